Source: an optimization exercise on an open RTL-to-GDS flow (aim: small area and a short achievable clock period). Production flows keep margins and buffers that such runs may drop.
At most, simulation tests tie the RTL to the original design; equivalence was not proved.
Order is by start time. A run may have started before the one above it ended, and the first run may already hold edits.
Not every run is shown, and edits may drop behaviour that the tests do not exercise.
The RTL of runs 9 to 11 and 24 was laid out without a check of its function.
Power and IR drop assume default switching activity.

==> design/flow/design.v <==
module beam_topk_sort #(
    parameter int NBEAM_IN = 64,
    parameter int BEAM     = 16,
    parameter int PWR_W    = 32
) (
    input  logic                        i_clk,
    input  logic                        i_reset_n,
    input  logic                        i_pwr_vld,
    input  logic                        i_pwr_sop,
    input  logic [PWR_W-1:0]            i_pwr_data,
    output logic [BEAM-1:0][7:0]        o_beam_idx,
    output logic [BEAM-1:0][PWR_W-1:0]  o_beam_pwr,
    output logic                        o_rbg_load,
    output logic                        o_busy,
    output logic                        o_err_sop
);
    localparam int IW = 6;                        
    localparam logic [IW-1:0] CNT_LAST_C = IW'(NBEAM_IN - 1);
    logic            collect_r;      
    logic            flush_r;        
    logic [IW-1:0]   cnt_r;          
    logic            rbg_load_r;
    logic            err_sop_r;
    logic start_s, beam_s, take_s;
    assign start_s = i_pwr_vld &  i_pwr_sop;
    assign beam_s  = i_pwr_vld & ~i_pwr_sop;
    assign take_s  = beam_s & collect_r;          
    always_ff @(posedge i_clk) begin
        if (!i_reset_n) begin
            collect_r  <= 1'b0;
            flush_r    <= 1'b0;
            cnt_r      <= '0;
            rbg_load_r <= 1'b0;
            err_sop_r  <= 1'b0;
        end else begin
            rbg_load_r <= flush_r;
            err_sop_r  <= (start_s & collect_r) | (beam_s & ~collect_r);
            if (start_s) begin
                collect_r <= 1'b1;
                flush_r   <= 1'b0;
                cnt_r     <= IW'(1);
            end else if (take_s) begin
                cnt_r     <= cnt_r + IW'(1);
                if (cnt_r == CNT_LAST_C) begin
                    collect_r <= 1'b0;
                    flush_r   <= 1'b1;
                end else begin
                    flush_r   <= 1'b0;
                end
            end else begin
                flush_r   <= 1'b0;
            end
        end
    end
    logic [PWR_W-1:0] smp_pwr_r;
    logic [IW-1:0]    smp_idx_r;
    logic             smp_ins_r;     
    always_ff @(posedge i_clk) begin
        if (start_s | take_s) begin
            smp_pwr_r <= i_pwr_data;
            smp_idx_r <= start_s ? '0 : cnt_r;
        end
    end
    always_ff @(posedge i_clk) begin
        if (!i_reset_n) smp_ins_r <= 1'b0;
        else            smp_ins_r <= start_s | take_s;
    end
    logic [BEAM-1:0][PWR_W-1:0] list_pwr_r;
    logic [BEAM-1:0][IW-1:0]    list_idx_r;
    logic [BEAM-1:0]            list_vld_r;
    logic [BEAM-1:0]            ge_s;       
    logic [BEAM-1:0][PWR_W-1:0] ins_pwr_s;
    logic [BEAM-1:0][IW-1:0]    ins_idx_s;
    always_comb begin
        for (int i = 0; i < BEAM; i++)
            ge_s[i] = ~smp_ins_r | (list_vld_r[i] & (list_pwr_r[i] >= smp_pwr_r));
    end
    always_comb begin
        for (int i = 0; i < BEAM; i++) begin
            if (ge_s[i]) begin
                ins_pwr_s[i] = list_pwr_r[i];
                ins_idx_s[i] = list_idx_r[i];
            end else if (i == 0 || ge_s[(i == 0) ? 0 : i-1]) begin
                ins_pwr_s[i] = smp_pwr_r;
                ins_idx_s[i] = smp_idx_r;
            end else begin
                ins_pwr_s[i] = list_pwr_r[(i == 0) ? 0 : i-1];
                ins_idx_s[i] = list_idx_r[(i == 0) ? 0 : i-1];
            end
        end
    end
    always_ff @(posedge i_clk) begin
        list_pwr_r <= ins_pwr_s;
        list_idx_r <= ins_idx_s;
    end
    always_ff @(posedge i_clk) begin
        if (start_s)
            list_vld_r <= '0;
        else if (smp_ins_r)
            list_vld_r <= {list_vld_r[BEAM-2:0], 1'b1};
    end
    logic [BEAM-1:0][IW-1:0]    beam_idx_r;
    logic [BEAM-1:0][PWR_W-1:0] beam_pwr_r;
    always_ff @(posedge i_clk) begin
        if (!i_reset_n) begin
            for (int i = 0; i < BEAM; i++)
                beam_idx_r[i] <= IW'(i);
            beam_pwr_r <= '0;
        end else if (flush_r) begin
            beam_idx_r <= ins_idx_s;
            beam_pwr_r <= ins_pwr_s;
        end
    end
    always_comb begin
        for (int i = 0; i < BEAM; i++)
            o_beam_idx[i] = {{(8-IW){1'b0}}, beam_idx_r[i]};
    end
    assign o_beam_pwr = beam_pwr_r;
    assign o_rbg_load = rbg_load_r;
    assign o_busy     = collect_r;
    assign o_err_sop  = err_sop_r;
endmodule
==> design/flow/run.sh <==
#!/bin/bash
# synth_recipe.tcl (not shown) runs the flow's synth.tcl, then flattens the netlist and writes it again
# the make line also repeats each setting of config.mk as NAME=value (left out here)
make -C /OpenROAD-flow-scripts/flow DESIGN_CONFIG=/design/flow/config.mk WORK_HOME=/design/flow/orfs CLKGATE_MAP_FILE= SYNTH_SCRIPT=/design/flow/synth_recipe.tcl finish
==> design/flow/config.mk <==
export PLATFORM = sky130hd
export DESIGN_NAME = beam_topk_sort
export DESIGN_NICKNAME = beam_topk_sort
export VERILOG_FILES = /design/flow/design.v
export SDC_FILE = /design/flow/constraint.sdc
export NUM_CORES = 4
export LEC_CHECK = 0
export ABC_AREA = 1
export CAP_MARGIN = 20
export CORE_MARGIN = 2
export CORE_UTILIZATION = 40
export SLEW_MARGIN = 20
==> design/flow/constraint.sdc <==
create_clock -name core_clock -period 4.0 [get_ports {i_clk}]
set_input_delay 0.8000 -clock core_clock [delete_from_list [all_inputs] [get_ports {i_clk}]]
set_output_delay 0.8000 -clock core_clock [all_outputs]
set_load 0.01 [all_outputs]
==> impl_metrics.py, run 1 <==
metrics = {
    "status": {
        "status": "timing/DRC/antenna clean",
    },
    "hold_path": {
        "hold_class": "register to register",
    },
    "clock_tree": {
        "clock_latency_ns": 0.80,
        "post_cts_resized": 0,
        "post_cts_buffers": 0,
        "cts-root-buf": "clkbuf_16",
        "cts_sinks": 1281,
        "cts_tree": "built",
        "cts_buffers": 150,
        "clock_path_buffers": 3,
        "clk_pin_slew_worst_paths_ns": 0.06,
        "cts_max_level": 4,
        "hold_buffers": 0,
    },
    "critical_path": {
        "cp_common_cell": "nand2_1",
        "cp.arrival_ns": 4.28,
        "cp-end-kind": "register",
        "critPathBufInv": 4,
        "slowest_delay_ns": 0.66,
        "worstPathRequired_ns": 4.71,
        "crit_slowest_cell": "inv_2",
        "cp_max_fo": 37,
        "startpoint_type": "register",
        "crit_family": "buffers and inverters",
        "critPathKind": "register to register",
        "path_cells": "inv_2 > buf_4 > ha_1 > nand2_1 > nor2_1 > nand4_1 > nor2_1 > nor2_1 > nand2_1 > nand2_1 > nand2_1 > nand2_2 > inv_2 > nand2_1 > nand3_1 > nand2_1 > inv_1",
    },
    "global_routing": {
        "antenna_found_initial": 14,
        "grt_max_degree": 127,
        "grt_use_total": 0.307,
        "grt-ovfl-total": 0,
        "met2_usage": 0.502,
        "met3_usage": 0.0421,
        "grt_busiest_layer": "met2",
        "grt_pass1_vias": 63000,
        "use_met1": 0.377,
        "grt_first_pass_wirelength_um": 403000,
    },
    "drt": {
        "wl_per_cell_um": 21.2,
        "dr.pass1.iters": 8,
        "wirelength_um": 275000,
        "vias": 67000,
        "viasPerCell": 5.17,
        "drc": 0,
        "initialDrtViolationCount": 6523,
        "antenna_left": 0,
    },
    "cells_and_area": {
        "syn_to_final_growth_pct": 20.4,
        "fillers": 17100,
        "nets": 11200,
        "drive_above_1_share": 0.0534,
    },
    "sta": {
        "tns_ns": 0,
        "hold_viol_final": 0,
        "slew_violations": 0,
        "fmax_mhz": 280,
        "rsz0062_at_grt": "no",
        "clock_skew_ns": 0.0403,
        "worst_pin_slew_ns": 1.08,
        "slew_headroom": 0.282,
        "setup_viol": 0,
        "finalCriticalPeriod_ns": 3.57,
        "finalCritPeriodShare": 0.893,
    },
    "logic_synthesis": {
        "ys.warnings.count": 1,
        "synth_seq_cells": 1281,
        "syn-instance-count": 10200,
        "yosysSeqAreaShare": 0.383,
        "ys_types": 31,
        "netlist_area_um2": 67900,
        "syn_area_per_cell_um2": 6.68,
    },
    "die": {
        "fp-row-count": 151,
        "initial_core_util": 0.402,
        "die_w_um": 416,
        "ios": 679,
        "dieArea_um2": 173000,
        "core_area_um2": 169000,
        "die_y_um": 416,
    },
    "power_and_ir_drop": {
        "peakVddDrop_mv": 0.472,
        "p_leak_nw": 41.5,
        "power.total_mw": 46.8,
        "power_density_nw_per_um2": 573,
    },
    "job": {
        "cap_violations": 0,
    },
    "place": {
        "io_buffers": 646,
        "place_congestion": 0.945,
        "hpwl_um": 201000,
    },
}
==> cells in the mapped netlist, drive strengths merged <==
library cell     n  area (um^2)
clkbuf         271         1020
a211oi          15          178
inv           1293         4850
nand3         1690         8510
o211a            1         10.0
nand4           44          275
conb             1         3.75
nor3             5         25.0
or2             28          175
o21bai          13         97.6
nor4             2         12.5
o21a            30          225
and2            33          206
clkinv           2         7.51
a21o            16          120
nand2         2901        10900
buf            303         1860
dfxtp         1243        24900
ha             513         6420
nor2          1335         5010
edfxtp          38         1140
a21oi          263         1320
o21ai          118          591
==> final timing paths <==
kind | endpoint | startpoint | slack [ns] | cells past startpoint
setup / recovery | beam_pwr_r[74] | smp_pwr_r[4] | 0.43 | 17
hold / removal | list_vld_r[14] | list_vld_r[14] | 0.45 | 2
setup reg to reg | beam_pwr_r[74] | smp_pwr_r[4] | 0.43 | 17
hold reg to reg | list_vld_r[14] | list_vld_r[14] | 0.45 | 2
==> metal layers <==
layer	part of all wire	vias up	wire (um)
met5	0.00011	-	29
met4	0.074	4	20500
met3	0.064	687	17600
met2	0.46	2610	127000
met1	0.40	31000	110000
li1	-	32700	-
==> where the power goes <==
group	total [mW]	internal (mW)	switching (mW)
Combinational	13.2	4.79	8.45
Clock	14.6	8.77	5.85
Sequential	18.9	15.9	3.02
Total	46.8	29.5	17.3
==> flip-flops by register name, indices dropped and copies added (netlist names) <==
name	flops
beam_pwr_r	512
list_pwr_r	512
beam_idx_r	96
list_idx_r	96
smp_pwr_r	32
list_vld_r	16
cnt_r	6
smp_idx_r	6
collect_r	1
err_sop_r	1
flush_r	1
rbg_load_r	1
smp_ins_r	1
==> cell usage in the layout, fill, tap and decap left out, types with 26 or more instances in the layout <==
master / Yosys / layout
o21a_1: 30 / 30
o21ai_1: 33 / 33
nand2_1: 2885 / 2883
nand3_1: 1680 / 1680
inv_2: 16 / 47
dfxtp_1: 1243 / 1241
ha_1: 513 / 513
clkdlybuf4s50_1: 0 / 646
nand4_1: 44 / 44
o21ai_0: 85 / 85
clkbuf_1: 271 / 26
a21oi_1: 263 / 262
buf_12: 0 / 45
inv_1: 1277 / 1245
clkinv_2: 0 / 28
buf_4: 72 / 162
and2_1: 33 / 33
clkbuf_16: 0 / 152
clkbuf_8: 0 / 26
edfxtp_1: 38 / 38
conb_1: 1 / 32
or2_2: 28 / 28
nor2_1: 1335 / 1335
==> tightest hold or removal path, stage by stage (launching register included) <==
cell	delay (ns)
dfxtp_1	0.30
inv_1	0.06
a21oi_1	0.05
==> per-stage QoR <==
stage | setup WS, ns | hold WS, ns | instance area, um^2 | std cells | utilization
6_report | 0.427 | 0.449 | 81700 | 13000 | 0.484
5_1_grt | 0.123 | 0.468 | 81700 | 13000 | 0.484
4_1_cts | 0.425 | 0.452 | 81700 | 13000 | 0.484
3_5_place_dp | 0.449 | 0.440 | 76500 | 12700 | 0.453
3_3_place_gp | 0.469 | 0.432 | 76500 | 12700 | 0.453
2_1_floorplan | 1.10 | 0.422 | 68000 | 10200 | -
==> final cells by class <==
cell class                      instances  area [um^2]  area share
Timing Repair Buffer                  853         8580       0.105
Clock inverter                         67          927      0.0113
Antenna cell                            9         22.5    0.000276
Sequential cell                      1281        26000       0.319
Tap cell                             2218         2780      0.0340
Multi-Input combinational cell       7039        34200       0.419
Inverter                             1295         4870      0.0596
Clock buffer                          204         4260      0.0521
==> logic make-up (layout without fill, tap and decap cells) <==
| logic type | after synthesis | after routing | synth area share |
|---|---|---|---|
| other | 1 | 41 | 0.0000553 |
| flip-flops | 1281 | 1281 | 0.383 |
| AO/OA/AOI/OAI | 456 | 456 | 0.0374 |
| AND/OR/NAND/NOR | 6038 | 6038 | 0.370 |
| adder cells (fa/ha/maj) | 513 | 513 | 0.0946 |
| buffers and inverters | 1869 | 2419 | 0.114 |
==> inputs of run 2 (changes only) <==
--- a/design/flow/config.mk
+++ b/design/flow/config.mk
@@ -7,3 +7,2 @@
 export LEC_CHECK = 0
-export ABC_AREA = 1
 export CAP_MARGIN = 20
==> impl_metrics.py, run 2 <==
metrics = {
    "sta": {
        "tns_ns": 0,
        "finalCritPeriodShare": 0.994,
        "slew_violations": 0,
        "finalCriticalPeriod_ns": 3.98,
        "hold_viol_final": 0,
        "whs_ns": 0.457,
        "setup_viol": 0,
        "clock_skew_ns": 0.0388,
        "fmax_mhz": 251,
        "rsz0062_at_grt": "no",
        "slew_headroom": 0.0957,
        "worst_pin_slew_ns": 1.36,
    },
    "clock_tree": {
        "hold_buffers": 0,
        "clock_latency_ns": 0.79,
        "clk_pin_slew_worst_paths_ns": 0.06,
        "cts_sinks": 1281,
        "clock_path_buffers": 3,
        "cts_buffers": 148,
        "cts_tree": "built",
        "cts_max_level": 4,
        "cts-root-buf": "clkbuf_16",
    },
    "cells_and_area": {
        "multiInputGateArea_um2": 33500,
        "layout_commonest_cell": "dfxtp_1",
        "syn_to_final_growth_pct": 23.2,
        "seq_area_um2": 26000,
        "nets": 8275,
        "drive_above_1_share": 0.0839,
        "largestRegisters": "beam_pwr_r x512, list_pwr_r x512",
        "finalCoreUtilization": 0.494,
        "mostFrequentLayoutCells": "1241 x dfxtp_1, 1094 x nor2_1, 1009 x a21oi_1, 929 x nand3_1, 645 x clkdlybuf4s50_1",
        "fillers": 14600,
    },
    "logic_synthesis": {
        "yosysSeqAreaShare": 0.417,
        "synth_most_common_cell": "dfxtp_1",
        "ys.warnings.count": 1,
        "synth_common_cells": "1243 x dfxtp_1, 1095 x nor2_1, 1011 x a21oi_1",
        "syn-instance-count": 7263,
        "yosys.area.top_type": "dfxtp_1",
        "async_flop_share": 0,
        "synth_seq_cells": 1281,
        "synth_area_leaders": "dfxtp_1 40%, ha_1 10%, a21oi_1 8.1%",
        "netlist_area_um2": 62500,
        "syn_area_per_cell_um2": 8.60,
        "yosysTopAreaCellShare": 0.398,
        "synth-edff-count": 38,
        "ys.flop_type": "dfxtp_1",
        "ys_types": 77,
    },
    "critical_path": {
        "cp.arrival_ns": 4.62,
        "worstPathRequired_ns": 4.64,
        "critPathKind": "register to register",
        "crit_slowest_cell": "or4b_1",
        "slowest_delay_ns": 0.51,
        "worst_r2r_endpoint": "beam_pwr_r[12]",
        "r2r_start": "smp_pwr_r[5]",
        "cp_max_fo": 32,
        "reg2regPathDepth": 12,
        "crit_family": "buffers and inverters",
        "startpoint_type": "register",
        "rrSetupSlack_ns": 0.02,
        "cp-end-kind": "register",
        "critPathBufInv": 4,
        "path_cells": "clkinv_2 > buf_4 > ha_1 > nand4_1 > or4b_1 > a31oi_1 > o22ai_4 > buf_12 > buf_12 > mux2_2 > nor2_1 > nor2_1",
    },
    "place": {
        "hpwl_um": 201000,
        "io_buffers": 646,
        "place_congestion": 0.942,
    },
    "drt": {
        "dr.pass1.iters": 9,
        "initialDrtViolationCount": 8456,
        "vias": 61500,
        "antenna_left": 0,
        "drc": 0,
        "wl_per_cell_um": 28.9,
        "wirelength_um": 287000,
        "viasPerCell": 6.20,
    },
    "die": {
        "dieArea_um2": 159000,
        "die_w_um": 399,
        "initial_core_util": 0.401,
        "core_area_um2": 156000,
        "fp-row-count": 145,
        "die_y_um": 399,
        "ios": 679,
    },
    "global_routing": {
        "grt_pass1_vias": 54600,
        "grt_use_total": 0.344,
        "met2_usage": 0.495,
        "grt_busiest_layer": "met2",
        "use_met1": 0.482,
        "antenna_found_initial": 24,
        "met3_usage": 0.0688,
        "grt-ovfl-total": 0,
        "grt_first_pass_wirelength_um": 399000,
        "grt_max_degree": 219,
    },
    "hold_path": {
        "hold_class": "input port to register",
        "min_from": "i_reset_n",
        "worst_hold_path.num_cells": 3,
        "whs_endpoint": "beam_idx_r[89]",
    },
    "status": {
        "status": "timing/DRC/antenna clean",
    },
    "power_and_ir_drop": {
        "power_density_nw_per_um2": 573,
        "p_leak_nw": 29.0,
        "peakVddDrop_mv": 0.440,
    },
    "job": {
        "cap_violations": 0,
    },
}
## run 2: cells by family after synthesis
| logic type | share of synthesized area |
|---|---|
| xor gates and xnor gates | 0.000701 |
| muxes | 0.0554 |
| DFF | 0.417 |
| buffers and inverters | 0.0524 |
| adders and majority gates | 0.103 |
| and+or+nand+nor | 0.174 |
| other | 0.0000600 |
| AOI/OAI and AO/OA | 0.198 |
## run 2: worst register-to-register path, cell delays in order, from the launching register on
cell and delay, ns:
edfxtp_1 0.37, clkinv_2 0.34, buf_4 0.43, ha_1 0.40, nand4_1 0.10, or4b_1 0.51
a31oi_1 0.44, o22ai_4 0.23, buf_12 0.25, buf_12 0.19, mux2_2 0.29, nor2_1 0.23
nor2_1 0.08
## run 2: layout make-up
cell class / count / share of cell area
Multi-Input combinational cell: 5295 / 0.435
Sequential cell: 1281 / 0.338
Timing Repair Buffer: 932 / 0.125
Clock buffer: 221 / 0.0578
Tap cell: 2058 / 0.0335
Clock inverter: 44 / 0.00657
Inverter: 68 / 0.00345
Antenna cell: 17 / 0.000553
## run 2: timing repair
item	CTS	global route
setup endpoints to repair	0	110
hold endpoints to repair	0	0
resized for setup	0	2
setup buffers	0	5
## run 2: worst max path at each step
stage / startpoint / to / cells past startpoint
final: smp_pwr_r[5] / beam_pwr_r[12] / 12
after global routing: smp_pwr_r[21] / beam_pwr_r[183] / 10
after CTS: smp_pwr_r[5] / beam_pwr_r[393] / 12
after detailed placement: smp_pwr_r[5] / beam_pwr_r[393] / 12
after global placement: smp_pwr_r[0] / beam_pwr_r[393] / 11
after floorplan: smp_pwr_r[30] / beam_idx_r[0] / 13
## run 2: per-stage QoR
stage	total power [mW]	std cells	instance area (um^2)	setup slack, ns
after floorplan	25.3	7294	62600	0.870
after global placement	29.4	9628	71900	0.138
after detailed placement	29.8	9628	71900	0.102
after CTS	43.7	9893	76800	0.0684
after global routing	46.1	9899	76900	0.0215
final	44.1	9916	76900	0.0234
## run 2: power by group
group          leakage [nW]  total [mW]  internal (mW)  switching [mW]
Combinational          16.0        10.8           4.34            6.47
Sequential             10.6        19.2           15.5            3.73
Clock                  2.45        14.0           8.22            5.83
Total                  29.0        44.1           28.0            16.0
## run 2: per-layer routing
metal / vias up / routed length [um]
met3: 607 / 30900
li1: 27600 / -
met2: 3693 / 120000
met1: 29600 / 119000
met4: 14 / 16500
met5: - / 107
==> inputs of run 3 (changes only) <==
--- a/design/flow/config.mk
+++ b/design/flow/config.mk
@@ -9,3 +9,4 @@
 export CORE_MARGIN = 2
-export CORE_UTILIZATION = 40
+export CORE_UTILIZATION = 60
+export SETUP_SLACK_MARGIN = 1.5
 export SLEW_MARGIN = 20
==> impl_metrics.py, run 3 <==
metrics = {
    "status": {
        "status": "stopped before the end",
        "haltStage": "5_1_grt",
        "firstError": "[ERROR GRT-0232] Routing congestion too high. Check the congestion heatmap in the GUI.",
    },
    "place": {
        "place_congestion": 0.963,
        "hpwl_um": 179000,
        "io_buffers": 646,
        "dpl.cell_count": 8886,
    },
    "sta": {
        "endpoint_type": "register data pin",
        "worstEndpointGrtRepair": "beam_pwr_r[213]$_SDFFE_PN0P_/D",
    },
    "logic_synthesis": {
        "yosys.area.top_type": "dfxtp_1",
        "ys.warnings.count": 1,
        "ys.flop_type": "dfxtp_1",
        "synth_area_leaders": "dfxtp_1 40%, ha_1 10%, a21oi_1 8.1%",
        "netlist_area_um2": 62500,
        "synth_seq_cells": 1281,
        "synth_most_common_cell": "dfxtp_1",
        "syn_area_per_cell_um2": 8.60,
        "yosysTopAreaCellShare": 0.398,
        "synth_common_cells": "1243 x dfxtp_1, 1095 x nor2_1, 1011 x a21oi_1",
        "yosysSeqAreaShare": 0.417,
        "syn-instance-count": 7263,
        "async_flop_share": 0,
        "ys_types": 77,
        "synth-edff-count": 38,
    },
    "clock_tree": {
        "cts_max_level": 4,
        "cts_sinks": 1281,
        "hold_buffers": 0,
        "cts-root-buf": "clkbuf_16",
        "clock_path_buffers": 3,
        "cts_buffers": 140,
    },
    "global_routing": {
        "grt-ovfl-total": 34,
        "grt_max_degree": 193,
        "grt_use_total": 0.759,
    },
    "die": {
        "ios": 679,
        "fp-row-count": 118,
        "initial_core_util": 0.604,
        "die_y_um": 327,
        "die_w_um": 327,
    },
}
run 3: cell counts after synthesis:
No cell type changed its count.
run 3: per-layer routing:
| layer | overflow | global-route usage |
|---|---|---|
| met5 | 0 | 0.351 |
| met4 | 21 | 0.749 |
| met3 | 1 | 0.620 |
| met2 | 12 | 0.900 |
| met1 | 0 | 0.769 |
run 3: kinds of logic after synthesis:
group | count (synthesis) | synth area share
buf+inv | 719 | 0.0524
xor+xnor | 5 | 0.000701
flops | 1281 | 0.417
mux | 338 | 0.0554
other cells | 1 | 0.0000600
simple gates | 2439 | 0.174
compound gates | 1967 | 0.198
fa+ha+maj | 513 | 0.103
run 3: worst min-delay path by stage:
stage	start	to	slack (ns)	cells past startpoint
CTS	beam_pwr_r[483]	beam_pwr_r[483]	0.48	1
detailed placement	beam_pwr_r[483]	beam_pwr_r[483]	0.46	1
global placement	beam_idx_r[92]	beam_idx_r[92]	0.45	1
floorplan	list_idx_r[69]	list_idx_r[69]	0.44	2
run 3: stage by stage:
stage	hold WS, ns	cell area [um^2]	worst slack (ns)	utilization
after detailed placement	0.456	70800	0.257	0.685
after CTS	0.476	91100	0.851	0.882
after global placement	0.451	70800	0.374	0.685
after floorplan	0.442	63700	1.11	-
run 3: timing repair:
item                                     CTS
gates resized for setup                 1916
gates cloned                             207
endpoints found under the setup margin  1548
pin swaps                                285
setup buffers                            402
run 3: power groups by stage:
stage / Combinational, mW / Sequential (mW) / Clock [mW]
floorplan: 8.05 / 17.6 / 0
detailed placement: 10.6 / 19.2 / 0
global placement: 10.1 / 19.2 / 0
CTS: 15.0 / 19.5 / 13.4
==> inputs of run 4 (changes only) <==
--- a/design/flow/design.v
+++ b/design/flow/design.v
@@ -23,3 +23,3 @@
     logic            err_sop_r;
-    logic start_s, beam_s, take_s;
+    logic start_s, beam_s, take_s, acc_s;
     assign start_s = i_pwr_vld &  i_pwr_sop;
@@ -27,2 +27,3 @@
     assign take_s  = beam_s & collect_r;          
+    assign acc_s   = start_s | take_s;            
     always_ff @(posedge i_clk) begin
@@ -54,31 +55,17 @@
     end
-    logic [PWR_W-1:0] smp_pwr_r;
-    logic [IW-1:0]    smp_idx_r;
-    logic             smp_ins_r;     
-    always_ff @(posedge i_clk) begin
-        if (start_s | take_s) begin
-            smp_pwr_r <= i_pwr_data;
-            smp_idx_r <= start_s ? '0 : cnt_r;
-        end
-    end
-    always_ff @(posedge i_clk) begin
-        if (!i_reset_n) smp_ins_r <= 1'b0;
-        else            smp_ins_r <= start_s | take_s;
-    end
     logic [BEAM-1:0][PWR_W-1:0] list_pwr_r;
     logic [BEAM-1:0][IW-1:0]    list_idx_r;
-    logic [BEAM-1:0]            list_vld_r;
-    logic [BEAM-1:0]            ge_s;       
+    logic [BEAM-1:0]            list_vld_r;   
+    logic [PWR_W-1:0]           smp_pwr_r;    
+    logic [IW-1:0]              smp_idx_r;
+    logic [BEAM-1:0]            pos_ge_r;     
     logic [BEAM-1:0][PWR_W-1:0] ins_pwr_s;
     logic [BEAM-1:0][IW-1:0]    ins_idx_s;
-    always_comb begin
-        for (int i = 0; i < BEAM; i++)
-            ge_s[i] = ~smp_ins_r | (list_vld_r[i] & (list_pwr_r[i] >= smp_pwr_r));
-    end
+    logic [BEAM-1:0]            ins_vld_s;
     always_comb begin
         for (int i = 0; i < BEAM; i++) begin
-            if (ge_s[i]) begin
+            if (pos_ge_r[i]) begin
                 ins_pwr_s[i] = list_pwr_r[i];
                 ins_idx_s[i] = list_idx_r[i];
-            end else if (i == 0 || ge_s[(i == 0) ? 0 : i-1]) begin
+            end else if (i == 0 || pos_ge_r[(i == 0) ? 0 : i-1]) begin
                 ins_pwr_s[i] = smp_pwr_r;
@@ -90,2 +77,25 @@
         end
+        if (start_s)
+            ins_vld_s = '0;
+        else if (pos_ge_r[BEAM-1])
+            ins_vld_s = list_vld_r;
+        else
+            ins_vld_s = {list_vld_r[BEAM-2:0], 1'b1};
+    end
+    logic [BEAM-1:0] cmp_list_s;      
+    logic            cmp_smp_s;       
+    logic [BEAM-1:0] pos_ge_s;
+    always_comb begin
+        for (int i = 0; i < BEAM; i++)
+            cmp_list_s[i] = list_pwr_r[i] >= i_pwr_data;
+        cmp_smp_s = smp_pwr_r >= i_pwr_data;
+        for (int i = 0; i < BEAM; i++) begin
+            if (pos_ge_r[i])
+                pos_ge_s[i] = cmp_list_s[i];
+            else if (i == 0 || pos_ge_r[(i == 0) ? 0 : i-1])
+                pos_ge_s[i] = cmp_smp_s;
+            else
+                pos_ge_s[i] = cmp_list_s[(i == 0) ? 0 : i-1];
+            pos_ge_s[i] = ~acc_s | (ins_vld_s[i] & pos_ge_s[i]);
+        end
     end
@@ -94,8 +104,6 @@
         list_idx_r <= ins_idx_s;
-    end
-    always_ff @(posedge i_clk) begin
-        if (start_s)
-            list_vld_r <= '0;
-        else if (smp_ins_r)
-            list_vld_r <= {list_vld_r[BEAM-2:0], 1'b1};
+        list_vld_r <= ins_vld_s;
+        smp_pwr_r  <= i_pwr_data;
+        smp_idx_r  <= start_s ? '0 : cnt_r;
+        pos_ge_r   <= pos_ge_s;
     end
--- a/design/flow/config.mk
+++ b/design/flow/config.mk
@@ -9,4 +9,3 @@
 export CORE_MARGIN = 2
-export CORE_UTILIZATION = 60
-export SETUP_SLACK_MARGIN = 1.5
+export CORE_UTILIZATION = 40
 export SLEW_MARGIN = 20
==> impl_metrics.py, run 4 <==
metrics = {
    "critical_path": {
        "cp-end-kind": "register",
        "cp.arrival_ns": 4.09,
        "path_cells": "clkdlybuf4s50_1 > inv_1 > buf_4 > ha_1 > a21oi_1 > o21ai_0 > a221o_1 > a211oi_1 > a21oi_1 > a31oi_1 > o21ai_0",
        "crit_slowest_cell": "a211oi_1",
        "startpoint_type": "input port",
        "worstPathRequired_ns": 4.65,
        "critPathKind": "input port to register",
        "slowest_delay_ns": 0.69,
        "cp_max_fo": 6,
    },
    "global_routing": {
        "grt_max_degree": 142,
        "grt-ovfl-total": 0,
        "grt_use_total": 0.256,
        "antenna_found_initial": 4,
        "grt_pass1_vias": 46000,
        "grt_first_pass_wirelength_um": 301000,
    },
    "logic_synthesis": {
        "synth-edff-count": 0,
        "synth_area_leaders": "dfxtp_1 42%, mux2i_1 20%, ha_1 11%",
        "syn_area_per_cell_um2": 9.84,
        "synth_most_common_cell": "dfxtp_1",
        "netlist_area_um2": 61100,
        "syn-instance-count": 6208,
        "ys.flop_type": "dfxtp_1",
        "yosys.area.top_type": "dfxtp_1",
        "synth_common_cells": "1296 x dfxtp_1, 1198 x mux2i_1, 739 x nand2_1",
        "ys.warnings.count": 1,
        "yosysTopAreaCellShare": 0.425,
        "yosysSeqAreaShare": 0.425,
        "async_flop_share": 0,
        "ys_types": 63,
        "synth_seq_cells": 1296,
    },
    "job": {
        "cap_violations": 0,
    },
    "sta": {
        "slew_violations": 0,
        "setup_viol": 0,
        "worst_pin_slew_ns": 1.04,
        "fin_ws_ns": 0.564,
        "slew_headroom": 0.304,
        "hold_viol_final": 0,
        "finalCriticalPeriod_ns": 3.44,
        "finalCritPeriodShare": 0.859,
        "whs_ns": 0.472,
        "clock_skew_ns": 0.0218,
        "rsz0062_at_grt": "no",
        "tns_ns": 0,
        "fmax_mhz": 291,
    },
    "cells_and_area": {
        "fillers": 14100,
        "fin_cells": 8945,
        "mostFrequentLayoutCells": "1279 x dfxtp_1, 1198 x mux2i_1, 739 x nand2_1, 658 x o21ai_0, 645 x clkdlybuf4s50_1",
        "final_cell_area_um2": 75200,
        "syn_to_final_growth_pct": 23.1,
        "multiInputGateArea_um2": 33300,
        "finalCoreUtilization": 0.495,
        "drive_above_1_share": 0.0686,
        "seq_area_um2": 26000,
        "layout_commonest_cell": "dfxtp_1",
        "nets": 7388,
        "largestRegisters": "beam_pwr_r x512, list_pwr_r x512",
    },
    "clock_tree": {
        "cts_tree": "built",
        "post_cts_resized": 0,
        "cts_sinks": 1296,
        "hold_buffers": 0,
        "cts-root-buf": "clkbuf_16",
        "cts_buffers": 145,
        "post_cts_buffers": 0,
        "cts_max_level": 4,
        "clk_pin_slew_worst_paths_ns": 0.06,
        "clock_latency_ns": 0.78,
        "clock_path_buffers": 3,
    },
    "die": {
        "die_y_um": 395,
        "fp-row-count": 143,
        "dieArea_um2": 156000,
        "core_area_um2": 152000,
        "die_w_um": 395,
        "initial_core_util": 0.402,
        "ios": 679,
    },
    "drt": {
        "vias": 46100,
        "initialDrtViolationCount": 2548,
        "drc": 0,
        "antenna_left": 0,
        "wl_per_cell_um": 23.0,
        "viasPerCell": 5.16,
        "dr.pass1.iters": 5,
        "wirelength_um": 206000,
    },
    "power_and_ir_drop": {
        "power_density_nw_per_um2": 503,
        "peakVddDrop_mv": 0.371,
        "p_leak_nw": 31.1,
        "power.total_mw": 37.8,
    },
    "status": {
        "status": "timing/DRC/antenna clean",
    },
    "place": {
        "dpl_cell_area_um2": 70200,
        "dpl.cell_count": 8690,
        "pre_cts_slack_ns": -0.131,
        "place_congestion": 0.914,
        "io_buffers": 646,
        "hpwl_um": 160000,
    },
    "hold_path": {
        "hold_class": "register to register",
    },
}
-- run 4: changes by cell type after synthesis, sizes merged, moves of 38 or more --
cell,previous run,this run
a31oi,112,4
a21o,11,82
o221ai,409,0
dfxtp,1243,1296
buf,295,136
a21oi,1041,185
clkbuf,356,275
nor2b,28,581
edfxtp,38,0
nand2,209,739
o21ai,212,662
nor2,1096,83
nand3,929,30
mux2i,300,1198
-- run 4: report_power, final --
| group | internal, mW | leakage (nW) | switching, mW |
|---|---|---|---|
| logic | 3.01 | 18.0 | 4.47 |
| registers | 14.5 | 10.6 | 1.90 |
| clock network | 8.34 | 2.42 | 5.61 |
-- run 4: area by class of cell --
| cell class | instances | area share |
|---|---|---|
| multi-input combinational | 4474 | 0.443 |
| sequential | 1296 | 0.346 |
| timing repair buffer | 832 | 0.109 |
| clock buffer | 203 | 0.0557 |
| tap | 2030 | 0.0338 |
| clock inverter | 50 | 0.0102 |
| inverter | 58 | 0.00289 |
| antenna | 2 | 0.0000665 |
-- run 4: path summary, 6_finish.rpt --
| path | start | end | slack [ns] | depth (start not counted) |
|---|---|---|---|---|
| setup / recovery | i_pwr_data[25] | pos_ge_r[14] | 0.56 | 11 |
| hold / removal | beam_idx_r[54] | beam_idx_r[54] | 0.47 | 2 |
| setup reg to reg | smp_pwr_r[0] | pos_ge_r[8] | 1.08 | 11 |
| hold reg to reg | beam_idx_r[54] | beam_idx_r[54] | 0.47 | 2 |
-- run 4: routing by layer --
layer | vias to the layer above | track usage | wire length (um) | part of all wire
met4 | 2 | 0.0835 | 6370 | 0.031
met5 | - | 0 | 13 | 0.000063
met3 | 277 | 0.0692 | 13300 | 0.065
met2 | 1029 | 0.455 | 102000 | 0.50
met1 | 21800 | 0.297 | 84100 | 0.41
li1 | 23000 | - | - | -
-- run 4: worst max-delay path: cells and delay by family --
family                     cells  cell delay, ns
AOI/OAI and AO/OA              7            1.93
adders and majority gates      1            0.30
buffers and inverters          3            1.04
-- run 4: cell families (layout without fill, tap and decap cells) --
| kind of cell | count (synthesis) | count (layout) | share of synthesized area |
|---|---|---|---|
| fa+ha+maj | 545 | 545 | 0.112 |
| flops | 1296 | 1296 | 0.425 |
| compound gates | 1052 | 1052 | 0.0962 |
| xor+xnor | 5 | 5 | 0.000717 |
| simple gates | 1603 | 1603 | 0.131 |
| buf+inv | 469 | 1143 | 0.0327 |
| mux | 1237 | 1237 | 0.203 |
| other cells | 1 | 34 | 0.0000614 |
==> inputs of run 5 (changes only) <==
--- a/design/flow/config.mk
+++ b/design/flow/config.mk
@@ -7,5 +7,7 @@
 export LEC_CHECK = 0
+export ABC_CLOCK_PERIOD_IN_PS = 2500
 export CAP_MARGIN = 20
 export CORE_MARGIN = 2
-export CORE_UTILIZATION = 40
+export CORE_UTILIZATION = 45
+export SETUP_SLACK_MARGIN = 0.8
 export SLEW_MARGIN = 20
==> impl_metrics.py, run 5 <==
metrics = {
    "status": {
        "status": "timing/DRC/antenna clean",
    },
    "logic_synthesis": {
        "async_flop_share": 0,
        "ys.flop_type": "dfxtp_1",
        "synth_seq_cells": 1296,
        "yosys.area.top_type": "dfxtp_1",
        "yosysSeqAreaShare": 0.425,
        "synth-edff-count": 0,
        "syn_area_per_cell_um2": 9.84,
        "ys.warnings.count": 1,
        "synth_most_common_cell": "dfxtp_1",
        "yosysTopAreaCellShare": 0.425,
        "synth_common_cells": "1296 x dfxtp_1, 1198 x mux2i_1, 739 x nand2_1",
        "ys_types": 63,
        "netlist_area_um2": 61100,
        "syn-instance-count": 6208,
        "synth_area_leaders": "dfxtp_1 42%, mux2i_1 20%, ha_1 11%",
    },
    "critical_path": {
        "cp-end-kind": "register",
        "critPathKind": "input port to register",
        "worstPathRequired_ns": 4.65,
        "cp_max_fo": 10,
        "cp.arrival_ns": 3.79,
        "startpoint_type": "input port",
    },
    "global_routing": {
        "antenna_found_initial": 2,
        "grt_first_pass_wirelength_um": 298000,
        "grt_max_degree": 160,
        "grt-ovfl-total": 0,
        "grt_use_total": 0.287,
        "grt_pass1_vias": 45400,
    },
    "drt": {
        "vias": 46300,
        "dr.pass1.iters": 7,
        "viasPerCell": 5.33,
        "drc": 0,
        "wl_per_cell_um": 23.5,
        "antenna_left": 0,
        "wirelength_um": 204000,
        "initialDrtViolationCount": 2983,
    },
    "sta": {
        "whs_ns": 0.472,
        "finalCriticalPeriod_ns": 3.14,
        "worst_pin_slew_ns": 1.03,
        "slew_violations": 0,
        "tns_ns": 0,
        "rsz0062_at_grt": "yes",
        "finalCritPeriodShare": 0.785,
        "slew_headroom": 0.315,
        "clock_skew_ns": 0.0262,
        "hold_viol_final": 0,
        "setup_viol": 0,
        "fmax_mhz": 319,
    },
    "cells_and_area": {
        "mostFrequentLayoutCells": "1279 x dfxtp_1, 1198 x mux2i_1, 739 x nand2_1, 657 x o21ai_0, 644 x clkdlybuf4s50_1",
        "syn_to_final_growth_pct": 22.5,
        "layout_commonest_cell": "dfxtp_1",
        "drive_above_1_share": 0.0678,
        "nets": 7369,
        "largestRegisters": "beam_pwr_r x512, list_pwr_r x512",
    },
    "power_and_ir_drop": {
        "peakVddDrop_mv": 0.403,
        "p_leak_nw": 31.0,
        "power_density_nw_per_um2": 504,
    },
    "die": {
        "die_y_um": 373,
        "die_w_um": 373,
        "dieArea_um2": 139000,
        "initial_core_util": 0.452,
        "core_area_um2": 135000,
        "ios": 679,
        "fp-row-count": 135,
    },
    "place": {
        "place_congestion": 0.939,
        "io_buffers": 646,
        "hpwl_um": 155000,
    },
    "hold_path": {
        "hold_class": "register to register",
    },
    "clock_tree": {
        "clock_latency_ns": 0.77,
        "clock_path_buffers": 3,
        "cts-root-buf": "clkbuf_16",
        "cts_sinks": 1296,
        "cts_max_level": 4,
        "cts_buffers": 147,
        "cts_tree": "built",
        "clk_pin_slew_worst_paths_ns": 0.06,
    },
    "job": {
        "cap_violations": 0,
    },
}
[run 5: cell counts after synthesis]
No cell type changed its count.
[run 5: layer usage]
layer	routed length [um]	track usage
met5	0	0
met4	6300	0.0935
met3	12100	0.0610
met2	99700	0.499
met1	85800	0.350
[run 5: where the power goes]
group / leakage, nW / switching (mW) / internal, mW
combinational: 17.9 / 4.40 / 2.99
clock: 2.46 / 5.60 / 8.32
sequential: 10.6 / 1.94 / 14.5
[run 5: metrics by stage]
stage / cells / area (um^2) / setup WS, ns / util / power [mW]
finish: 8686 / 74900 / 0.860 / 0.554 / 37.7
global route: 8685 / 74900 / 0.799 / 0.554 / 39.6
CTS: 8683 / 74800 / 0.854 / 0.553 / 38.0
detailed placement: 8419 / 69800 / 0.0443 / 0.517 / 24.0
global placement: 8419 / 69800 / 0.00818 / 0.517 / 23.9
floorplan: 6239 / 61200 / 1.08 / - / 20.8
[run 5: layout make-up]
type	instances	area (um^2)
clock buffer	216	4420
clock inverter	48	577
antenna	2	5.00
multi-input combinational	4474	33300
fill	12100	60300
tap	1781	2230
sequential	1296	26000
inverter	58	221
timing repair buffer	811	8080
[run 5: logic make-up after synthesis]
family,Yosys count,share of synthesized area
compound gates,1052,0.0962
xor+xnor,5,0.000717
fa+ha+maj,545,0.112
buf+inv,469,0.0327
flops,1296,0.425
mux,1237,0.203
other cells,1,0.0000614
simple gates,1603,0.131
[run 5: what timing repair did]
item,in CTS,in global routing
setup buffers,0,1
endpoints found under the setup margin,0,12
gates resized for setup,0,10
hold buffers,0,0
[run 5: path summary, 6_finish.rpt]
kind	end	cells past startpoint	start	slack, ns
max reg2reg	pos_ge_r[11]	11	smp_pwr_r[0]	1.00
min reg2reg	list_idx_r[94]	2	list_idx_r[94]	0.47
min	list_idx_r[94]	2	list_idx_r[94]	0.47
max	pos_ge_r[13]	11	i_pwr_data[10]	0.86
[run 5: worst max-delay path: stages]
cell             delay (ns)
clkdlybuf4s50_1        0.49
inv_1                  0.43
buf_4                  0.25
ha_1                   0.24
nand2_1                0.07
o21ai_0                0.15
a211oi_1               0.44
o211ai_1               0.23
a21oi_1                0.28
o21ai_0                0.14
a31o_2                 0.25
==> inputs of run 6 (changes only) <==
--- a/design/flow/config.mk
+++ b/design/flow/config.mk
@@ -7,3 +7,2 @@
 export LEC_CHECK = 0
-export ABC_CLOCK_PERIOD_IN_PS = 2500
 export CAP_MARGIN = 20
@@ -11,3 +10,3 @@
 export CORE_UTILIZATION = 45
-export SETUP_SLACK_MARGIN = 0.8
+export SETUP_SLACK_MARGIN = 1.2
 export SLEW_MARGIN = 20
==> impl_metrics.py, run 6 <==
metrics = {
    "status": {
        "status": "timing/DRC/antenna clean",
    },
    "drt": {
        "dr.pass1.iters": 6,
        "wirelength_um": 207000,
        "vias": 46800,
        "initialDrtViolationCount": 2758,
        "antenna_left": 0,
        "drc": 0,
        "wl_per_cell_um": 23.6,
        "viasPerCell": 5.35,
    },
    "critical_path": {
        "cp-end-kind": "register",
        "critPathBufInv": 3,
        "cp_max_fo": 14,
        "worstPathRequired_ns": 4.67,
        "crit_family": "buffers and inverters",
        "slowest_delay_ns": 0.62,
        "critPathKind": "input port to register",
        "crit_slowest_cell": "or4_4",
        "cp.arrival_ns": 3.45,
        "startpoint_type": "input port",
        "path_cells": "clkdlybuf4s50_1 > inv_2 > buf_12 > ha_1 > nand3_1 > or4_4 > a31oi_4 > nor2_1 > mux2_2 > o311ai_2",
    },
    "clock_tree": {
        "hold_buffers": 0,
        "clk_pin_slew_worst_paths_ns": 0.06,
        "cts_max_level": 4,
        "cts-root-buf": "clkbuf_16",
        "clock_path_buffers": 3,
        "clock_latency_ns": 0.78,
        "cts_tree": "built",
        "cts_buffers": 146,
        "cts_sinks": 1296,
    },
    "cells_and_area": {
        "nets": 7424,
        "multiInputGateArea_um2": 33700,
        "drive_above_1_share": 0.0871,
        "fillers": 11900,
        "mostFrequentLayoutCells": "1279 x dfxtp_1, 1198 x mux2i_1, 738 x nand2_1, 646 x o21ai_0, 616 x clkdlybuf4s50_1",
        "seq_area_um2": 26000,
        "final_cell_area_um2": 76000,
        "layout_commonest_cell": "dfxtp_1",
        "syn_to_final_growth_pct": 24.3,
        "largestRegisters": "beam_pwr_r x512, list_pwr_r x512",
    },
    "die": {
        "ios": 679,
        "core_area_um2": 135000,
        "fp-row-count": 135,
        "die_w_um": 373,
        "initial_core_util": 0.452,
        "die_y_um": 373,
        "dieArea_um2": 139000,
    },
    "sta": {
        "finalCriticalPeriod_ns": 2.78,
        "tns_ns": 0,
        "finalCritPeriodShare": 0.696,
        "slew_violations": 0,
        "hold_viol_final": 0,
        "worst_pin_slew_ns": 1.12,
        "clock_skew_ns": 0.0273,
        "fmax_mhz": 359,
        "rsz0062_at_grt": "no",
        "slew_headroom": 0.256,
        "setup_viol": 0,
    },
    "logic_synthesis": {
        "synth_common_cells": "1296 x dfxtp_1, 1198 x mux2i_1, 739 x nand2_1",
        "yosys.area.top_type": "dfxtp_1",
        "ys.warnings.count": 1,
        "synth_most_common_cell": "dfxtp_1",
        "ys.flop_type": "dfxtp_1",
        "syn-instance-count": 6208,
        "yosysSeqAreaShare": 0.425,
        "netlist_area_um2": 61100,
        "synth_seq_cells": 1296,
        "synth_area_leaders": "dfxtp_1 42%, mux2i_1 20%, ha_1 11%",
        "ys_types": 63,
        "synth-edff-count": 0,
        "async_flop_share": 0,
        "syn_area_per_cell_um2": 9.84,
        "yosysTopAreaCellShare": 0.425,
    },
    "global_routing": {
        "grt_max_degree": 135,
        "grt-ovfl-total": 0,
        "grt_pass1_vias": 45600,
        "grt_use_total": 0.288,
        "grt_first_pass_wirelength_um": 298000,
        "antenna_found_initial": 4,
    },
    "hold_path": {
        "hold_class": "input port to register",
    },
    "power_and_ir_drop": {
        "p_leak_nw": 31.5,
        "peakVddDrop_mv": 0.456,
        "power.total_mw": 38.2,
        "power_density_nw_per_um2": 502,
    },
    "place": {
        "dpl_cell_area_um2": 69900,
        "place_congestion": 0.930,
        "io_buffers": 646,
        "hpwl_um": 155000,
    },
    "job": {
        "cap_violations": 0,
    },
}
[run 6: cell count changes in the layout (fill, tap and decap cells not counted), moves of 9 or more]
cell / delta
dlymetal6s2s_1: +16
a21oi_2: +13
buf_4: +33
buf_6: +9
clkdlybuf4s50_1: -28
o21ai_0: -11
inv_1: -24
clkinvlp_4: +19
a21oi_1: -13
[run 6: cell type report]
cell class,count,share of cell area
inverter,58,0.00384
timing repair buffer,867,0.115
tap,1781,0.0293
sequential,1296,0.342
clock buffer,214,0.0576
multi-input combinational,4474,0.444
clock inverter,49,0.00845
antenna,2,0.0000659
[run 6: worst register-to-register path: stages, from the launching register on]
cell and delay (ns):
dfxtp_1 0.31, buf_4 0.32, ha_1 0.22, a21oi_1 0.07, o21ai_2 0.16, a221oi_2 0.08, buf_4 0.18, buf_4 0.15
a211oi_4 0.31, a21boi_4 0.14, clkbuf_16 0.18, a2111o_1 0.40, o21ai_1 0.12
[run 6: cell families after synthesis]
group	Yosys count	share of synthesized area
fa+ha+maj	545	0.112
flops	1296	0.425
other cells	1	0.0000614
mux	1237	0.203
simple gates	1603	0.131
compound gates	1052	0.0962
buf+inv	469	0.0327
xor+xnor	5	0.000717
[run 6: routing by layer]
metal | GRT usage | vias up | routed length (um)
met2 | 0.501 | 1135 | 101000
met5 | 0 | - | 0
met3 | 0.0684 | 294 | 12700
li1 | - | 23100 | -
met1 | 0.348 | 22300 | 86800
met4 | 0.0929 | 0 | 6660
[run 6: repair_timing]
item / CTS / global route
endpoints found under the setup margin: 16 / 16
pin swaps: 12 / 22
gates resized for setup: 73 / 93
cloned: 0 / 2
setup buffers: 24 / 31
[run 6: worst paths after layout]
kind | start | end | slack, ns | cells after the start
worst max register to register | smp_pwr_r[16] | pos_ge_r[2] | 1.30 | 12
worst min register to register | beam_idx_r[87] | beam_idx_r[87] | 0.48 | 2
worst max-delay path | i_pwr_data[10] | pos_ge_r[1] | 1.22 | 10
worst min-delay path | i_pwr_data[23] | smp_pwr_r[23] | 0.23 | 1
[run 6: power breakdown]
part | switching, mW | internal [mW]
logic | 4.53 | 3.15
clock network | 5.66 | 8.38
registers | 1.96 | 14.5
total | 12.1 | 26.0
[run 6: through the flow]
stage               std cells  setup slack, ns   util  hold WS [ns]
global placement         8419           0.0423  0.517         0.459
finish                   8741             1.22  0.562         0.225
global route             8740             1.16  0.562         0.190
detailed placement       8419           0.0138  0.517         0.460
floorplan                6239             1.15      -         0.437
CTS                      8706             1.17  0.557         0.306
==> inputs of run 7 (changes only) <==
==> design/flow/flow/run.sh (new file) <==
#!/bin/bash
set -euo pipefail
bash standard.sh BUFFER_PORTS_ARGS="-buffer_cell sky130_fd_sc_hd__buf_2" finish > standard_flow.log 2>&1
==> design/flow/standard.sh (new file) <==
#!/bin/bash
# synth_recipe.tcl (not shown) runs the flow's synth.tcl, then flattens the netlist and writes it again
# the make line also repeats each setting of config.mk as NAME=value (left out here)
make -C /OpenROAD-flow-scripts/flow DESIGN_CONFIG=/design/flow/config.mk WORK_HOME=/design/flow/orfs CLKGATE_MAP_FILE= SYNTH_SCRIPT=/design/flow/synth_recipe.tcl "${@:-finish}"
removed: design/flow/run.sh
==> impl_metrics.py, run 7 <==
metrics = {
    "global_routing": {
        "grt-ovfl-total": 0,
        "grt_busiest_layer": "met2",
        "grt_pass1_vias": 45400,
        "met2_usage": 0.484,
        "grt_use_total": 0.283,
        "grt_max_degree": 132,
        "antenna_found_initial": 6,
        "grt_first_pass_wirelength_um": 293000,
        "use_met1": 0.338,
        "met3_usage": 0.0675,
    },
    "cells_and_area": {
        "layout_commonest_cell": "dfxtp_1",
        "largestRegisters": "beam_pwr_r x512, list_pwr_r x512",
        "mostFrequentLayoutCells": "1279 x dfxtp_1, 1198 x mux2i_1, 738 x nand2_1, 657 x o21ai_0, 645 x buf_2",
        "nets": 7383,
        "syn_to_final_growth_pct": 17.6,
        "drive_above_1_share": 0.167,
        "fillers": 12400,
        "finalCoreUtilization": 0.532,
    },
    "logic_synthesis": {
        "netlist_area_um2": 61100,
        "syn-instance-count": 6208,
        "syn_area_per_cell_um2": 9.84,
        "yosys.area.top_type": "dfxtp_1",
        "synth_area_leaders": "dfxtp_1 42%, mux2i_1 20%, ha_1 11%",
        "ys.flop_type": "dfxtp_1",
        "yosysTopAreaCellShare": 0.425,
        "synth_most_common_cell": "dfxtp_1",
        "async_flop_share": 0,
        "synth-edff-count": 0,
        "yosysSeqAreaShare": 0.425,
        "ys_types": 63,
        "synth_seq_cells": 1296,
        "ys.warnings.count": 1,
        "synth_common_cells": "1296 x dfxtp_1, 1198 x mux2i_1, 739 x nand2_1",
    },
    "clock_tree": {
        "cts_buffers": 146,
        "cts_tree": "built",
        "cts_sinks": 1296,
        "clock_path_buffers": 3,
        "cts_max_level": 4,
        "clock_latency_ns": 0.79,
        "clk_pin_slew_worst_paths_ns": 0.06,
        "hold_buffers": 0,
        "cts-root-buf": "clkbuf_16",
    },
    "sta": {
        "finalCriticalPeriod_ns": 2.86,
        "setup_viol": 0,
        "finalCritPeriodShare": 0.714,
        "hold_viol_final": 0,
        "slew_headroom": 0.261,
        "slew_violations": 0,
        "rsz0062_at_grt": "yes",
        "fmax_mhz": 350,
        "clock_skew_ns": 0.0230,
        "worst_pin_slew_ns": 1.11,
        "tns_ns": 0,
    },
    "power_and_ir_drop": {
        "switchingPower_mw": 12.1,
        "clkPwrFrac": 0.366,
        "p_comb_frac": 0.197,
        "power.internal_mw": 25.7,
        "peakVddDrop_mv": 0.382,
        "power.total_mw": 37.8,
        "p_sw_frac": 0.319,
        "power_density_nw_per_um2": 526,
        "p_leak_nw": 32.2,
        "power_frac_seq": 0.436,
    },
    "die": {
        "core_area_um2": 135000,
        "die_y_um": 373,
        "dieArea_um2": 139000,
        "ios": 679,
        "initial_core_util": 0.452,
        "die_w_um": 373,
        "fp-row-count": 135,
    },
    "hold_path": {
        "hold_class": "input port to register",
    },
    "job": {
        "cap_violations": 0,
    },
    "critical_path": {
        "critPathKind": "input port to register",
        "cp.arrival_ns": 3.53,
        "crit_slowest_cell": "a211oi_2",
        "slowest_delay_ns": 0.57,
        "path_cells": "buf_2 > inv_1 > buf_4 > ha_1 > nand2_1 > nor3_1 > a211oi_2 > o211ai_1 > a21oi_2 > mux2i_1 > a21o_1",
        "worstPathRequired_ns": 4.67,
        "cp-end-kind": "register",
        "cp_max_fo": 13,
        "startpoint_type": "input port",
    },
    "place": {
        "hpwl_um": 153000,
        "io_buffers": 646,
        "place_congestion": 0.936,
    },
    "drt": {
        "drc": 0,
        "initialDrtViolationCount": 3028,
        "wirelength_um": 202000,
        "wl_per_cell_um": 23.3,
        "dr.pass1.iters": 6,
        "vias": 46600,
        "antenna_left": 0,
        "viasPerCell": 5.35,
    },
    "status": {
        "status": "timing/DRC/antenna clean",
    },
}
==> run 7: cell counts after synthesis <==
No cell type changed its count.
==> run 7: repair_timing <==
item,CTS,global route
gates cloned,0,1
setup buffers,1,21
gates resized for setup,14,19
pin swaps,3,6
endpoints found under the setup margin,16,16
==> run 7: layer usage <==
metal | part of all wire | vias up | wire [um]
met4 | 0.040 | 0 | 8020
li1 | - | 23000 | -
met3 | 0.065 | 336 | 13200
met2 | 0.48 | 1200 | 97700
met1 | 0.41 | 22000 | 83500
met5 | 0 | - | 0
==> run 7: critical path: cells and delay by family <==
| family | cells | cell delay, ns |
|---|---|---|
| fa+ha+maj | 1 | 0.23 |
| simple gates | 2 | 0.15 |
| buf+inv | 3 | 0.87 |
| mux | 1 | 0.11 |
| compound gates | 4 | 1.36 |
==> run 7: cell type report <==
| cell class | instances | area [um^2] | area share |
|---|---|---|---|
| diodes | 4 | 10.0 | 0.000139 |
| clock buffers | 220 | 4370 | 0.0608 |
| clock inverters | 46 | 591 | 0.00822 |
| inverters | 58 | 267 | 0.00371 |
| multi-input cells | 4474 | 33500 | 0.466 |
| flip-flops and latches | 1296 | 26000 | 0.362 |
| well taps | 1781 | 2230 | 0.0310 |
| repair buffers | 826 | 4930 | 0.0686 |
==> run 7: logic make-up (layout without fill, tap and decap cells) <==
logic type	Yosys count	in the layout	synth area share
multiplexers	1237	1237	0.203
AND/OR/NAND/NOR	1603	1603	0.131
AO/OA/AOI/OAI	1052	1052	0.0962
buffers and inverters	469	1150	0.0327
XOR/XNOR	5	5	0.000717
flip-flops	1296	1296	0.425
adder cells (fa/ha/maj)	545	545	0.112
other	1	36	0.0000614
==> run 7: power by group through the flow <==
stage,logic [mW],clock network (mW),registers [mW]
detailed placement,7.28,0,16.7
finish,7.45,13.8,16.5
global route,8.33,14.6,16.6
floorplan,5.15,0,15.6
CTS,7.36,14.1,16.5
global placement,7.15,0,16.7
==> run 7: per-stage QoR <==
step	setup WS, ns	std cells	hold WS, ns	cell area, um^2
6_report	1.14	8705	0.135	71900
3_3_place_gp	0.0310	8412	0.452	66500
3_5_place_dp	0.0427	8412	0.455	66500
4_1_cts	1.13	8679	0.0534	71600
5_1_grt	1.17	8704	0.0939	71900
2_1_floorplan	1.15	6239	0.437	61300
==> run 7: final timing paths <==
path                            cells after the start            start  slack, ns             end
worst min-delay path                                1    i_pwr_data[2]       0.13    smp_pwr_r[2]
worst min register to register                      2   beam_idx_r[69]       0.47  beam_idx_r[69]
worst max-delay path                               11    i_pwr_data[6]       1.14     pos_ge_r[4]
worst max register to register                      9  list_pwr_r[128]       1.26     pos_ge_r[4]
==> inputs of run 8 (changes only) <==
--- a/design/flow/config.mk
+++ b/design/flow/config.mk
@@ -10,3 +10,3 @@
 export CORE_UTILIZATION = 45
-export SETUP_SLACK_MARGIN = 1.2
+export SETUP_SLACK_MARGIN = 1.7
 export SLEW_MARGIN = 20
==> impl_metrics.py, run 8 <==
metrics = {
    "die": {
        "die_y_um": 373,
        "core_area_um2": 135000,
        "die_w_um": 373,
        "ios": 679,
        "dieArea_um2": 139000,
        "initial_core_util": 0.452,
        "fp-row-count": 135,
    },
    "place": {
        "place_congestion": 0.910,
        "dpl_cell_area_um2": 66600,
        "hpwl_um": 152000,
        "io_buffers": 646,
    },
    "drt": {
        "viasPerCell": 5.35,
        "dr.pass1.iters": 7,
        "antenna_left": 0,
        "drc": 0,
        "wl_per_cell_um": 23.3,
        "wirelength_um": 203000,
        "initialDrtViolationCount": 2751,
        "vias": 46600,
    },
    "logic_synthesis": {
        "synth-edff-count": 0,
        "yosys.area.top_type": "dfxtp_1",
        "async_flop_share": 0,
        "ys_types": 63,
        "synth_seq_cells": 1296,
        "synth_common_cells": "1296 x dfxtp_1, 1198 x mux2i_1, 739 x nand2_1",
        "ys.flop_type": "dfxtp_1",
        "syn_area_per_cell_um2": 9.84,
        "yosysSeqAreaShare": 0.425,
        "ys.warnings.count": 1,
        "synth_most_common_cell": "dfxtp_1",
        "syn-instance-count": 6208,
        "synth_area_leaders": "dfxtp_1 42%, mux2i_1 20%, ha_1 11%",
        "yosysTopAreaCellShare": 0.425,
        "netlist_area_um2": 61100,
    },
    "cells_and_area": {
        "final_cell_area_um2": 72400,
        "nets": 7401,
        "drive_above_1_share": 0.175,
        "largestRegisters": "beam_pwr_r x512, list_pwr_r x512",
        "syn_to_final_growth_pct": 18.4,
        "mostFrequentLayoutCells": "1275 x dfxtp_1, 1198 x mux2i_1, 738 x nand2_1, 650 x o21ai_0, 643 x buf_2",
        "layout_commonest_cell": "dfxtp_1",
    },
    "critical_path": {
        "worst_r2r_endpoint": "pos_ge_r[8]",
        "worstPathRequired_ns": 4.66,
        "rrSetupSlack_ns": 1.37,
        "slowest_delay_ns": 0.63,
        "r2r_start": "smp_pwr_r[0]",
        "path_cells": "buf_2 > clkinvlp_4 > buf_6 > ha_4 > and4_1 > o21ai_1 > or4_1 > a31oi_2 > nor2_1 > mux2_4 > o311ai_4",
        "reg2regPathDepth": 12,
        "crit_slowest_cell": "or4_1",
        "critPathKind": "input port to register",
        "cp.arrival_ns": 3.29,
        "cp-end-kind": "register",
        "cp_max_fo": 11,
        "startpoint_type": "input port",
    },
    "sta": {
        "finalCriticalPeriod_ns": 2.63,
        "finalCritPeriodShare": 0.657,
        "hold_viol_final": 0,
        "worst_pin_slew_ns": 1.06,
        "tns_ns": 0,
        "setup_viol": 0,
        "slew_headroom": 0.296,
        "rsz0062_at_grt": "yes",
        "slew_violations": 0,
        "clock_skew_ns": 0.0341,
        "fmax_mhz": 381,
    },
    "power_and_ir_drop": {
        "p_leak_nw": 32.4,
        "power.total_mw": 37.7,
        "power_density_nw_per_um2": 521,
        "peakVddDrop_mv": 0.340,
    },
    "clock_tree": {
        "cts_max_level": 4,
        "cts_sinks": 1296,
        "clock_path_buffers": 3,
        "cts_tree": "built",
        "hold_buffers": 0,
        "clk_pin_slew_worst_paths_ns": 0.06,
        "cts_buffers": 147,
        "clock_latency_ns": 0.77,
        "cts-root-buf": "clkbuf_16",
    },
    "global_routing": {
        "grt_max_degree": 112,
        "grt_pass1_vias": 45500,
        "grt_use_total": 0.282,
        "grt-ovfl-total": 0,
        "grt_first_pass_wirelength_um": 293000,
        "antenna_found_initial": 4,
    },
    "status": {
        "status": "timing/DRC/antenna clean",
    },
    "job": {
        "cap_violations": 0,
    },
    "hold_path": {
        "hold_class": "input port to register",
        "min_from": "i_pwr_data[18]",
        "worst_hold_path.num_cells": 1,
        "whs_endpoint": "smp_pwr_r[18]",
    },
}
## run 8: cell counts after synthesis
Identical to the previous run, type by type.
## run 8: metal layers
metal  wire [um]  up-vias  GRT usage
met2       97300     1298      0.481
met3       14100      378     0.0754
met1       82100    21900      0.329
met4        9320        0      0.131
li1            -    23000          -
met5           0        -          0
## run 8: cells by family after synthesis
| kind of cell | after synthesis | synth area share |
|---|---|---|
| AO/OA/AOI/OAI | 1052 | 0.0962 |
| XOR/XNOR | 5 | 0.000717 |
| adder cells (fa/ha/maj) | 545 | 0.112 |
| buffers and inverters | 469 | 0.0327 |
| flip-flops | 1296 | 0.425 |
| multiplexers | 1237 | 0.203 |
| other | 1 | 0.0000614 |
| AND/OR/NAND/NOR | 1603 | 0.131 |
## run 8: worst max-delay path: cells and delay by family
family	cells	cell delay [ns]
AND/OR/NAND/NOR	3	0.87
multiplexers	1	0.29
adder cells (fa/ha/maj)	1	0.27
AO/OA/AOI/OAI	3	0.49
buffers and inverters	3	0.55
## run 8: how the worst max path moves through the flow
stage,startpoint,to,slack (ns)
5_1_grt,list_pwr_r[384],pos_ge_r[12],1.27
3_5_place_dp,i_pwr_data[7],pos_ge_r[4],0.1
4_1_cts,smp_pwr_r[0],pos_ge_r[8],1.40
3_3_place_gp,i_pwr_data[7],pos_ge_r[4],0.15
6_report,i_pwr_data[5],pos_ge_r[1],1.37
2_1_floorplan,i_pwr_data[5],pos_ge_r[8],1.15
## run 8: per-stage QoR
stage | setup slack, ns | hold WS, ns | utilization | instances
after global routing | 1.27 | 0.100 | 0.536 | 8715
after CTS | 1.40 | 0.0823 | 0.534 | 8706
after global placement | 0.153 | 0.450 | 0.493 | 8416
after detailed placement | 0.0992 | 0.451 | 0.493 | 8416
after floorplan | 1.15 | 0.437 | - | 6239
final | 1.37 | 0.138 | 0.536 | 8715
## run 8: layout make-up
type                    instances  area, um^2
fillers                     12400       62800
multi-input cells            4474       33700
flip-flops and latches       1296       26000
repair buffers                843        5230
clock buffers                 217        4400
well taps                    1781        2230
clock inverters                44         495
inverters                      58         285
diodes                          2        5.00
## run 8: power by group
part	switching [mW]	internal, mW	total (mW)
Sequential	1.88	14.5	16.4
Clock	5.60	8.08	13.7
Combinational	4.58	3.07	7.66
Total	12.1	25.7	37.7
## run 8: timing repair
| item | CTS | global route |
|---|---|---|
| gates resized for setup | 88 | 28 |
| pin swaps | 24 | 13 |
| setup buffers | 29 | 7 |
| setup endpoints to repair | 20 | 33 |
| cloned | 0 | 0 |
==> inputs of run 9 (changes only) <==
--- a/design/flow/design.v
+++ b/design/flow/design.v
@@ -18,5 +18,6 @@
     localparam logic [IW-1:0] CNT_LAST_C = IW'(NBEAM_IN - 1);
+    localparam int HW = PWR_W / 2;               
     logic            collect_r;      
     logic            flush_r;        
-    logic [IW-1:0]   cnt_r;          
+    logic [IW-1:0]   last_r;         
     logic            rbg_load_r;
@@ -32,3 +33,3 @@
             flush_r    <= 1'b0;
-            cnt_r      <= '0;
+            last_r     <= '0;
             rbg_load_r <= 1'b0;
@@ -41,6 +42,6 @@
                 flush_r   <= 1'b0;
-                cnt_r     <= IW'(1);
+                last_r    <= '0;
             end else if (take_s) begin
-                cnt_r     <= cnt_r + IW'(1);
-                if (cnt_r == CNT_LAST_C) begin
+                last_r    <= last_r + IW'(1);
+                if (last_r == CNT_LAST_C - IW'(1)) begin
                     collect_r <= 1'b0;
@@ -59,4 +60,33 @@
     logic [PWR_W-1:0]           smp_pwr_r;    
-    logic [IW-1:0]              smp_idx_r;
-    logic [BEAM-1:0]            pos_ge_r;     
+    logic                       smp_acc_r;    
+    logic [BEAM-1:0]            ge_r;         
+    logic [BEAM:0]              hi_gt_r, hi_eq_r, lo_ge_r;
+    logic [BEAM:0][PWR_W-1:0]   cmp_a_s;
+    always_comb begin
+        for (int i = 0; i < BEAM; i++)
+            cmp_a_s[i] = list_pwr_r[i];
+        cmp_a_s[BEAM] = smp_pwr_r;
+    end
+    always_ff @(posedge i_clk) begin
+        for (int i = 0; i <= BEAM; i++) begin
+            hi_gt_r[i] <= cmp_a_s[i][PWR_W-1:HW] >  i_pwr_data[PWR_W-1:HW];
+            hi_eq_r[i] <= cmp_a_s[i][PWR_W-1:HW] == i_pwr_data[PWR_W-1:HW];
+            lo_ge_r[i] <= cmp_a_s[i][HW-1:0]     >= i_pwr_data[HW-1:0];
+        end
+    end
+    logic [BEAM:0]   cmp_s;           
+    logic [BEAM-1:0] ge_s;            
+    always_comb begin
+        for (int i = 0; i <= BEAM; i++)
+            cmp_s[i] = hi_gt_r[i] | (hi_eq_r[i] & lo_ge_r[i]);
+        for (int i = 0; i < BEAM; i++) begin
+            if (ge_r[i])
+                ge_s[i] = cmp_s[i];
+            else if (i == 0 || ge_r[(i == 0) ? 0 : i-1])
+                ge_s[i] = cmp_s[BEAM];
+            else
+                ge_s[i] = cmp_s[(i == 0) ? 0 : i-1];
+            ge_s[i] = ~smp_acc_r | (list_vld_r[i] & ge_s[i]);
+        end
+    end
     logic [BEAM-1:0][PWR_W-1:0] ins_pwr_s;
@@ -66,8 +96,8 @@
         for (int i = 0; i < BEAM; i++) begin
-            if (pos_ge_r[i]) begin
+            if (ge_s[i]) begin
                 ins_pwr_s[i] = list_pwr_r[i];
                 ins_idx_s[i] = list_idx_r[i];
-            end else if (i == 0 || pos_ge_r[(i == 0) ? 0 : i-1]) begin
+            end else if (i == 0 || ge_s[(i == 0) ? 0 : i-1]) begin
                 ins_pwr_s[i] = smp_pwr_r;
-                ins_idx_s[i] = smp_idx_r;
+                ins_idx_s[i] = last_r;
             end else begin
@@ -79,3 +109,3 @@
             ins_vld_s = '0;
-        else if (pos_ge_r[BEAM-1])
+        else if (ge_s[BEAM-1])
             ins_vld_s = list_vld_r;
@@ -83,19 +113,2 @@
             ins_vld_s = {list_vld_r[BEAM-2:0], 1'b1};
-    end
-    logic [BEAM-1:0] cmp_list_s;      
-    logic            cmp_smp_s;       
-    logic [BEAM-1:0] pos_ge_s;
-    always_comb begin
-        for (int i = 0; i < BEAM; i++)
-            cmp_list_s[i] = list_pwr_r[i] >= i_pwr_data;
-        cmp_smp_s = smp_pwr_r >= i_pwr_data;
-        for (int i = 0; i < BEAM; i++) begin
-            if (pos_ge_r[i])
-                pos_ge_s[i] = cmp_list_s[i];
-            else if (i == 0 || pos_ge_r[(i == 0) ? 0 : i-1])
-                pos_ge_s[i] = cmp_smp_s;
-            else
-                pos_ge_s[i] = cmp_list_s[(i == 0) ? 0 : i-1];
-            pos_ge_s[i] = ~acc_s | (ins_vld_s[i] & pos_ge_s[i]);
-        end
     end
@@ -106,4 +119,4 @@
         smp_pwr_r  <= i_pwr_data;
-        smp_idx_r  <= start_s ? '0 : cnt_r;
-        pos_ge_r   <= pos_ge_s;
+        smp_acc_r  <= acc_s;
+        ge_r       <= ge_s;
     end
==> impl_metrics.py, run 9 <==
metrics = {
    "status": {
        "status": "timing/DRC/antenna clean",
    },
    "logic_synthesis": {
        "synth_most_common_cell": "dfxtp_1",
        "syn_area_per_cell_um2": 9.05,
        "yosys.area.top_type": "dfxtp_1",
        "synth_common_cells": "1342 x dfxtp_1, 988 x nand3_1, 706 x a21oi_1",
        "ys_types": 64,
        "async_flop_share": 0,
        "ys.flop_type": "dfxtp_1",
        "ys.warnings.count": 1,
        "syn-instance-count": 7230,
        "netlist_area_um2": 65400,
        "synth_area_leaders": "dfxtp_1 41%, ha_1 10%, mux2i_1 8.7%",
        "yosysTopAreaCellShare": 0.411,
        "synth_seq_cells": 1342,
        "yosysSeqAreaShare": 0.411,
        "synth-edff-count": 0,
    },
    "clock_tree": {
        "clk_pin_slew_worst_paths_ns": 0.06,
        "cts_buffers": 151,
        "cts-root-buf": "clkbuf_16",
        "clock_path_buffers": 3,
        "cts_tree": "built",
        "cts_sinks": 1342,
        "clock_latency_ns": 0.81,
        "hold_buffers": 0,
        "cts_max_level": 4,
    },
    "global_routing": {
        "grt_first_pass_wirelength_um": 413000,
        "grt-ovfl-total": 0,
        "grt_use_total": 0.383,
        "grt_max_degree": 213,
        "antenna_found_initial": 22,
        "grt_pass1_vias": 56700,
    },
    "critical_path": {
        "worstPathRequired_ns": 4.63,
        "critPathBufInv": 2,
        "crit_family": "compound AO/OA/AOI/OAI gates",
        "critPathKind": "register to register",
        "cp-end-kind": "register",
        "cp_max_fo": 9,
        "path_cells": "a21oi_4 > buf_8 > a2111oi_4 > nor2_4 > buf_4 > mux2i_1 > o221ai_1",
        "crit_slowest_cell": "a2111oi_4",
        "cp.arrival_ns": 2.99,
        "slowest_delay_ns": 0.53,
        "startpoint_type": "register",
    },
    "power_and_ir_drop": {
        "power.internal_mw": 28.1,
        "p_leak_nw": 34.9,
        "power.total_mw": 44.0,
        "switchingPower_mw": 15.9,
        "p_comb_frac": 0.236,
        "clkPwrFrac": 0.324,
        "peakVddDrop_mv": 0.425,
        "p_sw_frac": 0.361,
        "power_frac_seq": 0.440,
        "power_density_nw_per_um2": 575,
    },
    "sta": {
        "finalCriticalPeriod_ns": 2.36,
        "fin_ws_ns": 1.64,
        "fmax_mhz": 424,
        "slew_violations": 0,
        "whs_ns": 0.126,
        "finalCritPeriodShare": 0.590,
        "slew_headroom": 0.135,
        "setup_viol": 0,
        "hold_viol_final": 0,
        "worst_pin_slew_ns": 1.30,
        "tns_ns": 0,
        "rsz0062_at_grt": "yes",
        "clock_skew_ns": 0.0373,
    },
    "cells_and_area": {
        "layout_commonest_cell": "dfxtp_1",
        "nets": 8244,
        "drive_above_1_share": 0.168,
        "syn_to_final_growth_pct": 17.0,
        "mostFrequentLayoutCells": "1313 x dfxtp_1, 988 x nand3_1, 705 x a21oi_1, 690 x nor2_1, 645 x buf_2",
        "largestRegisters": "beam_pwr_r x512, list_pwr_r x512",
        "fin_cells": 9690,
    },
    "drt": {
        "viasPerCell": 6.53,
        "vias": 63200,
        "wirelength_um": 299000,
        "antenna_left": 0,
        "dr.pass1.iters": 7,
        "initialDrtViolationCount": 8343,
        "wl_per_cell_um": 30.8,
        "drc": 0,
    },
    "die": {
        "fp-row-count": 139,
        "core_area_um2": 144000,
        "dieArea_um2": 148000,
        "die_y_um": 385,
        "die_w_um": 385,
        "initial_core_util": 0.454,
        "ios": 679,
    },
    "place": {
        "io_buffers": 646,
        "hpwl_um": 196000,
        "place_congestion": 0.909,
        "dpl.cell_count": 9338,
        "pre_cts_slack_ns": 0.440,
    },
    "hold_path": {
        "hold_class": "input port to register",
    },
    "job": {
        "cap_violations": 0,
    },
}
[run 9: cell types whose count changed in the layout (fill, tap and decap cells not counted), moves of 448 or more]
| cell | delta |
|---|---|
| o221ai_1 | +493 |
| nor2b_1 | -579 |
| mux2i_1 | -658 |
| o21ai_0 | -448 |
| nor2_1 | +607 |
| nand3_1 | +958 |
| nand2_1 | -509 |
| a21oi_1 | +526 |
[run 9: kinds of logic after synthesis]
family,share of synthesized area
other,0.0000573
AO/OA/AOI/OAI,0.187
AND/OR/NAND/NOR,0.152
flip-flops,0.411
buffers and inverters,0.0514
XOR/XNOR,0.000803
multiplexers,0.0931
adder cells (fa/ha/maj),0.104
[run 9: path summary, 6_finish.rpt]
path,cells past startpoint,startpoint,end,slack [ns]
setup / recovery,7,lo_ge_r[16],beam_pwr_r[447],1.64
hold / removal,1,i_pwr_data[18],smp_pwr_r[18],0.13
setup reg to reg,7,lo_ge_r[16],beam_pwr_r[447],1.64
hold reg to reg,2,list_idx_r[92],list_idx_r[92],0.45
[run 9: layout make-up]
type	instances	area, um^2
antenna	2	5.00
clock buffer	221	4450
clock inverter	55	546
fill	13300	67500
inverter	130	528
multi-input combinational	5162	35800
sequential	1342	26900
tap	1903	2380
timing repair buffer	875	5870
[run 9: per-stage QoR]
step / utilization / instance area (um^2)
final: 0.531 / 76500
after global routing: 0.531 / 76500
after CTS: 0.529 / 76100
after detailed placement: 0.487 / 70200
after global placement: 0.487 / 70200
after floorplan: - / 65600
[run 9: power by group through the flow]
| stage | registers [mW] | logic [mW] | clock network, mW |
|---|---|---|---|
| 2_1_floorplan | 17.7 | 7.26 | 0 |
| 6_report | 19.4 | 10.4 | 14.3 |
| 5_1_grt | 19.5 | 11.5 | 14.9 |
| 3_3_place_gp | 19.4 | 9.53 | 0 |
| 3_5_place_dp | 19.5 | 9.82 | 0 |
| 4_1_cts | 19.2 | 10.0 | 14.3 |
[run 9: repair_timing]
item,in CTS,in global routing
setup buffers,46,15
gates cloned,9,3
setup endpoints to repair,1092,378
pin swaps,17,9
gates resized for setup,87,46
[run 9: layer usage]
metal | global-route usage | up-vias | routed length, um
met5 | 0 | - | 47
met4 | 0.218 | 8 | 19400
met3 | 0.0844 | 730 | 34100
met2 | 0.550 | 4049 | 124000
met1 | 0.527 | 30700 | 122000
li1 | - | 27800 | -
==> inputs of run 10 (changes only) <==
--- a/design/flow/config.mk
+++ b/design/flow/config.mk
@@ -10,3 +10,3 @@
 export CORE_UTILIZATION = 45
-export SETUP_SLACK_MARGIN = 1.7
+export SETUP_SLACK_MARGIN = 2.0
 export SLEW_MARGIN = 20
==> impl_metrics.py, run 10 <==
metrics = {
    "status": {
        "status": "timing/DRC/antenna clean",
    },
    "cells_and_area": {
        "seq_area_um2": 28300,
        "finalCoreUtilization": 0.737,
        "mostFrequentLayoutCells": "988 x nand3_1, 731 x buf_6, 703 x dfxtp_1, 513 x ha_1, 472 x nor2_1",
        "drive_above_1_share": 0.490,
        "final_cell_area_um2": 106000,
        "nets": 8840,
        "multiInputGateArea_um2": 48500,
        "syn_to_final_growth_pct": 62.3,
        "largestRegisters": "beam_pwr_r x512, list_pwr_r x512",
        "fillers": 8771,
        "layout_commonest_cell": "nand3_1",
    },
    "die": {
        "initial_core_util": 0.454,
        "dieArea_um2": 148000,
        "core_area_um2": 144000,
        "die_w_um": 385,
        "ios": 679,
        "fp-row-count": 139,
        "die_y_um": 385,
    },
    "global_routing": {
        "met2_usage": 0.639,
        "grt-ovfl-total": 0,
        "met3_usage": 0.169,
        "grt_first_pass_wirelength_um": 498000,
        "grt_max_degree": 208,
        "grt_use_total": 0.467,
        "use_met1": 0.583,
        "antenna_found_initial": 14,
        "grt_busiest_layer": "met2",
        "grt_pass1_vias": 66800,
    },
    "power_and_ir_drop": {
        "power.total_mw": 52.1,
        "power_density_nw_per_um2": 491,
        "peakVddDrop_mv": 0.395,
        "p_leak_nw": 40.9,
    },
    "place": {
        "dpl_cell_area_um2": 70600,
        "io_buffers": 646,
        "hpwl_um": 198000,
        "place_congestion": 0.922,
    },
    "sta": {
        "tns_ns": 0,
        "finalCritPeriodShare": 0.621,
        "worst_pin_slew_ns": 1.43,
        "slew_headroom": 0.0477,
        "whs_ns": 0.0749,
        "rsz0062_at_grt": "yes",
        "fmax_mhz": 402,
        "slew_violations": 0,
        "hold_viol_final": 0,
        "finalCriticalPeriod_ns": 2.48,
        "setup_viol": 0,
        "clock_skew_ns": 0.0330,
    },
    "clock_tree": {
        "clock_latency_ns": 0.86,
        "clock_path_buffers": 3,
        "hold_buffers": 0,
        "cts_tree": "built",
        "clk_pin_slew_worst_paths_ns": 0.06,
        "cts_max_level": 4,
        "cts_sinks": 1342,
        "cts_buffers": 152,
        "cts-root-buf": "clkbuf_16",
    },
    "critical_path": {
        "cp_common_cell": "buf_12",
        "cp.arrival_ns": 3.18,
        "cp_max_fo": 5,
        "cp-end-kind": "register",
        "slowest_delay_ns": 0.36,
        "critPathKind": "register to register",
        "path_cells": "a21oi_4 > buf_12 > buf_12 > buf_12 > a2111oi_4 > buf_4 > nor2_4 > buf_12 > buf_16 > buf_12 > buf_12 > mux2i_4 > a31oi_2",
        "worstPathRequired_ns": 4.69,
        "crit_slowest_cell": "dfxtp_2",
        "startpoint_type": "register",
    },
    "logic_synthesis": {
        "netlist_area_um2": 65400,
        "synth_most_common_cell": "dfxtp_1",
        "synth-edff-count": 0,
        "syn-instance-count": 7230,
        "yosysTopAreaCellShare": 0.411,
        "synth_area_leaders": "dfxtp_1 41%, ha_1 10%, mux2i_1 8.7%",
        "yosys.area.top_type": "dfxtp_1",
        "synth_common_cells": "1342 x dfxtp_1, 988 x nand3_1, 706 x a21oi_1",
        "synth_seq_cells": 1342,
        "yosysSeqAreaShare": 0.411,
        "async_flop_share": 0,
        "ys.flop_type": "dfxtp_1",
        "ys_types": 64,
        "syn_area_per_cell_um2": 9.05,
        "ys.warnings.count": 1,
    },
    "drt": {
        "wirelength_um": 391000,
        "viasPerCell": 7.24,
        "drc": 0,
        "initialDrtViolationCount": 11700,
        "dr.pass1.iters": 10,
        "wl_per_cell_um": 38.0,
        "antenna_left": 0,
        "vias": 74600,
    },
    "hold_path": {
        "hold_class": "input port to register",
    },
    "job": {
        "cap_violations": 0,
    },
}
[run 10: final timing paths]
check                       from        endpoint  slack, ns  cells past startpoint
hold / removal    i_pwr_data[14]   smp_pwr_r[14]       0.07                      1
setup reg to reg     lo_ge_r[16]  beam_idx_r[66]       1.52                     13
setup / recovery     lo_ge_r[16]  beam_idx_r[66]       1.52                     13
hold reg to reg   list_idx_r[95]  list_idx_r[95]       0.45                      2
[run 10: cell families (layout without fill, tap and decap cells)]
kind of cell	count (synthesis)	count (layout)	synth area share
flip-flops	1342	1342	0.411
other	1	48	0.0000573
multiplexers	604	604	0.0931
buffers and inverters	762	1853	0.0514
XOR/XNOR	6	6	0.000803
adder cells (fa/ha/maj)	546	546	0.104
AND/OR/NAND/NOR	2159	2180	0.152
AO/OA/AOI/OAI	1810	1810	0.187
[run 10: repair_timing]
action | CTS | global route
cloned | 206 | 65
pin swaps | 685 | 287
setup endpoints to repair | 1897 | 1845
gates resized for setup | 3207 | 1292
setup buffers | 303 | 76
[run 10: where the power goes]
| part | switching [mW] | internal (mW) |
|---|---|---|
| sequential | 5.29 | 15.6 |
| combinational | 8.75 | 7.66 |
| clock | 6.54 | 8.25 |
| total | 20.6 | 31.5 |
[run 10: critical path: cells and delay by family, from the launching register on]
kind,cells,cell delay [ns]
AO/OA/AOI/OAI,3,0.54
multiplexers,1,0.26
flip-flops,1,0.36
AND/OR/NAND/NOR,1,0.03
buffers and inverters,8,1.15
[run 10: stage by stage]
stage                     instances  setup WS (ns)
final                         10300           1.52
after CTS                     10100           1.59
after global placement         9355          0.575
after global routing          10300           1.45
after floorplan                7261           1.65
after detailed placement       9355          0.635
[run 10: layout make-up]
type | instances | area share
repair buffers | 1450 | 0.199
clock inverters | 58 | 0.00709
flip-flops and latches | 1342 | 0.267
repair inverters | 4 | 0.000530
inverters | 130 | 0.00570
multi-input cells | 5178 | 0.457
diodes | 16 | 0.000377
well taps | 1903 | 0.0224
clock buffers | 211 | 0.0408
[run 10: per-layer routing]
| metal | wire, um | share of wire |
|---|---|---|
| met1 | 133000 | 0.34 |
| met2 | 151000 | 0.39 |
| met3 | 64100 | 0.16 |
| met4 | 43500 | 0.11 |
| met5 | 257 | 0.00066 |
==> inputs of run 11 (changes only) <==
--- a/design/flow/design.v
+++ b/design/flow/design.v
@@ -94,15 +94,19 @@
     logic [BEAM-1:0]            ins_vld_s;
+    for (genvar i = 0; i < BEAM; i++) begin : g_ins
+        if (i == 0) begin : g_first
+            assign ins_pwr_s[i] = ge_s[i] ? list_pwr_r[i] : smp_pwr_r;
+            assign ins_idx_s[i] = ge_s[i] ? list_idx_r[i] : last_r;
+        end else begin : g_rest
+            beam_topk_ins #(.W(PWR_W + IW)) u_ins (
+                .keep (ge_s[i]),
+                .take (ge_s[i-1] & ~ge_s[i]),
+                .up_s (~ge_s[i-1]),
+                .own  ({list_pwr_r[i],   list_idx_r[i]}),
+                .smp  ({smp_pwr_r,       last_r}),
+                .up   ({list_pwr_r[i-1], list_idx_r[i-1]}),
+                .d    ({ins_pwr_s[i],    ins_idx_s[i]})
+            );
+        end
+    end
     always_comb begin
-        for (int i = 0; i < BEAM; i++) begin
-            if (ge_s[i]) begin
-                ins_pwr_s[i] = list_pwr_r[i];
-                ins_idx_s[i] = list_idx_r[i];
-            end else if (i == 0 || ge_s[(i == 0) ? 0 : i-1]) begin
-                ins_pwr_s[i] = smp_pwr_r;
-                ins_idx_s[i] = last_r;
-            end else begin
-                ins_pwr_s[i] = list_pwr_r[(i == 0) ? 0 : i-1];
-                ins_idx_s[i] = list_idx_r[(i == 0) ? 0 : i-1];
-            end
-        end
         if (start_s)
@@ -122,13 +126,29 @@
     end
-    logic [BEAM-1:0][IW-1:0]    beam_idx_r;
-    logic [BEAM-1:0][PWR_W-1:0] beam_pwr_r;
+    logic [BEAM-1:0][IW-1:0]    beam_idx_r, beam_idx_s;
+    logic [BEAM-1:0][PWR_W-1:0] beam_pwr_r, beam_pwr_s;
+    logic                       out_ld_s, out_hd_s, out_rs_s;
+    assign out_ld_s = i_reset_n &  flush_r;
+    assign out_hd_s = i_reset_n & ~flush_r;
+    assign out_rs_s = ~i_reset_n;
+    for (genvar i = 0; i < BEAM; i++) begin : g_out
+        for (genvar b = 0; b < PWR_W; b++) begin : g_pwr
+            beam_topk_hold0 u_h (.ld(out_ld_s), .hd(out_hd_s),
+                                 .n(ins_pwr_s[i][b]), .q(beam_pwr_r[i][b]),
+                                 .d(beam_pwr_s[i][b]));
+        end
+        for (genvar b = 0; b < IW; b++) begin : g_idx
+            if (((i >> b) & 1) != 0) begin : g_one
+                beam_topk_hold1 u_h (.ld(out_ld_s), .hd(out_hd_s), .rs(out_rs_s),
+                                     .n(ins_idx_s[i][b]), .q(beam_idx_r[i][b]),
+                                     .d(beam_idx_s[i][b]));
+            end else begin : g_zero
+                beam_topk_hold0 u_h (.ld(out_ld_s), .hd(out_hd_s),
+                                     .n(ins_idx_s[i][b]), .q(beam_idx_r[i][b]),
+                                     .d(beam_idx_s[i][b]));
+            end
+        end
+    end
     always_ff @(posedge i_clk) begin
-        if (!i_reset_n) begin
-            for (int i = 0; i < BEAM; i++)
-                beam_idx_r[i] <= IW'(i);
-            beam_pwr_r <= '0;
-        end else if (flush_r) begin
-            beam_idx_r <= ins_idx_s;
-            beam_pwr_r <= ins_pwr_s;
-        end
+        beam_idx_r <= beam_idx_s;
+        beam_pwr_r <= beam_pwr_s;
     end
@@ -143 +163,33 @@
 endmodule
+module beam_topk_ins #(
+    parameter int W = 38
+) (
+    input  logic         keep,
+    input  logic         take,
+    input  logic         up_s,
+    input  logic [W-1:0] own,
+    input  logic [W-1:0] smp,
+    input  logic [W-1:0] up,
+    output logic [W-1:0] d
+);
+    assign d = ({W{keep}} & own) | ({W{take}} & smp) | ({W{up_s}} & up);
+endmodule
+module beam_topk_hold0 (
+    input  logic ld,
+    input  logic hd,
+    input  logic n,
+    input  logic q,
+    output logic d
+);
+    assign d = (ld & n) | (hd & q);
+endmodule
+module beam_topk_hold1 (
+    input  logic ld,
+    input  logic hd,
+    input  logic rs,
+    input  logic n,
+    input  logic q,
+    output logic d
+);
+    assign d = (ld & n) | (hd & q) | rs;
+endmodule
--- a/design/flow/config.mk
+++ b/design/flow/config.mk
@@ -10,3 +10,4 @@
 export CORE_UTILIZATION = 45
-export SETUP_SLACK_MARGIN = 2.0
+export SETUP_SLACK_MARGIN = 1.7
 export SLEW_MARGIN = 20
+export SYNTH_HIERARCHICAL = 1
==> impl_metrics.py, run 11 <==
metrics = {
    "status": {
        "status": "timing/DRC/antenna clean",
    },
    "logic_synthesis": {
        "async_flop_share": 0,
        "yosysTopAreaCellShare": 0.489,
        "syn_area_per_cell_um2": 11.1,
        "netlist_area_um2": 55000,
        "synth_common_cells": "1342 x dfxtp_1, 652 x inv_1, 582 x a22o_1",
        "synth_area_leaders": "dfxtp_1 49%, ha_1 12%, a222oi_1 10%",
        "synth-edff-count": 0,
        "synth_seq_cells": 1342,
        "ys.flop_type": "dfxtp_1",
        "ys.warnings.count": 7,
        "syn-instance-count": 4936,
        "yosys.area.top_type": "dfxtp_1",
        "synth_most_common_cell": "dfxtp_1",
        "yosysSeqAreaShare": 0.489,
        "ys_types": 48,
    },
    "critical_path": {
        "startpoint_type": "register",
        "cp-end-kind": "register",
        "worstPathRequired_ns": 4.64,
        "critPathKind": "register to register",
        "path_cells": "a21o_4 > buf_6 > buf_6 > nor2_4 > a211oi_2 > o21ai_2 > buf_4 > nor2b_4 > buf_12 > buf_12 > a222oi_1 > inv_1 > a22o_1",
        "crit_family": "compound AO/OA/AOI/OAI gates",
        "cp_max_fo": 9,
        "cp.arrival_ns": 3.28,
        "critPathBufInv": 6,
        "slowest_delay_ns": 0.37,
        "crit_slowest_cell": "dfxtp_4",
    },
    "die": {
        "core_area_um2": 122000,
        "dieArea_um2": 125000,
        "die_w_um": 353,
        "die_y_um": 353,
        "fp-row-count": 128,
        "initial_core_util": 0.452,
        "ios": 679,
    },
    "clock_tree": {
        "cts_max_level": 4,
        "cts_buffers": 145,
        "clock_path_buffers": 3,
        "clk_pin_slew_worst_paths_ns": 0.06,
        "cts_tree": "built",
        "cts_sinks": 1342,
        "cts-root-buf": "clkbuf_16",
        "clock_latency_ns": 0.77,
    },
    "power_and_ir_drop": {
        "peakVddDrop_mv": 0.423,
        "p_leak_nw": 35.1,
        "power.total_mw": 40.2,
        "power_density_nw_per_um2": 576,
    },
    "sta": {
        "finalCritPeriodShare": 0.662,
        "setup_viol": 0,
        "clock_skew_ns": 0.0341,
        "slew_violations": 0,
        "worst_pin_slew_ns": 1.12,
        "rsz0062_at_grt": "yes",
        "fmax_mhz": 378,
        "slew_headroom": 0.253,
        "finalCriticalPeriod_ns": 2.65,
        "hold_viol_final": 0,
    },
    "hold_path": {
        "hold_class": "input port to register",
    },
    "place": {
        "hpwl_um": 142000,
        "dpl_cell_area_um2": 60300,
        "place_congestion": 0.900,
        "io_buffers": 646,
    },
    "cells_and_area": {
        "layout_commonest_cell": "dfxtp_1",
        "drive_above_1_share": 0.243,
        "finalCoreUtilization": 0.573,
        "final_cell_area_um2": 69700,
        "nets": 6534,
        "largestRegisters": "beam_pwr_r x512, list_pwr_r x512",
        "mostFrequentLayoutCells": "1325 x dfxtp_1, 647 x buf_2, 628 x inv_1, 582 x a22o_1, 570 x a222oi_1",
        "syn_to_final_growth_pct": 26.8,
    },
    "drt": {
        "viasPerCell": 6.16,
        "vias": 47400,
        "initialDrtViolationCount": 6637,
        "drc": 0,
        "dr.pass1.iters": 13,
        "wirelength_um": 208000,
        "antenna_left": 0,
        "wl_per_cell_um": 27.0,
    },
    "global_routing": {
        "grt_use_total": 0.309,
        "grt_first_pass_wirelength_um": 295000,
        "antenna_found_initial": 3,
        "grt-ovfl-total": 0,
        "grt_pass1_vias": 45100,
        "grt_max_degree": 82,
    },
    "job": {
        "cap_violations": 0,
    },
}
## run 11: changes by cell type after synthesis, sizes merged, moves of 367 or more
cell / delta
nand3: -927
nor2: -647
a22o: +582
a222oi: +570
mux2i: -553
inv: +523
a21oi: -498
o221ai: -493
clkbuf: -367
## run 11: cell type report
class | count | area (um^2)
timing repair inverter | 3 | 21.3
tap | 1625 | 2030
clock inverter | 66 | 817
timing repair buffer | 1045 | 8550
inverter | 653 | 2520
sequential | 1342 | 26900
antenna | 1 | 2.50
fill | 10300 | 51900
clock buffer | 200 | 4130
multi-input combinational | 2762 | 24700
## run 11: cell families (layout without fill, tap and decap cells)
logic type | count (synthesis) | after routing | synth area share
AOI/OAI and AO/OA | 1670 | 1675 | 0.258
DFF | 1342 | 1342 | 0.489
buffers and inverters | 875 | 1967 | 0.0755
adders and majority gates | 546 | 546 | 0.124
and+or+nand+nor | 444 | 451 | 0.0422
muxes | 52 | 52 | 0.0103
xor gates and xnor gates | 6 | 6 | 0.000956
other | 1 | 33 | 0.0000682
## run 11: Yosys stat by module, one instance, submodules excluded, excerpt
| module | times used | cell area, um^2 | cells inside | flip-flops and latches |
|---|---|---|---|---|
| beam_topk_hold1 | 32 | 10.0 | 1 | 0 |
| beam_topk_sort | 1 | 40300 | 3008 | 1342 |
| beam_topk_hold0 | 576 | 8.76 | 1 | 0 |
## run 11: repair_timing
action,in CTS,in global routing
endpoints found under the setup margin,1212,817
hold buffers,0,0
gates cloned,49,22
gates resized for setup,231,93
setup buffers,113,79
pin swaps,134,193
## run 11: final timing paths
path              startpoint         endpoint  slack, ns  cells past startpoint
max              lo_ge_r[16]   beam_pwr_r[68]       1.35                     13
min           i_pwr_data[14]    smp_pwr_r[14]       0.16                      1
max reg2reg      lo_ge_r[16]   beam_pwr_r[68]       1.35                     13
min reg2reg  beam_pwr_r[504]  beam_pwr_r[504]       0.46                      1
## run 11: where the power goes
group          internal, mW  leakage, nW  total, mW  switching, mW
Sequential             15.4         10.9       17.4           1.96
Combinational          4.09         21.7       8.80           4.71
Clock                  8.24         2.44       14.0           5.75
## run 11: routing by layer
layer | part of all wire | global-route usage
met3 | 0.096 | 0.0672
met1 | 0.39 | 0.400
met4 | 0.055 | 0.142
met5 | 0.000034 | 0
met2 | 0.46 | 0.492
## run 11: worst register-to-register path, stage by stage, from the launching register on
cell and delay (ns):
dfxtp_4 0.37, a21o_4 0.25, buf_6 0.12, buf_6 0.11, nor2_4 0.08, a211oi_2 0.06
o21ai_2 0.29, buf_4 0.18, nor2b_4 0.09, buf_12 0.15, buf_12 0.14, a222oi_1 0.35
inv_1 0.12, a22o_1 0.22
## run 11: stage by stage
step                      setup slack [ns]  instances  hold WS, ns  TNS (ns)
final                                 1.35       7697        0.158         0
after floorplan                      -4.24       4967        0.441  -2549.03
after detailed placement             0.672       7166        0.447         0
after CTS                             1.49       7594        0.126         0
after global placement               0.737       7166        0.448         0
after global routing                  1.32       7696        0.141         0
==> inputs of run 12 (changes only) <==
--- a/design/flow/design.v
+++ b/design/flow/design.v
@@ -60,32 +60,7 @@
     logic [PWR_W-1:0]           smp_pwr_r;    
-    logic                       smp_acc_r;    
-    logic [BEAM-1:0]            ge_r;         
-    logic [BEAM:0]              hi_gt_r, hi_eq_r, lo_ge_r;
-    logic [BEAM:0][PWR_W-1:0]   cmp_a_s;
+    logic [BEAM-1:0]            hi_gt_r, hi_eq_r, lo_ge_r;
+    logic [BEAM-1:0] ge_s;            
     always_comb begin
         for (int i = 0; i < BEAM; i++)
-            cmp_a_s[i] = list_pwr_r[i];
-        cmp_a_s[BEAM] = smp_pwr_r;
-    end
-    always_ff @(posedge i_clk) begin
-        for (int i = 0; i <= BEAM; i++) begin
-            hi_gt_r[i] <= cmp_a_s[i][PWR_W-1:HW] >  i_pwr_data[PWR_W-1:HW];
-            hi_eq_r[i] <= cmp_a_s[i][PWR_W-1:HW] == i_pwr_data[PWR_W-1:HW];
-            lo_ge_r[i] <= cmp_a_s[i][HW-1:0]     >= i_pwr_data[HW-1:0];
-        end
-    end
-    logic [BEAM:0]   cmp_s;           
-    logic [BEAM-1:0] ge_s;            
-    always_comb begin
-        for (int i = 0; i <= BEAM; i++)
-            cmp_s[i] = hi_gt_r[i] | (hi_eq_r[i] & lo_ge_r[i]);
-        for (int i = 0; i < BEAM; i++) begin
-            if (ge_r[i])
-                ge_s[i] = cmp_s[i];
-            else if (i == 0 || ge_r[(i == 0) ? 0 : i-1])
-                ge_s[i] = cmp_s[BEAM];
-            else
-                ge_s[i] = cmp_s[(i == 0) ? 0 : i-1];
-            ge_s[i] = ~smp_acc_r | (list_vld_r[i] & ge_s[i]);
-        end
+            ge_s[i] = hi_gt_r[i] | (hi_eq_r[i] & lo_ge_r[i]);
     end
@@ -118,2 +93,35 @@
     end
+    logic [BEAM:0]   in_gt_s, in_eq_s, in_ge_s;
+    logic [BEAM-1:0] nx_gt_s, nx_eq_s, nx_ge_s;
+    always_comb begin
+        for (int i = 0; i < BEAM; i++) begin
+            in_gt_s[i] = list_pwr_r[i][PWR_W-1:HW] >  i_pwr_data[PWR_W-1:HW];
+            in_eq_s[i] = list_pwr_r[i][PWR_W-1:HW] == i_pwr_data[PWR_W-1:HW];
+            in_ge_s[i] = list_pwr_r[i][HW-1:0]     >= i_pwr_data[HW-1:0];
+        end
+        in_gt_s[BEAM] = smp_pwr_r[PWR_W-1:HW] >  i_pwr_data[PWR_W-1:HW];
+        in_eq_s[BEAM] = smp_pwr_r[PWR_W-1:HW] == i_pwr_data[PWR_W-1:HW];
+        in_ge_s[BEAM] = smp_pwr_r[HW-1:0]     >= i_pwr_data[HW-1:0];
+        for (int i = 0; i < BEAM; i++) begin
+            if (ge_s[i]) begin
+                nx_gt_s[i] = in_gt_s[i];
+                nx_eq_s[i] = in_eq_s[i];
+                nx_ge_s[i] = in_ge_s[i];
+            end else if (i == 0 || ge_s[(i == 0) ? 0 : i-1]) begin
+                nx_gt_s[i] = in_gt_s[BEAM];
+                nx_eq_s[i] = in_eq_s[BEAM];
+                nx_ge_s[i] = in_ge_s[BEAM];
+            end else begin
+                nx_gt_s[i] = in_gt_s[(i == 0) ? 0 : i-1];
+                nx_eq_s[i] = in_eq_s[(i == 0) ? 0 : i-1];
+                nx_ge_s[i] = in_ge_s[(i == 0) ? 0 : i-1];
+            end
+            if (!acc_s) begin
+                nx_gt_s[i] = 1'b1;
+            end else if (!ins_vld_s[i]) begin
+                nx_gt_s[i] = 1'b0;
+                nx_eq_s[i] = 1'b0;
+            end
+        end
+    end
     always_ff @(posedge i_clk) begin
@@ -123,4 +131,5 @@
         smp_pwr_r  <= i_pwr_data;
-        smp_acc_r  <= acc_s;
-        ge_r       <= ge_s;
+        hi_gt_r    <= nx_gt_s;
+        hi_eq_r    <= nx_eq_s;
+        lo_ge_r    <= nx_ge_s;
     end
--- a/design/flow/config.mk
+++ b/design/flow/config.mk
@@ -9,4 +9,4 @@
 export CORE_MARGIN = 2
-export CORE_UTILIZATION = 45
-export SETUP_SLACK_MARGIN = 1.7
+export CORE_UTILIZATION = 50
+export SETUP_SLACK_MARGIN = 1.5
 export SLEW_MARGIN = 20
==> impl_metrics.py, run 12 <==
metrics = {
    "clock_tree": {
        "clk_pin_slew_worst_paths_ns": 0.06,
        "cts_sinks": 1322,
        "clock_path_buffers": 3,
        "hold_buffers": 0,
        "cts-root-buf": "clkbuf_16",
        "cts_tree": "built",
        "clock_latency_ns": 0.75,
        "cts_buffers": 142,
        "cts_max_level": 4,
    },
    "power_and_ir_drop": {
        "peakVddDrop_mv": 0.517,
        "power.total_mw": 44.1,
        "power_density_nw_per_um2": 674,
        "p_leak_nw": 31.4,
    },
    "drt": {
        "viasPerCell": 6.25,
        "wirelength_um": 197000,
        "vias": 46900,
        "dr.pass1.iters": 14,
        "antenna_left": 0,
        "wl_per_cell_um": 26.2,
        "drc": 0,
        "initialDrtViolationCount": 7198,
    },
    "critical_path": {
        "cp_max_fo": 6,
        "critPathKind": "input port to register",
        "worstPathRequired_ns": 4.63,
        "startpoint_type": "input port",
        "cp-end-kind": "register",
        "cp.arrival_ns": 3.14,
    },
    "logic_synthesis": {
        "yosys.area.top_type": "dfxtp_1",
        "synth_common_cells": "1322 x dfxtp_1, 664 x inv_1, 577 x a22o_1",
        "synth_most_common_cell": "dfxtp_1",
        "netlist_area_um2": 55300,
        "ys.flop_type": "dfxtp_1",
        "ys_types": 72,
        "yosysTopAreaCellShare": 0.478,
        "yosysSeqAreaShare": 0.478,
        "syn_area_per_cell_um2": 10.8,
        "ys.warnings.count": 7,
        "synth_seq_cells": 1322,
        "synth-edff-count": 0,
        "synth_area_leaders": "dfxtp_1 48%, ha_1 12%, a222oi_1 10%",
        "async_flop_share": 0,
        "syn-instance-count": 5145,
    },
    "sta": {
        "fmax_mhz": 398,
        "finalCritPeriodShare": 0.628,
        "worst_pin_slew_ns": 1.15,
        "setup_viol": 0,
        "rsz0062_at_grt": "yes",
        "hold_viol_final": 0,
        "slew_headroom": 0.233,
        "tns_ns": 0,
        "clock_skew_ns": 0.0209,
        "slew_violations": 0,
        "finalCriticalPeriod_ns": 2.51,
    },
    "global_routing": {
        "grt_first_pass_wirelength_um": 286000,
        "grt_use_total": 0.332,
        "grt_max_degree": 139,
        "antenna_found_initial": 5,
        "grt_pass1_vias": 44100,
        "grt-ovfl-total": 0,
    },
    "cells_and_area": {
        "syn_to_final_growth_pct": 18.3,
        "layout_commonest_cell": "dfxtp_1",
        "largestRegisters": "beam_pwr_r x512, list_pwr_r x512",
        "nets": 6479,
        "fillers": 9573,
        "final_cell_area_um2": 65500,
        "mostFrequentLayoutCells": "1300 x dfxtp_1, 653 x inv_1, 645 x buf_2, 577 x a22o_1, 570 x a222oi_1",
        "drive_above_1_share": 0.190,
        "finalCoreUtilization": 0.594,
    },
    "place": {
        "place_congestion": 0.946,
        "io_buffers": 646,
        "hpwl_um": 144000,
        "dpl_cell_area_um2": 60000,
    },
    "die": {
        "initial_core_util": 0.502,
        "die_y_um": 337,
        "dieArea_um2": 113000,
        "die_w_um": 337,
        "fp-row-count": 122,
        "core_area_um2": 110000,
        "ios": 679,
    },
    "job": {
        "cap_violations": 0,
    },
    "hold_path": {
        "hold_class": "input port to register",
    },
    "status": {
        "status": "timing/DRC/antenna clean",
    },
}
[run 12: where the power goes]
part	internal (mW)	switching (mW)	total, mW
Combinational	4.73	7.72	12.5
Sequential	15.8	2.71	18.5
Clock	7.70	5.47	13.2
Total	28.2	15.9	44.1
[run 12: per-module statistics from Yosys, one instance, submodules excluded, excerpt]
module | cell area (um^2) | cells
beam_topk_sort | 40700 | 3217
beam_topk_hold1 | 10.0 | 1
beam_topk_hold0 | 8.76 | 1
[run 12: area by class of cell]
cell class	count	area, um^2	area share
Sequential cell	1322	26500	0.405
Multi-Input combinational cell	2941	25000	0.382
Timing Repair Buffer	822	4880	0.0746
Clock buffer	206	4210	0.0644
Inverter	668	2570	0.0393
Tap cell	1488	1860	0.0284
Clock inverter	45	440	0.00673
Antenna cell	3	7.51	0.000115
[run 12: cell families (layout without fill, tap and decap cells)]
family | after synthesis | in the layout | share of synthesized area
buffers and inverters | 917 | 1741 | 0.0777
AND/OR/NAND/NOR | 575 | 578 | 0.0496
flip-flops | 1322 | 1322 | 0.478
adder cells (fa/ha/maj) | 546 | 546 | 0.123
other | 1 | 35 | 0.0000678
AO/OA/AOI/OAI | 1775 | 1776 | 0.269
XOR/XNOR | 4 | 4 | 0.000633
multiplexers | 5 | 5 | 0.000950
[run 12: timing repair]
item	CTS	global route
cloned	2	2
endpoints found under the setup margin	251	168
gates resized for setup	48	46
pin swaps	3	18
setup buffers	19	26
[run 12: worst paths after layout]
| path | start | end | slack, ns | cells past startpoint |
|---|---|---|---|---|
| max | i_pwr_data[17] | hi_gt_r[4] | 1.49 | 10 |
| min reg2reg | beam_pwr_r[439] | beam_pwr_r[439] | 0.46 | 1 |
| max reg2reg | smp_pwr_r[19] | hi_gt_r[15] | 1.51 | 7 |
| min | i_pwr_data[2] | smp_pwr_r[2] | 0.16 | 1 |
[run 12: critical path, cell delays in order]
cell and delay, ns:
buf_4 0.12, clkinvlp_4 0.18, buf_4 0.18, ha_1 0.29, nor2b_1 0.13, o211ai_1 0.32, a2111oi_0 0.16, or4b_1 0.56
a211oi_1 0.29, a21oi_1 0.10
[run 12: metal layers]
layer	up-vias	share of wire	GRT usage
met5	-	0.00014	0
met4	4	0.036	0.125
met3	337	0.086	0.0556
met2	2234	0.46	0.534
met1	22700	0.42	0.448
li1	21600	-	-
[run 12: through the flow]
stage	hold WS, ns	setup WS (ns)	instances
final	0.160	1.49	7495
after floorplan	0.440	-3.98	5176
after global placement	0.447	0.448	7192
after detailed placement	0.448	0.430	7192
after CTS	0.111	1.49	7464
after global routing	0.146	1.41	7493
==> inputs of run 13 (changes only) <==
--- a/design/flow/config.mk
+++ b/design/flow/config.mk
@@ -9,4 +9,4 @@
 export CORE_MARGIN = 2
-export CORE_UTILIZATION = 50
-export SETUP_SLACK_MARGIN = 1.5
+export CORE_UTILIZATION = 45
+export SETUP_SLACK_MARGIN = 1.7
 export SLEW_MARGIN = 20
==> impl_metrics.py, run 13 <==
metrics = {
    "status": {
        "status": "timing/DRC/antenna clean",
    },
    "clock_tree": {
        "clock_path_buffers": 3,
        "clock_latency_ns": 0.77,
        "cts_sinks": 1322,
        "cts_buffers": 144,
        "cts_tree": "built",
        "cts_max_level": 4,
        "clk_pin_slew_worst_paths_ns": 0.06,
        "cts-root-buf": "clkbuf_16",
        "hold_buffers": 0,
    },
    "logic_synthesis": {
        "syn-instance-count": 5145,
        "syn_area_per_cell_um2": 10.8,
        "synth_common_cells": "1322 x dfxtp_1, 664 x inv_1, 577 x a22o_1",
        "async_flop_share": 0,
        "synth_most_common_cell": "dfxtp_1",
        "synth-edff-count": 0,
        "synth_area_leaders": "dfxtp_1 48%, ha_1 12%, a222oi_1 10%",
        "yosysTopAreaCellShare": 0.478,
        "yosysSeqAreaShare": 0.478,
        "ys.flop_type": "dfxtp_1",
        "yosys.area.top_type": "dfxtp_1",
        "netlist_area_um2": 55300,
        "ys.warnings.count": 7,
        "synth_seq_cells": 1322,
        "ys_types": 72,
    },
    "place": {
        "dpl.cell_count": 7337,
        "io_buffers": 646,
        "hpwl_um": 146000,
        "pre_cts_slack_ns": 0.429,
        "place_congestion": 0.939,
    },
    "die": {
        "core_area_um2": 122000,
        "fp-row-count": 128,
        "dieArea_um2": 126000,
        "ios": 679,
        "die_y_um": 355,
        "die_w_um": 355,
        "initial_core_util": 0.454,
    },
    "critical_path": {
        "reg2regPathDepth": 7,
        "worst_r2r_endpoint": "hi_gt_r[10]",
        "cp.arrival_ns": 3.03,
        "critPathKind": "input port to register",
        "worstPathRequired_ns": 4.64,
        "cp_max_fo": 5,
        "r2r_start": "list_pwr_r[305]",
        "rrSetupSlack_ns": 1.67,
        "startpoint_type": "input port",
        "cp-end-kind": "register",
    },
    "global_routing": {
        "grt_use_total": 0.307,
        "grt_pass1_vias": 44800,
        "grt_max_degree": 145,
        "grt_first_pass_wirelength_um": 294000,
        "grt-ovfl-total": 0,
        "antenna_found_initial": 7,
    },
    "sta": {
        "clock_skew_ns": 0.0360,
        "tns_ns": 0,
        "setup_viol": 0,
        "fin_ws_ns": 1.61,
        "finalCriticalPeriod_ns": 2.39,
        "hold_viol_final": 0,
        "fmax_mhz": 418,
        "worst_pin_slew_ns": 1.16,
        "rsz0062_at_grt": "yes",
        "slew_violations": 0,
        "slew_headroom": 0.228,
        "finalCritPeriodShare": 0.598,
    },
    "cells_and_area": {
        "syn_to_final_growth_pct": 22.0,
        "fin_cells": 7734,
        "nets": 6566,
        "seq_area_um2": 26500,
        "mostFrequentLayoutCells": "1300 x dfxtp_1, 646 x inv_1, 638 x buf_2, 577 x a22o_1, 570 x a222oi_1",
        "layout_commonest_cell": "dfxtp_1",
        "finalCoreUtilization": 0.554,
        "fillers": 10800,
        "drive_above_1_share": 0.217,
        "largestRegisters": "beam_pwr_r x512, list_pwr_r x512",
        "multiInputGateArea_um2": 25900,
    },
    "hold_path": {
        "min_from": "i_pwr_data[23]",
        "hold_class": "input port to register",
        "whs_endpoint": "smp_pwr_r[23]",
        "worst_hold_path.num_cells": 1,
    },
    "drt": {
        "antenna_left": 0,
        "vias": 47800,
        "wirelength_um": 206000,
        "wl_per_cell_um": 26.6,
        "drc": 0,
        "initialDrtViolationCount": 7617,
        "dr.pass1.iters": 12,
        "viasPerCell": 6.18,
    },
    "power_and_ir_drop": {
        "p_leak_nw": 32.0,
        "power.total_mw": 45.2,
        "peakVddDrop_mv": 0.427,
        "power_density_nw_per_um2": 669,
    },
    "job": {
        "cap_violations": 0,
    },
}
[run 13: cell counts after synthesis]
Identical to the previous run, type by type.
[run 13: cells by family after synthesis]
group,after synthesis,synth area share
AO/OA/AOI/OAI,1775,0.269
XOR/XNOR,4,0.000633
adder cells (fa/ha/maj),546,0.123
buffers and inverters,917,0.0777
flip-flops,1322,0.478
multiplexers,5,0.000950
other,1,0.0000678
AND/OR/NAND/NOR,575,0.0496
[run 13: through the flow]
stage               hold WS, ns  cell area, um^2
global placement          0.447            60200
finish                    0.155            67500
floorplan                 0.440            55500
detailed placement        0.447            60300
global route              0.131            67500
CTS                       0.113            65900
[run 13: timing repair]
action / CTS / global route
cloned: 8 / 8
gates resized for setup: 99 / 205
setup buffers: 47 / 63
setup endpoints to repair: 631 / 317
pin swaps: 18 / 92
[run 13: worst max-delay path, cell delays in order]
cell,delay (ns)
buf_8,0.09
clkinvlp_4,0.17
buf_8,0.19
ha_4,0.23
nor2b_1,0.13
o211ai_1,0.36
a2111oi_2,0.14
or4_4,0.59
a211oi_4,0.23
a211oi_2,0.09
[run 13: worst max path at each step]
stage               cells past startpoint  slack, ns           start             end
CTS                                    10       1.62  i_pwr_data[17]     hi_gt_r[10]
global placement                        9       0.45  i_pwr_data[25]      hi_gt_r[9]
finish                                 10       1.61  i_pwr_data[17]     hi_gt_r[10]
global route                           10       1.59  i_pwr_data[17]     hi_gt_r[10]
detailed placement                      8       0.43  i_pwr_data[25]      hi_gt_r[1]
floorplan                               3      -3.98       i_reset_n  beam_idx_r[13]
[run 13: area by class of cell]
type	instances	share of cell area
Sequential cell	1322	0.393
Multi-Input combinational cell	2950	0.383
Timing Repair Buffer	898	0.0855
Clock buffer	211	0.0608
Inverter	668	0.0385
Tap cell	1625	0.0301
Clock inverter	51	0.00836
Antenna cell	9	0.000334
[run 13: where the power goes]
| group | internal (mW) | switching [mW] |
|---|---|---|
| registers | 15.8 | 2.82 |
| clock network | 7.62 | 5.59 |
| logic | 5.16 | 8.17 |
[run 13: Yosys stat by module, one instance, submodules excluded, excerpt]
module,cells,cell area [um^2],flops+latches,copies in the design
beam_topk_hold1,1,10.0,0,32
beam_topk_hold0,1,8.76,0,576
beam_topk_sort,3217,40700,1322,1
[run 13: metal layers]
metal	global-route usage	vias up	routed length, um
li1	-	21900	-
met2	0.489	2366	93400
met4	0.126	6	8740
met1	0.409	23100	85500
met3	0.0592	424	18400
met5	0	-	73
==> inputs of run 14 (changes only) <==
--- a/design/flow/config.mk
+++ b/design/flow/config.mk
@@ -10,3 +10,3 @@
 export CORE_UTILIZATION = 45
-export SETUP_SLACK_MARGIN = 1.7
+export SETUP_SLACK_MARGIN = 1.9
 export SLEW_MARGIN = 20
==> impl_metrics.py, run 14 <==
metrics = {
    "status": {
        "status": "timing/DRC/antenna clean",
    },
    "drt": {
        "vias": 48200,
        "initialDrtViolationCount": 8253,
        "viasPerCell": 6.21,
        "drc": 0,
        "dr.pass1.iters": 12,
        "antenna_left": 0,
        "wl_per_cell_um": 27.1,
        "wirelength_um": 211000,
    },
    "clock_tree": {
        "cts_sinks": 1322,
        "clock_path_buffers": 3,
        "cts_max_level": 4,
        "cts-root-buf": "clkbuf_16",
        "clock_latency_ns": 0.77,
        "cts_tree": "built",
        "cts_buffers": 144,
        "clk_pin_slew_worst_paths_ns": 0.06,
    },
    "place": {
        "io_buffers": 646,
        "hpwl_um": 146000,
        "place_congestion": 0.939,
        "pre_cts_slack_ns": 0.429,
        "dpl_cell_area_um2": 60300,
    },
    "logic_synthesis": {
        "synth_area_leaders": "dfxtp_1 48%, ha_1 12%, a222oi_1 10%",
        "ys.warnings.count": 7,
        "ys_types": 72,
        "yosysTopAreaCellShare": 0.478,
        "netlist_area_um2": 55300,
        "syn-instance-count": 5145,
        "yosys.area.top_type": "dfxtp_1",
        "synth_most_common_cell": "dfxtp_1",
        "synth-edff-count": 0,
        "ys.flop_type": "dfxtp_1",
        "synth_seq_cells": 1322,
        "syn_area_per_cell_um2": 10.8,
        "synth_common_cells": "1322 x dfxtp_1, 664 x inv_1, 577 x a22o_1",
        "async_flop_share": 0,
        "yosysSeqAreaShare": 0.478,
    },
    "cells_and_area": {
        "syn_to_final_growth_pct": 25.7,
        "drive_above_1_share": 0.266,
        "nets": 6596,
        "fillers": 10600,
        "mostFrequentLayoutCells": "1125 x dfxtp_1, 639 x inv_1, 599 x buf_2, 577 x a22o_1, 570 x a222oi_1",
        "largestRegisters": "beam_pwr_r x512, list_pwr_r x512",
        "final_cell_area_um2": 69500,
        "layout_commonest_cell": "dfxtp_1",
    },
    "global_routing": {
        "grt-ovfl-total": 0,
        "antenna_found_initial": 8,
        "grt_max_degree": 145,
        "grt_pass1_vias": 45400,
        "grt_use_total": 0.313,
        "grt_first_pass_wirelength_um": 299000,
    },
    "power_and_ir_drop": {
        "power_density_nw_per_um2": 663,
        "p_leak_nw": 32.5,
        "peakVddDrop_mv": 0.423,
    },
    "sta": {
        "fin_ws_ns": 1.64,
        "clock_skew_ns": 0.0349,
        "finalCriticalPeriod_ns": 2.36,
        "slew_violations": 0,
        "hold_viol_final": 0,
        "setup_viol": 0,
        "worst_pin_slew_ns": 1.16,
        "slew_headroom": 0.224,
        "finalCritPeriodShare": 0.590,
        "rsz0062_at_grt": "yes",
        "fmax_mhz": 423,
    },
    "die": {
        "die_y_um": 355,
        "dieArea_um2": 126000,
        "die_w_um": 355,
        "core_area_um2": 122000,
        "fp-row-count": 128,
        "initial_core_util": 0.454,
        "ios": 679,
    },
    "critical_path": {
        "cp-end-kind": "register",
        "worstPathRequired_ns": 4.68,
        "startpoint_type": "input port",
        "critPathKind": "input port to register",
        "cp.arrival_ns": 3.04,
        "cp_max_fo": 4,
    },
    "hold_path": {
        "hold_class": "input port to register",
    },
    "job": {
        "cap_violations": 0,
    },
}
[run 14: changes by cell type in the layout (fill, tap and decap cells not counted), sizes merged]
cell / delta
a21o: +1
buf: +20
bufbuf: +1
bufinv: +1
clkbuf: +5
clkinv: +2
clkinvlp: +2
diode: -2
inv: -5
nor2: +3
[run 14: report_power, final]
part	switching, mW	total (mW)	internal [mW]
logic	8.53	14.2	5.63
clock network	5.60	13.2	7.62
registers	2.89	18.7	15.8
[run 14: stage by stage]
stage               hold slack, ns   util  std cells  TNS (ns)  power, mW
finish                       0.149  0.570       7762         0       46.1
detailed placement           0.447  0.495       7337         0       30.8
global route                 0.125  0.570       7758         0       48.3
CTS                          0.118  0.553       7695         0       44.8
floorplan                    0.440      -       5176  -2357.03       26.0
global placement             0.447  0.494       7333         0       30.5
[run 14: cell type report]
cell class	instances	area [um^2]	area share
Multi-Input combinational cell	2954	26800	0.385
Clock buffer	211	4100	0.0590
Clock inverter	51	564	0.00812
Tap cell	1625	2030	0.0292
Antenna cell	7	17.5	0.000252
Sequential cell	1322	26800	0.386
Timing Repair Buffer	924	6590	0.0948
Inverter	668	2640	0.0379
[run 14: layer usage]
layer | global-route usage | share of wire | up-vias
li1 | - | - | 22000
met1 | 0.417 | 0.41 | 23400
met2 | 0.497 | 0.45 | 2431
met3 | 0.0599 | 0.091 | 405
met4 | 0.133 | 0.043 | 4
met5 | 0 | 0.00011 | -
[run 14: final timing paths]
check | from | to | slack (ns) | cells after the start
min | i_pwr_data[28] | smp_pwr_r[28] | 0.15 | 1
min reg2reg | beam_idx_r[14] | beam_idx_r[14] | 0.46 | 1
max | i_pwr_data[17] | hi_gt_r[6] | 1.64 | 13
max reg2reg | smp_pwr_r[24] | hi_gt_r[6] | 1.73 | 8
[run 14: Yosys stat by module, one instance, submodules excluded, excerpt]
| module | cells | flip-flops and latches | area (um^2) |
|---|---|---|---|
| beam_topk_hold0 | 1 | 0 | 8.76 |
| beam_topk_hold1 | 1 | 0 | 10.0 |
| beam_topk_sort | 3217 | 1322 | 40700 |
[run 14: timing repair]
action | CTS | global route
cloned | 15 | 12
gates resized for setup | 473 | 277
endpoints found under the hold margin | 0 | 0
hold buffers | 0 | 0
setup buffers | 81 | 48
pin swaps | 83 | 123
setup endpoints to repair | 1058 | 343
[run 14: logic make-up (layout without fill, tap and decap cells)]
group                      count (synthesis)  count (layout)  share of synthesized area
AOI/OAI and AO/OA                       1775            1784                      0.269
xor gates and xnor gates                   4               4                   0.000633
adders and majority gates                546             546                      0.123
buffers and inverters                    917            1854                     0.0777
DFF                                     1322            1322                      0.478
muxes                                      5               5                   0.000950
other                                      1              39                  0.0000678
and+or+nand+nor                          575             583                     0.0496
[run 14: worst max-delay path: stages]
cell and delay [ns]:
buf_8 0.08, clkinvlp_4 0.13, buf_12 0.16, buf_6 0.11
ha_4 0.26, nor2b_4 0.13, o211ai_1 0.13, a2111o_1 0.50
a31oi_4 0.24, buf_6 0.17, buf_6 0.13, nand3_4 0.07
o211ai_1 0.12
==> inputs of run 15 (changes only) <==
--- a/design/flow/config.mk
+++ b/design/flow/config.mk
@@ -9,4 +9,5 @@
 export CORE_MARGIN = 2
-export CORE_UTILIZATION = 45
-export SETUP_SLACK_MARGIN = 1.9
+export CORE_UTILIZATION = 55
+export CTS_CLUSTER_SIZE = 30
+export SETUP_SLACK_MARGIN = 1.8
 export SLEW_MARGIN = 20
==> impl_metrics.py, run 15 <==
metrics = {
    "status": {
        "status": "timing/DRC/antenna clean",
    },
    "drt": {
        "vias": 47700,
        "viasPerCell": 6.46,
        "drc": 0,
        "initialDrtViolationCount": 8294,
        "wl_per_cell_um": 26.4,
        "antenna_left": 0,
        "wirelength_um": 195000,
        "dr.pass1.iters": 12,
    },
    "cells_and_area": {
        "finalCoreUtilization": 0.673,
        "mostFrequentLayoutCells": "1300 x dfxtp_1, 638 x inv_1, 638 x buf_2, 577 x a22o_1, 570 x a222oi_1",
        "drive_above_1_share": 0.219,
        "nets": 6558,
        "multiInputGateArea_um2": 25700,
        "fillers": 7993,
        "syn_to_final_growth_pct": 21.5,
        "largestRegisters": "beam_pwr_r x512, list_pwr_r x512",
        "layout_commonest_cell": "dfxtp_1",
        "seq_area_um2": 26500,
    },
    "logic_synthesis": {
        "yosys.area.top_type": "dfxtp_1",
        "netlist_area_um2": 55300,
        "synth_area_leaders": "dfxtp_1 48%, ha_1 12%, a222oi_1 10%",
        "synth_most_common_cell": "dfxtp_1",
        "synth_seq_cells": 1322,
        "async_flop_share": 0,
        "yosysSeqAreaShare": 0.478,
        "ys.flop_type": "dfxtp_1",
        "syn-instance-count": 5145,
        "ys.warnings.count": 7,
        "yosysTopAreaCellShare": 0.478,
        "syn_area_per_cell_um2": 10.8,
        "synth_common_cells": "1322 x dfxtp_1, 664 x inv_1, 577 x a22o_1",
        "ys_types": 72,
        "synth-edff-count": 0,
    },
    "die": {
        "ios": 679,
        "initial_core_util": 0.554,
        "die_y_um": 321,
        "fp-row-count": 116,
        "core_area_um2": 99900,
        "die_w_um": 321,
        "dieArea_um2": 103000,
    },
    "power_and_ir_drop": {
        "clkPwrFrac": 0.298,
        "peakVddDrop_mv": 0.415,
        "power_density_nw_per_um2": 673,
        "power.internal_mw": 29.0,
        "p_comb_frac": 0.295,
        "p_leak_nw": 32.1,
        "p_sw_frac": 0.360,
        "switchingPower_mw": 16.3,
        "power_frac_seq": 0.408,
    },
    "job": {
        "cap_violations": 0,
    },
    "critical_path": {
        "cp-end-kind": "register",
        "crit_slowest_cell": "a2111o_1",
        "reg2regPathDepth": 8,
        "cp.arrival_ns": 2.98,
        "path_cells": "buf_8 > clkinvlp_4 > buf_6 > ha_4 > nor2b_1 > o211ai_1 > a2111o_1 > a31oi_4 > buf_6 > buf_6 > a211oi_4 > a211oi_2",
        "startpoint_type": "input port",
        "cp_common_cell": "buf_6",
        "slowest_delay_ns": 0.50,
        "cp_max_fo": 4,
        "worstPathRequired_ns": 4.66,
        "critPathKind": "input port to register",
    },
    "clock_tree": {
        "cts_tree": "built",
        "cts_sinks": 1322,
        "cts_buffers": 141,
        "cts-root-buf": "clkbuf_16",
        "clock_latency_ns": 0.76,
        "hold_buffers": 0,
        "clock_path_buffers": 3,
        "clk_pin_slew_worst_paths_ns": 0.06,
        "cts_max_level": 4,
    },
    "sta": {
        "finalCriticalPeriod_ns": 2.32,
        "finalCritPeriodShare": 0.579,
        "whs_ns": 0.149,
        "setup_viol": 0,
        "fmax_mhz": 432,
        "worst_pin_slew_ns": 1.11,
        "rsz0062_at_grt": "yes",
        "slew_headroom": 0.261,
        "hold_viol_final": 0,
        "clock_skew_ns": 0.0260,
        "slew_violations": 0,
    },
    "hold_path": {
        "hold_class": "input port to register",
        "worst_hold_path.num_cells": 1,
    },
    "global_routing": {
        "grt_max_degree": 173,
        "grt_pass1_vias": 44800,
        "grt-ovfl-total": 0,
        "grt_use_total": 0.357,
        "antenna_found_initial": 3,
        "grt_first_pass_wirelength_um": 283000,
    },
    "place": {
        "place_congestion": 0.943,
        "hpwl_um": 139000,
        "io_buffers": 646,
    },
}
-- run 15: cell count changes in the layout (fill, tap and decap cells not counted), sizes merged --
cell,delta
a21o,-8
buf,-15
bufbuf,-1
bufinv,+1
clkbuf,-5
clkinv,-9
diode,-6
inv,-1
nor2,-7
-- run 15: per-module statistics from Yosys, one instance, submodules excluded, excerpt --
module,cells,flops+latches,copies in the design
beam_topk_sort,3217,1322,1
beam_topk_hold1,1,0,32
beam_topk_hold0,1,0,576
-- run 15: timing repair --
action | 4_1_cts | 5_1_grt
cloned | 1 | 4
pin swaps | 38 | 95
endpoints found under the setup margin | 703 | 315
resized for setup | 162 | 200
setup buffers | 61 | 57
-- run 15: power by group through the flow --
stage / Clock, mW / Sequential [mW] / Combinational, mW
after global placement: 0 / 18.6 / 11.7
final: 13.5 / 18.4 / 13.3
after detailed placement: 0 / 18.6 / 12.0
after global routing: 14.1 / 18.6 / 14.6
after CTS: 13.6 / 18.3 / 12.4
after floorplan: 0 / 17.5 / 8.54
-- run 15: through the flow --
step,cell area [um^2],total power [mW],setup TNS [ns],worst slack (ns),instances
after CTS,65800,44.2,0,1.66,7322
after floorplan,55500,26.0,-2357.03,-3.98,5176
after detailed placement,59800,30.5,0,0.730,7008
final,67200,45.3,0,1.68,7384
after global placement,59800,30.3,0,0.795,7008
after global routing,67200,47.3,0,1.63,7384
-- run 15: worst paths after layout --
kind             startpoint             end  slack, ns
max          i_pwr_data[17]      hi_gt_r[2]       1.68
min          i_pwr_data[17]   smp_pwr_r[17]       0.15
max reg2reg   smp_pwr_r[18]      hi_gt_r[2]       1.72
min reg2reg  beam_pwr_r[88]  beam_pwr_r[88]       0.46
-- run 15: worst max-delay path: cells and delay by family --
kind	cells	cell delay, ns
AO/OA/AOI/OAI	5	1.18
adder cells (fa/ha/maj)	1	0.25
buffers and inverters	5	0.62
AND/OR/NAND/NOR	1	0.11
-- run 15: cells by family after synthesis --
family / count (synthesis) / synth area share
mux: 5 / 0.000950
flops: 1322 / 0.478
other cells: 1 / 0.0000678
xor+xnor: 4 / 0.000633
compound gates: 1775 / 0.269
fa+ha+maj: 546 / 0.123
simple gates: 575 / 0.0496
buf+inv: 917 / 0.0777
-- run 15: cell type report --
class / count / area share
Timing Repair Buffer: 904 / 0.0881
Tap cell: 1298 / 0.0242
Inverter: 668 / 0.0390
Clock inverter: 42 / 0.00726
Multi-Input combinational cell: 2939 / 0.383
Clock buffer: 210 / 0.0639
Antenna cell: 1 / 0.0000372
Sequential cell: 1322 / 0.395
-- run 15: layer usage --
layer,vias to the layer above,track usage,routed length [um]
met1,23000,0.477,79500
met4,2,0.172,9290
met2,2514,0.563,88100
li1,21800,-,-
met3,435,0.0592,18000
met5,-,0,13
==> inputs of run 16 (changes only) <==
--- a/design/flow/config.mk
+++ b/design/flow/config.mk
@@ -9,4 +9,3 @@
 export CORE_MARGIN = 2
-export CORE_UTILIZATION = 55
-export CTS_CLUSTER_SIZE = 30
+export CORE_UTILIZATION = 62
 export SETUP_SLACK_MARGIN = 1.8
==> impl_metrics.py, run 16 <==
metrics = {
    "drt": {
        "dr.pass1.iters": 14,
        "initialDrtViolationCount": 9108,
        "antenna_left": 0,
        "wl_per_cell_um": 26.6,
        "wirelength_um": 193000,
        "viasPerCell": 6.76,
        "drc": 0,
        "vias": 49000,
    },
    "job": {
        "cap_violations": 0,
    },
    "logic_synthesis": {
        "synth-compound-area-share": 0.269,
        "yosysSeqAreaShare": 0.478,
        "yosys.area_share.xor_xnor": 0.000633,
        "syn-instance-count": 5145,
        "synthSimpleGateAreaFrac": 0.0496,
        "synth_fa_ha_area_frac": 0.123,
        "synthMuxAreaShare": 0.000950,
        "synth-edff-count": 0,
        "async_flop_share": 0,
        "ys.warnings.count": 7,
        "yosys.area.top_type": "dfxtp_1",
        "synth_comb_area_leader": "compound AO/OA/AOI/OAI gates",
        "netlist_area_um2": 55300,
        "synth_most_common_cell": "dfxtp_1",
        "synth_seq_cells": 1322,
        "ys.flop_type": "dfxtp_1",
        "ys_types": 72,
        "syn_area_per_cell_um2": 10.8,
        "synth_common_cells": "1322 x dfxtp_1, 664 x inv_1, 577 x a22o_1",
        "synth_area_leaders": "dfxtp_1 48%, ha_1 12%, a222oi_1 10%",
        "yosysTopAreaCellShare": 0.478,
    },
    "global_routing": {
        "grt-ovfl-total": 0,
        "grt_use_total": 0.396,
        "grt_first_pass_wirelength_um": 280000,
        "antenna_found_initial": 2,
        "grt_pass1_vias": 45400,
        "grt_max_degree": 188,
    },
    "sta": {
        "finalCriticalPeriod_ns": 2.38,
        "fmax_mhz": 421,
        "slew_violations": 0,
        "whs_ns": 0.153,
        "clock_skew_ns": 0.0208,
        "finalCritPeriodShare": 0.594,
        "setup_viol": 0,
        "rsz0062_at_grt": "yes",
        "worst_pin_slew_ns": 1.14,
        "slew_headroom": 0.236,
        "hold_viol_final": 0,
    },
    "critical_path": {
        "cp-end-kind": "register",
        "reg2regPathDepth": 9,
        "startpoint_type": "input port",
        "worstPathRequired_ns": 4.64,
        "cp_max_fo": 7,
        "cp.arrival_ns": 3.02,
        "critPathKind": "input port to register",
    },
    "die": {
        "initial_core_util": 0.626,
        "ios": 679,
        "fp-row-count": 109,
        "die_y_um": 303,
        "dieArea_um2": 91600,
        "core_area_um2": 88400,
        "die_w_um": 303,
    },
    "cells_and_area": {
        "syn_to_final_growth_pct": 22.2,
        "multiInputGateArea_um2": 26200,
        "largestRegisters": "beam_pwr_r x512, list_pwr_r x512",
        "fin_cells": 7260,
        "fillers": 6156,
        "nets": 6580,
        "mostFrequentLayoutCells": "1300 x dfxtp_1, 638 x inv_1, 633 x buf_2, 577 x a22o_1, 570 x a222oi_1",
        "drive_above_1_share": 0.228,
        "final_cell_area_um2": 67600,
        "seq_area_um2": 26500,
        "layout_commonest_cell": "dfxtp_1",
    },
    "clock_tree": {
        "cts-root-buf": "clkbuf_16",
        "clock_latency_ns": 0.76,
        "clock_path_buffers": 3,
        "cts_sinks": 1322,
        "cts_buffers": 135,
        "clk_pin_slew_worst_paths_ns": 0.06,
        "cts_tree": "built",
        "cts_max_level": 4,
    },
    "hold_path": {
        "worst_hold_path.num_cells": 1,
        "hold_class": "input port to register",
    },
    "power_and_ir_drop": {
        "p_leak_nw": 32.1,
        "power_density_nw_per_um2": 662,
        "peakVddDrop_mv": 0.599,
        "power.total_mw": 44.7,
    },
    "place": {
        "place_congestion": 0.981,
        "hpwl_um": 134000,
        "io_buffers": 646,
        "dpl_cell_area_um2": 59700,
        "dpl.cell_count": 6881,
    },
    "status": {
        "status": "timing/DRC/antenna clean",
    },
}
-- run 16: cell types whose count changed in the layout (fill, tap and decap cells not counted), sizes merged --
| cell | before | now |
|---|---|---|
| nor2 | 77 | 76 |
| inv | 650 | 646 |
| bufinv | 9 | 5 |
| a21o | 77 | 78 |
| buf | 899 | 928 |
| clkinvlp | 25 | 29 |
| clkbuf | 215 | 196 |
| clkinv | 26 | 30 |
| a31oi | 7 | 6 |
-- run 16: logic make-up after synthesis --
| family | after synthesis |
|---|---|
| flops | 1322 |
| other cells | 1 |
| compound gates | 1775 |
| xor+xnor | 4 |
| fa+ha+maj | 546 |
| mux | 5 |
| buf+inv | 917 |
| simple gates | 575 |
-- run 16: area by class of cell --
cell class | instances | share of cell area
Multi-Input combinational cell | 2938 | 0.388
Inverter | 668 | 0.0388
Sequential cell | 1322 | 0.392
Clock buffer | 192 | 0.0586
Timing Repair Buffer | 932 | 0.0948
Clock inverter | 41 | 0.00541
Antenna cell | 1 | 0.0000370
Tap cell | 1165 | 0.0216
Timing Repair inverter | 1 | 0.000111
-- run 16: critical path, stage by stage --
cell and delay [ns]:
buf_2 0.13, clkinvlp_4 0.16, buf_4 0.17, ha_4 0.25, a21oi_1 0.29, o21ai_2 0.17
nand2b_1 0.17, a31oi_4 0.14, buf_6 0.17, a221o_1 0.35, a41o_1 0.21
-- run 16: per-layer routing --
metal  GRT usage  vias to the layer above  wire length (um)
met5           0                        -                 0
met4       0.209                        0             11400
met3      0.0678                      604             21400
met2       0.616                     3306             86500
met1       0.527                    23300             74000
li1            -                    21800                 -
-- run 16: where the power goes --
| group | internal (mW) | switching [mW] |
|---|---|---|
| Combinational | 5.41 | 8.34 |
| Sequential | 15.8 | 2.74 |
| Clock | 7.20 | 5.27 |
| Total | 28.4 | 16.4 |
-- run 16: metrics by stage --
step                       util  setup TNS (ns)  worst slack (ns)
final                     0.765               0              1.62
after global routing      0.765               0              1.60
after CTS                 0.747               0              1.68
after detailed placement  0.675               0             0.702
after global placement    0.675               0             0.748
after floorplan               -        -2357.03             -3.98
-- run 16: what timing repair did --
action | CTS | global route
setup buffers | 104 | 35
resized for setup | 224 | 246
pin swaps | 56 | 87
gates cloned | 2 | 4
hold buffers | 0 | 0
setup endpoints to repair | 685 | 318
-- run 16: final timing paths --
| kind | start | endpoint | slack [ns] |
|---|---|---|---|
| min | i_pwr_data[17] | smp_pwr_r[17] | 0.15 |
| max | i_pwr_data[27] | hi_gt_r[15] | 1.62 |
| max reg2reg | smp_pwr_r[27] | hi_gt_r[15] | 1.70 |
| min reg2reg | beam_pwr_r[252] | beam_pwr_r[252] | 0.46 |
-- run 16: modules after synthesis (local to each module, per instance), a selection --
module / flip-flops and latches / cells inside / area (um^2)
beam_topk_sort: 1322 / 3217 / 40700
beam_topk_hold1: 0 / 1 / 10.0
beam_topk_hold0: 0 / 1 / 8.76
==> inputs of run 17 (changes only) <==
--- a/design/flow/config.mk
+++ b/design/flow/config.mk
@@ -9,3 +9,3 @@
 export CORE_MARGIN = 2
-export CORE_UTILIZATION = 62
+export CORE_UTILIZATION = 55
 export SETUP_SLACK_MARGIN = 1.8
==> impl_metrics.py, run 17 <==
metrics = {
    "drt": {
        "viasPerCell": 6.46,
        "initialDrtViolationCount": 8294,
        "dr.pass1.iters": 12,
        "vias": 47700,
        "drc": 0,
        "antenna_left": 0,
        "wirelength_um": 195000,
        "wl_per_cell_um": 26.4,
    },
    "clock_tree": {
        "clock_latency_ns": 0.76,
        "clock_path_buffers": 3,
        "cts_max_level": 4,
        "cts-root-buf": "clkbuf_16",
        "hold_buffers": 0,
        "cts_buffers": 141,
        "clk_pin_slew_worst_paths_ns": 0.06,
        "cts_tree": "built",
        "cts_sinks": 1322,
    },
    "cells_and_area": {
        "mostFrequentLayoutCells": "1300 x dfxtp_1, 638 x inv_1, 638 x buf_2, 577 x a22o_1, 570 x a222oi_1",
        "layout_commonest_cell": "dfxtp_1",
        "syn_to_final_growth_pct": 21.5,
        "largestRegisters": "beam_pwr_r x512, list_pwr_r x512",
        "drive_above_1_share": 0.219,
        "nets": 6558,
    },
    "logic_synthesis": {
        "syn_area_per_cell_um2": 10.8,
        "synth_most_common_cell": "dfxtp_1",
        "yosysSeqAreaShare": 0.478,
        "synth-edff-count": 0,
        "yosys.area.top_type": "dfxtp_1",
        "synth_seq_cells": 1322,
        "yosysTopAreaCellShare": 0.478,
        "netlist_area_um2": 55300,
        "async_flop_share": 0,
        "ys_types": 72,
        "ys.flop_type": "dfxtp_1",
        "ys.warnings.count": 7,
        "synth_area_leaders": "dfxtp_1 48%, ha_1 12%, a222oi_1 10%",
        "syn-instance-count": 5145,
        "synth_common_cells": "1322 x dfxtp_1, 664 x inv_1, 577 x a22o_1",
    },
    "die": {
        "core_area_um2": 99900,
        "ios": 679,
        "initial_core_util": 0.554,
        "fp-row-count": 116,
        "dieArea_um2": 103000,
        "die_w_um": 321,
        "die_y_um": 321,
    },
    "place": {
        "pre_cts_slack_ns": 0.730,
        "place_congestion": 0.943,
        "hpwl_um": 139000,
        "io_buffers": 646,
    },
    "critical_path": {
        "path_cells": "buf_8 > clkinvlp_4 > buf_6 > ha_4 > nor2b_1 > o211ai_1 > a2111o_1 > a31oi_4 > buf_6 > buf_6 > a211oi_4 > a211oi_2",
        "critPathBufInv": 5,
        "cp_common_cell": "buf_6",
        "slowest_delay_ns": 0.50,
        "crit_family": "compound AO/OA/AOI/OAI gates",
        "cp_max_fo": 4,
        "startpoint_type": "input port",
        "critPathKind": "input port to register",
        "worstPathRequired_ns": 4.66,
        "cp-end-kind": "register",
        "crit_slowest_cell": "a2111o_1",
        "cp.arrival_ns": 2.98,
    },
    "power_and_ir_drop": {
        "power.total_mw": 45.3,
        "p_leak_nw": 32.1,
        "power_density_nw_per_um2": 673,
        "peakVddDrop_mv": 0.415,
    },
    "sta": {
        "slew_headroom": 0.261,
        "slew_violations": 0,
        "setup_viol": 0,
        "finalCritPeriodShare": 0.579,
        "rsz0062_at_grt": "yes",
        "fin_ws_ns": 1.68,
        "fmax_mhz": 432,
        "clock_skew_ns": 0.0260,
        "whs_ns": 0.149,
        "finalCriticalPeriod_ns": 2.32,
        "hold_viol_final": 0,
        "worst_pin_slew_ns": 1.11,
    },
    "global_routing": {
        "grt-ovfl-total": 0,
        "grt_first_pass_wirelength_um": 283000,
        "grt_max_degree": 173,
        "antenna_found_initial": 3,
        "grt_use_total": 0.357,
        "grt_pass1_vias": 44800,
    },
    "job": {
        "cap_violations": 0,
    },
    "status": {
        "status": "timing/DRC/antenna clean",
    },
    "hold_path": {
        "hold_class": "input port to register",
    },
}
[run 17: final timing paths]
| kind | startpoint | endpoint | cells past startpoint | slack (ns) |
|---|---|---|---|---|
| hold reg to reg | beam_pwr_r[88] | beam_pwr_r[88] | 1 | 0.46 |
| setup reg to reg | smp_pwr_r[18] | hi_gt_r[2] | 8 | 1.72 |
| setup / recovery | i_pwr_data[17] | hi_gt_r[2] | 12 | 1.68 |
| hold / removal | i_pwr_data[17] | smp_pwr_r[17] | 1 | 0.15 |
[run 17: stage by stage]
stage | setup TNS (ns) | std cells | cell area [um^2] | util
5_1_grt | 0 | 7384 | 67200 | 0.673
3_5_place_dp | 0 | 7008 | 59800 | 0.598
4_1_cts | 0 | 7322 | 65800 | 0.659
6_report | 0 | 7384 | 67200 | 0.673
3_3_place_gp | 0 | 7008 | 59800 | 0.598
2_1_floorplan | -2357.03 | 5176 | 55500 | -
[run 17: layout make-up]
cell class | instances | area [um^2]
flip-flops and latches | 1322 | 26500
inverters | 668 | 2620
diodes | 1 | 2.50
clock inverters | 42 | 488
well taps | 1298 | 1620
clock buffers | 210 | 4290
fillers | 7993 | 32600
repair buffers | 904 | 5920
multi-input cells | 2939 | 25700
[run 17: modules after synthesis (local to each module, per instance), a selection]
module	cells	copies in the design
beam_topk_hold1	1	32
beam_topk_sort	3217	1
beam_topk_hold0	1	576
[run 17: power breakdown]
group	internal, mW	switching [mW]	total (mW)
registers	15.8	2.65	18.4
clock network	8.01	5.46	13.5
logic	5.17	8.17	13.3
total	29.0	16.3	45.3
[run 17: cells by family after synthesis]
logic type | share of synthesized area
compound gates | 0.269
xor+xnor | 0.000633
fa+ha+maj | 0.123
buf+inv | 0.0777
flops | 0.478
mux | 0.000950
other cells | 0.0000678
simple gates | 0.0496
[run 17: layer usage]
layer	share of wire	vias to the layer above	GRT usage	routed length, um
li1	-	21800	-	-
met1	0.41	23000	0.477	79500
met2	0.45	2514	0.563	88100
met3	0.093	435	0.0592	18000
met4	0.048	2	0.172	9290
met5	0.000067	-	0	13
[run 17: repair_timing]
action,in CTS,in global routing
endpoints found under the setup margin,703,315
resized for setup,162,200
pin swaps,38,95
setup buffers,61,57
cloned,1,4
==> inputs of run 18 (changes only) <==
--- a/design/flow/design.v
+++ b/design/flow/design.v
@@ -61,2 +61,3 @@
     logic [BEAM-1:0]            hi_gt_r, hi_eq_r, lo_ge_r;
+    logic                       smp_acc_r;    
     logic [BEAM-1:0] ge_s;            
@@ -64,3 +65,4 @@
         for (int i = 0; i < BEAM; i++)
-            ge_s[i] = hi_gt_r[i] | (hi_eq_r[i] & lo_ge_r[i]);
+            ge_s[i] = ~smp_acc_r |
+                      (list_vld_r[i] & (hi_gt_r[i] | (hi_eq_r[i] & lo_ge_r[i])));
     end
@@ -118,8 +120,2 @@
             end
-            if (!acc_s) begin
-                nx_gt_s[i] = 1'b1;
-            end else if (!ins_vld_s[i]) begin
-                nx_gt_s[i] = 1'b0;
-                nx_eq_s[i] = 1'b0;
-            end
         end
@@ -131,2 +127,3 @@
         smp_pwr_r  <= i_pwr_data;
+        smp_acc_r  <= acc_s;
         hi_gt_r    <= nx_gt_s;
==> impl_metrics.py, run 18 <==
metrics = {
    "clock_tree": {
        "cts_max_level": 4,
        "cts-root-buf": "clkbuf_16",
        "cts_tree": "built",
        "cts_sinks": 1323,
        "cts_buffers": 140,
        "clock_latency_ns": 0.76,
        "clk_pin_slew_worst_paths_ns": 0.06,
        "clock_path_buffers": 3,
    },
    "critical_path": {
        "worst_r2r_endpoint": "hi_gt_r[15]",
        "critPathBufInv": 0,
        "cp_max_fo": 8,
        "slowest_delay_ns": 0.49,
        "startpoint_type": "register",
        "cp-end-kind": "register",
        "crit_slowest_cell": "dfxtp_1",
        "path_cells": "ha_4 > a21oi_1 > o21ai_0 > a221o_1 > a211o_4 > a32oi_1 > o2bb2ai_1",
        "cp.arrival_ns": 2.93,
        "critPathKind": "register to register",
        "rrSetupSlack_ns": 1.70,
        "reg2regPathDepth": 7,
        "r2r_start": "smp_pwr_r[23]",
        "crit_family": "compound AO/OA/AOI/OAI gates",
        "worstPathRequired_ns": 4.63,
    },
    "global_routing": {
        "grt_pass1_vias": 44700,
        "grt-ovfl-total": 0,
        "grt_first_pass_wirelength_um": 280000,
        "grt_max_degree": 161,
        "antenna_found_initial": 7,
        "grt_use_total": 0.354,
    },
    "drt": {
        "drc": 0,
        "vias": 48100,
        "initialDrtViolationCount": 7896,
        "antenna_left": 0,
        "viasPerCell": 6.40,
        "routed.top_layer": "met5",
        "wl_per_cell_um": 26.2,
        "wirelength_um": 197000,
        "dr.pass1.iters": 13,
        "routed-wl-met3_um": 18800,
        "dr_wl_met2_um": 89800,
        "wl_met1_um": 79600,
    },
    "logic_synthesis": {
        "async_flop_share": 0,
        "ys.warnings.count": 7,
        "syn_area_per_cell_um2": 10.7,
        "netlist_area_um2": 55200,
        "yosys.area.top_type": "dfxtp_1",
        "synth-edff-count": 0,
        "yosysSeqAreaShare": 0.480,
        "yosysTopAreaCellShare": 0.480,
        "synth_common_cells": "1323 x dfxtp_1, 658 x inv_1, 576 x a22o_1",
        "ys_types": 62,
        "synth_seq_cells": 1323,
        "syn-instance-count": 5161,
        "synth_most_common_cell": "dfxtp_1",
        "ys.flop_type": "dfxtp_1",
        "synth_area_leaders": "dfxtp_1 48%, ha_1 12%, a222oi_1 10%",
    },
    "sta": {
        "hold_viol_final": 0,
        "worst_pin_slew_ns": 1.15,
        "finalCriticalPeriod_ns": 2.30,
        "finalCritPeriodShare": 0.574,
        "slew_headroom": 0.233,
        "clock_skew_ns": 0.0243,
        "slew_violations": 0,
        "setup_viol": 0,
        "fmax_mhz": 435,
        "rsz0062_at_grt": "yes",
    },
    "cells_and_area": {
        "mostFrequentLayoutCells": "1279 x dfxtp_1, 633 x buf_2, 622 x inv_1, 576 x a22o_1, 570 x a222oi_1",
        "syn_to_final_growth_pct": 26.0,
        "largestRegisters": "beam_pwr_r x512, list_pwr_r x512",
        "layout_commonest_cell": "dfxtp_1",
        "fillers": 7576,
        "drive_above_1_share": 0.255,
        "nets": 6683,
        "finalCoreUtilization": 0.697,
    },
    "die": {
        "ios": 679,
        "initial_core_util": 0.553,
        "core_area_um2": 99900,
        "die_y_um": 321,
        "fp-row-count": 116,
        "dieArea_um2": 103000,
        "die_w_um": 321,
    },
    "hold_path": {
        "hold_class": "input port to register",
        "whs_endpoint": "smp_pwr_r[13]",
        "min_from": "i_pwr_data[13]",
        "worst_hold_path.num_cells": 1,
    },
    "status": {
        "status": "timing/DRC/antenna clean",
    },
    "place": {
        "hpwl_um": 139000,
        "place_congestion": 0.925,
        "io_buffers": 646,
    },
    "power_and_ir_drop": {
        "power_density_nw_per_um2": 581,
        "p_leak_nw": 34.6,
        "peakVddDrop_mv": 0.370,
        "power.total_mw": 40.4,
    },
    "job": {
        "cap_violations": 0,
    },
}
## run 18: cell count changes after synthesis, sizes merged, moves of 29 or more
cell	previous run	this run
a2111oi	31	2
a21oi	206	244
nand2b	2	34
o211ai	37	6
nand2	262	303
a211oi	45	13
## run 18: cells by family (layout without fill, tap and decap cells)
kind of cell    Yosys count  count (layout)  synth area share
fa+ha+maj               546             546             0.124
flops                  1323            1323             0.480
mux                       3               3          0.000544
compound gates         1705            1706             0.259
other cells               1              33         0.0000679
simple gates            682             684            0.0595
buf+inv                 895            1908            0.0765
xor+xnor                  6               6          0.000952
## run 18: where the power goes
group          switching [mW]  internal, mW
Clock                    5.49          8.03
Sequential               2.01          15.2
Combinational            5.58          4.14
Total                    13.1          27.3
## run 18: per-module statistics from Yosys, one instance, submodules excluded, excerpt
module / flip-flops and latches / area, um^2
beam_topk_hold1: 0 / 10.0
beam_topk_hold0: 0 / 8.76
beam_topk_sort: 1323 / 40600
## run 18: repair_timing
action	4_1_cts	5_1_grt
endpoints found under the hold margin	0	0
hold buffers	0	0
setup endpoints to repair	1113	289
pin swaps	36	143
gates resized for setup	230	340
setup buffers	79	91
gates cloned	9	12
## run 18: per-layer routing
layer,track usage,up-vias
li1,-,21900
met1,0.472,23300
met2,0.560,2478
met3,0.0705,411
met4,0.151,2
met5,0,-
## run 18: per-stage QoR
stage / setup TNS (ns) / hold WS [ns] / setup WS, ns / instances / area (um^2)
3_5_place_dp: 0 / 0.448 / 0.677 / 7066 / 60000
3_3_place_gp: 0 / 0.447 / 0.658 / 7066 / 60000
4_1_cts: 0 / 0.151 / 1.73 / 7403 / 66700
6_report: 0 / 0.160 / 1.70 / 7507 / 69600
5_1_grt: 0 / 0.144 / 1.70 / 7506 / 69600
2_1_floorplan: -2549.37 / 0.440 / -4.24 / 5192 / 55300
## run 18: area by class of cell
| cell class | instances | area [um^2] | area share |
|---|---|---|---|
| Multi-Input combinational cell | 2977 | 26700 | 0.383 |
| Sequential cell | 1323 | 26600 | 0.382 |
| Timing Repair Buffer | 998 | 7340 | 0.105 |
| Clock buffer | 199 | 4170 | 0.0599 |
| Inverter | 659 | 2600 | 0.0373 |
| Tap cell | 1298 | 1620 | 0.0233 |
| Clock inverter | 50 | 611 | 0.00877 |
| Timing Repair inverter | 2 | 12.5 | 0.000180 |
| Antenna cell | 1 | 2.50 | 0.0000360 |
## run 18: how the worst max path moves through the flow
| stage | from | end | slack, ns | depth (start not counted) |
|---|---|---|---|---|
| 3_3_place_gp | i_pwr_data[12] | lo_ge_r[3] | 0.66 | 9 |
| 2_1_floorplan | i_reset_n | beam_idx_r[13] | -4.24 | 3 |
| 5_1_grt | i_pwr_data[7] | lo_ge_r[4] | 1.70 | 11 |
| 3_5_place_dp | i_pwr_data[27] | hi_gt_r[15] | 0.68 | 9 |
| 4_1_cts | i_pwr_data[21] | hi_gt_r[15] | 1.73 | 9 |
| 6_report | smp_pwr_r[23] | hi_gt_r[15] | 1.70 | 7 |
==> inputs of run 19 (changes only) <==
--- a/design/flow/design.v
+++ b/design/flow/design.v
@@ -61,3 +61,2 @@
     logic [BEAM-1:0]            hi_gt_r, hi_eq_r, lo_ge_r;
-    logic                       smp_acc_r;    
     logic [BEAM-1:0] ge_s;            
@@ -65,4 +64,3 @@
         for (int i = 0; i < BEAM; i++)
-            ge_s[i] = ~smp_acc_r |
-                      (list_vld_r[i] & (hi_gt_r[i] | (hi_eq_r[i] & lo_ge_r[i])));
+            ge_s[i] = hi_gt_r[i] | (hi_eq_r[i] & lo_ge_r[i]);
     end
@@ -120,2 +118,8 @@
             end
+            if (!acc_s) begin
+                nx_gt_s[i] = 1'b1;
+            end else if (!ins_vld_s[i]) begin
+                nx_gt_s[i] = 1'b0;
+                nx_eq_s[i] = 1'b0;
+            end
         end
@@ -127,3 +131,2 @@
         smp_pwr_r  <= i_pwr_data;
-        smp_acc_r  <= acc_s;
         hi_gt_r    <= nx_gt_s;
--- a/design/flow/config.mk
+++ b/design/flow/config.mk
@@ -13 +13,2 @@
 export SYNTH_HIERARCHICAL = 1
+export TNS_END_PERCENT = 5
==> impl_metrics.py, run 19 <==
metrics = {
    "logic_synthesis": {
        "synth_area_leaders": "dfxtp_1 48%, ha_1 12%, a222oi_1 10%",
        "yosysTopAreaCellShare": 0.478,
        "synth_seq_cells": 1322,
        "ys.warnings.count": 7,
        "async_flop_share": 0,
        "yosysSeqAreaShare": 0.478,
        "yosys.area.top_type": "dfxtp_1",
        "syn_area_per_cell_um2": 10.8,
        "synth-edff-count": 0,
        "ys_types": 72,
        "ys.flop_type": "dfxtp_1",
        "synth_most_common_cell": "dfxtp_1",
        "netlist_area_um2": 55300,
        "syn-instance-count": 5145,
        "synth_common_cells": "1322 x dfxtp_1, 664 x inv_1, 577 x a22o_1",
    },
    "power_and_ir_drop": {
        "peakVddDrop_mv": 0.401,
        "power_density_nw_per_um2": 673,
        "power.total_mw": 44.4,
        "p_leak_nw": 31.6,
    },
    "sta": {
        "slew_headroom": 0.227,
        "worst_pin_slew_ns": 1.16,
        "fmax_mhz": 418,
        "slew_violations": 0,
        "hold_viol_final": 0,
        "setup_viol": 0,
        "finalCriticalPeriod_ns": 2.39,
        "tns_ns": 0,
        "rsz0062_at_grt": "yes",
        "clock_skew_ns": 0.0216,
        "finalCritPeriodShare": 0.599,
        "fin_ws_ns": 1.61,
    },
    "die": {
        "fp-row-count": 116,
        "die_y_um": 321,
        "core_area_um2": 99900,
        "dieArea_um2": 103000,
        "die_w_um": 321,
        "ios": 679,
        "initial_core_util": 0.554,
    },
    "clock_tree": {
        "cts-root-buf": "clkbuf_16",
        "clock_path_buffers": 3,
        "clock_latency_ns": 0.76,
        "cts_tree": "built",
        "clk_pin_slew_worst_paths_ns": 0.06,
        "cts_max_level": 4,
        "cts_sinks": 1322,
        "hold_buffers": 0,
        "cts_buffers": 138,
    },
    "place": {
        "hpwl_um": 139000,
        "pre_cts_slack_ns": 0.738,
        "dpl_cell_area_um2": 59700,
        "place_congestion": 0.950,
        "io_buffers": 646,
        "dpl.cell_count": 7002,
    },
    "global_routing": {
        "met2_usage": 0.572,
        "antenna_found_initial": 7,
        "met3_usage": 0.0558,
        "grt_first_pass_wirelength_um": 285000,
        "use_met1": 0.488,
        "grt_max_degree": 136,
        "grt-ovfl-total": 0,
        "grt_busiest_layer": "met2",
        "grt_pass1_vias": 44400,
        "grt_use_total": 0.360,
    },
    "drt": {
        "wirelength_um": 194000,
        "viasPerCell": 6.51,
        "antenna_left": 0,
        "vias": 47700,
        "initialDrtViolationCount": 8012,
        "wl_per_cell_um": 26.5,
        "drc": 0,
        "dr.pass1.iters": 17,
    },
    "cells_and_area": {
        "syn_to_final_growth_pct": 19.2,
        "final_cell_area_um2": 65900,
        "layout_commonest_cell": "dfxtp_1",
        "drive_above_1_share": 0.200,
        "largestRegisters": "beam_pwr_r x512, list_pwr_r x512",
        "fin_cells": 7321,
        "mostFrequentLayoutCells": "1296 x dfxtp_1, 654 x inv_1, 644 x buf_2, 577 x a22o_1, 570 x a222oi_1",
        "nets": 6497,
    },
    "status": {
        "status": "timing/DRC/antenna clean",
    },
    "critical_path": {
        "cp-end-kind": "register",
        "cp_max_fo": 4,
        "cp.arrival_ns": 3.08,
        "rrSetupSlack_ns": 1.66,
        "worstPathRequired_ns": 4.69,
        "critPathKind": "input port to register",
        "startpoint_type": "input port",
    },
    "hold_path": {
        "hold_class": "input port to register",
    },
    "job": {
        "cap_violations": 0,
    },
}
run 19: routing by layer:
| layer | up-vias | wire length [um] |
|---|---|---|
| li1 | 21700 | - |
| met1 | 23000 | 79600 |
| met2 | 2570 | 88100 |
| met3 | 362 | 18300 |
| met4 | 6 | 7650 |
| met5 | - | 31 |
run 19: per-module statistics from Yosys (local to each module, per instance), excerpt:
module / copies in the design / cell area [um^2] / flops+latches / cells
beam_topk_hold1: 32 / 10.0 / 0 / 1
beam_topk_hold0: 576 / 8.76 / 0 / 1
beam_topk_sort: 1 / 40700 / 1322 / 3217
run 19: timing repair:
| item | in CTS | in global routing |
|---|---|---|
| pin swaps | 51 | 15 |
| cloned | 6 | 3 |
| setup buffers | 45 | 16 |
| endpoints found under the setup margin | 894 | 730 |
| gates resized for setup | 138 | 73 |
run 19: through the flow:
| step | utilization | hold WS, ns |
|---|---|---|
| finish | 0.660 | 0.150 |
| detailed placement | 0.598 | 0.447 |
| global placement | 0.598 | 0.447 |
| global route | 0.660 | 0.135 |
| floorplan | - | 0.440 |
| CTS | 0.655 | 0.118 |
run 19: worst max-delay path, stage by stage:
cell        delay, ns
buf_4            0.11
clkinvlp_4       0.18
buf_4            0.20
ha_1             0.32
nand4_1          0.22
or2_4            0.34
nor3_1           0.52
mux2_1           0.22
a21oi_1          0.06
nor2_1           0.10
run 19: final timing paths:
check	start	endpoint	depth (start not counted)
worst min register to register	beam_pwr_r[89]	beam_pwr_r[89]	1
worst max register to register	list_pwr_r[113]	hi_gt_r[4]	7
worst min-delay path	i_pwr_data[25]	smp_pwr_r[25]	1
worst max-delay path	i_pwr_data[27]	hi_eq_r[1]	10
run 19: cells by family (layout without fill, tap and decap cells):
family | Yosys count | after routing | synth area share
AO/OA/AOI/OAI | 1775 | 1779 | 0.269
buffers and inverters | 917 | 1756 | 0.0777
multiplexers | 5 | 5 | 0.000950
other | 1 | 33 | 0.0000678
adder cells (fa/ha/maj) | 546 | 546 | 0.123
XOR/XNOR | 4 | 4 | 0.000633
flip-flops | 1322 | 1322 | 0.478
AND/OR/NAND/NOR | 575 | 578 | 0.0496
run 19: layout make-up:
class	count	area [um^2]
repair buffers	841	5120
flip-flops and latches	1322	26500
multi-input cells	2944	25400
clock buffers	204	4140
clock inverters	43	512
inverters	668	2560
well taps	1298	1620
fillers	8124	33900
diodes	1	2.50
run 19: power by group:
group / switching, mW / leakage (nW) / internal, mW
logic: 7.83 / 18.5 / 4.92
registers: 2.67 / 10.9 / 15.8
clock network: 5.42 / 2.28 / 7.76
==> inputs of run 20 (changes only) <==
--- a/design/flow/design.v
+++ b/design/flow/design.v
@@ -61,2 +61,3 @@
     logic [BEAM-1:0]            hi_gt_r, hi_eq_r, lo_ge_r;
+    logic                       smp_acc_r;    
     logic [BEAM-1:0] ge_s;            
@@ -64,3 +65,4 @@
         for (int i = 0; i < BEAM; i++)
-            ge_s[i] = hi_gt_r[i] | (hi_eq_r[i] & lo_ge_r[i]);
+            ge_s[i] = ~smp_acc_r |
+                      (list_vld_r[i] & (hi_gt_r[i] | (hi_eq_r[i] & lo_ge_r[i])));
     end
@@ -118,8 +120,2 @@
             end
-            if (!acc_s) begin
-                nx_gt_s[i] = 1'b1;
-            end else if (!ins_vld_s[i]) begin
-                nx_gt_s[i] = 1'b0;
-                nx_eq_s[i] = 1'b0;
-            end
         end
@@ -131,2 +127,3 @@
         smp_pwr_r  <= i_pwr_data;
+        smp_acc_r  <= acc_s;
         hi_gt_r    <= nx_gt_s;
==> impl_metrics.py, run 20 <==
metrics = {
    "logic_synthesis": {
        "syn-instance-count": 5161,
        "async_flop_share": 0,
        "synth_most_common_cell": "dfxtp_1",
        "synth_seq_cells": 1323,
        "synth_common_cells": "1323 x dfxtp_1, 658 x inv_1, 576 x a22o_1",
        "netlist_area_um2": 55200,
        "synth_area_leaders": "dfxtp_1 48%, ha_1 12%, a222oi_1 10%",
        "ys_types": 62,
        "syn_area_per_cell_um2": 10.7,
        "yosysTopAreaCellShare": 0.480,
        "yosys.area.top_type": "dfxtp_1",
        "ys.warnings.count": 7,
        "synth-edff-count": 0,
        "yosysSeqAreaShare": 0.480,
        "ys.flop_type": "dfxtp_1",
    },
    "critical_path": {
        "path_cells": "buf_2 > clkinvlp_4 > ha_1 > nand2_1 > nor2_1 > a211oi_1 > nor2_2 > nor2_4 > buf_12 > a221oi_1",
        "cp-end-kind": "register",
        "cp_max_fo": 8,
        "slowest_delay_ns": 0.54,
        "critPathBufInv": 3,
        "critPathKind": "input port to register",
        "cp.arrival_ns": 2.93,
        "crit_family": "simple AND/OR/NAND/NOR gates",
        "startpoint_type": "input port",
        "worstPathRequired_ns": 4.64,
        "crit_slowest_cell": "nor2_2",
    },
    "status": {
        "status": "timing/DRC/antenna clean",
    },
    "global_routing": {
        "grt_first_pass_wirelength_um": 275000,
        "grt_max_degree": 148,
        "antenna_found_initial": 5,
        "grt-ovfl-total": 0,
        "grt_pass1_vias": 44100,
        "grt_use_total": 0.347,
    },
    "power_and_ir_drop": {
        "power_frac_seq": 0.430,
        "switchingPower_mw": 12.6,
        "p_comb_frac": 0.225,
        "p_leak_nw": 33.9,
        "clkPwrFrac": 0.345,
        "peakVddDrop_mv": 0.352,
        "power_density_nw_per_um2": 592,
        "power.total_mw": 39.6,
        "power.internal_mw": 27.1,
        "p_sw_frac": 0.317,
    },
    "sta": {
        "worst_pin_slew_ns": 1.20,
        "clock_skew_ns": 0.0201,
        "setup_viol": 0,
        "finalCritPeriodShare": 0.573,
        "hold_viol_final": 0,
        "slew_violations": 0,
        "slew_headroom": 0.196,
        "fmax_mhz": 436,
        "finalCriticalPeriod_ns": 2.29,
        "whs_ns": 0.174,
        "rsz0062_at_grt": "yes",
    },
    "cells_and_area": {
        "drive_above_1_share": 0.211,
        "layout_commonest_cell": "dfxtp_1",
        "seq_area_um2": 26500,
        "largestRegisters": "beam_pwr_r x512, list_pwr_r x512",
        "final_cell_area_um2": 67000,
        "multiInputGateArea_um2": 25400,
        "finalCoreUtilization": 0.671,
        "mostFrequentLayoutCells": "1311 x dfxtp_1, 640 x buf_2, 635 x inv_1, 576 x a22o_1, 570 x a222oi_1",
        "fillers": 7999,
        "syn_to_final_growth_pct": 21.3,
        "nets": 6592,
    },
    "drt": {
        "dr.pass1.iters": 14,
        "wl_per_cell_um": 25.5,
        "viasPerCell": 6.36,
        "drc": 0,
        "vias": 47200,
        "initialDrtViolationCount": 7118,
        "antenna_left": 0,
        "wirelength_um": 189000,
    },
    "die": {
        "core_area_um2": 99900,
        "fp-row-count": 116,
        "die_w_um": 321,
        "ios": 679,
        "initial_core_util": 0.553,
        "dieArea_um2": 103000,
        "die_y_um": 321,
    },
    "place": {
        "dpl_cell_area_um2": 59900,
        "hpwl_um": 139000,
        "io_buffers": 646,
        "place_congestion": 0.945,
    },
    "hold_path": {
        "hold_class": "input port to register",
    },
    "clock_tree": {
        "cts_sinks": 1323,
        "clock_latency_ns": 0.75,
        "clock_path_buffers": 3,
        "cts_max_level": 4,
        "hold_buffers": 0,
        "cts_buffers": 141,
        "clk_pin_slew_worst_paths_ns": 0.06,
        "cts_tree": "built",
        "cts-root-buf": "clkbuf_16",
    },
    "job": {
        "cap_violations": 0,
    },
}
## run 20: cell count changes in the layout (fill, tap and decap cells not counted), moves of 22 or more
| cell | change |
|---|---|
| buf_4 | +42 |
| a21oi_1 | +34 |
| nand2b_1 | +32 |
| o211ai_1 | -31 |
| a2111oi_0 | -26 |
| nor3_1 | -25 |
| buf_12 | +24 |
| a221o_1 | +22 |
## run 20: per-module statistics from Yosys, one instance, submodules excluded, a selection
module           copies in the design  cells  area (um^2)  flip-flops and latches
beam_topk_sort                      1   3233        40600                    1323
beam_topk_hold1                    32      1         10.0                       0
beam_topk_hold0                   576      1         8.76                       0
## run 20: area by class of cell
| type | count | share of cell area |
|---|---|---|
| sequential | 1323 | 0.396 |
| clock inverter | 49 | 0.0103 |
| timing repair buffer | 907 | 0.0901 |
| multi-input combinational | 2977 | 0.379 |
| timing repair inverter | 1 | 0.000112 |
| clock buffer | 203 | 0.0618 |
| antenna | 1 | 0.0000374 |
| tap | 1298 | 0.0242 |
| inverter | 659 | 0.0382 |
## run 20: worst paths after layout
check | from | to | slack (ns) | cells after the start
setup / recovery | i_pwr_data[10] | lo_ge_r[14] | 1.71 | 10
hold / removal | i_pwr_data[1] | smp_pwr_r[1] | 0.17 | 1
setup reg to reg | hi_eq_r[2] | beam_idx_r[18] | 1.73 | 8
hold reg to reg | beam_pwr_r[456] | beam_pwr_r[456] | 0.46 | 1
## run 20: worst reg2reg max path: cells and delay by family (launching register included)
| family | cells | cell delay, ns |
|---|---|---|
| AOI/OAI and AO/OA | 3 | 0.81 |
| buffers and inverters | 3 | 0.80 |
| and+or+nand+nor | 2 | 0.17 |
| DFF | 1 | 0.38 |
## run 20: logic make-up after synthesis
family,count (synthesis),synth area share
xor+xnor,6,0.000952
other cells,1,0.0000679
compound gates,1705,0.259
buf+inv,895,0.0765
mux,3,0.000544
simple gates,682,0.0595
flops,1323,0.480
fa+ha+maj,546,0.124
## run 20: power groups by stage
stage	Combinational (mW)	Clock, mW	Sequential (mW)
floorplan	5.77	0	16.5
global placement	8.00	0	17.2
detailed placement	8.22	0	17.3
CTS	8.50	13.8	17.0
global route	9.86	14.3	17.2
finish	8.92	13.7	17.1
## run 20: timing repair
item                                    in CTS  in global routing
setup buffers                               41                 47
endpoints found under the setup margin     991                516
cloned                                       6                  6
resized for setup                          126                156
pin swaps                                   11                 58
## run 20: per-layer routing
layer	wire length (um)	up-vias	GRT usage
met2	86200	2264	0.552
met3	16400	341	0.0618
met5	0	-	0
met1	79100	22900	0.467
li1	-	21700	-
met4	7550	0	0.143
## run 20: stage by stage
| stage | setup slack (ns) | setup TNS (ns) | std cells |
|---|---|---|---|
| 2_1_floorplan | -4.24 | -2549.37 | 5192 |
| 3_3_place_gp | 0.645 | 0 | 7065 |
| 3_5_place_dp | 0.577 | 0 | 7065 |
| 4_1_cts | 1.72 | 0 | 7364 |
| 5_1_grt | 1.63 | 0 | 7417 |
| 6_report | 1.71 | 0 | 7418 |
==> inputs of run 21 (changes only) <==
--- a/design/flow/config.mk
+++ b/design/flow/config.mk
@@ -9,3 +9,3 @@
 export CORE_MARGIN = 2
-export CORE_UTILIZATION = 55
+export CORE_UTILIZATION = 50
 export SETUP_SLACK_MARGIN = 1.8
==> impl_metrics.py, run 21 <==
metrics = {
    "logic_synthesis": {
        "synth_most_common_cell": "dfxtp_1",
        "ys.warnings.count": 7,
        "yosysSeqAreaShare": 0.480,
        "syn_area_per_cell_um2": 10.7,
        "ys_types": 62,
        "netlist_area_um2": 55200,
        "synth_common_cells": "1323 x dfxtp_1, 658 x inv_1, 576 x a22o_1",
        "yosys.area.top_type": "dfxtp_1",
        "ys.flop_type": "dfxtp_1",
        "synth-edff-count": 0,
        "async_flop_share": 0,
        "synth_seq_cells": 1323,
        "syn-instance-count": 5161,
        "yosysTopAreaCellShare": 0.480,
        "synth_area_leaders": "dfxtp_1 48%, ha_1 12%, a222oi_1 10%",
    },
    "sta": {
        "clock_skew_ns": 0.0255,
        "fmax_mhz": 427,
        "worst_pin_slew_ns": 1.10,
        "fin_ws_ns": 1.66,
        "rsz0062_at_grt": "yes",
        "hold_viol_final": 0,
        "slew_violations": 0,
        "slew_headroom": 0.265,
        "setup_viol": 0,
        "finalCritPeriodShare": 0.585,
        "finalCriticalPeriod_ns": 2.34,
    },
    "critical_path": {
        "r2r_start": "hi_eq_r[14]",
        "cp.arrival_ns": 2.98,
        "cp_max_fo": 8,
        "cp-end-kind": "register",
        "startpoint_type": "input port",
        "reg2regPathDepth": 9,
        "critPathKind": "input port to register",
        "worstPathRequired_ns": 4.64,
        "setup.worst_path.start": "i_pwr_data[21]",
    },
    "cells_and_area": {
        "fillers": 9270,
        "nets": 6595,
        "fin_cells": 7593,
        "drive_above_1_share": 0.207,
        "mostFrequentLayoutCells": "1314 x dfxtp_1, 642 x buf_2, 629 x inv_1, 576 x a22o_1, 570 x a222oi_1",
        "multiInputGateArea_um2": 25200,
        "finalCoreUtilization": 0.614,
        "layout_commonest_cell": "dfxtp_1",
        "n_antenna_cell": 0,
        "largestRegisters": "beam_pwr_r x512, list_pwr_r x512",
        "syn_to_final_growth_pct": 21.4,
        "seq_area_um2": 26500,
    },
    "drt": {
        "initialDrtViolationCount": 6408,
        "dr.pass1.iters": 14,
        "drc": 0,
        "antenna_left": 0,
        "wl_per_cell_um": 26.0,
        "vias": 47100,
        "viasPerCell": 6.20,
        "wirelength_um": 198000,
    },
    "die": {
        "ios": 679,
        "die_y_um": 336,
        "dieArea_um2": 113000,
        "die_w_um": 336,
        "initial_core_util": 0.506,
        "core_area_um2": 109000,
        "fp-row-count": 121,
    },
    "status": {
        "status": "timing/DRC/antenna clean",
    },
    "clock_tree": {
        "clk_pin_slew_worst_paths_ns": 0.06,
        "clock_path_buffers": 3,
        "cts-root-buf": "clkbuf_16",
        "cts_max_level": 4,
        "cts_tree": "built",
        "cts_buffers": 142,
        "cts_sinks": 1323,
        "clock_latency_ns": 0.76,
        "hold_buffers": 0,
    },
    "global_routing": {
        "grt_first_pass_wirelength_um": 286000,
        "grt_max_degree": 153,
        "grt-ovfl-total": 0,
        "grt_pass1_vias": 44900,
        "antenna_found_initial": 4,
        "grt_use_total": 0.332,
    },
    "power_and_ir_drop": {
        "p_leak_nw": 33.9,
        "peakVddDrop_mv": 0.486,
        "power.total_mw": 39.1,
        "power_density_nw_per_um2": 583,
    },
    "hold_path": {
        "hold_class": "input port to register",
        "worst_hold_path.num_cells": 1,
        "min_from": "i_pwr_data[30]",
    },
    "place": {
        "place_congestion": 0.916,
        "dpl.cell_count": 7245,
        "pre_cts_slack_ns": 0.590,
        "io_buffers": 646,
        "hpwl_um": 144000,
    },
    "job": {
        "cap_violations": 0,
    },
}
## run 21: cell types whose count changed in the layout (fill, tap and decap cells not counted), sizes merged, moves of 3 or more
cell	delta
clkinvlp	+9
inv	-9
clkbuf	+4
clkinv	+3
bufinv	-9
bufbuf	+3
## run 21: repair_timing
action                                   CTS  global route
gates resized for setup                  145            85
endpoints found under the setup margin  1131           549
setup buffers                             63            21
pin swaps                                 13            27
cloned                                     8             8
## run 21: worst max-delay path: stages
cell and delay, ns:
buf_2 0.14, clkinvlp_4 0.22, buf_4 0.21, ha_4 0.24, a21oi_2 0.14, o21ai_1 0.09
a221o_2 0.42, a211o_4 0.42, a32oi_1 0.20, o2bb2ai_1 0.09
## run 21: modules after synthesis (local to each module, per instance), a selection
module	cells inside	flip-flops and latches
beam_topk_sort	3233	1323
beam_topk_hold1	1	0
beam_topk_hold0	1	0
## run 21: through the flow
stage	hold slack, ns	area [um^2]	TNS, ns
floorplan	0.440	55300	-2549.37
global placement	0.446	60300	0
detailed placement	0.448	60300	0
CTS	0.140	66400	0
global route	0.163	67100	0
finish	0.175	67100	0
## run 21: cell families after synthesis
| family | after synthesis | synth area share |
|---|---|---|
| xor+xnor | 6 | 0.000952 |
| simple gates | 682 | 0.0595 |
| compound gates | 1705 | 0.259 |
| fa+ha+maj | 546 | 0.124 |
| flops | 1323 | 0.480 |
| buf+inv | 895 | 0.0765 |
| mux | 3 | 0.000544 |
| other cells | 1 | 0.0000679 |
## run 21: final cells by class
type,count,share of cell area
timing repair inverter,1,0.000112
tap,1476,0.0275
sequential,1323,0.395
clock inverter,43,0.00675
inverter,659,0.0385
timing repair buffer,910,0.0942
clock buffer,205,0.0621
multi-input combinational,2976,0.375
## run 21: power breakdown
part	leakage (nW)	switching [mW]	internal (mW)
sequential	10.8	1.90	15.2
clock	2.26	5.50	7.68
combinational	20.8	5.23	3.65
total	33.9	12.6	26.5
## run 21: final timing paths
check | to | slack [ns]
setup reg to reg | beam_idx_r[85] | 1.73
hold / removal | smp_pwr_r[30] | 0.18
setup / recovery | hi_gt_r[15] | 1.66
hold reg to reg | beam_pwr_r[426] | 0.46
## run 21: layer usage
metal	share of wire	wire length, um	GRT usage
met2	0.46	91100	0.538
met5	0.00013	26	0
met4	0.040	7960	0.139
met3	0.082	16200	0.0560
met1	0.42	82400	0.437
==> inputs of run 22 (changes only) <==
--- a/design/flow/config.mk
+++ b/design/flow/config.mk
@@ -9,4 +9,4 @@
 export CORE_MARGIN = 2
-export CORE_UTILIZATION = 50
-export SETUP_SLACK_MARGIN = 1.8
+export CORE_UTILIZATION = 55
+export SETUP_SLACK_MARGIN = 1.9
 export SLEW_MARGIN = 20
==> impl_metrics.py, run 22 <==
metrics = {
    "place": {
        "place_congestion": 0.945,
        "dpl_cell_area_um2": 59900,
        "dpl.cell_count": 7065,
        "io_buffers": 646,
        "hpwl_um": 139000,
        "pre_cts_slack_ns": 0.577,
    },
    "power_and_ir_drop": {
        "power_frac_seq": 0.428,
        "peakVddDrop_mv": 0.353,
        "power_density_nw_per_um2": 587,
        "clkPwrFrac": 0.343,
        "p_leak_nw": 34.2,
        "p_comb_frac": 0.229,
        "switchingPower_mw": 12.7,
        "power.internal_mw": 27.2,
        "p_sw_frac": 0.318,
    },
    "critical_path": {
        "setup.worst_path.start": "i_pwr_data[6]",
        "crit_slowest_cell": "or4_4",
        "critPathKind": "input port to register",
        "startpoint_type": "input port",
        "slowest_delay_ns": 0.54,
        "path_cells": "buf_6 > clkinvlp_4 > buf_6 > buf_6 > ha_4 > nand4_1 > or4_4 > o221ai_4 > o32ai_4 > a31oi_1",
        "worstPathRequired_ns": 4.65,
        "cp.arrival_ns": 2.92,
        "cp_max_fo": 3,
        "cp-end-kind": "register",
        "cp_common_cell": "buf_6",
        "r2r_start": "hi_eq_r[4]",
    },
    "cells_and_area": {
        "drive_above_1_share": 0.226,
        "fin_cells": 7440,
        "multiInputGateArea_um2": 25800,
        "final_cell_area_um2": 67900,
        "nets": 6614,
        "seq_area_um2": 26600,
        "layout_commonest_cell": "dfxtp_1",
        "fillers": 7876,
        "syn_to_final_growth_pct": 23.0,
        "largestRegisters": "beam_pwr_r x512, list_pwr_r x512",
        "mostFrequentLayoutCells": "1280 x dfxtp_1, 635 x buf_2, 630 x inv_1, 576 x a22o_1, 570 x a222oi_1",
    },
    "clock_tree": {
        "clock_path_buffers": 3,
        "cts-root-buf": "clkbuf_16",
        "cts_sinks": 1323,
        "clock_latency_ns": 0.75,
        "hold_buffers": 0,
        "cts_max_level": 4,
        "clk_pin_slew_worst_paths_ns": 0.06,
        "cts_buffers": 141,
        "cts_tree": "built",
    },
    "die": {
        "die_y_um": 321,
        "core_area_um2": 99900,
        "die_w_um": 321,
        "initial_core_util": 0.553,
        "ios": 679,
        "dieArea_um2": 103000,
        "fp-row-count": 116,
    },
    "sta": {
        "finalCriticalPeriod_ns": 2.27,
        "hold_viol_final": 0,
        "worst_pin_slew_ns": 1.21,
        "tns_ns": 0,
        "slew_headroom": 0.191,
        "finalCritPeriodShare": 0.567,
        "setup_viol": 0,
        "slew_violations": 0,
        "fmax_mhz": 441,
        "clock_skew_ns": 0.0181,
        "fin_ws_ns": 1.73,
        "rsz0062_at_grt": "yes",
    },
    "logic_synthesis": {
        "syn-instance-count": 5161,
        "synth_area_leaders": "dfxtp_1 48%, ha_1 12%, a222oi_1 10%",
        "yosysTopAreaCellShare": 0.480,
        "ys.flop_type": "dfxtp_1",
        "syn_area_per_cell_um2": 10.7,
        "ys_types": 62,
        "synth-edff-count": 0,
        "yosysSeqAreaShare": 0.480,
        "synth_seq_cells": 1323,
        "yosys.area.top_type": "dfxtp_1",
        "ys.warnings.count": 7,
        "async_flop_share": 0,
        "synth_common_cells": "1323 x dfxtp_1, 658 x inv_1, 576 x a22o_1",
        "synth_most_common_cell": "dfxtp_1",
        "netlist_area_um2": 55200,
    },
    "drt": {
        "drc": 0,
        "antenna_left": 0,
        "viasPerCell": 6.39,
        "initialDrtViolationCount": 7456,
        "vias": 47500,
        "wl_per_cell_um": 25.8,
        "wirelength_um": 192000,
        "dr.pass1.iters": 12,
    },
    "status": {
        "status": "timing/DRC/antenna clean",
    },
    "global_routing": {
        "grt_max_degree": 148,
        "antenna_found_initial": 5,
        "grt_pass1_vias": 44500,
        "grt_first_pass_wirelength_um": 279000,
        "grt_use_total": 0.353,
        "grt-ovfl-total": 0,
    },
    "hold_path": {
        "min_from": "i_pwr_data[1]",
        "hold_class": "input port to register",
    },
    "job": {
        "cap_violations": 0,
    },
}
run 22: cell counts after synthesis:
Identical to the previous run, type by type.
run 22: cells by family (layout without fill, tap and decap cells):
kind of cell             Yosys count  count (layout)  synth area share
AND/OR/NAND/NOR                  682             684            0.0595
other                              1              33         0.0000679
flip-flops                      1323            1323             0.480
multiplexers                       3               3          0.000544
AO/OA/AOI/OAI                   1705            1706             0.259
buffers and inverters            895            1841            0.0765
adder cells (fa/ha/maj)          546             546             0.124
XOR/XNOR                           6               6          0.000952
run 22: Yosys stat by module, one instance, submodules excluded, a selection:
module / copies in the design / cell area (um^2) / flops+latches / cells
beam_topk_hold0: 576 / 8.76 / 0 / 1
beam_topk_hold1: 32 / 10.0 / 0 / 1
beam_topk_sort: 1 / 40600 / 1323 / 3233
run 22: cell type report:
type                       count  share of cell area
sequential                  1323               0.391
multi-input combinational   2977               0.380
timing repair buffer         928              0.0958
clock buffer                 203              0.0610
inverter                     659              0.0379
tap                         1298              0.0239
clock inverter                49              0.0102
timing repair inverter         2            0.000240
antenna                        1           0.0000369
run 22: worst paths after layout:
path,endpoint,slack (ns),depth (start not counted)
worst max register to register,beam_pwr_r[159],1.80,7
worst min register to register,beam_pwr_r[456],0.46,1
worst min-delay path,smp_pwr_r[1],0.17,1
worst max-delay path,lo_ge_r[3],1.73,10
run 22: routing by layer:
layer  GRT usage  vias to the layer above  share of wire
met5           0                        -       0.000094
met4       0.149                        4          0.041
met3      0.0642                      356          0.092
met2       0.560                     2336           0.45
met1       0.474                    23100           0.41
li1            -                    21800              -
run 22: power groups by stage:
stage,combinational [mW],clock [mW],sequential (mW)
6_report,9.12,13.7,17.1
5_1_grt,10.1,14.4,17.2
4_1_cts,8.71,13.8,17.0
3_5_place_dp,8.22,0,17.3
3_3_place_gp,8.00,0,17.2
2_1_floorplan,5.77,0,16.5
run 22: worst max-delay path: cells and delay by family:
family | cells | cell delay (ns)
adders and majority gates | 1 | 0.25
and+or+nand+nor | 2 | 0.66
buffers and inverters | 4 | 0.53
AOI/OAI and AO/OA | 3 | 0.65
run 22: stage by stage:
step	hold WS, ns	total power, mW	util
after floorplan	0.440	22.3	-
after global placement	0.446	25.2	0.600
after detailed placement	0.448	25.5	0.600
after CTS	0.124	39.5	0.669
after global routing	0.144	41.6	0.680
final	0.170	39.9	0.680
run 22: repair_timing:
action | 4_1_cts | 5_1_grt
resized for setup | 267 | 148
pin swaps | 45 | 82
endpoints found under the setup margin | 1210 | 589
setup buffers | 73 | 32
gates cloned | 10 | 7
==> inputs of run 23 (changes only) <==
--- a/design/flow/config.mk
+++ b/design/flow/config.mk
@@ -10,3 +10,3 @@
 export CORE_UTILIZATION = 55
-export SETUP_SLACK_MARGIN = 1.9
+export SETUP_SLACK_MARGIN = 2.0
 export SLEW_MARGIN = 20
==> impl_metrics.py, run 23 <==
metrics = {
    "critical_path": {
        "cp-end-kind": "register",
        "cp_max_fo": 8,
        "r2r_start": "smp_pwr_r[13]",
        "startpoint_type": "input port",
        "critPathKind": "input port to register",
        "setup.worst_path.start": "i_pwr_data[13]",
        "worstPathRequired_ns": 4.61,
        "cp.arrival_ns": 2.87,
    },
    "logic_synthesis": {
        "synth_area_leaders": "dfxtp_1 48%, ha_1 12%, a222oi_1 10%",
        "yosys.area.top_type": "dfxtp_1",
        "synth_most_common_cell": "dfxtp_1",
        "ys_types": 62,
        "yosysSeqAreaShare": 0.480,
        "ys.flop_type": "dfxtp_1",
        "yosysTopAreaCellShare": 0.480,
        "ys.warnings.count": 7,
        "async_flop_share": 0,
        "synth_seq_cells": 1323,
        "syn_area_per_cell_um2": 10.7,
        "synth-edff-count": 0,
        "synth_common_cells": "1323 x dfxtp_1, 658 x inv_1, 576 x a22o_1",
        "syn-instance-count": 5161,
        "netlist_area_um2": 55200,
    },
    "clock_tree": {
        "cts_sinks": 1323,
        "cts_tree": "built",
        "clock_path_buffers": 3,
        "hold_buffers": 0,
        "cts_buffers": 141,
        "clk_pin_slew_worst_paths_ns": 0.06,
        "clock_latency_ns": 0.76,
        "cts-root-buf": "clkbuf_16",
        "cts_max_level": 4,
    },
    "die": {
        "ios": 679,
        "die_w_um": 321,
        "dieArea_um2": 103000,
        "core_area_um2": 99900,
        "fp-row-count": 116,
        "initial_core_util": 0.553,
        "die_y_um": 321,
    },
    "cells_and_area": {
        "seq_area_um2": 26600,
        "syn_to_final_growth_pct": 25.6,
        "drive_above_1_share": 0.249,
        "fillers": 7714,
        "multiInputGateArea_um2": 26300,
        "largestRegisters": "beam_pwr_r x512, list_pwr_r x512",
        "fin_cells": 7501,
        "finalCoreUtilization": 0.695,
        "layout_commonest_cell": "dfxtp_1",
        "nets": 6675,
        "mostFrequentLayoutCells": "1248 x dfxtp_1, 631 x inv_1, 626 x buf_2, 576 x a22o_1, 570 x a222oi_1",
    },
    "sta": {
        "clock_skew_ns": 0.0195,
        "rsz0062_at_grt": "yes",
        "setup_viol": 0,
        "slew_violations": 0,
        "slew_headroom": 0.195,
        "finalCriticalPeriod_ns": 2.27,
        "hold_viol_final": 0,
        "worst_pin_slew_ns": 1.21,
        "fmax_mhz": 441,
        "fin_ws_ns": 1.73,
        "finalCritPeriodShare": 0.566,
        "tns_ns": 0,
    },
    "drt": {
        "dr.pass1.iters": 11,
        "wl_per_cell_um": 26.3,
        "initialDrtViolationCount": 7526,
        "drc": 0,
        "viasPerCell": 6.41,
        "vias": 48100,
        "wirelength_um": 198000,
        "antenna_left": 0,
    },
    "place": {
        "pre_cts_slack_ns": 0.577,
        "hpwl_um": 139000,
        "io_buffers": 646,
        "dpl.cell_count": 7065,
        "place_congestion": 0.945,
    },
    "status": {
        "status": "timing/DRC/antenna clean",
    },
    "global_routing": {
        "grt-ovfl-total": 0,
        "grt_first_pass_wirelength_um": 283000,
        "grt_use_total": 0.358,
        "grt_pass1_vias": 44900,
        "antenna_found_initial": 3,
        "grt_max_degree": 148,
    },
    "hold_path": {
        "min_from": "i_pwr_data[1]",
        "hold_class": "input port to register",
    },
    "power_and_ir_drop": {
        "p_leak_nw": 34.7,
        "power_density_nw_per_um2": 580,
        "peakVddDrop_mv": 0.357,
    },
    "job": {
        "cap_violations": 0,
    },
}
## run 23: cell types whose count changed in the layout (fill, tap and decap cells not counted), moves of 10 or more
cell,before,now
dfxtp_2,38,48
dfxtp_4,5,27
clkbuf_16,155,166
nand2_1,276,261
o21ai_1,11,25
dfxtp_1,1280,1248
o21ai_0,77,62
a21oi_1,235,225
buf_4,186,224
## run 23: per-module statistics from Yosys, one instance, submodules excluded, a selection
| module | flops+latches | area (um^2) | cells inside | copies in the design |
|---|---|---|---|---|
| beam_topk_sort | 1323 | 40600 | 3233 | 1 |
| beam_topk_hold1 | 0 | 10.0 | 1 | 32 |
| beam_topk_hold0 | 0 | 8.76 | 1 | 576 |
## run 23: repair_timing
item	CTS	global route
pin swaps	87	83
setup buffers	105	44
endpoints found under the setup margin	1798	1117
gates resized for setup	441	167
cloned	16	18
## run 23: power by group
part | leakage, nW | internal [mW] | switching [mW] | total, mW
clock network | 2.37 | 8.24 | 5.45 | 13.7
registers | 10.8 | 15.2 | 1.93 | 17.1
logic | 21.5 | 3.98 | 5.47 | 9.46
total | 34.7 | 27.4 | 12.9 | 40.2
## run 23: cell families after synthesis
| family | after synthesis | share of synthesized area |
|---|---|---|
| multiplexers | 3 | 0.000544 |
| other | 1 | 0.0000679 |
| buffers and inverters | 895 | 0.0765 |
| flip-flops | 1323 | 0.480 |
| AO/OA/AOI/OAI | 1705 | 0.259 |
| adder cells (fa/ha/maj) | 546 | 0.124 |
| AND/OR/NAND/NOR | 682 | 0.0595 |
| XOR/XNOR | 6 | 0.000952 |
## run 23: through the flow
step           hold WS [ns]  cell area [um^2]  power, mW
2_1_floorplan         0.440             55300       22.3
3_3_place_gp          0.446             59900       25.2
3_5_place_dp          0.448             59900       25.5
4_1_cts               0.124             67900       39.7
5_1_grt               0.144             69400       42.0
6_report              0.164             69400       40.2
## run 23: worst max-delay path: stages
cell	delay [ns]
buf_8	0.08
clkinvlp_4	0.16
buf_6	0.19
ha_4	0.24
a21o_1	0.18
a21o_1	0.19
a221o_1	0.31
a31o_4	0.29
o32ai_4	0.33
a31oi_1	0.10
## run 23: path summary, 6_finish.rpt
| check | depth (start not counted) | to | slack (ns) |
|---|---|---|---|
| setup reg to reg | 8 | lo_ge_r[3] | 1.78 |
| hold reg to reg | 1 | beam_pwr_r[456] | 0.46 |
| hold / removal | 1 | smp_pwr_r[1] | 0.16 |
| setup / recovery | 10 | lo_ge_r[3] | 1.73 |
## run 23: area by class of cell
class / count / area share
clock inverter: 49 / 0.00997
tap: 1298 / 0.0234
clock buffer: 203 / 0.0597
timing repair inverter: 2 / 0.000234
sequential: 1323 / 0.384
antenna: 1 / 0.0000361
multi-input combinational: 2979 / 0.379
timing repair buffer: 987 / 0.106
inverter: 659 / 0.0374
## run 23: metal layers
| metal | track usage | vias up | routed length, um |
|---|---|---|---|
| met3 | 0.0685 | 432 | 18000 |
| met2 | 0.570 | 2389 | 90100 |
| met4 | 0.156 | 0 | 9500 |
| met5 | 0 | - | 0 |
| li1 | - | 21900 | - |
| met1 | 0.475 | 23400 | 80100 |
==> inputs of run 24 (changes only) <==
--- a/design/flow/design.v
+++ b/design/flow/design.v
@@ -18,3 +18,4 @@
     localparam logic [IW-1:0] CNT_LAST_C = IW'(NBEAM_IN - 1);
-    localparam int HW = PWR_W / 2;               
+    localparam int HW = 21;                      
+    localparam int LW = 10;
     logic            collect_r;      
@@ -60,3 +61,3 @@
     logic [PWR_W-1:0]           smp_pwr_r;    
-    logic [BEAM-1:0]            hi_gt_r, hi_eq_r, lo_ge_r;
+    logic [BEAM-1:0]            hi_gt_r, hi_eq_r, md_gt_r, md_eq_r, lo_ge_r;
     logic                       smp_acc_r;    
@@ -66,3 +67,4 @@
             ge_s[i] = ~smp_acc_r |
-                      (list_vld_r[i] & (hi_gt_r[i] | (hi_eq_r[i] & lo_ge_r[i])));
+                      (list_vld_r[i] & (hi_gt_r[i] | (hi_eq_r[i] &
+                                         (md_gt_r[i] | (md_eq_r[i] & lo_ge_r[i])))));
     end
@@ -95,4 +97,4 @@
     end
-    logic [BEAM:0]   in_gt_s, in_eq_s, in_ge_s;
-    logic [BEAM-1:0] nx_gt_s, nx_eq_s, nx_ge_s;
+    logic [BEAM:0]   in_gt_s, in_eq_s, in_mg_s, in_me_s, in_ge_s;
+    logic [BEAM-1:0] nx_gt_s, nx_eq_s, nx_mg_s, nx_me_s, nx_ge_s;
     always_comb begin
@@ -101,3 +103,5 @@
             in_eq_s[i] = list_pwr_r[i][PWR_W-1:HW] == i_pwr_data[PWR_W-1:HW];
-            in_ge_s[i] = list_pwr_r[i][HW-1:0]     >= i_pwr_data[HW-1:0];
+            in_mg_s[i] = list_pwr_r[i][HW-1:LW]    >  i_pwr_data[HW-1:LW];
+            in_me_s[i] = list_pwr_r[i][HW-1:LW]    == i_pwr_data[HW-1:LW];
+            in_ge_s[i] = list_pwr_r[i][LW-1:0]     >= i_pwr_data[LW-1:0];
         end
@@ -105,3 +109,5 @@
         in_eq_s[BEAM] = smp_pwr_r[PWR_W-1:HW] == i_pwr_data[PWR_W-1:HW];
-        in_ge_s[BEAM] = smp_pwr_r[HW-1:0]     >= i_pwr_data[HW-1:0];
+        in_mg_s[BEAM] = smp_pwr_r[HW-1:LW]    >  i_pwr_data[HW-1:LW];
+        in_me_s[BEAM] = smp_pwr_r[HW-1:LW]    == i_pwr_data[HW-1:LW];
+        in_ge_s[BEAM] = smp_pwr_r[LW-1:0]     >= i_pwr_data[LW-1:0];
         for (int i = 0; i < BEAM; i++) begin
@@ -110,2 +116,4 @@
                 nx_eq_s[i] = in_eq_s[i];
+                nx_mg_s[i] = in_mg_s[i];
+                nx_me_s[i] = in_me_s[i];
                 nx_ge_s[i] = in_ge_s[i];
@@ -114,2 +122,4 @@
                 nx_eq_s[i] = in_eq_s[BEAM];
+                nx_mg_s[i] = in_mg_s[BEAM];
+                nx_me_s[i] = in_me_s[BEAM];
                 nx_ge_s[i] = in_ge_s[BEAM];
@@ -118,2 +128,4 @@
                 nx_eq_s[i] = in_eq_s[(i == 0) ? 0 : i-1];
+                nx_mg_s[i] = in_mg_s[(i == 0) ? 0 : i-1];
+                nx_me_s[i] = in_me_s[(i == 0) ? 0 : i-1];
                 nx_ge_s[i] = in_ge_s[(i == 0) ? 0 : i-1];
@@ -130,2 +142,4 @@
         hi_eq_r    <= nx_eq_s;
+        md_gt_r    <= nx_mg_s;
+        md_eq_r    <= nx_me_s;
         lo_ge_r    <= nx_ge_s;
--- a/design/flow/config.mk
+++ b/design/flow/config.mk
@@ -10,3 +10,3 @@
 export CORE_UTILIZATION = 55
-export SETUP_SLACK_MARGIN = 2.0
+export SETUP_SLACK_MARGIN = 1.9
 export SLEW_MARGIN = 20
==> impl_metrics.py, run 24 <==
metrics = {
    "status": {
        "status": "timing/DRC/antenna clean",
    },
    "drt": {
        "initialDrtViolationCount": 8320,
        "drc": 0,
        "antenna_left": 0,
        "wirelength_um": 221000,
        "dr.pass1.iters": 12,
        "wl_per_cell_um": 28.8,
        "viasPerCell": 6.56,
        "vias": 50400,
    },
    "cells_and_area": {
        "final_cell_area_um2": 69500,
        "drive_above_1_share": 0.222,
        "largestRegisters": "beam_pwr_r x512, list_pwr_r x512",
        "mostFrequentLayoutCells": "1300 x dfxtp_1, 662 x inv_1, 643 x buf_2, 576 x a22o_1, 570 x a222oi_1",
        "layout_commonest_cell": "dfxtp_1",
        "syn_to_final_growth_pct": 22.3,
        "fin_cells": 7682,
        "finalCoreUtilization": 0.680,
        "nets": 6783,
        "fillers": 8157,
    },
    "logic_synthesis": {
        "netlist_area_um2": 56800,
        "synth_common_cells": "1355 x dfxtp_1, 680 x inv_1, 576 x a22o_1",
        "yosysTopAreaCellShare": 0.477,
        "ys_types": 66,
        "ys.warnings.count": 7,
        "yosys.area.top_type": "dfxtp_1",
        "synth_most_common_cell": "dfxtp_1",
        "syn_area_per_cell_um2": 10.7,
        "synth-edff-count": 0,
        "synth_seq_cells": 1355,
        "synth_area_leaders": "dfxtp_1 48%, ha_1 12%, a222oi_1 10%",
        "ys.flop_type": "dfxtp_1",
        "yosysSeqAreaShare": 0.477,
        "async_flop_share": 0,
        "syn-instance-count": 5308,
    },
    "power_and_ir_drop": {
        "power_density_nw_per_um2": 582,
        "power.internal_mw": 27.1,
        "power_frac_seq": 0.440,
        "p_sw_frac": 0.330,
        "switchingPower_mw": 13.3,
        "peakVddDrop_mv": 0.390,
        "p_comb_frac": 0.229,
        "clkPwrFrac": 0.331,
        "p_leak_nw": 34.3,
    },
    "place": {
        "pre_cts_slack_ns": 0.754,
        "hpwl_um": 148000,
        "place_congestion": 0.950,
        "dpl_cell_area_um2": 61400,
        "dpl.cell_count": 7237,
        "io_buffers": 646,
    },
    "sta": {
        "rsz0062_at_grt": "yes",
        "slew_violations": 0,
        "finalCriticalPeriod_ns": 2.32,
        "hold_viol_final": 0,
        "worst_pin_slew_ns": 1.18,
        "tns_ns": 0,
        "fin_ws_ns": 1.68,
        "finalCritPeriodShare": 0.579,
        "slew_headroom": 0.212,
        "setup_viol": 0,
        "clock_skew_ns": 0.0181,
        "fmax_mhz": 432,
    },
    "hold_path": {
        "hold_class": "input port to register",
        "min_from": "i_pwr_data[31]",
    },
    "critical_path": {
        "cp-end-kind": "register",
        "worstPathRequired_ns": 4.67,
        "crit_slowest_cell": "dfxtp_4",
        "critPathKind": "register to register",
        "rrSetupSlack_ns": 1.68,
        "slowest_delay_ns": 0.37,
        "reg2regPathDepth": 10,
        "cp.arrival_ns": 2.98,
        "r2r_start": "lo_ge_r[11]",
        "cp_max_fo": 8,
        "critPathCapture": "beam_pwr_r[396]",
        "path_cells": "a21oi_4 > nor2b_1 > o21ai_1 > buf_4 > nor2_4 > clkbuf_16 > buf_4 > a222oi_1 > inv_1 > a22o_1",
        "setup.worst_path.start": "lo_ge_r[11]",
        "startpoint_type": "register",
        "cp_common_cell": "buf_4",
        "worst_r2r_endpoint": "beam_pwr_r[396]",
    },
    "global_routing": {
        "antenna_found_initial": 9,
        "grt_max_degree": 163,
        "grt_use_total": 0.381,
        "grt_first_pass_wirelength_um": 307000,
        "grt-ovfl-total": 0,
        "grt_pass1_vias": 46800,
    },
    "clock_tree": {
        "cts-root-buf": "clkbuf_16",
        "clock_path_buffers": 3,
        "cts_max_level": 4,
        "cts_buffers": 139,
        "hold_buffers": 0,
        "cts_sinks": 1355,
        "clk_pin_slew_worst_paths_ns": 0.07,
        "clock_latency_ns": 0.77,
        "cts_tree": "built",
    },
    "die": {
        "fp-row-count": 117,
        "ios": 679,
        "dieArea_um2": 106000,
        "core_area_um2": 102000,
        "die_y_um": 325,
        "initial_core_util": 0.556,
        "die_w_um": 325,
    },
    "job": {
        "cap_violations": 0,
    },
}
## run 24: cell count changes in the layout (fill, tap and decap cells not counted), moves of 39 or more
cell     previous run  this run
a21o_1             78        39
a21oi_1           225       150
buf_4             224       178
dfxtp_1          1248      1300
mux2i_1             3        48
nor2_1             67       110
o21ai_0            62       131
## run 24: timing repair
| item | 4_1_cts | 5_1_grt |
|---|---|---|
| setup buffers | 95 | 59 |
| endpoints found under the setup margin | 1365 | 895 |
| cloned | 16 | 21 |
| gates resized for setup | 195 | 137 |
| pin swaps | 46 | 70 |
## run 24: worst min-delay path by stage
stage / end / slack [ns] / cells after the start
2_1_floorplan: list_idx_r[1] / 0.44 / 2
3_5_place_dp: beam_pwr_r[417] / 0.45 / 1
3_3_place_gp: beam_pwr_r[490] / 0.45 / 1
6_report: smp_pwr_r[31] / 0.16 / 1
5_1_grt: smp_pwr_r[29] / 0.15 / 1
4_1_cts: smp_pwr_r[2] / 0.13 / 1
## run 24: per-stage QoR
step	total power, mW	hold WS, ns
floorplan	23.0	0.440
global placement	26.1	0.447
detailed placement	26.3	0.447
CTS	39.8	0.127
global route	42.1	0.154
finish	40.5	0.156
## run 24: modules after synthesis, one instance, submodules excluded, a selection
module,cells inside,flip-flops and latches
beam_topk_hold0,1,0
beam_topk_sort,3380,1355
beam_topk_hold1,1,0
## run 24: logic make-up (layout without fill, tap and decap cells)
group                      count (synthesis)  after routing  share of synthesized area
adders and majority gates                546            546                      0.120
buffers and inverters                    935           1898                     0.0781
xor gates and xnor gates                   5              5                   0.000771
DFF                                     1355           1355                      0.477
and+or+nand+nor                          691            702                     0.0588
other                                      1             33                  0.0000660
muxes                                     50             50                    0.00885
AOI/OAI and AO/OA                       1725           1725                      0.256
## run 24: cell type report
cell class,instances,area (um^2),share of cell area
sequential,1355,27300,0.392
multi-input combinational,3060,26100,0.375
timing repair buffer,954,7050,0.101
clock buffer,187,3910,0.0562
inverter,687,2690,0.0387
tap,1368,1710,0.0246
clock inverter,66,796,0.0114
timing repair inverter,4,35.0,0.000504
antenna,1,2.50,0.0000360
## run 24: power groups by stage
stage               registers (mW)  clock network [mW]  logic [mW]
CTS                           17.6                13.5        8.71
global placement              17.9                   0        8.13
floorplan                     17.0                   0        6.01
finish                        17.8                13.4        9.27
global route                  17.9                14.0        10.2
detailed placement            17.9                   0        8.33
## run 24: worst max-delay path: cells and delay by family (launching register included)
| kind | cells | cell delay [ns] |
|---|---|---|
| AND/OR/NAND/NOR | 2 | 0.12 |
| buffers and inverters | 4 | 0.75 |
| flip-flops | 1 | 0.37 |
| AO/OA/AOI/OAI | 4 | 0.99 |
## run 24: layer usage
metal | wire, um | GRT usage | vias to the layer above
li1 | - | - | 22400
met1 | 84900 | 0.500 | 24200
met2 | 98100 | 0.599 | 3136
met3 | 26100 | 0.0824 | 601
met4 | 12100 | 0.179 | 4
met5 | 26 | 0 | -

## what the ideal ports hide
The flow's constraints put no driver on any port. The routed layouts listed below were extracted and timed again, unchanged, in two steps. Step 1, drivers: a clkbuf_16 drives i_clk and a buf_2 each remaining input, both assumed. Step 2 adds t to the input delays and takes it off the output delays; t is the mean of the earliest and latest rising clock arrival at the registers after step 1. Input paths then give back, and output paths get back, about the clock's delay inside the block. Slacks: ideal ports / drivers / drivers and shift; pairs: ideal ports / drivers.
run | t, ns | slack for setup (ns) | worst setup path after step 2
run 1 | 0.861 | 0.427 / 0.427 / 0.427 | register to register
run 2 | 0.864 | 0.023 / 0.023 / 0.023 | register to register
run 4 | 0.851 | 0.564 / 0.545 / -0.307 | input to register
run 5 | 0.839 | 0.860 / 0.920 / 0.082 | input to register
run 6 | 0.847 | 1.217 / 1.228 / 0.411 | input to register
run 7 | 0.861 | 1.143 / 1.205 / 0.343 | input to register
run 8 | 0.845 | 1.373 / 1.373 / 0.566 | input to register
run 9 | 0.873 | 1.639 / 1.625 / 0.881 | input to register
run 10 | 0.924 | 1.515 / 1.515 / 0.856 | input to register
run 11 | 0.828 | 1.352 / 1.352 / 1.012 | input to register
run 12 | 0.819 | 1.489 / 1.515 / 0.704 | input to register
run 13 | 0.831 | 1.606 / 1.624 / 0.792 | input to register
run 14 | 0.831 | 1.638 / 1.657 / 0.826 | input to register
run 15 | 0.824 | 1.684 / 1.672 / 0.848 | input to register
run 16 | 0.824 | 1.624 / 1.647 / 0.824 | input to register
run 17 | 0.824 | 1.684 / 1.672 / 0.848 | input to register
run 18 | 0.829 | 1.702 / 1.702 / 0.944 | input to register
run 19 | 0.827 | 1.605 / 1.639 / 0.812 | input to register
run 20 | 0.819 | 1.708 / 1.646 / 0.946 | input to register
run 21 | 0.829 | 1.658 / 1.637 / 0.881 | input to register
run 22 | 0.821 | 1.732 / 1.728 / 0.952 | input to register
run 23 | 0.828 | 1.734 / 1.761 / 0.933 | input to register
run 24 | 0.841 | 1.684 / 1.684 / 0.949 | input to register
Met with ideal ports but missed after step 2: setup timing in run 4. The setup slack of run 4, which loses most, moves by -0.019 ns with the drivers and by -0.871 ns with both steps.
